Background: an optimization exercise with open tools, aiming at small area, a short achievable clock period and few clock cycles per item. Do not read the settings as production practice.
In this exercise RTL edits were held to simulation tests only and were not proved equivalent to the original.
Order is by start time. A run may have started before the one above it ended, and the first run may already hold edits.
Not every run is shown, and edits may drop behaviour that the tests do not exercise.

File: flow/config.mk
export PLATFORM = sky130hd
export DESIGN_NAME = radial_vignette_pixel_top
export DESIGN_NICKNAME = radial_vignette_pixel_top
export VERILOG_FILES = /design/flow/design.v
export SDC_FILE = /design/flow/constraint.sdc
export NUM_CORES = 4
export LEC_CHECK = 0
export CAP_MARGIN = 20
export CORE_MARGIN = 2
export CORE_UTILIZATION = 40
export SLEW_MARGIN = 20
File: flow/constraint.sdc
create_clock -name core_clock -period 10.0 [get_ports {clk}]
set_input_delay 2.0000 -clock core_clock [delete_from_list [all_inputs] [get_ports {clk}]]
set_output_delay 2.0000 -clock core_clock [all_outputs]
set_load 0.01 [all_outputs]
File: flow/design.v
`default_nettype none
package rvp_pkg;
	localparam int FRAC     = 16;
	localparam int DIM_W    = 13;
	localparam int CRD_W    = 12;
	localparam int ADX_W    = 13;
	localparam int SQ_W     = 26;
	localparam int NUM_W    = 27;
	localparam int DEN_W    = 26;
	localparam int RATIO_W  = 18;
	localparam int D_W      = 17;
	localparam int FX_W     = 17;
	localparam int CFG_W    = 17;
	localparam logic [DIM_W-1:0] MAX_DIM = 13'd4096;
	localparam logic [FX_W-1:0]  ONE_FX  = 17'h10000;
	typedef enum logic [1:0] {
		CFG_WIDTH    = 2'd0,
		CFG_HEIGHT   = 2'd1,
		CFG_RADIUS   = 2'd2,
		CFG_STRENGTH = 2'd3
	} cfg_idx_t;
	typedef struct packed {
		logic [7:0] blue;
		logic [7:0] green;
		logic [7:0] red;
	} rgb_t;
endpackage
`default_nettype wire
`default_nettype none
module rvp_div_pipe #(
	parameter int RW = 26,
	parameter int QW = 18,
	parameter int SW = 26
) (
	input  wire logic          clk,
	input  wire logic          arst_n,
	input  wire logic          en,
	input  wire logic          in_valid,
	input  wire logic [RW-1:0] rem0,
	input  wire logic [RW-1:0] dvs,
	input  wire logic [QW-1:0] feed,
	input  wire logic [SW-1:0] side_in,
	output logic               out_valid,
	output logic [QW-1:0]      quot,
	output logic [SW-1:0]      side_out
);
	localparam int NS = QW / 2;
	logic          vld_s  [NS];
	logic [RW-1:0] rem_s  [NS];
	logic [RW-1:0] dvs_s  [NS];
	logic [QW-1:0] feed_s [NS];
	logic [QW-1:0] quo_s  [NS];
	logic [SW-1:0] side_s [NS];
	for (genvar g = 0; g < NS; g++) begin : g_stage
		logic          v_in;
		logic [RW-1:0] r_in, d_in, r_nx;
		logic [QW-1:0] f_in, q_in, f_nx, q_nx;
		logic [SW-1:0] sd_in;
		logic [RW:0]   r_w;
		logic          qb;
		if (g == 0) begin : g_first
			assign v_in  = in_valid;
			assign r_in  = rem0;
			assign d_in  = dvs;
			assign f_in  = feed;
			assign q_in  = '0;
			assign sd_in = side_in;
		end else begin : g_next
			assign v_in  = vld_s[g-1];
			assign r_in  = rem_s[g-1];
			assign d_in  = dvs_s[g-1];
			assign f_in  = feed_s[g-1];
			assign q_in  = quo_s[g-1];
			assign sd_in = side_s[g-1];
		end
		always_comb begin
			r_nx = r_in;
			f_nx = f_in;
			q_nx = q_in;
			r_w  = '0;
			qb   = 1'b0;
			for (int k = 0; k < 2; k++) begin
				r_w = {r_nx, f_nx[QW-1]};
				qb  = (r_w >= {1'b0, d_in});
				if (qb) begin
					r_w = r_w - {1'b0, d_in};
				end
				r_nx = r_w[RW-1:0];
				q_nx = {q_nx[QW-2:0], qb};
				f_nx = {f_nx[QW-2:0], 1'b0};
			end
		end
		always_ff @(posedge clk or negedge arst_n) begin
			if (!arst_n) begin
				vld_s[g] <= 1'b0;
			end else if (en) begin
				vld_s[g] <= v_in;
			end
		end
		always_ff @(posedge clk) begin
			if (en) begin
				rem_s[g]  <= r_nx;
				dvs_s[g]  <= d_in;
				feed_s[g] <= f_nx;
				quo_s[g]  <= q_nx;
				side_s[g] <= sd_in;
			end
		end
	end
	assign out_valid = vld_s[NS-1];
	assign quot      = quo_s[NS-1];
	assign side_out  = side_s[NS-1];
endmodule
`default_nettype wire
`default_nettype none
import rvp_pkg::*;
module rvp_sqrt_pipe
#(
	parameter int SW = 25
) (
	input  wire logic               clk,
	input  wire logic               arst_n,
	input  wire logic               en,
	input  wire logic               in_valid,
	input  wire logic [RATIO_W-1:0] radicand,
	input  wire logic [SW-1:0]      side_in,
	output logic                    out_valid,
	output logic [D_W-1:0]          root,
	output logic [SW-1:0]           side_out
);
	localparam int VW = 2 * (D_W + 1);
	localparam int RT = D_W + 1;
	localparam int RW = RT + 2;
	localparam int NS = RT / 2;
	logic          vld_s  [NS];
	logic [RW-1:0] rem_s  [NS];
	logic [RT-1:0] rt_s   [NS];
	logic [VW-1:0] val_s  [NS];
	logic [SW-1:0] side_s [NS];
	for (genvar g = 0; g < NS; g++) begin : g_stage
		logic          v_in;
		logic [RW-1:0] r_in, r_nx;
		logic [RT-1:0] t_in, t_nx;
		logic [VW-1:0] x_in, x_nx;
		logic [SW-1:0] sd_in;
		logic [RW+1:0] rn, tr;
		logic          qb;
		if (g == 0) begin : g_first
			assign v_in  = in_valid;
			assign r_in  = '0;
			assign t_in  = '0;
			assign x_in  = {2'b00, radicand, {FRAC{1'b0}}};
			assign sd_in = side_in;
		end else begin : g_next
			assign v_in  = vld_s[g-1];
			assign r_in  = rem_s[g-1];
			assign t_in  = rt_s[g-1];
			assign x_in  = val_s[g-1];
			assign sd_in = side_s[g-1];
		end
		always_comb begin
			r_nx = r_in;
			t_nx = t_in;
			x_nx = x_in;
			rn   = '0;
			tr   = '0;
			qb   = 1'b0;
			for (int k = 0; k < 2; k++) begin
				rn = {r_nx, x_nx[VW-1:VW-2]};
				tr = {{(RW-RT){1'b0}}, t_nx, 2'b01};
				qb = (rn >= tr);
				if (qb) begin
					rn = rn - tr;
				end
				r_nx = rn[RW-1:0];
				t_nx = {t_nx[RT-2:0], qb};
				x_nx = {x_nx[VW-3:0], 2'b00};
			end
		end
		always_ff @(posedge clk or negedge arst_n) begin
			if (!arst_n) begin
				vld_s[g] <= 1'b0;
			end else if (en) begin
				vld_s[g] <= v_in;
			end
		end
		always_ff @(posedge clk) begin
			if (en) begin
				rem_s[g]  <= r_nx;
				rt_s[g]   <= t_nx;
				val_s[g]  <= x_nx;
				side_s[g] <= sd_in;
			end
		end
	end
	assign out_valid = vld_s[NS-1];
	assign root      = rt_s[NS-1][D_W-1:0];
	assign side_out  = side_s[NS-1];
endmodule
`default_nettype wire
`default_nettype none
import rvp_pkg::*;
module radial_vignette_pixel_top
(
	input  wire logic              clk,
	input  wire logic              arst_n,
	input  wire logic              s_tvalid,
	output logic                   s_tready,
	input  wire logic [47:0]       s_tdata,    
	output logic                   m_tvalid,
	input  wire logic              m_tready,
	output logic [23:0]            m_tdata,    
	input  wire logic              cfg_we,
	input  wire logic [1:0]        cfg_index,
	input  wire logic [CFG_W-1:0]  cfg_data
);
	logic [DIM_W-1:0] width_q, height_q;
	logic [FX_W-1:0]  radius_q, strength_q;
	always_ff @(posedge clk or negedge arst_n) begin
		if (!arst_n) begin
			width_q    <= 13'd640;
			height_q   <= 13'd480;
			radius_q   <= 17'd32768;
			strength_q <= 17'd32768;
		end else if (cfg_we) begin
			unique case (cfg_index)
				CFG_WIDTH:    width_q    <= cfg_data[DIM_W-1:0];
				CFG_HEIGHT:   height_q   <= cfg_data[DIM_W-1:0];
				CFG_RADIUS:   radius_q   <= cfg_data;
				CFG_STRENGTH: strength_q <= cfg_data;
				default: ;
			endcase
		end
	end
	logic [DIM_W-1:0] w_eff, h_eff;
	logic [FX_W-1:0]  str_eff;
	assign w_eff   = (width_q > MAX_DIM) ? MAX_DIM : width_q;
	assign h_eff   = (height_q > MAX_DIM) ? MAX_DIM : height_q;
	assign str_eff = (strength_q > ONE_FX) ? ONE_FX : strength_q;
	logic en;
	logic vld_s7;
	assign en       = !vld_s7 || m_tready;
	assign s_tready = en;
	logic [23:0]           rgb_in;
	logic [CRD_W-1:0] col_in, row_in;
	assign col_in = s_tdata[11:0];
	assign row_in = s_tdata[23:12];
	assign rgb_in = s_tdata[47:24];
	logic [13:0]      dxr, dyr, dxn, dyn;
	logic [ADX_W-1:0] adx, ady;
	assign dxr = {1'b0, col_in, 1'b0} - {1'b0, w_eff};
	assign dyr = {1'b0, row_in, 1'b0} - {1'b0, h_eff};
	assign dxn = 14'd0 - dxr;
	assign dyn = 14'd0 - dyr;
	assign adx = dxr[13] ? dxn[ADX_W-1:0] : dxr[ADX_W-1:0];
	assign ady = dyr[13] ? dyn[ADX_W-1:0] : dyr[ADX_W-1:0];
	logic             vld_s1, vld_s2, vld_s3;
	logic [ADX_W-1:0] adx_s1, ady_s1;
	logic [23:0]           rgb_s1, rgb_s2, rgb_s3;
	logic [SQ_W-1:0]  adx2_s2, ady2_s2, w2_s2, h2_s2;
	logic [NUM_W-1:0] num_s3;
	logic [DEN_W-1:0] den_s3;
	logic             sat_s3, byp_s3;
	logic [NUM_W-1:0] num_c;
	logic [DEN_W-1:0] den_c;
	assign num_c = {1'b0, adx2_s2} + {1'b0, ady2_s2};
	assign den_c = w2_s2 + h2_s2;
	always_ff @(posedge clk or negedge arst_n) begin
		if (!arst_n) begin
			vld_s1 <= 1'b0;
			vld_s2 <= 1'b0;
			vld_s3 <= 1'b0;
		end else if (en) begin
			vld_s1 <= s_tvalid;
			vld_s2 <= vld_s1;
			vld_s3 <= vld_s2;
		end
	end
	always_ff @(posedge clk) begin
		if (en) begin
			adx_s1  <= adx;
			ady_s1  <= ady;
			rgb_s1  <= rgb_in;
			adx2_s2 <= SQ_W'(adx_s1) * SQ_W'(adx_s1);
			ady2_s2 <= SQ_W'(ady_s1) * SQ_W'(ady_s1);
			w2_s2   <= SQ_W'(w_eff) * SQ_W'(w_eff);
			h2_s2   <= SQ_W'(h_eff) * SQ_W'(h_eff);
			rgb_s2  <= rgb_s1;
			num_s3  <= num_c;
			den_s3  <= den_c;
			sat_s3  <= ({1'b0, num_c} >= {den_c, 2'b00});
			byp_s3  <= (den_c == '0) || (radius_q >= ONE_FX);
			rgb_s3  <= rgb_s2;
		end
	end
	logic               vld_q1;
	logic [RATIO_W-1:0] quo1;
	logic [25:0]        side1;
	rvp_div_pipe #(.RW(DEN_W), .QW(RATIO_W), .SW(26)) u_ratio_div (
		.clk      (clk),
		.arst_n   (arst_n),
		.en       (en),
		.in_valid (vld_s3),
		.rem0     ({1'b0, num_s3[NUM_W-1:2]}),
		.dvs      (den_s3),
		.feed     ({num_s3[1:0], {FRAC{1'b0}}}),
		.side_in  ({sat_s3, byp_s3, rgb_s3}),
		.out_valid(vld_q1),
		.quot     (quo1),
		.side_out (side1)
	);
	logic [RATIO_W-1:0] ratio;
	assign ratio = side1[25] ? {RATIO_W{1'b1}} : quo1;
	logic           vld_r;
	logic [D_W-1:0] dnorm;
	logic [24:0]    side2;
	rvp_sqrt_pipe #(.SW(25)) u_sqrt (
		.clk      (clk),
		.arst_n   (arst_n),
		.en       (en),
		.in_valid (vld_q1),
		.radicand (ratio),
		.side_in  (side1[24:0]),
		.out_valid(vld_r),
		.root     (dnorm),
		.side_out (side2)
	);
	logic           vld_s4, act_s4, tsat_s4;
	logic [D_W-1:0] dif_s4;
	logic [23:0]         rgb_s4;
	always_ff @(posedge clk or negedge arst_n) begin
		if (!arst_n) begin
			vld_s4 <= 1'b0;
		end else if (en) begin
			vld_s4 <= vld_r;
		end
	end
	always_ff @(posedge clk) begin
		if (en) begin
			dif_s4  <= dnorm - radius_q;
			act_s4  <= !side2[24] && (dnorm > radius_q);
			tsat_s4 <= (dnorm >= ONE_FX);
			rgb_s4  <= side2[23:0];
		end
	end
	logic            vld_q2;
	logic [FRAC-1:0] quo2;
	logic [25:0]     side3;
	rvp_div_pipe #(.RW(FX_W), .QW(FRAC), .SW(26)) u_fall_div (
		.clk      (clk),
		.arst_n   (arst_n),
		.en       (en),
		.in_valid (vld_s4),
		.rem0     (dif_s4),
		.dvs      (ONE_FX - radius_q),
		.feed     ({FRAC{1'b0}}),
		.side_in  ({tsat_s4, act_s4, rgb_s4}),
		.out_valid(vld_q2),
		.quot     (quo2),
		.side_out (side3)
	);
	logic [FX_W-1:0] tval;
	assign tval = side3[25] ? ONE_FX : {1'b0, quo2};
	logic              vld_s5, vld_s6, act_s5;
	logic [FX_W-1:0]   t2_s5, f_s6;
	logic [23:0]            rgb_s5, rgb_s6, rgb_s7;
	logic [2*FX_W-1:0] tt_c, st_c;
	logic [24:0]       pr_c, pg_c, pb_c;
	assign tt_c = (2*FX_W)'(tval) * (2*FX_W)'(tval);
	assign st_c = (2*FX_W)'(str_eff) * (2*FX_W)'(t2_s5);
	assign pr_c = 25'(rgb_s6[7:0])   * 25'(f_s6);
	assign pg_c = 25'(rgb_s6[15:8]) * 25'(f_s6);
	assign pb_c = 25'(rgb_s6[23:16])  * 25'(f_s6);
	always_ff @(posedge clk or negedge arst_n) begin
		if (!arst_n) begin
			vld_s5 <= 1'b0;
			vld_s6 <= 1'b0;
			vld_s7 <= 1'b0;
		end else if (en) begin
			vld_s5 <= vld_q2;
			vld_s6 <= vld_s5;
			vld_s7 <= vld_s6;
		end
	end
	always_ff @(posedge clk) begin
		if (en) begin
			t2_s5  <= tt_c[FRAC+FX_W-1:FRAC];
			act_s5 <= side3[24];
			rgb_s5 <= side3[23:0];
			f_s6   <= act_s5 ? (ONE_FX - st_c[FRAC+FX_W-1:FRAC]) : ONE_FX;
			rgb_s6 <= rgb_s5;
			rgb_s7[7:0]   <= (pr_c[24:16] > 9'd255) ? 8'hFF : pr_c[23:16];
			rgb_s7[15:8] <= (pg_c[24:16] > 9'd255) ? 8'hFF : pg_c[23:16];
			rgb_s7[23:16]  <= (pb_c[24:16] > 9'd255) ? 8'hFF : pb_c[23:16];
		end
	end
	assign m_tvalid = vld_s7;
	assign m_tdata  = rgb_s7;
endmodule
`default_nettype wire
File: flow/run.sh
#!/bin/bash
# synth_recipe.tcl (not shown) runs the flow's synth.tcl, then flattens the netlist and writes it again
# the make line also repeats each setting of config.mk as NAME=value (left out here)
make -C /OpenROAD-flow-scripts/flow DESIGN_CONFIG=/design/flow/config.mk WORK_HOME=/design/flow/orfs CLKGATE_MAP_FILE= SYNTH_SCRIPT=/design/flow/synth_recipe.tcl finish
==> results.cfg, run 1 <==
[run_status]
status = finished clean

[clock_network]
htreeDepth = 5
cts_made_buffers = 267
cts_resized = 0
clock_sinks = 2238
clock_latency_ns = 0.93
cts_buffer_depth = 4
cts_tree = built
clockRootBuffer = clkbuf_16
post_cts_buffers = 0
clk_pin_slew_ns = 0.06
holdBufCountCts = 0

[yosys]
synth_seq_cells = 2238
synth_enable_flop_cells = 2145
synthFlopType = edfxtp_1
seq_area_frac_synth_pct = 39.4
synth_area_leaders = edfxtp_1, fa_1, ha_1, inv_1, xnor2_1
yosysMostFrequentCell = edfxtp_1
synth-async-reset-ratio_pct = 4.16
ys_warn_count = 21
syn_area_um2 = 169000
yosysTopAreaCell = edfxtp_1
synth_commonest_cells = edfxtp_1, inv_1, ha_1
synth_top_area_share_pct = 38.0
syn_inst = 15600
syn_avg_cell_area_um2 = 10.8
yosysUniqueCellTypes = 102

[layout]
area_growth_pct = 9.88
nets = 18600
drive_gt1_share_pct = 6.80

[setup_path]
critPathMostFrequentCell = fa_1
cp_max_fo = 17
worstPathArrival_ns = 10.05
slowest_delay_ns = 0.59
cp-start-kind = flop
worstPathRequired_ns = 10.69
slowest_stage = fa_1
endpoint_kind = flop
crit_type = reg -> reg

[timing]
report.final.slew_viol_count = 0
rsz0062_at_grt = false
hold_viol = 0
fmax_mhz = 107
relSlewSlack_pct = 24.9
setup_viol = 0
worstMarginPinSlew_ns = 1.13
finalClockSkew_ns = 0.0465
tns_ns = 0
min_period_ns = 9.36
fin_crit_sh_pct = 93.6

[worst_hold_path]
hold_class = reg -> reg

[placement]
place_hpwl_um = 293000
portBuffers = 97
gp_congestion = 0.879

[routing]
drt_iter0_markers = 6945
first_pass_iters = 5
num_vias = 111000
ant_nets = 0
totalWireLength_um = 380000
drc = 0
viasPerCell = 5.13
wl_per_cell_um = 17.6

[floorplanning]
num_rows = 238
start_util_pct = 40.2
core_area_um2 = 421000
die_w_um = 655
die-area_um2 = 429000
ios = 98
fp.dieH_um = 655

[grt]
grt.total_usage_pct = 17.7
grt_antenna_before_repair = 13
grt_overflow = 0
grt_pass1_vias = 112000
grt_pass1_wl_um = 610000
grt_max_degree = 180

[job]
cap_violations = 0
==> cell usage in the layout (no fill, tap or decap), types with 91 or more instances in the layout <==
cell | Yosys | final
o21ai_0 | 642 | 641
buf_4 | 3 | 105
fa_1 | 1091 | 1091
o21a_1 | 137 | 137
a21oi_1 | 848 | 848
edfxtp_1 | 2145 | 2145
nor2_1 | 777 | 776
or3_1 | 91 | 91
o21bai_1 | 124 | 124
ha_1 | 1585 | 1585
xor2_1 | 312 | 312
xnor2_1 | 687 | 687
nand4_1 | 142 | 142
inv_1 | 2060 | 2059
nor3_1 | 252 | 250
nand2b_1 | 147 | 147
nand2_1 | 1206 | 1206
mux2_2 | 414 | 414
and2_1 | 625 | 625
nand3_1 | 209 | 209
a21o_1 | 382 | 382
clkdlybuf4s50_1 | 0 | 96
nor2b_1 | 217 | 212
clkbuf_16 | 0 | 270
==> cell type report <==
class	count	area (um2)
flip-flops and latches	2238	66700
fillers	39700	235000
inverters	2066	7760
well taps	5640	7060
clock inverters	166	1900
repair buffers	209	1900
diodes	2	5.00
clock buffers	315	6950
multi-input cells	11000	93800
==> path summary, 6_finish.rpt <==
path | start | depth (start not counted) | endpoint | slack, ns
min in group asynchronous | arst_n | 1 | height_q[0] | 1.07
max in group asynchronous | arst_n | 2 | strength_q[10] | 7.60
hold reg to reg | u_ratio_div.side_s[7][17] | 0 | u_ratio_div.side_s[8][17] | 0.38
setup reg to reg | strength_q[0] | 33 | f_s6[14] | 0.64
setup / recovery | strength_q[0] | 33 | f_s6[14] | 0.64
hold / removal | u_ratio_div.side_s[7][17] | 0 | u_ratio_div.side_s[8][17] | 0.38
==> sequential cells by signal, summed over array words and instances, names as in the netlist, 25 cells and up <==
register,count
u_sqrt.rem_s,140
u_fall_div.dvs_s,119
den_s3,26
u_ratio_div.quo_s,90
num_s3,27
adx2_s2,25
ady2_s2,25
u_sqrt.side_s,225
u_fall_div.side_s,208
u_fall_div.quo_s,72
u_ratio_div.rem_s,208
u_fall_div.rem_s,119
u_sqrt.rt_s,81
u_ratio_div.dvs_s,208
u_ratio_div.side_s,234
u_sqrt.val_s,40
==> critical path: cells and delay by family (launching register included) <==
family | cells | cell delay (ns)
adder cells (fa/ha/maj) | 8 | 3.60
AO/OA/AOI/OAI | 8 | 2.00
AND/OR/NAND/NOR | 9 | 1.97
buffers and inverters | 5 | 0.59
flip-flops | 1 | 0.38
multiplexers | 1 | 0.29
XOR/XNOR | 2 | 0.26
==> routing by layer <==
metal | global-route usage (%) | vias up | part of all wire [%]
li1 | - | 54600 | -
met3 | 2.14 | 495 | 3.9
met2 | 29.8 | 1849 | 47
met5 | 0 | - | 0
met1 | 24.1 | 54200 | 46
met4 | 4.29 | 0 | 2.4
==> stage by stage <==
stage               cells  utilization [%]  setup slack [ns]  area, um2  hold slack, ns
detailed placement  21200             42.1             0.393     177000           0.405
floorplan           15700                -            -25.19     170000           0.400
global placement    21200             42.1             0.439     177000           0.400
finish              21700             44.2             0.638     186000           0.381
CTS                 21700             44.2             0.370     186000           0.375
global route        21700             44.2            0.0179     186000           0.377
==> logic make-up (layout without fill, tap and decap cells) <==
logic type      after synthesis  after routing  share of synthesized area, %
simple gates               4017           4017                          11.8
compound gates             2810           2810                          10.5
fa+ha+maj                  2676           2676                          24.6
buf+inv                    2411           2756                          5.38
flops                      2238           2238                          39.4
xor+xnor                    999            999                          5.16
mux                         481            481                          3.21
other cells                   2             61                       0.00443
Testbench counts, summed over its fixed seeds: cycles 17,440, items 16,384.
Power of run 1 is left out: the tool's default activity adds up to more than one toggle a clock period on the data nets, which glitch-free logic cannot reach.
==> run 2, diff against run 1 <==
==> flow/design.v (replaced) <==
`default_nettype none
package rvp_pkg;
	localparam int FRAC     = 16;
	localparam int DIM_W    = 13;
	localparam int CRD_W    = 12;
	localparam int ADX_W    = 13;
	localparam int SQ_W     = 26;
	localparam int NUM_W    = 27;
	localparam int DEN_W    = 26;
	localparam int RATIO_W  = 18;
	localparam int D_W      = 17;
	localparam int FX_W     = 17;
	localparam int CFG_W    = 17;
	localparam logic [DIM_W-1:0] MAX_DIM = 13'd4096;
	localparam logic [FX_W-1:0]  ONE_FX  = 17'h10000;
	typedef enum logic [1:0] {
		CFG_WIDTH    = 2'd0,
		CFG_HEIGHT   = 2'd1,
		CFG_RADIUS   = 2'd2,
		CFG_STRENGTH = 2'd3
	} cfg_idx_t;
	typedef struct packed {
		logic [7:0] blue;
		logic [7:0] green;
		logic [7:0] red;
	} rgb_t;
endpackage
`default_nettype wire
`default_nettype none
module rvp_div_pipe #(
	parameter int RW = 26,
	parameter int QW = 18,
	parameter int SW = 26
) (
	input  wire logic          clk,
	input  wire logic          arst_n,
	input  wire logic          en,
	input  wire logic          in_valid,
	input  wire logic [RW-1:0] rem0,
	input  wire logic [RW-1:0] dvs,
	input  wire logic [QW-1:0] feed,
	input  wire logic [SW-1:0] side_in,
	output logic               out_valid,
	output logic [QW-1:0]      quot,
	output logic [SW-1:0]      side_out
);
	localparam int NS = QW / 2;
	logic          vld_s  [NS];
	logic [RW-1:0] rem_s  [NS];
	logic [RW-1:0] dvs_s  [NS];
	logic [QW-1:0] feed_s [NS];
	logic [QW-1:0] quo_s  [NS];
	logic [SW-1:0] side_s [NS];
	for (genvar g = 0; g < NS; g++) begin : g_stage
		logic          v_in;
		logic [RW-1:0] r_in, d_in, r_nx;
		logic [QW-1:0] f_in, q_in, f_nx, q_nx;
		logic [SW-1:0] sd_in;
		logic [RW:0]   r_w;
		logic          qb;
		if (g == 0) begin : g_first
			assign v_in  = in_valid;
			assign r_in  = rem0;
			assign d_in  = dvs;
			assign f_in  = feed;
			assign q_in  = '0;
			assign sd_in = side_in;
		end else begin : g_next
			assign v_in  = vld_s[g-1];
			assign r_in  = rem_s[g-1];
			assign d_in  = dvs_s[g-1];
			assign f_in  = feed_s[g-1];
			assign q_in  = quo_s[g-1];
			assign sd_in = side_s[g-1];
		end
		always_comb begin
			r_nx = r_in;
			f_nx = f_in;
			q_nx = q_in;
			r_w  = '0;
			qb   = 1'b0;
			for (int k = 0; k < 2; k++) begin
				r_w = {r_nx, f_nx[QW-1]};
				qb  = (r_w >= {1'b0, d_in});
				if (qb) begin
					r_w = r_w - {1'b0, d_in};
				end
				r_nx = r_w[RW-1:0];
				q_nx = {q_nx[QW-2:0], qb};
				f_nx = {f_nx[QW-2:0], 1'b0};
			end
		end
		always_ff @(posedge clk or negedge arst_n) begin
			if (!arst_n) begin
				vld_s[g] <= 1'b0;
			end else if (en) begin
				vld_s[g] <= v_in;
			end
		end
		always_ff @(posedge clk) begin
			if (en) begin
				rem_s[g]  <= r_nx;
				dvs_s[g]  <= d_in;
				feed_s[g] <= f_nx;
				quo_s[g]  <= q_nx;
				side_s[g] <= sd_in;
			end
		end
	end
	assign out_valid = vld_s[NS-1];
	assign quot      = quo_s[NS-1];
	assign side_out  = side_s[NS-1];
endmodule
`default_nettype wire
`default_nettype none
import rvp_pkg::*;
module rvp_sqrt_pipe
#(
	parameter int SW = 25
) (
	input  wire logic               clk,
	input  wire logic               arst_n,
	input  wire logic               en,
	input  wire logic               in_valid,
	input  wire logic [RATIO_W-1:0] radicand,
	input  wire logic [SW-1:0]      side_in,
	output logic                    out_valid,
	output logic [D_W-1:0]          root,
	output logic [SW-1:0]           side_out
);
	localparam int VW = 2 * (D_W + 1);
	localparam int RT = D_W + 1;
	localparam int RW = RT + 2;
	localparam int NS = RT / 2;
	logic          vld_s  [NS];
	logic [RW-1:0] rem_s  [NS];
	logic [RT-1:0] rt_s   [NS];
	logic [VW-1:0] val_s  [NS];
	logic [SW-1:0] side_s [NS];
	for (genvar g = 0; g < NS; g++) begin : g_stage
		logic          v_in;
		logic [RW-1:0] r_in, r_nx;
		logic [RT-1:0] t_in, t_nx;
		logic [VW-1:0] x_in, x_nx;
		logic [SW-1:0] sd_in;
		logic [RW+1:0] rn, tr;
		logic          qb;
		if (g == 0) begin : g_first
			assign v_in  = in_valid;
			assign r_in  = '0;
			assign t_in  = '0;
			assign x_in  = {2'b00, radicand, {FRAC{1'b0}}};
			assign sd_in = side_in;
		end else begin : g_next
			assign v_in  = vld_s[g-1];
			assign r_in  = rem_s[g-1];
			assign t_in  = rt_s[g-1];
			assign x_in  = val_s[g-1];
			assign sd_in = side_s[g-1];
		end
		always_comb begin
			r_nx = r_in;
			t_nx = t_in;
			x_nx = x_in;
			rn   = '0;
			tr   = '0;
			qb   = 1'b0;
			for (int k = 0; k < 2; k++) begin
				rn = {r_nx, x_nx[VW-1:VW-2]};
				tr = {{(RW-RT){1'b0}}, t_nx, 2'b01};
				qb = (rn >= tr);
				if (qb) begin
					rn = rn - tr;
				end
				r_nx = rn[RW-1:0];
				t_nx = {t_nx[RT-2:0], qb};
				x_nx = {x_nx[VW-3:0], 2'b00};
			end
		end
		always_ff @(posedge clk or negedge arst_n) begin
			if (!arst_n) begin
				vld_s[g] <= 1'b0;
			end else if (en) begin
				vld_s[g] <= v_in;
			end
		end
		always_ff @(posedge clk) begin
			if (en) begin
				rem_s[g]  <= r_nx;
				rt_s[g]   <= t_nx;
				val_s[g]  <= x_nx;
				side_s[g] <= sd_in;
			end
		end
	end
	assign out_valid = vld_s[NS-1];
	assign root      = rt_s[NS-1][D_W-1:0];
	assign side_out  = side_s[NS-1];
endmodule
`default_nettype wire
`default_nettype none
import rvp_pkg::*;
module radial_vignette_pixel_top
(
	input  wire logic              clk,
	input  wire logic              arst_n,
	input  wire logic              s_tvalid,
	output logic                   s_tready,
	input  wire logic [47:0]       s_tdata,
	output logic                   m_tvalid,
	input  wire logic              m_tready,
	output logic [23:0]            m_tdata,
	input  wire logic              cfg_we,
	input  wire logic [1:0]        cfg_index,
	input  wire logic [CFG_W-1:0]  cfg_data
);
	localparam int NP = 50;    
	logic [DIM_W-1:0] width_q, height_q;
	logic [FX_W-1:0]  radius_q, strength_q;
	logic [25:0]      den_q;
	logic             den_pend;
	logic tok0, tok1;
	logic [26:0] num_c;
	logic en;
	always_ff @(posedge clk or negedge arst_n) begin
		if (!arst_n) begin
			width_q    <= 13'd640;
			height_q   <= 13'd480;
			radius_q   <= 17'd32768;
			strength_q <= 17'd32768;
		end else if (cfg_we) begin
			unique case (cfg_index)
				2'd0: width_q    <= cfg_data[DIM_W-1:0];
				2'd1: height_q   <= cfg_data[DIM_W-1:0];
				2'd2: radius_q   <= cfg_data;
				2'd3: strength_q <= cfg_data;
				default: ;
			endcase
		end
	end
	always_ff @(posedge clk or negedge arst_n) begin
		if (!arst_n) begin
			den_pend <= 1'b0;
			den_q    <= 26'd640000;
		end else begin
			if (cfg_we && !cfg_index[1])
				den_pend <= 1'b1;
			else if (en)
				den_pend <= 1'b0;
			if (en && tok1)
				den_q <= num_c[25:0];
		end
	end
	logic [12:0] w_eff, h_eff;
	logic [16:0] s_eff;
	logic        s_one, den_zero, r_big;
	logic [15:0] r16;
	assign w_eff    = width_q[12]  ? 13'd4096 : width_q;
	assign h_eff    = height_q[12] ? 13'd4096 : height_q;
	assign s_one    = strength_q[16];
	assign s_eff    = s_one ? 17'h10000 : strength_q;
	assign den_zero = (den_q == 26'd0);
	assign r_big    = radius_q[16];
	assign r16      = radius_q[15:0];
	logic [1:0]  oc;           
	logic [23:0] ob0, ob1;     
	logic        vl;           
	logic [23:0] res_c;        
	logic        push, pop;
	logic [1:0]  oc_nx;
	assign m_tvalid = (oc != 2'd0);
	assign m_tdata  = ob0;
	assign s_tready = en && !den_pend;
	assign push  = en && vl;
	assign pop   = m_tvalid && m_tready;
	assign oc_nx = oc + {1'b0, push} - {1'b0, pop};
	always_ff @(posedge clk or negedge arst_n) begin
		if (!arst_n) begin
			oc <= 2'd0;
			en <= 1'b1;
		end else begin
			oc <= oc_nx;
			en <= (oc_nx != 2'd2);
		end
	end
	always_ff @(posedge clk) begin
		if (pop) begin
			ob0 <= (oc == 2'd2) ? ob1 : res_c;
		end else if (push && oc == 2'd0) begin
			ob0 <= res_c;
		end
		if (push && ((oc == 2'd1 && !pop) || (oc == 2'd2)))
			ob1 <= res_c;
	end
	logic        v   [NP];
	logic [23:0] rgb [NP];
	always_ff @(posedge clk or negedge arst_n) begin
		if (!arst_n) begin
			for (int i = 0; i < NP; i++) v[i] <= 1'b0;
			tok0 <= 1'b0;
			tok1 <= 1'b0;
		end else if (en) begin
			v[0] <= s_tvalid && !den_pend;
			for (int i = 1; i < NP; i++) v[i] <= v[i-1];
			tok0 <= den_pend;
			tok1 <= tok0;
		end
	end
	assign vl = v[NP-1];
	always_ff @(posedge clk) begin
		if (en) begin
			rgb[0] <= s_tdata[47:24];
			for (int i = 1; i < NP; i++) rgb[i] <= rgb[i-1];
		end
	end
	logic [11:0] col0, row0;
	always_ff @(posedge clk) begin
		if (en) begin
			col0 <= s_tdata[11:0];
			row0 <= s_tdata[23:12];
		end
	end
	logic [13:0] dxa, dxb, dya, dyb;
	logic [12:0] cx, cy;
	assign cx  = tok0 ? 13'd0 : {col0, 1'b0};
	assign cy  = tok0 ? 13'd0 : {row0, 1'b0};
	assign dxa = {1'b0, cx} - {1'b0, w_eff};
	assign dxb = {1'b0, w_eff} - {1'b0, cx};
	assign dya = {1'b0, cy} - {1'b0, h_eff};
	assign dyb = {1'b0, h_eff} - {1'b0, cy};
	logic [12:0] adx1, ady1;
	always_ff @(posedge clk) begin
		if (en) begin
			adx1 <= dxa[13] ? dxb[12:0] : dxa[12:0];
			ady1 <= dya[13] ? dyb[12:0] : dya[12:0];
		end
	end
	assign num_c = 27'(26'(adx1) * 26'(adx1)) + 27'(26'(ady1) * 26'(ady1));
	logic [26:0] num2;
	always_ff @(posedge clk) begin
		if (en) num2 <= num_c;
	end
	logic [24:0] dr  [3:20];
	logic [1:0]  qp  [3:20];
	logic        nb3;
	logic        sat [3:21];
	always_ff @(posedge clk) begin
		if (en) begin
			sat[3] <= (num2 >= {den_q, 2'b00});
			for (int i = 4; i <= 21; i++) sat[i] <= sat[i-1];
			nb3 <= num2[0];
		end
	end
	for (genvar k = 1; k <= 18; k++) begin : g_div
		localparam int S = k + 2;    
		logic [24:0] r_in;
		logic        b_in;
		logic [26:0] t;
		logic        qb;
		if (k == 1) begin : g_f
			assign r_in = num2[26:2];
			assign b_in = num2[1];
		end else if (k == 2) begin : g_s
			assign r_in = dr[S-1];
			assign b_in = nb3;
		end else begin : g_n
			assign r_in = dr[S-1];
			assign b_in = 1'b0;
		end
		assign t  = {1'b0, r_in, b_in} - {1'b0, den_q};
		assign qb = !t[26];
		always_ff @(posedge clk) begin
			if (en) begin
				dr[S] <= qb ? t[24:0] : {r_in[23:0], b_in};
				if (k % 2 == 1) qp[S] <= {1'b0, qb};
				else            qp[S] <= {qp[S-1][0], qb};
			end
		end
	end
	for (genvar j = 1; j <= 17; j++) begin : g_sq
		localparam int S = (j <= 9) ? (2 * j + 3) : (j + 12);
		logic [j:0]   rem;       
		logic [j-1:0] root;      
		logic [j:0]   remh;      
		logic [j-1:0] rooth;
		logic [1:0]   pr;
		logic [j+1:0] rn, tr, df;
		logic         qb;
		if (j <= 9) begin : g_p
			assign pr = sat[S-1] ? 2'b11 : qp[S-1];
		end else begin : g_z
			assign pr = 2'b00;
		end
		if (j == 1) begin : g_f
			assign rn = {1'b0, pr};
			assign tr = 3'b001;
		end else if (j <= 9) begin : g_h
			assign rn = {g_sq[j-1].remh, pr};
			assign tr = {1'b0, g_sq[j-1].rooth, 2'b01};
		end else begin : g_n
			assign rn = {g_sq[j-1].rem, pr};
			assign tr = {1'b0, g_sq[j-1].root, 2'b01};
		end
		assign df = rn - tr;
		assign qb = !df[j+1];
		if (j < 17) begin : g_r
			always_ff @(posedge clk) begin
				if (en) rem <= qb ? df[j:0] : rn[j:0];
			end
			if (j == 1) begin : g_r1
				always_ff @(posedge clk) begin
					if (en) root <= qb;
				end
			end else if (j <= 9) begin : g_rh
				always_ff @(posedge clk) begin
					if (en) root <= {g_sq[j-1].rooth, qb};
				end
			end else begin : g_rn
				always_ff @(posedge clk) begin
					if (en) root <= {g_sq[j-1].root, qb};
				end
			end
		end
		if (j <= 8) begin : g_hold
			always_ff @(posedge clk) begin
				if (en) begin
					remh  <= rem;
					rooth <= root;
				end
			end
		end
	end
	logic [15:0] rt16;
	assign rt16 = g_sq[16].root;
	logic [17:0] dm0, dm1;   
	assign dm0 = {1'b0, rt16, 1'b0} - {2'b00, r16};
	assign dm1 = {1'b0, rt16, 1'b1} - {2'b00, r16};
	logic [15:0] fr  [29:44];
	logic [15:0] tq  [30:45];
	logic        act [29:49];
	logic        tsat[29:49];
	always_ff @(posedge clk) begin
		if (en) begin
			if (g_sq[17].qb) begin
				fr[29]  <= dm1[15:0];
				act[29] <= !dm1[17] && (dm1[16:0] != 17'd0);
			end else begin
				fr[29]  <= dm0[15:0];
				act[29] <= !dm0[17] && (dm0[16:0] != 17'd0);
			end
			tsat[29] <= rt16[15];
		end
	end
	for (genvar k = 1; k <= 16; k++) begin : g_fd
		localparam int S = 29 + k;
		logic [17:0] s;
		logic        qb;
		logic [15:0] tp;
		if (k == 1) begin : g_f
			assign tp = 16'd0;
		end else begin : g_n
			assign tp = tq[S-1];
		end
		assign s  = {1'b0, fr[S-1], 1'b0} + {2'b00, r16};
		assign qb = (s[17:16] != 2'b00);
		if (k < 16) begin : g_r
			always_ff @(posedge clk) begin
				if (en) begin
					fr[S] <= qb ? s[15:0] : {fr[S-1][14:0], 1'b0};
					tq[S] <= {tp[14:0], qb};
				end
			end
		end else begin : g_l
			always_ff @(posedge clk) begin
				if (en) begin
					tq[S] <= {tp[14:0], qb};
				end
			end
		end
	end
	always_ff @(posedge clk) begin
		if (en) begin
			for (int i = 30; i <= 49; i++) begin
				act[i]  <= act[i-1];
				tsat[i] <= tsat[i-1];
			end
		end
	end
	logic [15:0] tt;
	assign tt = tq[45];
	logic [15:0] sq_hh, sq_hl, sq_ll;
	always_ff @(posedge clk) begin
		if (en) begin
			sq_hh <= tt[15:8] * tt[15:8];
			sq_hl <= tt[15:8] * tt[7:0];
			sq_ll <= tt[7:0] * tt[7:0];
		end
	end
	logic [31:0] sqsum;
	assign sqsum = {sq_hh, 16'd0} + {7'd0, sq_hl, 9'd0} + {16'd0, sq_ll};
	logic [15:0] t2_47;
	always_ff @(posedge clk) begin
		if (en) t2_47 <= sqsum[31:16];
	end
	logic [23:0] pm_h, pm_l;
	logic [15:0] t2_48;
	always_ff @(posedge clk) begin
		if (en) begin
			pm_h  <= strength_q[15:0] * t2_47[15:8];
			pm_l  <= strength_q[15:0] * t2_47[7:0];
			t2_48 <= t2_47;
		end
	end
	logic [31:0] pmsum;
	logic [16:0] st;
	assign pmsum = {pm_h, 8'd0} + {8'd0, pm_l};
	always_comb begin
		if (tsat[48])      st = s_eff;
		else if (s_one)    st = {1'b0, t2_48};
		else               st = {1'b0, pmsum[31:16]};
	end
	logic [16:0] f49;
	always_ff @(posedge clk) begin
		if (en) begin
			if (act[48] && !den_zero && !r_big) f49 <= 17'h10000 - st;
			else                                f49 <= 17'h10000;
		end
	end
	logic [23:0] pr_c, pg_c, pb_c;
	assign pr_c = 24'(rgb[NP-1][7:0])   * 24'(f49[15:0]);
	assign pg_c = 24'(rgb[NP-1][15:8])  * 24'(f49[15:0]);
	assign pb_c = 24'(rgb[NP-1][23:16]) * 24'(f49[15:0]);
	assign res_c = f49[16] ? rgb[NP-1] : {pb_c[23:16], pg_c[23:16], pr_c[23:16]};
endmodule
`default_nettype wire
==> run 2 against run 1 <==
Still clean on timing, DRC and antenna. Wire length is 8.5% lower. Flip-flop and latch count rose by 620. Worst setup slack gained 2.1 ns. Global-route usage fell by 1.4 points. Highest routed layer is now met5.
==> results.cfg, run 2 <==
[floorplanning]
start_util_pct = 40.2
fp.dieH_um = 654
die-area_um2 = 428000
num_rows = 238
ios = 98
core_area_um2 = 420000
die_w_um = 654

[yosys]
synth-async-reset-ratio_pct = 4.97
yosysTopAreaCell = edfxtp_1
syn_avg_cell_area_um2 = 12.5
synth_seq_cells = 2858
yosysUniqueCellTypes = 111
seq_area_frac_synth_pct = 50.3
synthFlopType = edfxtp_1
syn_area_um2 = 169000
synth_enable_flop_cells = 2716
ys_warn_count = 10
yosysMostFrequentCell = edfxtp_1
synth_area_leaders = edfxtp_1, ha_1, fa_1, mux2_2, inv_1
syn_inst = 13500
synth_top_area_share_pct = 48.2
synth_commonest_cells = edfxtp_1, ha_1, inv_1

[grt]
grt_pass1_vias = 101000
grt_antenna_before_repair = 25
grt.total_usage_pct = 16.2
grt_max_degree = 193
grt_overflow = 0
grt_pass1_wl_um = 555000

[routing]
wl_per_cell_um = 17.6
ant_nets = 0
viasPerCell = 5.06
totalWireLength_um = 348000
drc = 0
num_vias = 99900
drt_iter0_markers = 6645
first_pass_iters = 5

[timing]
relSlewSlack_pct = 25.0
rsz0062_at_grt = false
tns_ns = 0
min_period_ns = 7.22
finalClockSkew_ns = 0.0462
fin_crit_sh_pct = 72.2
setup_viol = 0
report.final.slew_viol_count = 0
fmax_mhz = 139
worstMarginPinSlew_ns = 1.12
hold_viol = 0

[clock_network]
cts_resized = 0
cts_made_buffers = 332
clk_pin_slew_ns = 0.06
post_cts_buffers = 0
htreeDepth = 5
clock_sinks = 2858
cts_buffer_depth = 4
clock_latency_ns = 0.95
holdBufCountCts = 0
cts_tree = built
clockRootBuffer = clkbuf_16

[worst_hold_path]
min_to = g_fd[15].tp[8]
hold_path_depth = 0
worstHoldStart = g_fd[14].tp[7]
hold_class = reg -> reg

[setup_path]
worstPathArrival_ns = 7.91
reg2reg_from = ady1[6]
reg2reg_to = num2[26]
crit_type = reg -> reg
endpoint_kind = flop
reg2reg_slack_ns = 2.78
cp_max_fo = 13
cp-start-kind = flop
reg2regPathDepth = 21
worstPathRequired_ns = 10.69

[layout]
n_fill_cell = 38400
nets = 16100
final_common_cell = edfxtp_1
top_register = rgb
utilization_pct = 44.8
final_cell_mix = edfxtp_1, ha_1, inv_1, nand2_1, fa_1
top_regs = rgb: 1200 flops, dr: 425 flops, fr: 256 flops
largest_reg_flops = 1200
drive_gt1_share_pct = 10.1
area_growth_pct = 11.4
design_area_um2 = 188000
layout.cells.non_filler = 19700

[job]
cap_violations = 0

[run_status]
status = finished clean

[placement]
gp_congestion = 0.826
portBuffers = 97
dpl_cell_area_um2 = 177000
place_hpwl_um = 242000
dpl.cell_count = 19100
run 2: changes by cell type after synthesis, moves of 132 or more:
cell / change
edfxtp_1: +571
mux2_2: +223
nand2_1: -218
inv_1: -697
fa_1: -301
and2_1: -179
ha_1: -208
xnor2_1: -132
o21ai_0: -185
run 2: kinds of logic (layout without fill, tap and decap cells):
group,Yosys count,in the layout,share of synthesized area (%)
XOR/XNOR,830,830,4.31
AO/OA/AOI/OAI,2297,2297,8.70
multiplexers,760,760,5.00
buffers and inverters,1662,2222,3.73
adder cells (fa/ha/maj),2167,2167,19.5
other,0,10,0
flip-flops,2858,2858,50.3
AND/OR/NAND/NOR,2959,2959,8.38
run 2: per-layer routing:
layer	vias to the layer above	track usage [%]	wire length [um]
met4	2	5.08	11000
met5	-	0	13
met2	1604	27.4	167000
met1	49100	21.3	154000
li1	48700	-	-
met3	509	2.78	16400
run 2: how the worst max path moves through the flow:
stage,start,endpoint,slack [ns],cells past startpoint
after detailed placement,ady1[6],num2[26],2.75,21
after CTS,ady1[6],num2[26],2.73,21
final,ady1[6],num2[26],2.78,21
after global routing,ady1[6],den_q[22],2.46,21
after global placement,ady1[6],num2[26],2.78,21
after floorplan,en,den_q[0],-10.56,2
run 2: layout make-up:
type                       count  area (um2)  share of cell area, %
sequential                  2858       85100                   45.2
timing repair buffer         242        2140                   1.14
tap                         5640        7060                   3.75
clock buffer                 419        8880                   4.72
antenna                       10        25.0                 0.0133
inverter                    1367        5130                   2.72
multi-input combinational   9013       77800                   41.3
clock inverter               194        2090                   1.11
run 2: critical path, stage by stage, from the launching register on:
cell and delay, ns:
edfxtp_1 0.71, and2_1 0.26, inv_1 0.08, fa_1 0.45, fa_1 0.55, inv_1 0.05, fa_1 0.49, fa_1 0.57
fa_1 0.43, fa_1 0.49, inv_1 0.05, fa_1 0.51, inv_1 0.05, ha_1 0.21, or3_1 0.38, o221ai_1 0.22
o21ai_1 0.19, o41a_1 0.45, a211o_1 0.28, a21oi_1 0.24, mux2i_1 0.21, nand3_1 0.09
run 2: metrics by stage:
step	hold WS (ns)	setup WS [ns]
6_report	0.391	2.78
5_1_grt	0.375	2.46
4_1_cts	0.386	2.73
3_5_place_dp	0.405	2.75
3_3_place_gp	0.400	2.78
2_1_floorplan	0.400	-10.56
Testbench counts for the RTL of run 2, summed over its fixed seeds: cycles 18,016, items 16,384.
Power of run 2 is left out for the same reason.
==> run 3, diff against run 2 <==
==> flow/design.v (replaced) <==
`default_nettype none
package rvp_pkg;
	localparam int FRAC     = 16;
	localparam int DIM_W    = 13;
	localparam int CRD_W    = 12;
	localparam int ADX_W    = 13;
	localparam int SQ_W     = 26;
	localparam int NUM_W    = 27;
	localparam int DEN_W    = 26;
	localparam int RATIO_W  = 18;
	localparam int D_W      = 17;
	localparam int FX_W     = 17;
	localparam int CFG_W    = 17;
	localparam logic [DIM_W-1:0] MAX_DIM = 13'd4096;
	localparam logic [FX_W-1:0]  ONE_FX  = 17'h10000;
	typedef enum logic [1:0] {
		CFG_WIDTH    = 2'd0,
		CFG_HEIGHT   = 2'd1,
		CFG_RADIUS   = 2'd2,
		CFG_STRENGTH = 2'd3
	} cfg_idx_t;
	typedef struct packed {
		logic [7:0] blue;
		logic [7:0] green;
		logic [7:0] red;
	} rgb_t;
endpackage
`default_nettype wire
`default_nettype none
module rvp_div_pipe #(
	parameter int RW = 25,    
	parameter int DW = 26     
) (
	input  wire logic [RW-1:0] r,
	input  wire logic [1:0]    p,
	input  wire logic [DW-1:0] d,
	input  wire logic [DW+1:0] d3,
	output logic [RW-1:0]      ro,
	output logic [1:0]         q
);
	localparam int XW = RW + 2;
	localparam int TW = (XW > DW + 2 ? XW : DW + 2) + 1;
	logic [TW-1:0] x, t1, t2, t3;
	assign x  = TW'({r, p});
	assign t1 = x - TW'(d);
	assign t2 = x - TW'({d, 1'b0});
	assign t3 = x - TW'(d3);
	always_comb begin
		if (!t3[TW-1]) begin
			q  = 2'd3;
			ro = t3[RW-1:0];
		end else if (!t2[TW-1]) begin
			q  = 2'd2;
			ro = t2[RW-1:0];
		end else if (!t1[TW-1]) begin
			q  = 2'd1;
			ro = t1[RW-1:0];
		end else begin
			q  = 2'd0;
			ro = x[RW-1:0];
		end
	end
endmodule
`default_nettype wire
`default_nettype none
module rvp_sqrt_pipe #(
	parameter int J = 2
) (
	input  wire logic [J-1:0] rem,
	input  wire logic [J-1:0] root,    
	input  wire logic [1:0]   pr,
	output logic [J:0]        rem_o,
	output logic [J-1:0]      root_o
);
	logic [J+1:0] rn, tr, df;
	logic         qb;
	if (J == 1) begin : g_f
		assign rn = {1'b0, pr};
		assign tr = 3'b001;
		assign root_o = qb;
	end else begin : g_n
		assign rn = {rem, pr};
		assign tr = {1'b0, root[J-2:0], 2'b01};
		assign root_o = {root[J-2:0], qb};
	end
	assign df = rn - tr;
	assign qb = !df[J+1];
	assign rem_o = qb ? df[J:0] : rn[J:0];
endmodule
`default_nettype wire
`default_nettype none
module rvp_csa_sq2 (
	input wire logic [12:0] a,
	input wire logic [12:0] b,
	output logic [26:0] s,
	output logic [26:0] c
);
	logic [26:0] r0;
	assign r0 = ({27{a[0]}} & ((27'(a[12:1]) << 2) | (27'(1) << 0)));
	logic [26:0] r1;
	assign r1 = ({27{a[1]}} & ((27'(a[12:2]) << 4) | (27'(1) << 2)));
	logic [26:0] r2;
	assign r2 = ({27{a[2]}} & ((27'(a[12:3]) << 6) | (27'(1) << 4)));
	logic [26:0] r3;
	assign r3 = ({27{a[3]}} & ((27'(a[12:4]) << 8) | (27'(1) << 6)));
	logic [26:0] r4;
	assign r4 = ({27{a[4]}} & ((27'(a[12:5]) << 10) | (27'(1) << 8)));
	logic [26:0] r5;
	assign r5 = ({27{a[5]}} & ((27'(a[12:6]) << 12) | (27'(1) << 10)));
	logic [26:0] r6;
	assign r6 = ({27{a[6]}} & ((27'(a[12:7]) << 14) | (27'(1) << 12)));
	logic [26:0] r7;
	assign r7 = ({27{a[7]}} & ((27'(a[12:8]) << 16) | (27'(1) << 14)));
	logic [26:0] r8;
	assign r8 = ({27{a[8]}} & ((27'(a[12:9]) << 18) | (27'(1) << 16)));
	logic [26:0] r9;
	assign r9 = ({27{a[9]}} & ((27'(a[12:10]) << 20) | (27'(1) << 18)));
	logic [26:0] r10;
	assign r10 = ({27{a[10]}} & ((27'(a[12:11]) << 22) | (27'(1) << 20)));
	logic [26:0] r11;
	assign r11 = ({27{a[11]}} & ((27'(a[12:12]) << 24) | (27'(1) << 22)));
	logic [26:0] r12;
	assign r12 = ({27{a[12]}} & (27'(0) | (27'(1) << 24)));
	logic [26:0] r13;
	assign r13 = ({27{b[0]}} & ((27'(b[12:1]) << 2) | (27'(1) << 0)));
	logic [26:0] r14;
	assign r14 = ({27{b[1]}} & ((27'(b[12:2]) << 4) | (27'(1) << 2)));
	logic [26:0] r15;
	assign r15 = ({27{b[2]}} & ((27'(b[12:3]) << 6) | (27'(1) << 4)));
	logic [26:0] r16;
	assign r16 = ({27{b[3]}} & ((27'(b[12:4]) << 8) | (27'(1) << 6)));
	logic [26:0] r17;
	assign r17 = ({27{b[4]}} & ((27'(b[12:5]) << 10) | (27'(1) << 8)));
	logic [26:0] r18;
	assign r18 = ({27{b[5]}} & ((27'(b[12:6]) << 12) | (27'(1) << 10)));
	logic [26:0] r19;
	assign r19 = ({27{b[6]}} & ((27'(b[12:7]) << 14) | (27'(1) << 12)));
	logic [26:0] r20;
	assign r20 = ({27{b[7]}} & ((27'(b[12:8]) << 16) | (27'(1) << 14)));
	logic [26:0] r21;
	assign r21 = ({27{b[8]}} & ((27'(b[12:9]) << 18) | (27'(1) << 16)));
	logic [26:0] r22;
	assign r22 = ({27{b[9]}} & ((27'(b[12:10]) << 20) | (27'(1) << 18)));
	logic [26:0] r23;
	assign r23 = ({27{b[10]}} & ((27'(b[12:11]) << 22) | (27'(1) << 20)));
	logic [26:0] r24;
	assign r24 = ({27{b[11]}} & ((27'(b[12:12]) << 24) | (27'(1) << 22)));
	logic [26:0] r25;
	assign r25 = ({27{b[12]}} & (27'(0) | (27'(1) << 24)));
	logic [26:0] t_s0_0, t_c0_0, t_m0_0;
	assign t_s0_0 = r0 ^ r1 ^ r2;
	assign t_m0_0 = (r0 & r1) | (r0 & r2) | (r1 & r2);
	assign t_c0_0 = {t_m0_0[25:0], 1'b0};
	logic [26:0] t_s0_1, t_c0_1, t_m0_1;
	assign t_s0_1 = r3 ^ r4 ^ r5;
	assign t_m0_1 = (r3 & r4) | (r3 & r5) | (r4 & r5);
	assign t_c0_1 = {t_m0_1[25:0], 1'b0};
	logic [26:0] t_s0_2, t_c0_2, t_m0_2;
	assign t_s0_2 = r6 ^ r7 ^ r8;
	assign t_m0_2 = (r6 & r7) | (r6 & r8) | (r7 & r8);
	assign t_c0_2 = {t_m0_2[25:0], 1'b0};
	logic [26:0] t_s0_3, t_c0_3, t_m0_3;
	assign t_s0_3 = r9 ^ r10 ^ r11;
	assign t_m0_3 = (r9 & r10) | (r9 & r11) | (r10 & r11);
	assign t_c0_3 = {t_m0_3[25:0], 1'b0};
	logic [26:0] t_s0_4, t_c0_4, t_m0_4;
	assign t_s0_4 = r12 ^ r13 ^ r14;
	assign t_m0_4 = (r12 & r13) | (r12 & r14) | (r13 & r14);
	assign t_c0_4 = {t_m0_4[25:0], 1'b0};
	logic [26:0] t_s0_5, t_c0_5, t_m0_5;
	assign t_s0_5 = r15 ^ r16 ^ r17;
	assign t_m0_5 = (r15 & r16) | (r15 & r17) | (r16 & r17);
	assign t_c0_5 = {t_m0_5[25:0], 1'b0};
	logic [26:0] t_s0_6, t_c0_6, t_m0_6;
	assign t_s0_6 = r18 ^ r19 ^ r20;
	assign t_m0_6 = (r18 & r19) | (r18 & r20) | (r19 & r20);
	assign t_c0_6 = {t_m0_6[25:0], 1'b0};
	logic [26:0] t_s0_7, t_c0_7, t_m0_7;
	assign t_s0_7 = r21 ^ r22 ^ r23;
	assign t_m0_7 = (r21 & r22) | (r21 & r23) | (r22 & r23);
	assign t_c0_7 = {t_m0_7[25:0], 1'b0};
	logic [26:0] t_s1_8, t_c1_8, t_m1_8;
	assign t_s1_8 = t_s0_0 ^ t_c0_0 ^ t_s0_1;
	assign t_m1_8 = (t_s0_0 & t_c0_0) | (t_s0_0 & t_s0_1) | (t_c0_0 & t_s0_1);
	assign t_c1_8 = {t_m1_8[25:0], 1'b0};
	logic [26:0] t_s1_9, t_c1_9, t_m1_9;
	assign t_s1_9 = t_c0_1 ^ t_s0_2 ^ t_c0_2;
	assign t_m1_9 = (t_c0_1 & t_s0_2) | (t_c0_1 & t_c0_2) | (t_s0_2 & t_c0_2);
	assign t_c1_9 = {t_m1_9[25:0], 1'b0};
	logic [26:0] t_s1_10, t_c1_10, t_m1_10;
	assign t_s1_10 = t_s0_3 ^ t_c0_3 ^ t_s0_4;
	assign t_m1_10 = (t_s0_3 & t_c0_3) | (t_s0_3 & t_s0_4) | (t_c0_3 & t_s0_4);
	assign t_c1_10 = {t_m1_10[25:0], 1'b0};
	logic [26:0] t_s1_11, t_c1_11, t_m1_11;
	assign t_s1_11 = t_c0_4 ^ t_s0_5 ^ t_c0_5;
	assign t_m1_11 = (t_c0_4 & t_s0_5) | (t_c0_4 & t_c0_5) | (t_s0_5 & t_c0_5);
	assign t_c1_11 = {t_m1_11[25:0], 1'b0};
	logic [26:0] t_s1_12, t_c1_12, t_m1_12;
	assign t_s1_12 = t_s0_6 ^ t_c0_6 ^ t_s0_7;
	assign t_m1_12 = (t_s0_6 & t_c0_6) | (t_s0_6 & t_s0_7) | (t_c0_6 & t_s0_7);
	assign t_c1_12 = {t_m1_12[25:0], 1'b0};
	logic [26:0] t_s1_13, t_c1_13, t_m1_13;
	assign t_s1_13 = t_c0_7 ^ r24 ^ r25;
	assign t_m1_13 = (t_c0_7 & r24) | (t_c0_7 & r25) | (r24 & r25);
	assign t_c1_13 = {t_m1_13[25:0], 1'b0};
	logic [26:0] t_s2_14, t_c2_14, t_m2_14;
	assign t_s2_14 = t_s1_8 ^ t_c1_8 ^ t_s1_9;
	assign t_m2_14 = (t_s1_8 & t_c1_8) | (t_s1_8 & t_s1_9) | (t_c1_8 & t_s1_9);
	assign t_c2_14 = {t_m2_14[25:0], 1'b0};
	logic [26:0] t_s2_15, t_c2_15, t_m2_15;
	assign t_s2_15 = t_c1_9 ^ t_s1_10 ^ t_c1_10;
	assign t_m2_15 = (t_c1_9 & t_s1_10) | (t_c1_9 & t_c1_10) | (t_s1_10 & t_c1_10);
	assign t_c2_15 = {t_m2_15[25:0], 1'b0};
	logic [26:0] t_s2_16, t_c2_16, t_m2_16;
	assign t_s2_16 = t_s1_11 ^ t_c1_11 ^ t_s1_12;
	assign t_m2_16 = (t_s1_11 & t_c1_11) | (t_s1_11 & t_s1_12) | (t_c1_11 & t_s1_12);
	assign t_c2_16 = {t_m2_16[25:0], 1'b0};
	logic [26:0] t_s2_17, t_c2_17, t_m2_17;
	assign t_s2_17 = t_c1_12 ^ t_s1_13 ^ t_c1_13;
	assign t_m2_17 = (t_c1_12 & t_s1_13) | (t_c1_12 & t_c1_13) | (t_s1_13 & t_c1_13);
	assign t_c2_17 = {t_m2_17[25:0], 1'b0};
	logic [26:0] t_s3_18, t_c3_18, t_m3_18;
	assign t_s3_18 = t_s2_14 ^ t_c2_14 ^ t_s2_15;
	assign t_m3_18 = (t_s2_14 & t_c2_14) | (t_s2_14 & t_s2_15) | (t_c2_14 & t_s2_15);
	assign t_c3_18 = {t_m3_18[25:0], 1'b0};
	logic [26:0] t_s3_19, t_c3_19, t_m3_19;
	assign t_s3_19 = t_c2_15 ^ t_s2_16 ^ t_c2_16;
	assign t_m3_19 = (t_c2_15 & t_s2_16) | (t_c2_15 & t_c2_16) | (t_s2_16 & t_c2_16);
	assign t_c3_19 = {t_m3_19[25:0], 1'b0};
	logic [26:0] t_s4_20, t_c4_20, t_m4_20;
	assign t_s4_20 = t_s3_18 ^ t_c3_18 ^ t_s3_19;
	assign t_m4_20 = (t_s3_18 & t_c3_18) | (t_s3_18 & t_s3_19) | (t_c3_18 & t_s3_19);
	assign t_c4_20 = {t_m4_20[25:0], 1'b0};
	logic [26:0] t_s4_21, t_c4_21, t_m4_21;
	assign t_s4_21 = t_c3_19 ^ t_s2_17 ^ t_c2_17;
	assign t_m4_21 = (t_c3_19 & t_s2_17) | (t_c3_19 & t_c2_17) | (t_s2_17 & t_c2_17);
	assign t_c4_21 = {t_m4_21[25:0], 1'b0};
	logic [26:0] t_s5_22, t_c5_22, t_m5_22;
	assign t_s5_22 = t_s4_20 ^ t_c4_20 ^ t_s4_21;
	assign t_m5_22 = (t_s4_20 & t_c4_20) | (t_s4_20 & t_s4_21) | (t_c4_20 & t_s4_21);
	assign t_c5_22 = {t_m5_22[25:0], 1'b0};
	logic [26:0] t_s6_23, t_c6_23, t_m6_23;
	assign t_s6_23 = t_s5_22 ^ t_c5_22 ^ t_c4_21;
	assign t_m6_23 = (t_s5_22 & t_c5_22) | (t_s5_22 & t_c4_21) | (t_c5_22 & t_c4_21);
	assign t_c6_23 = {t_m6_23[25:0], 1'b0};
	assign s = t_s6_23;
	assign c = t_c6_23;
endmodule   
module rvp_csa_sq16 (
	input wire logic [15:0] a,
	output logic [31:0] s,
	output logic [31:0] c
);
	logic [31:0] r0;
	assign r0 = ({32{a[0]}} & ((32'(a[15:1]) << 2) | (32'(1) << 0)));
	logic [31:0] r1;
	assign r1 = ({32{a[1]}} & ((32'(a[15:2]) << 4) | (32'(1) << 2)));
	logic [31:0] r2;
	assign r2 = ({32{a[2]}} & ((32'(a[15:3]) << 6) | (32'(1) << 4)));
	logic [31:0] r3;
	assign r3 = ({32{a[3]}} & ((32'(a[15:4]) << 8) | (32'(1) << 6)));
	logic [31:0] r4;
	assign r4 = ({32{a[4]}} & ((32'(a[15:5]) << 10) | (32'(1) << 8)));
	logic [31:0] r5;
	assign r5 = ({32{a[5]}} & ((32'(a[15:6]) << 12) | (32'(1) << 10)));
	logic [31:0] r6;
	assign r6 = ({32{a[6]}} & ((32'(a[15:7]) << 14) | (32'(1) << 12)));
	logic [31:0] r7;
	assign r7 = ({32{a[7]}} & ((32'(a[15:8]) << 16) | (32'(1) << 14)));
	logic [31:0] r8;
	assign r8 = ({32{a[8]}} & ((32'(a[15:9]) << 18) | (32'(1) << 16)));
	logic [31:0] r9;
	assign r9 = ({32{a[9]}} & ((32'(a[15:10]) << 20) | (32'(1) << 18)));
	logic [31:0] r10;
	assign r10 = ({32{a[10]}} & ((32'(a[15:11]) << 22) | (32'(1) << 20)));
	logic [31:0] r11;
	assign r11 = ({32{a[11]}} & ((32'(a[15:12]) << 24) | (32'(1) << 22)));
	logic [31:0] r12;
	assign r12 = ({32{a[12]}} & ((32'(a[15:13]) << 26) | (32'(1) << 24)));
	logic [31:0] r13;
	assign r13 = ({32{a[13]}} & ((32'(a[15:14]) << 28) | (32'(1) << 26)));
	logic [31:0] r14;
	assign r14 = ({32{a[14]}} & ((32'(a[15:15]) << 30) | (32'(1) << 28)));
	logic [31:0] r15;
	assign r15 = ({32{a[15]}} & (32'(0) | (32'(1) << 30)));
	logic [31:0] t_s0_0, t_c0_0, t_m0_0;
	assign t_s0_0 = r0 ^ r1 ^ r2;
	assign t_m0_0 = (r0 & r1) | (r0 & r2) | (r1 & r2);
	assign t_c0_0 = {t_m0_0[30:0], 1'b0};
	logic [31:0] t_s0_1, t_c0_1, t_m0_1;
	assign t_s0_1 = r3 ^ r4 ^ r5;
	assign t_m0_1 = (r3 & r4) | (r3 & r5) | (r4 & r5);
	assign t_c0_1 = {t_m0_1[30:0], 1'b0};
	logic [31:0] t_s0_2, t_c0_2, t_m0_2;
	assign t_s0_2 = r6 ^ r7 ^ r8;
	assign t_m0_2 = (r6 & r7) | (r6 & r8) | (r7 & r8);
	assign t_c0_2 = {t_m0_2[30:0], 1'b0};
	logic [31:0] t_s0_3, t_c0_3, t_m0_3;
	assign t_s0_3 = r9 ^ r10 ^ r11;
	assign t_m0_3 = (r9 & r10) | (r9 & r11) | (r10 & r11);
	assign t_c0_3 = {t_m0_3[30:0], 1'b0};
	logic [31:0] t_s0_4, t_c0_4, t_m0_4;
	assign t_s0_4 = r12 ^ r13 ^ r14;
	assign t_m0_4 = (r12 & r13) | (r12 & r14) | (r13 & r14);
	assign t_c0_4 = {t_m0_4[30:0], 1'b0};
	logic [31:0] t_s1_5, t_c1_5, t_m1_5;
	assign t_s1_5 = t_s0_0 ^ t_c0_0 ^ t_s0_1;
	assign t_m1_5 = (t_s0_0 & t_c0_0) | (t_s0_0 & t_s0_1) | (t_c0_0 & t_s0_1);
	assign t_c1_5 = {t_m1_5[30:0], 1'b0};
	logic [31:0] t_s1_6, t_c1_6, t_m1_6;
	assign t_s1_6 = t_c0_1 ^ t_s0_2 ^ t_c0_2;
	assign t_m1_6 = (t_c0_1 & t_s0_2) | (t_c0_1 & t_c0_2) | (t_s0_2 & t_c0_2);
	assign t_c1_6 = {t_m1_6[30:0], 1'b0};
	logic [31:0] t_s1_7, t_c1_7, t_m1_7;
	assign t_s1_7 = t_s0_3 ^ t_c0_3 ^ t_s0_4;
	assign t_m1_7 = (t_s0_3 & t_c0_3) | (t_s0_3 & t_s0_4) | (t_c0_3 & t_s0_4);
	assign t_c1_7 = {t_m1_7[30:0], 1'b0};
	logic [31:0] t_s2_8, t_c2_8, t_m2_8;
	assign t_s2_8 = t_s1_5 ^ t_c1_5 ^ t_s1_6;
	assign t_m2_8 = (t_s1_5 & t_c1_5) | (t_s1_5 & t_s1_6) | (t_c1_5 & t_s1_6);
	assign t_c2_8 = {t_m2_8[30:0], 1'b0};
	logic [31:0] t_s2_9, t_c2_9, t_m2_9;
	assign t_s2_9 = t_c1_6 ^ t_s1_7 ^ t_c1_7;
	assign t_m2_9 = (t_c1_6 & t_s1_7) | (t_c1_6 & t_c1_7) | (t_s1_7 & t_c1_7);
	assign t_c2_9 = {t_m2_9[30:0], 1'b0};
	logic [31:0] t_s3_10, t_c3_10, t_m3_10;
	assign t_s3_10 = t_s2_8 ^ t_c2_8 ^ t_s2_9;
	assign t_m3_10 = (t_s2_8 & t_c2_8) | (t_s2_8 & t_s2_9) | (t_c2_8 & t_s2_9);
	assign t_c3_10 = {t_m3_10[30:0], 1'b0};
	logic [31:0] t_s3_11, t_c3_11, t_m3_11;
	assign t_s3_11 = t_c2_9 ^ t_c0_4 ^ r15;
	assign t_m3_11 = (t_c2_9 & t_c0_4) | (t_c2_9 & r15) | (t_c0_4 & r15);
	assign t_c3_11 = {t_m3_11[30:0], 1'b0};
	logic [31:0] t_s4_12, t_c4_12, t_m4_12;
	assign t_s4_12 = t_s3_10 ^ t_c3_10 ^ t_s3_11;
	assign t_m4_12 = (t_s3_10 & t_c3_10) | (t_s3_10 & t_s3_11) | (t_c3_10 & t_s3_11);
	assign t_c4_12 = {t_m4_12[30:0], 1'b0};
	logic [31:0] t_s5_13, t_c5_13, t_m5_13;
	assign t_s5_13 = t_s4_12 ^ t_c4_12 ^ t_c3_11;
	assign t_m5_13 = (t_s4_12 & t_c4_12) | (t_s4_12 & t_c3_11) | (t_c4_12 & t_c3_11);
	assign t_c5_13 = {t_m5_13[30:0], 1'b0};
	assign s = t_s5_13;
	assign c = t_c5_13;
endmodule   
module rvp_csa_mul16 (
	input wire logic [15:0] a,
	input wire logic [15:0] b,
	output logic [31:0] s,
	output logic [31:0] c
);
	logic [31:0] r0;
	assign r0 = (32'({16{b[0]}} & a) << 0);
	logic [31:0] r1;
	assign r1 = (32'({16{b[1]}} & a) << 1);
	logic [31:0] r2;
	assign r2 = (32'({16{b[2]}} & a) << 2);
	logic [31:0] r3;
	assign r3 = (32'({16{b[3]}} & a) << 3);
	logic [31:0] r4;
	assign r4 = (32'({16{b[4]}} & a) << 4);
	logic [31:0] r5;
	assign r5 = (32'({16{b[5]}} & a) << 5);
	logic [31:0] r6;
	assign r6 = (32'({16{b[6]}} & a) << 6);
	logic [31:0] r7;
	assign r7 = (32'({16{b[7]}} & a) << 7);
	logic [31:0] r8;
	assign r8 = (32'({16{b[8]}} & a) << 8);
	logic [31:0] r9;
	assign r9 = (32'({16{b[9]}} & a) << 9);
	logic [31:0] r10;
	assign r10 = (32'({16{b[10]}} & a) << 10);
	logic [31:0] r11;
	assign r11 = (32'({16{b[11]}} & a) << 11);
	logic [31:0] r12;
	assign r12 = (32'({16{b[12]}} & a) << 12);
	logic [31:0] r13;
	assign r13 = (32'({16{b[13]}} & a) << 13);
	logic [31:0] r14;
	assign r14 = (32'({16{b[14]}} & a) << 14);
	logic [31:0] r15;
	assign r15 = (32'({16{b[15]}} & a) << 15);
	logic [31:0] t_s0_0, t_c0_0, t_m0_0;
	assign t_s0_0 = r0 ^ r1 ^ r2;
	assign t_m0_0 = (r0 & r1) | (r0 & r2) | (r1 & r2);
	assign t_c0_0 = {t_m0_0[30:0], 1'b0};
	logic [31:0] t_s0_1, t_c0_1, t_m0_1;
	assign t_s0_1 = r3 ^ r4 ^ r5;
	assign t_m0_1 = (r3 & r4) | (r3 & r5) | (r4 & r5);
	assign t_c0_1 = {t_m0_1[30:0], 1'b0};
	logic [31:0] t_s0_2, t_c0_2, t_m0_2;
	assign t_s0_2 = r6 ^ r7 ^ r8;
	assign t_m0_2 = (r6 & r7) | (r6 & r8) | (r7 & r8);
	assign t_c0_2 = {t_m0_2[30:0], 1'b0};
	logic [31:0] t_s0_3, t_c0_3, t_m0_3;
	assign t_s0_3 = r9 ^ r10 ^ r11;
	assign t_m0_3 = (r9 & r10) | (r9 & r11) | (r10 & r11);
	assign t_c0_3 = {t_m0_3[30:0], 1'b0};
	logic [31:0] t_s0_4, t_c0_4, t_m0_4;
	assign t_s0_4 = r12 ^ r13 ^ r14;
	assign t_m0_4 = (r12 & r13) | (r12 & r14) | (r13 & r14);
	assign t_c0_4 = {t_m0_4[30:0], 1'b0};
	logic [31:0] t_s1_5, t_c1_5, t_m1_5;
	assign t_s1_5 = t_s0_0 ^ t_c0_0 ^ t_s0_1;
	assign t_m1_5 = (t_s0_0 & t_c0_0) | (t_s0_0 & t_s0_1) | (t_c0_0 & t_s0_1);
	assign t_c1_5 = {t_m1_5[30:0], 1'b0};
	logic [31:0] t_s1_6, t_c1_6, t_m1_6;
	assign t_s1_6 = t_c0_1 ^ t_s0_2 ^ t_c0_2;
	assign t_m1_6 = (t_c0_1 & t_s0_2) | (t_c0_1 & t_c0_2) | (t_s0_2 & t_c0_2);
	assign t_c1_6 = {t_m1_6[30:0], 1'b0};
	logic [31:0] t_s1_7, t_c1_7, t_m1_7;
	assign t_s1_7 = t_s0_3 ^ t_c0_3 ^ t_s0_4;
	assign t_m1_7 = (t_s0_3 & t_c0_3) | (t_s0_3 & t_s0_4) | (t_c0_3 & t_s0_4);
	assign t_c1_7 = {t_m1_7[30:0], 1'b0};
	logic [31:0] t_s2_8, t_c2_8, t_m2_8;
	assign t_s2_8 = t_s1_5 ^ t_c1_5 ^ t_s1_6;
	assign t_m2_8 = (t_s1_5 & t_c1_5) | (t_s1_5 & t_s1_6) | (t_c1_5 & t_s1_6);
	assign t_c2_8 = {t_m2_8[30:0], 1'b0};
	logic [31:0] t_s2_9, t_c2_9, t_m2_9;
	assign t_s2_9 = t_c1_6 ^ t_s1_7 ^ t_c1_7;
	assign t_m2_9 = (t_c1_6 & t_s1_7) | (t_c1_6 & t_c1_7) | (t_s1_7 & t_c1_7);
	assign t_c2_9 = {t_m2_9[30:0], 1'b0};
	logic [31:0] t_s3_10, t_c3_10, t_m3_10;
	assign t_s3_10 = t_s2_8 ^ t_c2_8 ^ t_s2_9;
	assign t_m3_10 = (t_s2_8 & t_c2_8) | (t_s2_8 & t_s2_9) | (t_c2_8 & t_s2_9);
	assign t_c3_10 = {t_m3_10[30:0], 1'b0};
	logic [31:0] t_s3_11, t_c3_11, t_m3_11;
	assign t_s3_11 = t_c2_9 ^ t_c0_4 ^ r15;
	assign t_m3_11 = (t_c2_9 & t_c0_4) | (t_c2_9 & r15) | (t_c0_4 & r15);
	assign t_c3_11 = {t_m3_11[30:0], 1'b0};
	logic [31:0] t_s4_12, t_c4_12, t_m4_12;
	assign t_s4_12 = t_s3_10 ^ t_c3_10 ^ t_s3_11;
	assign t_m4_12 = (t_s3_10 & t_c3_10) | (t_s3_10 & t_s3_11) | (t_c3_10 & t_s3_11);
	assign t_c4_12 = {t_m4_12[30:0], 1'b0};
	logic [31:0] t_s5_13, t_c5_13, t_m5_13;
	assign t_s5_13 = t_s4_12 ^ t_c4_12 ^ t_c3_11;
	assign t_m5_13 = (t_s4_12 & t_c4_12) | (t_s4_12 & t_c3_11) | (t_c4_12 & t_c3_11);
	assign t_c5_13 = {t_m5_13[30:0], 1'b0};
	assign s = t_s5_13;
	assign c = t_c5_13;
endmodule   
module rvp_csa_mul16x8 (
	input wire logic [15:0] a,
	input wire logic [7:0] b,
	output logic [23:0] s,
	output logic [23:0] c
);
	logic [23:0] r0;
	assign r0 = (24'({16{b[0]}} & a) << 0);
	logic [23:0] r1;
	assign r1 = (24'({16{b[1]}} & a) << 1);
	logic [23:0] r2;
	assign r2 = (24'({16{b[2]}} & a) << 2);
	logic [23:0] r3;
	assign r3 = (24'({16{b[3]}} & a) << 3);
	logic [23:0] r4;
	assign r4 = (24'({16{b[4]}} & a) << 4);
	logic [23:0] r5;
	assign r5 = (24'({16{b[5]}} & a) << 5);
	logic [23:0] r6;
	assign r6 = (24'({16{b[6]}} & a) << 6);
	logic [23:0] r7;
	assign r7 = (24'({16{b[7]}} & a) << 7);
	logic [23:0] t_s0_0, t_c0_0, t_m0_0;
	assign t_s0_0 = r0 ^ r1 ^ r2;
	assign t_m0_0 = (r0 & r1) | (r0 & r2) | (r1 & r2);
	assign t_c0_0 = {t_m0_0[22:0], 1'b0};
	logic [23:0] t_s0_1, t_c0_1, t_m0_1;
	assign t_s0_1 = r3 ^ r4 ^ r5;
	assign t_m0_1 = (r3 & r4) | (r3 & r5) | (r4 & r5);
	assign t_c0_1 = {t_m0_1[22:0], 1'b0};
	logic [23:0] t_s1_2, t_c1_2, t_m1_2;
	assign t_s1_2 = t_s0_0 ^ t_c0_0 ^ t_s0_1;
	assign t_m1_2 = (t_s0_0 & t_c0_0) | (t_s0_0 & t_s0_1) | (t_c0_0 & t_s0_1);
	assign t_c1_2 = {t_m1_2[22:0], 1'b0};
	logic [23:0] t_s1_3, t_c1_3, t_m1_3;
	assign t_s1_3 = t_c0_1 ^ r6 ^ r7;
	assign t_m1_3 = (t_c0_1 & r6) | (t_c0_1 & r7) | (r6 & r7);
	assign t_c1_3 = {t_m1_3[22:0], 1'b0};
	logic [23:0] t_s2_4, t_c2_4, t_m2_4;
	assign t_s2_4 = t_s1_2 ^ t_c1_2 ^ t_s1_3;
	assign t_m2_4 = (t_s1_2 & t_c1_2) | (t_s1_2 & t_s1_3) | (t_c1_2 & t_s1_3);
	assign t_c2_4 = {t_m2_4[22:0], 1'b0};
	logic [23:0] t_s3_5, t_c3_5, t_m3_5;
	assign t_s3_5 = t_s2_4 ^ t_c2_4 ^ t_c1_3;
	assign t_m3_5 = (t_s2_4 & t_c2_4) | (t_s2_4 & t_c1_3) | (t_c2_4 & t_c1_3);
	assign t_c3_5 = {t_m3_5[22:0], 1'b0};
	assign s = t_s3_5;
	assign c = t_c3_5;
endmodule   
`default_nettype wire
`default_nettype none
import rvp_pkg::*;
module radial_vignette_pixel_top
(
	input  wire logic              clk,
	input  wire logic              arst_n,
	input  wire logic              s_tvalid,
	output logic                   s_tready,
	input  wire logic [47:0]       s_tdata,
	output logic                   m_tvalid,
	input  wire logic              m_tready,
	output logic [23:0]            m_tdata,
	input  wire logic              cfg_we,
	input  wire logic [1:0]        cfg_index,
	input  wire logic [CFG_W-1:0]  cfg_data
);
	localparam int NP = 35;    
	logic [DIM_W-1:0] width_q, height_q;
	logic [FX_W-1:0]  radius_q, strength_q;
	logic             den_pend;
	logic             tok0, tok1, tok2;
	logic [26:0]      num_c;
	logic             en;
	always_ff @(posedge clk or negedge arst_n) begin
		if (!arst_n) begin
			width_q    <= 13'd640;
			height_q   <= 13'd480;
			radius_q   <= 17'd32768;
			strength_q <= 17'd32768;
		end else if (cfg_we) begin
			unique case (cfg_index)
				2'd0: width_q    <= cfg_data[DIM_W-1:0];
				2'd1: height_q   <= cfg_data[DIM_W-1:0];
				2'd2: radius_q   <= cfg_data;
				2'd3: strength_q <= cfg_data;
				default: ;
			endcase
		end
	end
	logic [25:0] den_a, den_b, den_c;
	logic [27:0] d3_a, d3_b, d3_c;
	always_ff @(posedge clk or negedge arst_n) begin
		if (!arst_n) begin
			den_pend <= 1'b0;
			den_a    <= 26'd640000;
			den_b    <= 26'd640000;
			den_c    <= 26'd640000;
			d3_a     <= 28'd1920000;
			d3_b     <= 28'd1920000;
			d3_c     <= 28'd1920000;
		end else begin
			if (cfg_we && !cfg_index[1])
				den_pend <= 1'b1;
			else if (en)
				den_pend <= 1'b0;
			if (en && tok2)
				den_a <= num_c[25:0];
			den_b <= den_a;
			den_c <= den_b;
			d3_a  <= 28'(den_a) + 28'({den_a, 1'b0});
			d3_b  <= d3_a;
			d3_c  <= d3_b;
		end
	end
	logic [16:0] fd_a, fd_b;
	logic [18:0] fd3_a, fd3_b;
	logic [16:0] fd_c;
	assign fd_c = 17'h10000 - radius_q;
	always_ff @(posedge clk or negedge arst_n) begin
		if (!arst_n) begin
			fd_a  <= 17'd32768;
			fd_b  <= 17'd32768;
			fd3_a <= 19'd98304;
			fd3_b <= 19'd98304;
		end else begin
			fd_a  <= fd_c;
			fd_b  <= fd_a;
			fd3_a <= 19'(fd_a) + 19'({fd_a, 1'b0});
			fd3_b <= fd3_a;
		end
	end
	logic [12:0] w_eff, h_eff;
	logic [16:0] s_eff;
	logic        s_one, den_zero, r_big;
	assign w_eff    = width_q[12]  ? 13'd4096 : width_q;
	assign h_eff    = height_q[12] ? 13'd4096 : height_q;
	assign s_one    = strength_q[16];
	assign s_eff    = s_one ? 17'h10000 : strength_q;
	assign den_zero = (den_c == 26'd0);
	assign r_big    = radius_q[16];
	logic [1:0]  oc;           
	logic [23:0] ob0, ob1;     
	logic        vl;           
	logic [23:0] res_c;        
	logic        push, pop;
	logic [1:0]  oc_nx;
	assign m_tvalid = (oc != 2'd0);
	assign m_tdata  = ob0;
	assign s_tready = en && !den_pend && !tok0;
	assign push  = en && vl;
	assign pop   = m_tvalid && m_tready;
	assign oc_nx = oc + {1'b0, push} - {1'b0, pop};
	always_ff @(posedge clk or negedge arst_n) begin
		if (!arst_n) begin
			oc <= 2'd0;
			en <= 1'b1;
		end else begin
			oc <= oc_nx;
			en <= (oc_nx != 2'd2);
		end
	end
	always_ff @(posedge clk) begin
		if (pop) begin
			ob0 <= (oc == 2'd2) ? ob1 : res_c;
		end else if (push && oc == 2'd0) begin
			ob0 <= res_c;
		end
		if (push && ((oc == 2'd1 && !pop) || (oc == 2'd2)))
			ob1 <= res_c;
	end
	logic        v   [NP];
	logic [23:0] rgb [NP];
	always_ff @(posedge clk or negedge arst_n) begin
		if (!arst_n) begin
			for (int i = 0; i < NP; i++) v[i] <= 1'b0;
			tok0 <= 1'b0;
			tok1 <= 1'b0;
			tok2 <= 1'b0;
		end else if (en) begin
			v[0] <= s_tvalid && s_tready;
			for (int i = 1; i < NP; i++) v[i] <= v[i-1];
			tok0 <= den_pend;
			tok1 <= tok0;
			tok2 <= tok1;
		end
	end
	assign vl = v[NP-1];
	always_ff @(posedge clk) begin
		if (en) begin
			rgb[0] <= s_tdata[47:24];
			for (int i = 1; i < NP; i++) rgb[i] <= rgb[i-1];
		end
	end
	logic [11:0] col0, row0;
	always_ff @(posedge clk) begin
		if (en) begin
			col0 <= s_tdata[11:0];
			row0 <= s_tdata[23:12];
		end
	end
	logic [13:0] dxa, dxb, dya, dyb;
	logic [12:0] cx, cy;
	assign cx  = tok0 ? 13'd0 : {col0, 1'b0};
	assign cy  = tok0 ? 13'd0 : {row0, 1'b0};
	assign dxa = {1'b0, cx} - {1'b0, w_eff};
	assign dxb = {1'b0, w_eff} - {1'b0, cx};
	assign dya = {1'b0, cy} - {1'b0, h_eff};
	assign dyb = {1'b0, h_eff} - {1'b0, cy};
	logic [12:0] adx1, ady1;
	always_ff @(posedge clk) begin
		if (en) begin
			adx1 <= dxa[13] ? dxb[12:0] : dxa[12:0];
			ady1 <= dya[13] ? dyb[12:0] : dya[12:0];
		end
	end
	logic [26:0] sqs_c, sqc_c, sqs2, sqc2;
	rvp_csa_sq2 u_sq2 (.a(adx1), .b(ady1), .s(sqs_c), .c(sqc_c));
	always_ff @(posedge clk) begin
		if (en) begin
			sqs2 <= sqs_c;
			sqc2 <= sqc_c;
		end
	end
	assign num_c = sqs2 + sqc2;
	logic [26:0] num3;
	always_ff @(posedge clk) begin
		if (en) num3 <= num_c;
	end
	logic sat [4:12];
	always_ff @(posedge clk) begin
		if (en) begin
			sat[4] <= ({1'b0, num3} >= {den_a, 2'b00});
			for (int i = 5; i <= 12; i++) sat[i] <= sat[i-1];
		end
	end
	for (genvar i = 1; i <= 9; i++) begin : g_rd
		logic [24:0] r_in, r_o, r_q;
		logic [1:0]  p_in, q_o, q_q;
		logic [25:0] dd;
		logic [27:0] dd3;
		if (i == 1) begin : g_f
			assign r_in = num3[26:2];
			assign p_in = num3[1:0];
		end else begin : g_n
			assign r_in = g_rd[i-1].r_q;
			assign p_in = 2'b00;
		end
		if (i <= 3) begin : g_ca
			assign dd  = den_a;
			assign dd3 = d3_a;
		end else if (i <= 6) begin : g_cb
			assign dd  = den_b;
			assign dd3 = d3_b;
		end else begin : g_cc
			assign dd  = den_c;
			assign dd3 = d3_c;
		end
		rvp_div_pipe #(.RW(25), .DW(26)) u_step (
			.r(r_in), .p(p_in), .d(dd), .d3(dd3), .ro(r_o), .q(q_o)
		);
		always_ff @(posedge clk) begin
			if (en) begin
				r_q <= r_o;
				q_q <= q_o;
			end
		end
	end
	for (genvar j = 1; j <= 17; j++) begin : g_sq
		logic [j-1:0] rem_i, root_i;
		logic [j:0]   rem_c, rem_r;
		logic [j-1:0] root_c, root_r;
		logic [1:0]   pr;
		if (j == 1) begin : g_f
			assign rem_i  = '0;
			assign root_i = '0;
		end else begin : g_n
			assign rem_i  = g_sq[j-1].rem_r;
			assign root_i = {1'b0, g_sq[j-1].root_r};
		end
		if (j <= 9) begin : g_p
			assign pr = sat[3+j] ? 2'b11 : g_rd[j].q_q;
		end else begin : g_z
			assign pr = 2'b00;
		end
		rvp_sqrt_pipe #(.J(j)) u_dig (
			.rem(rem_i), .root(root_i), .pr(pr),
			.rem_o(rem_c), .root_o(root_c)
		);
		if (j < 17) begin : g_reg
			always_ff @(posedge clk) begin
				if (en) begin
					rem_r  <= rem_c;
					root_r <= root_c;
				end
			end
		end else begin : g_nreg
			assign rem_r  = rem_c;
			assign root_r = root_c;
		end
	end
	logic [15:0] rt16;
	logic        qb17;
	assign rt16 = g_sq[16].root_r;
	assign qb17 = g_sq[17].root_c[0];
	logic [17:0] dm0, dm1, dm;
	assign dm0 = {1'b0, rt16, 1'b0} - {1'b0, radius_q};
	assign dm1 = {1'b0, rt16, 1'b1} - {1'b0, radius_q};
	assign dm  = qb17 ? dm1 : dm0;
	logic [15:0] fr21;
	logic        act [21:33];
	logic        tsat[21:33];
	always_ff @(posedge clk) begin
		if (en) begin
			fr21     <= dm[15:0];
			act[21]  <= !dm[17] && (dm[16:0] != 17'd0) && !den_zero && !r_big;
			tsat[21] <= rt16[15];
			for (int i = 22; i <= 33; i++) begin
				act[i]  <= act[i-1];
				tsat[i] <= tsat[i-1];
			end
		end
	end
	for (genvar i = 1; i <= 8; i++) begin : g_fd
		logic [15:0] r_in, r_o, r_q;
		logic [1:0]  q_o;
		logic [2*i-1:0] t_q;
		logic [16:0] dd;
		logic [18:0] dd3;
		if (i == 1) begin : g_f
			assign r_in = fr21;
		end else begin : g_n
			assign r_in = g_fd[i-1].r_q;
		end
		if (i <= 4) begin : g_ca
			assign dd  = fd_a;
			assign dd3 = fd3_a;
		end else begin : g_cb
			assign dd  = fd_b;
			assign dd3 = fd3_b;
		end
		rvp_div_pipe #(.RW(16), .DW(17)) u_step (
			.r(r_in), .p(2'b00), .d(dd), .d3(dd3), .ro(r_o), .q(q_o)
		);
		if (i == 1) begin : g_t1
			always_ff @(posedge clk) begin
				if (en) t_q <= q_o;
			end
		end else begin : g_tn
			always_ff @(posedge clk) begin
				if (en) t_q <= {g_fd[i-1].t_q, q_o};
			end
		end
		if (i < 8) begin : g_r
			always_ff @(posedge clk) begin
				if (en) r_q <= r_o;
			end
		end else begin : g_nr
			assign r_q = r_o;
		end
	end
	logic [15:0] tt;
	assign tt = g_fd[8].t_q;
	logic [31:0] t2s_c, t2c_c, t2s30, t2c30;
	rvp_csa_sq16 u_sq16 (.a(tt), .s(t2s_c), .c(t2c_c));
	always_ff @(posedge clk) begin
		if (en) begin
			t2s30 <= t2s_c;
			t2c30 <= t2c_c;
		end
	end
	logic [31:0] t2sum;
	assign t2sum = t2s30 + t2c30;
	logic [15:0] t2_31;
	always_ff @(posedge clk) begin
		if (en) t2_31 <= t2sum[31:16];
	end
	logic [31:0] sts_c, stc_c, sts32, stc32;
	logic [15:0] t2_32;
	rvp_csa_mul16 u_mst (.a(strength_q[15:0]), .b(t2_31), .s(sts_c), .c(stc_c));
	always_ff @(posedge clk) begin
		if (en) begin
			sts32 <= sts_c;
			stc32 <= stc_c;
			t2_32 <= t2_31;
		end
	end
	logic [31:0] stsum;
	logic [16:0] st;
	assign stsum = sts32 + stc32;
	always_comb begin
		if (tsat[32])      st = s_eff;
		else if (s_one)    st = {1'b0, t2_32};
		else               st = {1'b0, stsum[31:16]};
	end
	logic [16:0] ff33;
	always_ff @(posedge clk) begin
		if (en) ff33 <= act[32] ? (17'h10000 - st) : 17'h10000;
	end
	logic [23:0] ps_c [3], pc_c [3], ps34 [3], pc34 [3];
	logic        f16_34;
	for (genvar ch = 0; ch < 3; ch++) begin : g_ch
		rvp_csa_mul16x8 u_m (.a(ff33[15:0]), .b(rgb[33][8*ch+7:8*ch]), .s(ps_c[ch]), .c(pc_c[ch]));
		always_ff @(posedge clk) begin
			if (en) begin
				ps34[ch] <= ps_c[ch];
				pc34[ch] <= pc_c[ch];
			end
		end
	end
	always_ff @(posedge clk) begin
		if (en) f16_34 <= ff33[16];
	end
	logic [23:0] pr_c, pg_c, pb_c;
	assign pr_c = ps34[0] + pc34[0];
	assign pg_c = ps34[1] + pc34[1];
	assign pb_c = ps34[2] + pc34[2];
	assign res_c = f16_34 ? rgb[NP-1] : {pb_c[23:16], pg_c[23:16], pr_c[23:16]};
endmodule
`default_nettype wire
==> run 3 against run 2 <==
Still clean. Clock-buffer cell count is 72 lower. Wire length rose by 13%. Flip-flop and latch count fell by 523. Global-route usage rose by 2.5 points. Register-to-register slack gained 1.8 ns. Fmax grew 34%. Critical path type unchanged. Largest cell class is now multi-input gates. Highest routed layer unchanged.
==> results.cfg, run 3 <==
[run_status]
status = finished clean

[layout]
drive_gt1_share_pct = 6.51
largest_reg_flops = 840
final_cell_mix = edfxtp_1, ha_1, inv_1, a21oi_1, nand2_1
design_area_um2 = 181000
top_regs = rgb: 840 flops, g_rd.r_q: 200 flops, g_sq.rem_r: 145 flops
final_common_cell = edfxtp_1
area_growth_pct = 10.2
top_register = rgb
nets = 17600

[floorplanning]
die_w_um = 644
die-area_um2 = 415000
start_util_pct = 40.1
core_area_um2 = 409000
fp.dieH_um = 644
num_rows = 235
ios = 98

[setup_path]
endpoint_kind = flop
crit_type = reg -> reg
startpoint = d3_b[0]
cp_max_fo = 50
cp-start-kind = flop
reg2reg_slack_ns = 4.63
critPathCapture = g_rd[6].r_q[22]
worstPathRequired_ns = 10.73
reg2reg_from = d3_b[0]
worstPathArrival_ns = 6.11
reg2reg_to = g_rd[6].r_q[22]
reg2regPathDepth = 14

[yosys]
syn_avg_cell_area_um2 = 10.9
synthFlopType = edfxtp_1
yosysMostFrequentCell = edfxtp_1
syn_inst = 15000
yosysTopAreaCell = edfxtp_1
synth_seq_cells = 2335
synth_enable_flop_cells = 2002
syn_area_um2 = 164000
ys_warn_count = 19
yosysUniqueCellTypes = 108
seq_area_frac_synth_pct = 41.8
synth_top_area_share_pct = 36.7
synth_commonest_cells = edfxtp_1, ha_1, inv_1
synth_area_leaders = edfxtp_1, ha_1, fa_1, dfrtp_1, inv_1
synth-async-reset-ratio_pct = 14.3

[timing]
relSlewSlack_pct = 27.4
tns_ns = 0
setup_viol = 0
hold_viol = 0
worstMarginPinSlew_ns = 1.09
fin_crit_sh_pct = 53.7
rsz0062_at_grt = false
hold_ws_ns = 0.366
finalWorstSetupSlack_ns = 4.63
finalClockSkew_ns = 0.0657
min_period_ns = 5.37
fmax_mhz = 186
report.final.slew_viol_count = 0

[clock_network]
cts_buffer_depth = 4
cts_made_buffers = 275
clock_latency_ns = 0.94
clk_pin_slew_ns = 0.06
clockRootBuffer = clkbuf_16
clock_sinks = 2335
htreeDepth = 5
cts_tree = built
cts_resized = 0
post_cts_buffers = 0
holdBufCountCts = 0

[grt]
grt_pass1_vias = 110000
grt_antenna_before_repair = 22
grt_pass1_wl_um = 621000
grt_overflow = 0
grt_max_degree = 189
grt.total_usage_pct = 18.7

[placement]
portBuffers = 97
dpl_cell_area_um2 = 171000
post-place-ws_ns = 4.61
place_hpwl_um = 294000
gp_congestion = 0.886

[worst_hold_path]
worstHoldStart = fd3_a[9]
hold_class = reg -> reg
hold_path_depth = 0

[routing]
drt_iter0_markers = 6586
viasPerCell = 5.29
drc = 0
first_pass_iters = 6
totalWireLength_um = 392000
ant_nets = 0
num_vias = 110000
wl_per_cell_um = 18.9

[job]
cap_violations = 0
[run 3: cell count changes in the layout (fill, tap and decap cells not counted), sizes merged, moves of 105 or more]
| cell | previous run | this run |
|---|---|---|
| a211oi | 44 | 173 |
| a21o | 282 | 387 |
| a21oi | 745 | 968 |
| and2 | 446 | 690 |
| dfrtp | 128 | 282 |
| edfxtp | 2716 | 2002 |
| ha | 1377 | 1729 |
| inv | 1382 | 1489 |
| mux2 | 676 | 276 |
| nor2 | 652 | 833 |
| o21ai | 514 | 722 |
[run 3: metrics by stage]
| step | cells | util, % |
|---|---|---|
| 6_report | 20800 | 44.2 |
| 5_1_grt | 20800 | 44.2 |
| 2_1_floorplan | 15000 | - |
| 3_5_place_dp | 20300 | 41.9 |
| 4_1_cts | 20800 | 44.1 |
| 3_3_place_gp | 20300 | 41.9 |
[run 3: kinds of logic (layout without fill, tap and decap cells)]
| logic type | Yosys count | count (layout) | share of synthesized area, % |
|---|---|---|---|
| other | 0 | 25 | 0 |
| adders and majority gates | 2424 | 2424 | 21.7 |
| DFF | 2335 | 2335 | 41.8 |
| and+or+nand+nor | 3634 | 3634 | 11.0 |
| AOI/OAI and AO/OA | 3389 | 3389 | 13.4 |
| xor gates and xnor gates | 970 | 970 | 5.18 |
| buffers and inverters | 1817 | 2149 | 4.25 |
| muxes | 411 | 411 | 2.72 |
[run 3: how the worst min path moves through the flow]
stage | to | slack, ns
finish | fd3_b[9] | 0.37
global route | fd3_b[9] | 0.37
CTS | d3_b[10] | 0.37
detailed placement | fd3_b[14] | 0.36
global placement | den_c[7] | 0.36
floorplan | d3_b[12] | 0.35
[run 3: layer usage]
layer  wire, um  global-route usage (%)  vias to the layer above
met3      14100                    2.13                      579
met2     186000                    31.6                     1816
li1           -                       -                    53800
met4      15400                    6.85                        6
met1     177000                    24.7                    53800
met5         35                       0                        -
[run 3: critical path, cell delays in order, from the launching register on]
cell and delay [ns]:
dfrtp_1 0.76, inv_1 0.35, ha_1 0.41, a21o_1 0.19
a21oi_1 0.28, o21ai_1 0.16, a211oi_1 0.43, a21oi_1 0.18
o41ai_2 0.55, o31a_1 0.26, a21oi_1 0.12, o41ai_1 0.28
o22a_2 0.78, a21bo_2 0.31, o32ai_1 0.11
[run 3: layout make-up]
cell class                 count  area [um2]
clock buffer                 347        7530
antenna                       25        62.6
tap                         5451        6820
timing repair buffer         194        1820
clock inverter               145        1650
sequential                  2335       68500
fill                       38200      228000
inverter                    1463        5490
multi-input combinational  10800       88800
Testbench counts for the RTL of run 3, summed over its fixed seeds: cycles 17,536, items 16,384.
Power of run 3 is left out for the same reason.
==> run 4, diff against run 3 <==
--- a/flow/design.v
+++ b/flow/design.v
@@ -488,6 +488,184 @@
 	assign s = t_s3_5;
 	assign c = t_c3_5;
 endmodule   
+module rvp_csa_sq13 (
+	input wire logic [12:0] a,
+	output logic [25:0] s,
+	output logic [25:0] c
+);
+	logic [25:0] r0;
+	assign r0 = ({26{a[0]}} & ((26'(a[12:1]) << 2) | (26'(1) << 0)));
+	logic [25:0] r1;
+	assign r1 = ({26{a[1]}} & ((26'(a[12:2]) << 4) | (26'(1) << 2)));
+	logic [25:0] r2;
+	assign r2 = ({26{a[2]}} & ((26'(a[12:3]) << 6) | (26'(1) << 4)));
+	logic [25:0] r3;
+	assign r3 = ({26{a[3]}} & ((26'(a[12:4]) << 8) | (26'(1) << 6)));
+	logic [25:0] r4;
+	assign r4 = ({26{a[4]}} & ((26'(a[12:5]) << 10) | (26'(1) << 8)));
+	logic [25:0] r5;
+	assign r5 = ({26{a[5]}} & ((26'(a[12:6]) << 12) | (26'(1) << 10)));
+	logic [25:0] r6;
+	assign r6 = ({26{a[6]}} & ((26'(a[12:7]) << 14) | (26'(1) << 12)));
+	logic [25:0] r7;
+	assign r7 = ({26{a[7]}} & ((26'(a[12:8]) << 16) | (26'(1) << 14)));
+	logic [25:0] r8;
+	assign r8 = ({26{a[8]}} & ((26'(a[12:9]) << 18) | (26'(1) << 16)));
+	logic [25:0] r9;
+	assign r9 = ({26{a[9]}} & ((26'(a[12:10]) << 20) | (26'(1) << 18)));
+	logic [25:0] r10;
+	assign r10 = ({26{a[10]}} & ((26'(a[12:11]) << 22) | (26'(1) << 20)));
+	logic [25:0] r11;
+	assign r11 = ({26{a[11]}} & ((26'(a[12:12]) << 24) | (26'(1) << 22)));
+	logic [25:0] r12;
+	assign r12 = ({26{a[12]}} & (26'(0) | (26'(1) << 24)));
+	logic [25:0] t_s0_0, t_c0_0, t_m0_0;
+	assign t_s0_0 = r0 ^ r1 ^ r2;
+	assign t_m0_0 = (r0 & r1) | (r0 & r2) | (r1 & r2);
+	assign t_c0_0 = {t_m0_0[24:0], 1'b0};
+	logic [25:0] t_s0_1, t_c0_1, t_m0_1;
+	assign t_s0_1 = r3 ^ r4 ^ r5;
+	assign t_m0_1 = (r3 & r4) | (r3 & r5) | (r4 & r5);
+	assign t_c0_1 = {t_m0_1[24:0], 1'b0};
+	logic [25:0] t_s0_2, t_c0_2, t_m0_2;
+	assign t_s0_2 = r6 ^ r7 ^ r8;
+	assign t_m0_2 = (r6 & r7) | (r6 & r8) | (r7 & r8);
+	assign t_c0_2 = {t_m0_2[24:0], 1'b0};
+	logic [25:0] t_s0_3, t_c0_3, t_m0_3;
+	assign t_s0_3 = r9 ^ r10 ^ r11;
+	assign t_m0_3 = (r9 & r10) | (r9 & r11) | (r10 & r11);
+	assign t_c0_3 = {t_m0_3[24:0], 1'b0};
+	logic [25:0] t_s1_4, t_c1_4, t_m1_4;
+	assign t_s1_4 = t_s0_0 ^ t_c0_0 ^ t_s0_1;
+	assign t_m1_4 = (t_s0_0 & t_c0_0) | (t_s0_0 & t_s0_1) | (t_c0_0 & t_s0_1);
+	assign t_c1_4 = {t_m1_4[24:0], 1'b0};
+	logic [25:0] t_s1_5, t_c1_5, t_m1_5;
+	assign t_s1_5 = t_c0_1 ^ t_s0_2 ^ t_c0_2;
+	assign t_m1_5 = (t_c0_1 & t_s0_2) | (t_c0_1 & t_c0_2) | (t_s0_2 & t_c0_2);
+	assign t_c1_5 = {t_m1_5[24:0], 1'b0};
+	logic [25:0] t_s1_6, t_c1_6, t_m1_6;
+	assign t_s1_6 = t_s0_3 ^ t_c0_3 ^ r12;
+	assign t_m1_6 = (t_s0_3 & t_c0_3) | (t_s0_3 & r12) | (t_c0_3 & r12);
+	assign t_c1_6 = {t_m1_6[24:0], 1'b0};
+	logic [25:0] t_s2_7, t_c2_7, t_m2_7;
+	assign t_s2_7 = t_s1_4 ^ t_c1_4 ^ t_s1_5;
+	assign t_m2_7 = (t_s1_4 & t_c1_4) | (t_s1_4 & t_s1_5) | (t_c1_4 & t_s1_5);
+	assign t_c2_7 = {t_m2_7[24:0], 1'b0};
+	logic [25:0] t_s2_8, t_c2_8, t_m2_8;
+	assign t_s2_8 = t_c1_5 ^ t_s1_6 ^ t_c1_6;
+	assign t_m2_8 = (t_c1_5 & t_s1_6) | (t_c1_5 & t_c1_6) | (t_s1_6 & t_c1_6);
+	assign t_c2_8 = {t_m2_8[24:0], 1'b0};
+	logic [25:0] t_s3_9, t_c3_9, t_m3_9;
+	assign t_s3_9 = t_s2_7 ^ t_c2_7 ^ t_s2_8;
+	assign t_m3_9 = (t_s2_7 & t_c2_7) | (t_s2_7 & t_s2_8) | (t_c2_7 & t_s2_8);
+	assign t_c3_9 = {t_m3_9[24:0], 1'b0};
+	logic [25:0] t_s4_10, t_c4_10, t_m4_10;
+	assign t_s4_10 = t_s3_9 ^ t_c3_9 ^ t_c2_8;
+	assign t_m4_10 = (t_s3_9 & t_c3_9) | (t_s3_9 & t_c2_8) | (t_c3_9 & t_c2_8);
+	assign t_c4_10 = {t_m4_10[24:0], 1'b0};
+	assign s = t_s4_10;
+	assign c = t_c4_10;
+endmodule   
+module rvp_csa_mst (
+	input wire logic [15:0] t,
+	input wire logic [15:0] s1,
+	input wire logic [17:0] s3,
+	output logic [31:0] s,
+	output logic [31:0] c
+);
+	logic [31:0] r0;
+	assign r0 = ((({32{t[1:0] == 2'd1}} & 32'(s1)) | ({32{t[1:0] == 2'd2}} & (32'(s1) << 1)) | ({32{t[1:0] == 2'd3}} & 32'(s3))) << 0);
+	logic [31:0] r1;
+	assign r1 = ((({32{t[3:2] == 2'd1}} & 32'(s1)) | ({32{t[3:2] == 2'd2}} & (32'(s1) << 1)) | ({32{t[3:2] == 2'd3}} & 32'(s3))) << 2);
+	logic [31:0] r2;
+	assign r2 = ((({32{t[5:4] == 2'd1}} & 32'(s1)) | ({32{t[5:4] == 2'd2}} & (32'(s1) << 1)) | ({32{t[5:4] == 2'd3}} & 32'(s3))) << 4);
+	logic [31:0] r3;
+	assign r3 = ((({32{t[7:6] == 2'd1}} & 32'(s1)) | ({32{t[7:6] == 2'd2}} & (32'(s1) << 1)) | ({32{t[7:6] == 2'd3}} & 32'(s3))) << 6);
+	logic [31:0] r4;
+	assign r4 = ((({32{t[9:8] == 2'd1}} & 32'(s1)) | ({32{t[9:8] == 2'd2}} & (32'(s1) << 1)) | ({32{t[9:8] == 2'd3}} & 32'(s3))) << 8);
+	logic [31:0] r5;
+	assign r5 = ((({32{t[11:10] == 2'd1}} & 32'(s1)) | ({32{t[11:10] == 2'd2}} & (32'(s1) << 1)) | ({32{t[11:10] == 2'd3}} & 32'(s3))) << 10);
+	logic [31:0] r6;
+	assign r6 = ((({32{t[13:12] == 2'd1}} & 32'(s1)) | ({32{t[13:12] == 2'd2}} & (32'(s1) << 1)) | ({32{t[13:12] == 2'd3}} & 32'(s3))) << 12);
+	logic [31:0] r7;
+	assign r7 = ((({32{t[15:14] == 2'd1}} & 32'(s1)) | ({32{t[15:14] == 2'd2}} & (32'(s1) << 1)) | ({32{t[15:14] == 2'd3}} & 32'(s3))) << 14);
+	logic [31:0] t_s0_0, t_c0_0, t_m0_0;
+	assign t_s0_0 = r0 ^ r1 ^ r2;
+	assign t_m0_0 = (r0 & r1) | (r0 & r2) | (r1 & r2);
+	assign t_c0_0 = {t_m0_0[30:0], 1'b0};
+	logic [31:0] t_s0_1, t_c0_1, t_m0_1;
+	assign t_s0_1 = r3 ^ r4 ^ r5;
+	assign t_m0_1 = (r3 & r4) | (r3 & r5) | (r4 & r5);
+	assign t_c0_1 = {t_m0_1[30:0], 1'b0};
+	logic [31:0] t_s1_2, t_c1_2, t_m1_2;
+	assign t_s1_2 = t_s0_0 ^ t_c0_0 ^ t_s0_1;
+	assign t_m1_2 = (t_s0_0 & t_c0_0) | (t_s0_0 & t_s0_1) | (t_c0_0 & t_s0_1);
+	assign t_c1_2 = {t_m1_2[30:0], 1'b0};
+	logic [31:0] t_s1_3, t_c1_3, t_m1_3;
+	assign t_s1_3 = t_c0_1 ^ r6 ^ r7;
+	assign t_m1_3 = (t_c0_1 & r6) | (t_c0_1 & r7) | (r6 & r7);
+	assign t_c1_3 = {t_m1_3[30:0], 1'b0};
+	logic [31:0] t_s2_4, t_c2_4, t_m2_4;
+	assign t_s2_4 = t_s1_2 ^ t_c1_2 ^ t_s1_3;
+	assign t_m2_4 = (t_s1_2 & t_c1_2) | (t_s1_2 & t_s1_3) | (t_c1_2 & t_s1_3);
+	assign t_c2_4 = {t_m2_4[30:0], 1'b0};
+	logic [31:0] t_s3_5, t_c3_5, t_m3_5;
+	assign t_s3_5 = t_s2_4 ^ t_c2_4 ^ t_c1_3;
+	assign t_m3_5 = (t_s2_4 & t_c2_4) | (t_s2_4 & t_c1_3) | (t_c2_4 & t_c1_3);
+	assign t_c3_5 = {t_m3_5[30:0], 1'b0};
+	assign s = t_s3_5;
+	assign c = t_c3_5;
+endmodule   
+module rvp_csa_mch (
+	input wire logic [15:0] f,
+	input wire logic [7:0] c1,
+	input wire logic [9:0] c3,
+	output logic [23:0] s,
+	output logic [23:0] c
+);
+	logic [23:0] r0;
+	assign r0 = ((({24{f[1:0] == 2'd1}} & 24'(c1)) | ({24{f[1:0] == 2'd2}} & (24'(c1) << 1)) | ({24{f[1:0] == 2'd3}} & 24'(c3))) << 0);
+	logic [23:0] r1;
+	assign r1 = ((({24{f[3:2] == 2'd1}} & 24'(c1)) | ({24{f[3:2] == 2'd2}} & (24'(c1) << 1)) | ({24{f[3:2] == 2'd3}} & 24'(c3))) << 2);
+	logic [23:0] r2;
+	assign r2 = ((({24{f[5:4] == 2'd1}} & 24'(c1)) | ({24{f[5:4] == 2'd2}} & (24'(c1) << 1)) | ({24{f[5:4] == 2'd3}} & 24'(c3))) << 4);
+	logic [23:0] r3;
+	assign r3 = ((({24{f[7:6] == 2'd1}} & 24'(c1)) | ({24{f[7:6] == 2'd2}} & (24'(c1) << 1)) | ({24{f[7:6] == 2'd3}} & 24'(c3))) << 6);
+	logic [23:0] r4;
+	assign r4 = ((({24{f[9:8] == 2'd1}} & 24'(c1)) | ({24{f[9:8] == 2'd2}} & (24'(c1) << 1)) | ({24{f[9:8] == 2'd3}} & 24'(c3))) << 8);
+	logic [23:0] r5;
+	assign r5 = ((({24{f[11:10] == 2'd1}} & 24'(c1)) | ({24{f[11:10] == 2'd2}} & (24'(c1) << 1)) | ({24{f[11:10] == 2'd3}} & 24'(c3))) << 10);
+	logic [23:0] r6;
+	assign r6 = ((({24{f[13:12] == 2'd1}} & 24'(c1)) | ({24{f[13:12] == 2'd2}} & (24'(c1) << 1)) | ({24{f[13:12] == 2'd3}} & 24'(c3))) << 12);
+	logic [23:0] r7;
+	assign r7 = ((({24{f[15:14] == 2'd1}} & 24'(c1)) | ({24{f[15:14] == 2'd2}} & (24'(c1) << 1)) | ({24{f[15:14] == 2'd3}} & 24'(c3))) << 14);
+	logic [23:0] t_s0_0, t_c0_0, t_m0_0;
+	assign t_s0_0 = r0 ^ r1 ^ r2;
+	assign t_m0_0 = (r0 & r1) | (r0 & r2) | (r1 & r2);
+	assign t_c0_0 = {t_m0_0[22:0], 1'b0};
+	logic [23:0] t_s0_1, t_c0_1, t_m0_1;
+	assign t_s0_1 = r3 ^ r4 ^ r5;
+	assign t_m0_1 = (r3 & r4) | (r3 & r5) | (r4 & r5);
+	assign t_c0_1 = {t_m0_1[22:0], 1'b0};
+	logic [23:0] t_s1_2, t_c1_2, t_m1_2;
+	assign t_s1_2 = t_s0_0 ^ t_c0_0 ^ t_s0_1;
+	assign t_m1_2 = (t_s0_0 & t_c0_0) | (t_s0_0 & t_s0_1) | (t_c0_0 & t_s0_1);
+	assign t_c1_2 = {t_m1_2[22:0], 1'b0};
+	logic [23:0] t_s1_3, t_c1_3, t_m1_3;
+	assign t_s1_3 = t_c0_1 ^ r6 ^ r7;
+	assign t_m1_3 = (t_c0_1 & r6) | (t_c0_1 & r7) | (r6 & r7);
+	assign t_c1_3 = {t_m1_3[22:0], 1'b0};
+	logic [23:0] t_s2_4, t_c2_4, t_m2_4;
+	assign t_s2_4 = t_s1_2 ^ t_c1_2 ^ t_s1_3;
+	assign t_m2_4 = (t_s1_2 & t_c1_2) | (t_s1_2 & t_s1_3) | (t_c1_2 & t_s1_3);
+	assign t_c2_4 = {t_m2_4[22:0], 1'b0};
+	logic [23:0] t_s3_5, t_c3_5, t_m3_5;
+	assign t_s3_5 = t_s2_4 ^ t_c2_4 ^ t_c1_3;
+	assign t_m3_5 = (t_s2_4 & t_c2_4) | (t_s2_4 & t_c1_3) | (t_c2_4 & t_c1_3);
+	assign t_c3_5 = {t_m3_5[22:0], 1'b0};
+	assign s = t_s3_5;
+	assign c = t_c3_5;
+endmodule   
 `default_nettype wire
 `default_nettype none
 import rvp_pkg::*;
@@ -528,17 +706,12 @@
 			endcase
 		end
 	end
-	logic [25:0] den_a, den_b, den_c;
-	logic [27:0] d3_a, d3_b, d3_c;
+	logic [25:0] den_a, den_b;
+	logic [27:0] d3_a, d3_b;
 	always_ff @(posedge clk or negedge arst_n) begin
 		if (!arst_n) begin
 			den_pend <= 1'b0;
 			den_a    <= 26'd640000;
-			den_b    <= 26'd640000;
-			den_c    <= 26'd640000;
-			d3_a     <= 28'd1920000;
-			d3_b     <= 28'd1920000;
-			d3_c     <= 28'd1920000;
 		end else begin
 			if (cfg_we && !cfg_index[1])
 				den_pend <= 1'b1;
@@ -546,29 +719,20 @@
 				den_pend <= 1'b0;
 			if (en && tok2)
 				den_a <= num_c[25:0];
-			den_b <= den_a;
-			den_c <= den_b;
-			d3_a  <= 28'(den_a) + 28'({den_a, 1'b0});
-			d3_b  <= d3_a;
-			d3_c  <= d3_b;
 		end
 	end
-	logic [16:0] fd_a, fd_b;
-	logic [18:0] fd3_a, fd3_b;
-	logic [16:0] fd_c;
-	assign fd_c = 17'h10000 - radius_q;
-	always_ff @(posedge clk or negedge arst_n) begin
-		if (!arst_n) begin
-			fd_a  <= 17'd32768;
-			fd_b  <= 17'd32768;
-			fd3_a <= 19'd98304;
-			fd3_b <= 19'd98304;
-		end else begin
-			fd_a  <= fd_c;
-			fd_b  <= fd_a;
-			fd3_a <= 19'(fd_a) + 19'({fd_a, 1'b0});
-			fd3_b <= fd3_a;
-		end
+	always_ff @(posedge clk) begin
+		den_b <= den_a;
+		d3_a  <= 28'(den_a) + 28'({den_a, 1'b0});
+		d3_b  <= d3_a;
+	end
+	logic [16:0] fd_a;
+	logic [18:0] fd3_a;
+	logic [17:0] s3_q;
+	always_ff @(posedge clk) begin
+		fd_a  <= 17'h10000 - radius_q;
+		fd3_a <= 19'(fd_a) + 19'({fd_a, 1'b0});
+		s3_q  <= 18'(strength_q[15:0]) + 18'({strength_q[15:0], 1'b0});
 	end
 	logic [12:0] w_eff, h_eff;
 	logic [16:0] s_eff;
@@ -577,7 +741,7 @@
 	assign h_eff    = height_q[12] ? 13'd4096 : height_q;
 	assign s_one    = strength_q[16];
 	assign s_eff    = s_one ? 17'h10000 : strength_q;
-	assign den_zero = (den_c == 26'd0);
+	assign den_zero = (den_a == 26'd0);
 	assign r_big    = radius_q[16];
 	logic [1:0]  oc;           
 	logic [23:0] ob0, ob1;     
@@ -654,15 +818,18 @@
 			ady1 <= dya[13] ? dyb[12:0] : dya[12:0];
 		end
 	end
-	logic [26:0] sqs_c, sqc_c, sqs2, sqc2;
-	rvp_csa_sq2 u_sq2 (.a(adx1), .b(ady1), .s(sqs_c), .c(sqc_c));
+	logic [25:0] sxs_c, sxc_c, sys_c, syc_c, sxs2, sxc2, sys2, syc2;
+	rvp_csa_sq13 u_sqx (.a(adx1), .s(sxs_c), .c(sxc_c));
+	rvp_csa_sq13 u_sqy (.a(ady1), .s(sys_c), .c(syc_c));
 	always_ff @(posedge clk) begin
 		if (en) begin
-			sqs2 <= sqs_c;
-			sqc2 <= sqc_c;
+			sxs2 <= sxs_c;
+			sxc2 <= sxc_c;
+			sys2 <= sys_c;
+			syc2 <= syc_c;
 		end
 	end
-	assign num_c = sqs2 + sqc2;
+	assign num_c = 27'(sxs2) + 27'(sxc2) + 27'(sys2) + 27'(syc2);
 	logic [26:0] num3;
 	always_ff @(posedge clk) begin
 		if (en) num3 <= num_c;
@@ -686,15 +853,12 @@
 			assign r_in = g_rd[i-1].r_q;
 			assign p_in = 2'b00;
 		end
-		if (i <= 3) begin : g_ca
+		if (i <= 4) begin : g_ca
 			assign dd  = den_a;
 			assign dd3 = d3_a;
-		end else if (i <= 6) begin : g_cb
+		end else begin : g_cb
 			assign dd  = den_b;
 			assign dd3 = d3_b;
-		end else begin : g_cc
-			assign dd  = den_c;
-			assign dd3 = d3_c;
 		end
 		rvp_div_pipe #(.RW(25), .DW(26)) u_step (
 			.r(r_in), .p(p_in), .d(dd), .d3(dd3), .ro(r_o), .q(q_o)
@@ -772,13 +936,8 @@
 		end else begin : g_n
 			assign r_in = g_fd[i-1].r_q;
 		end
-		if (i <= 4) begin : g_ca
-			assign dd  = fd_a;
-			assign dd3 = fd3_a;
-		end else begin : g_cb
-			assign dd  = fd_b;
-			assign dd3 = fd3_b;
-		end
+		assign dd  = fd_a;
+		assign dd3 = fd3_a;
 		rvp_div_pipe #(.RW(16), .DW(17)) u_step (
 			.r(r_in), .p(2'b00), .d(dd), .d3(dd3), .ro(r_o), .q(q_o)
 		);
@@ -817,7 +976,7 @@
 	end
 	logic [31:0] sts_c, stc_c, sts32, stc32;
 	logic [15:0] t2_32;
-	rvp_csa_mul16 u_mst (.a(strength_q[15:0]), .b(t2_31), .s(sts_c), .c(stc_c));
+	rvp_csa_mst u_mst (.t(t2_31), .s1(strength_q[15:0]), .s3(s3_q), .s(sts_c), .c(stc_c));
 	always_ff @(posedge clk) begin
 		if (en) begin
 			sts32 <= sts_c;
@@ -834,13 +993,18 @@
 		else               st = {1'b0, stsum[31:16]};
 	end
 	logic [16:0] ff33;
+	logic [9:0]  c3_33 [3];
 	always_ff @(posedge clk) begin
-		if (en) ff33 <= act[32] ? (17'h10000 - st) : 17'h10000;
+		if (en) begin
+			ff33 <= act[32] ? (17'h10000 - st) : 17'h10000;
+			for (int ch = 0; ch < 3; ch++)
+				c3_33[ch] <= 10'(rgb[32][8*ch+7 -: 8]) + 10'({rgb[32][8*ch+7 -: 8], 1'b0});
+		end
 	end
 	logic [23:0] ps_c [3], pc_c [3], ps34 [3], pc34 [3];
 	logic        f16_34;
 	for (genvar ch = 0; ch < 3; ch++) begin : g_ch
-		rvp_csa_mul16x8 u_m (.a(ff33[15:0]), .b(rgb[33][8*ch+7:8*ch]), .s(ps_c[ch]), .c(pc_c[ch]));
+		rvp_csa_mch u_m (.f(ff33[15:0]), .c1(rgb[33][8*ch+7:8*ch]), .c3(c3_33[ch]), .s(ps_c[ch]), .c(pc_c[ch]));
 		always_ff @(posedge clk) begin
 			if (en) begin
 				ps34[ch] <= ps_c[ch];
==> run 4 against run 3 <==
Still clean. Fmax decreased by 4.0%. Die area decreased by 0.89%. Flip-flop and latch count decreased by 7. Synthesized area decreased by 0.90%. Synthesized cell count decreased by 1.1%. Critical path depth increased by 1. First-iteration DRC count increased by 13%. Via count increased by 1.4%. Core utilization increased by 0.089 points. Register-to-register slack got worse by 0.23 ns. Hold slack got worse by 0.018 ns. Clock skew decreased by 0.021 ns.
==> results.cfg, run 4 <==
[grt]
grt_antenna_before_repair = 6
grt_pass1_wl_um = 621000
grt_pass1_vias = 110000
grt_overflow = 0
grt.total_usage_pct = 18.8
grt_max_degree = 182

[routing]
first_pass_iters = 6
totalWireLength_um = 393000
drc = 0
drt_iter0_markers = 7414
ant_nets = 0
num_vias = 112000
viasPerCell = 5.42
wl_per_cell_um = 19.1

[floorplanning]
start_util_pct = 40.1
core_area_um2 = 406000
fp.dieH_um = 641
num_rows = 234
die-area_um2 = 411000
ios = 98
die_w_um = 641

[timing]
report.final.slew_viol_count = 0
worstMarginPinSlew_ns = 1.13
fmax_mhz = 179
tns_ns = 0
fin_crit_sh_pct = 56.0
finalClockSkew_ns = 0.0447
hold_viol = 0
min_period_ns = 5.60
relSlewSlack_pct = 24.7
rsz0062_at_grt = false
setup_viol = 0

[clock_network]
cts_tree = built
clk_pin_slew_ns = 0.06
clock_latency_ns = 0.92
post_cts_buffers = 0
cts_resized = 0
clock_sinks = 2328
htreeDepth = 5
holdBufCountCts = 0
cts_buffer_depth = 4
clockRootBuffer = clkbuf_16
cts_made_buffers = 279

[setup_path]
reg2reg_to = g_fd[6].r_q[9]
worstPathArrival_ns = 6.24
reg2reg_from = fd_a[1]
cp_num_buf_inv = 2
slowest_stage = dfxtp_1
crit_family = compound AO/OA/AOI/OAI gates
critPathCapture = g_fd[6].r_q[9]
reg2reg_slack_ns = 4.40
cp-start-kind = flop
reg2regPathDepth = 15
slowest_delay_ns = 0.98
crit_type = reg -> reg
endpoint_kind = flop
critPathMostFrequentCell = a21oi_1
worst-path-stages = 15
worstPathRequired_ns = 10.64
cp_max_fo = 23
startpoint = fd_a[1]
path_cells = inv_1 -> ha_1 -> buf_4 -> a21o_1 -> a21o_1 -> a21oi_1 -> o21ai_0 -> a211oi_1 -> a21oi_1 -> a41oi_1 -> a211o_1 -> mux2i_1 -> nor2_1 -> a211oi_1 -> a21oi_1

[placement]
place_hpwl_um = 291000
portBuffers = 97
gp_congestion = 0.889

[layout]
drive_gt1_share_pct = 8.66
final_cell_mix = edfxtp_1, ha_1, inv_1, a21oi_1, nand2_1
top_register = rgb
final_common_cell = edfxtp_1
top_regs = rgb: 837 flops, g_rd.r_q: 200 flops, g_sq.rem_r: 145 flops
nets = 17300
area_growth_pct = 10.4
largest_reg_flops = 837

[job]
cap_violations = 0

[run_status]
status = finished clean

[yosys]
syn_avg_cell_area_um2 = 11.0
syn_area_um2 = 163000
synth_commonest_cells = edfxtp_1, ha_1, inv_1
synth-async-reset-ratio_pct = 5.50
synthFlopType = edfxtp_1
seq_area_frac_synth_pct = 41.8
ys_warn_count = 21
yosysUniqueCellTypes = 105
synth_area_leaders = edfxtp_1, ha_1, fa_1, mux2_2, xnor2_1
synth_seq_cells = 2328
synth_top_area_share_pct = 38.2
syn_inst = 14800
synth_enable_flop_cells = 2065
yosysMostFrequentCell = edfxtp_1
yosysTopAreaCell = edfxtp_1

[worst_hold_path]
hold_class = reg -> reg
worstHoldStart = d3_a[6]
run 4: area by class of cell:
class / instances / area (um2)
clock buffers: 363 / 7670
well taps: 5428 / 6790
fillers: 37600 / 226000
repair buffers: 262 / 2320
multi-input cells: 10900 / 89000
inverters: 1102 / 4140
flip-flops and latches: 2328 / 67900
clock inverters: 144 / 1560
diodes: 35 / 87.6
run 4: kinds of logic (layout without fill, tap and decap cells):
logic type | count (synthesis) | after routing | synth area share [%]
other | 0 | 35 | 0
DFF | 2328 | 2328 | 41.8
and+or+nand+nor | 3191 | 3191 | 9.62
buffers and inverters | 1548 | 1871 | 3.62
xor gates and xnor gates | 1002 | 1002 | 5.40
muxes | 735 | 735 | 4.97
AOI/OAI and AO/OA | 3724 | 3724 | 15.0
adders and majority gates | 2281 | 2281 | 19.6
run 4: worst min-delay path by stage:
stage                    end  cells after the start
floorplan           d3_b[27]                      0
global placement     d3_b[8]                      0
detailed placement   d3_b[6]                      0
CTS                  d3_b[6]                      0
global route         d3_b[6]                      0
finish               d3_b[6]                      0
run 4: per-stage QoR:
step	util (%)	hold WS (ns)	worst slack (ns)	cells	area, um2
after global routing	44.3	0.349	3.96	20600	179000
after CTS	44.2	0.343	4.39	20600	179000
after floorplan	-	0.329	-4.81	14800	163000
after global placement	42.0	0.332	4.47	20100	170000
final	44.3	0.349	4.40	20600	179000
after detailed placement	42.0	0.335	4.38	20100	170000
run 4: worst reg2reg max path, cell delays in order (launching register included):
cell and delay [ns]:
dfxtp_1 0.98, inv_1 0.63, ha_1 0.47, buf_4 0.24
a21o_1 0.19, a21o_1 0.20, a21oi_1 0.18, o21ai_0 0.15
a211oi_1 0.39, a21oi_1 0.20, a41oi_1 0.30, a211o_1 0.76
mux2i_1 0.29, nor2_1 0.06, a211oi_1 0.24, a21oi_1 0.07
run 4: layer usage:
metal,GRT usage [%],routed length (um),up-vias
met5,0,0,-
met4,5.62,12000,0
met3,2.07,16000,590
met2,31.9,186000,2190
met1,25.1,178000,54100
li1,-,-,54700
Testbench counts for the RTL of run 4, summed over its fixed seeds: cycles 17,536, items 16,384.
Power of run 4 is left out for the same reason.
==> run 5, diff against run 4 <==
--- a/flow/design.v
+++ b/flow/design.v
@@ -751,26 +751,26 @@
 	logic [1:0]  oc_nx;
 	assign m_tvalid = (oc != 2'd0);
 	assign m_tdata  = ob0;
-	assign s_tready = en && !den_pend && !tok0;
+	logic rdy_q;
+	assign s_tready = rdy_q;
 	assign push  = en && vl;
 	assign pop   = m_tvalid && m_tready;
 	assign oc_nx = oc + {1'b0, push} - {1'b0, pop};
 	always_ff @(posedge clk or negedge arst_n) begin
 		if (!arst_n) begin
-			oc <= 2'd0;
-			en <= 1'b1;
+			oc    <= 2'd0;
+			en    <= 1'b1;
+			rdy_q <= 1'b1;
 		end else begin
-			oc <= oc_nx;
-			en <= (oc_nx != 2'd2);
+			oc    <= oc_nx;
+			en    <= (oc_nx != 2'd2);
+			rdy_q <= (oc_nx != 2'd2) && !(cfg_we && !cfg_index[1]) && !(en ? den_pend : (den_pend || tok0));
 		end
 	end
 	always_ff @(posedge clk) begin
-		if (pop) begin
+		if (pop || (push && oc == 2'd0))
 			ob0 <= (oc == 2'd2) ? ob1 : res_c;
-		end else if (push && oc == 2'd0) begin
-			ob0 <= res_c;
-		end
-		if (push && ((oc == 2'd1 && !pop) || (oc == 2'd2)))
+		if (push && oc == 2'd1)
 			ob1 <= res_c;
 	end
 	logic        v   [NP];
--- a/flow/config.mk
+++ b/flow/config.mk
@@ -5,6 +5,7 @@
 export SDC_FILE = /design/flow/constraint.sdc
 export NUM_CORES = 4
 export LEC_CHECK = 0
+export ABC_AREA = 1
 export CAP_MARGIN = 20
 export CORE_MARGIN = 2
 export CORE_UTILIZATION = 40
==> run 5 against run 4 <==
Die area up 3.9%. Critical path type unchanged. Still clean. Clock skew shrank 0.0042 ns. Core utilization down 0.063 points. Wire length is 34% higher. Global-route usage is 5.4 points higher.
==> results.cfg, run 5 <==
[run_status]
status = finished clean

[yosys]
yosysMostFrequentCell = nand2_1
synth_enable_flop_cells = 2065
ys_warn_count = 21
syn_area_um2 = 169000
synth_comb_area_leader = adder cells
synthFlopType = edfxtp_1
synth_commonest_cells = nand2_1, inv_1, edfxtp_1
seq_area_frac_synth_pct = 40.2
yosysTopAreaCell = edfxtp_1
synth_fa_ha_area_share_pct = 18.8
synth_area_leaders = edfxtp_1, ha_1, nand2_1, a21oi_1, fa_1
synth_top_area_share_pct = 36.7
synth-async-reset-ratio_pct = 5.54
synth_xor_area_share_pct = 4.84
syn_avg_cell_area_um2 = 9.04
synthSimpleGateAreaFrac_pct = 15.2
synth_seq_cells = 2329
synth-compound-area-share_pct = 14.4
syn_inst = 18700
synthMuxAreaShare_pct = 0.0659
yosysUniqueCellTypes = 90

[clock_network]
cts_made_buffers = 282
holdBufCountCts = 0
clockRootBuffer = clkbuf_16
clock_sinks = 2329
post_cts_buffers = 0
cts_tree = built
htreeDepth = 5
clk_pin_slew_ns = 0.06
clock_latency_ns = 0.95
cts_buffer_depth = 4
cts_resized = 0

[timing]
fmax_mhz = 219
hold_viol = 0
min_period_ns = 4.56
hold_ws_ns = 0.348
setup_viol = 0
report.final.slew_viol_count = 0
rsz0062_at_grt = false
relSlewSlack_pct = 26.3
finalClockSkew_ns = 0.0405
fin_crit_sh_pct = 45.6
worstMarginPinSlew_ns = 1.10

[floorplanning]
core_area_um2 = 420000
ios = 98
die_w_um = 654
fp.dieH_um = 654
die-area_um2 = 427000
start_util_pct = 40.2
num_rows = 238

[job]
cap_violations = 0

[setup_path]
slowest_stage = inv_1
cp_max_fo = 33
endpoint_kind = flop
worstPathArrival_ns = 5.33
crit_family = buffers and inverters
cp-start-kind = flop
crit_type = reg -> reg
path_cells = inv_1 -> ha_1 -> nand2_1 -> nand2_1 -> nand3_1 -> nand2_1 -> a21oi_1 -> o21ai_2 -> nand4_1 -> nand3_1 -> inv_1 -> buf_4 -> o21ai_0 -> a21oi_1 -> o21ai_0 -> o21ai_0
cp_num_buf_inv = 3
worstPathRequired_ns = 10.77
startpoint = den_a[5]
slowest_delay_ns = 0.70
reg2reg_from = den_a[5]

[placement]
dpl.cell_count = 24200
gp_congestion = 0.982
portBuffers = 97
place_hpwl_um = 392000

[grt]
grt_pass1_wl_um = 794000
grt_pass1_vias = 130000
grt.total_usage_pct = 24.1
grt_antenna_before_repair = 14
grt_overflow = 0
grt_max_degree = 205

[layout]
layout.cells.non_filler = 24700
largest_reg_flops = 837
drive_gt1_share_pct = 4.51
top_register = rgb
final_cell_mix = nand2_1, inv_1, edfxtp_1, ha_1, a21oi_1
nets = 21200
area_growth_pct = 9.97
final_common_cell = nand2_1
top_regs = rgb: 837 flops, g_rd.r_q: 200 flops, g_sq.rem_r: 145 flops

[routing]
totalWireLength_um = 528000
ant_nets = 0
drc = 0
viasPerCell = 5.48
wl_per_cell_um = 21.4
first_pass_iters = 8
num_vias = 135000
drt_iter0_markers = 12600

[worst_hold_path]
hold_class = reg -> reg
worstHoldStart = d3_a[23]
run 5: changes by cell type after synthesis, sizes merged, moves of 268 or more:
| cell | change |
|---|---|
| inv | +1263 |
| mux2 | -569 |
| nand2 | +2991 |
| and2 | -268 |
| a21oi | +850 |
| o21ai | +309 |
| nand3 | +518 |
| nor2 | +285 |
| a21o | -285 |
run 5: cell type report:
type                       count  area (um2)
tap                         5640        7060
multi-input combinational  13600       90200
fill                       40600      234000
inverter                    2389        8970
antenna                       10        25.0
clock inverter               146        1720
timing repair buffer         247        2200
sequential                  2329       68000
clock buffer                 364        7620
run 5: worst reg2reg max path, cell delays in order (launching register included):
cell     delay [ns]
dfrtp_1        0.41
inv_1          0.70
ha_1           0.46
nand2_1        0.10
nand2_1        0.07
nand3_1        0.07
nand2_1        0.08
a21oi_1        0.26
o21ai_2        0.15
nand4_1        0.10
nand3_1        0.57
inv_1          0.42
buf_4          0.39
o21ai_0        0.14
a21oi_1        0.13
o21ai_0        0.20
o21ai_0        0.16
run 5: worst paths after layout:
| check | cells after the start | slack (ns) | endpoint |
|---|---|---|---|
| worst min register to register | 0 | 0.35 | d3_b[23] |
| max in group asynchronous | 2 | 7.60 | strength_q[11] |
| worst max register to register | 16 | 5.44 | g_rd[1].r_q[14] |
| worst min-delay path | 0 | 0.35 | d3_b[23] |
| min in group asynchronous | 1 | 1.03 | tok2 |
| worst max-delay path | 16 | 5.44 | g_rd[1].r_q[14] |
run 5: metal layers:
metal  vias up  share of wire [%]  wire length, um  global-route usage, %
li1      65100                  -                -                      -
met2      4877                 44           232000                   37.9
met4         2                5.1            26900                   11.0
met5         -             0.0025               13                      0
met1     64200                 44           232000                   33.1
met3      1034                7.0            37100                   3.39
run 5: cell families (layout without fill, tap and decap cells):
family          Yosys count  in the layout
compound gates         4145           4145
buf+inv                2798           3146
simple gates           6186           6186
fa+ha+maj              2281           2281
mux                      11             11
xor+xnor                930            930
flops                  2329           2329
other cells               0             10
run 5: stage by stage:
step                      worst slack (ns)  util, %  setup TNS [ns]  cell area (um2)
after CTS                             5.50     44.2               0           186000
after global placement                5.57     42.0               0           176000
after floorplan                      -3.90        -        -6471.02           169000
final                                 5.44     44.2               0           186000
after global routing                  5.13     44.2               0           186000
after detailed placement              5.52     42.0               0           176000
Testbench counts for the RTL of run 5, summed over its fixed seeds: cycles 17,536, items 16,384.
Power of run 5 is left out for the same reason.
==> run 6, diff against run 5 <==
--- a/flow/config.mk
+++ b/flow/config.mk
@@ -9,4 +9,5 @@
 export CAP_MARGIN = 20
 export CORE_MARGIN = 2
 export CORE_UTILIZATION = 40
+export SETUP_SLACK_MARGIN = 5
 export SLEW_MARGIN = 20
==> run 6 against run 5 <==
Still clean. Clock skew unchanged. Sequential share of layout area unchanged. Die area unchanged. Critical path type unchanged.
==> results.cfg, run 6 <==
[timing]
relSlewSlack_pct = 26.3
worstMarginPinSlew_ns = 1.10
hold_viol = 0
report.final.slew_viol_count = 0
fin_crit_sh_pct = 45.6
fmax_mhz = 219
setup_viol = 0
rsz0062_at_grt = false
finalClockSkew_ns = 0.0405
min_period_ns = 4.56

[clock_network]
cts_resized = 0
cts_made_buffers = 282
cts_buffer_depth = 4
clock_latency_ns = 0.95
clock_sinks = 2329
htreeDepth = 5
clockRootBuffer = clkbuf_16
cts_tree = built
holdBufCountCts = 0
post_cts_buffers = 0
clk_pin_slew_ns = 0.06

[yosys]
synth_seq_cells = 2329
syn_avg_cell_area_um2 = 9.04
syn_area_um2 = 169000
synth_enable_flop_cells = 2065
synthFlopType = edfxtp_1
yosysUniqueCellTypes = 90
yosysTopAreaCell = edfxtp_1
yosysMostFrequentCell = nand2_1
synth-async-reset-ratio_pct = 5.54
synth_top_area_share_pct = 36.7
synth_commonest_cells = nand2_1, inv_1, edfxtp_1
synth_area_leaders = edfxtp_1, ha_1, nand2_1, a21oi_1, fa_1
seq_area_frac_synth_pct = 40.2
ys_warn_count = 21
syn_inst = 18700

[setup_path]
endpoint_kind = flop
cp_num_buf_inv = 3
cp_max_fo = 33
slowest_delay_ns = 0.70
crit_family = buffers and inverters
cp-start-kind = flop
worstPathRequired_ns = 10.77
worstPathArrival_ns = 5.33
path_cells = inv_1 -> ha_1 -> nand2_1 -> nand2_1 -> nand3_1 -> nand2_1 -> a21oi_1 -> o21ai_2 -> nand4_1 -> nand3_1 -> inv_1 -> buf_4 -> o21ai_0 -> a21oi_1 -> o21ai_0 -> o21ai_0
reg2reg_from = den_a[5]
slowest_stage = inv_1
startpoint = den_a[5]
crit_type = reg -> reg

[floorplanning]
fp.dieH_um = 654
ios = 98
die_w_um = 654
num_rows = 238
die-area_um2 = 427000
core_area_um2 = 420000
start_util_pct = 40.2

[grt]
grt_antenna_before_repair = 14
grt.total_usage_pct = 24.1
grt_max_degree = 205
grt_overflow = 0
grt_pass1_vias = 130000
grt_pass1_wl_um = 794000

[routing]
wl_per_cell_um = 21.4
num_vias = 135000
drt_iter0_markers = 12600
drc = 0
ant_nets = 0
viasPerCell = 5.48
first_pass_iters = 8
totalWireLength_um = 528000

[layout]
top_regs = rgb: 837 flops, g_rd.r_q: 200 flops, g_sq.rem_r: 145 flops
final_common_cell = nand2_1
drive_gt1_share_pct = 4.51
top_register = rgb
largest_reg_flops = 837
area_growth_pct = 9.97
final_cell_mix = nand2_1, inv_1, edfxtp_1, ha_1, a21oi_1
utilization_pct = 44.2
nets = 21200

[placement]
portBuffers = 97
place_hpwl_um = 392000
gp_congestion = 0.982

[job]
cap_violations = 0

[worst_hold_path]
worstHoldStart = d3_a[23]
hold_class = reg -> reg

[run_status]
status = finished clean
==> run 6: cell counts after synthesis <==
No cell type changed its count.
==> run 6: final cells by class <==
type	instances	area, um2
Fill cell	40600	234000
Clock buffer	364	7620
Antenna cell	10	25.0
Multi-Input combinational cell	13600	90200
Inverter	2389	8970
Timing Repair Buffer	247	2200
Clock inverter	146	1720
Sequential cell	2329	68000
Tap cell	5640	7060
==> run 6: per-layer routing <==
| metal | vias to the layer above | wire length [um] | GRT usage (%) |
|---|---|---|---|
| met3 | 1034 | 37100 | 3.39 |
| met2 | 4877 | 232000 | 37.9 |
| li1 | 65100 | - | - |
| met5 | - | 13 | 0 |
| met4 | 2 | 26900 | 11.0 |
| met1 | 64200 | 232000 | 33.1 |
==> run 6: worst register-to-register path, delay by kind of cell (launching register included) <==
family                   cells  cell delay, ns
AO/OA/AOI/OAI                6            1.04
AND/OR/NAND/NOR              6            0.99
flip-flops                   1            0.41
adder cells (fa/ha/maj)      1            0.46
buffers and inverters        3            1.51
==> run 6: path summary, 6_finish.rpt <==
check | end | slack [ns] | cells after the start
worst min register to register | d3_b[23] | 0.35 | 0
worst min-delay path | d3_b[23] | 0.35 | 0
worst max-delay path | g_rd[1].r_q[14] | 5.44 | 16
worst max register to register | g_rd[1].r_q[14] | 5.44 | 16
min in group asynchronous | tok2 | 1.03 | 1
max in group asynchronous | strength_q[11] | 7.60 | 2
==> run 6: logic make-up (layout without fill, tap and decap cells) <==
| group | count (synthesis) | in the layout | synth area share, % |
|---|---|---|---|
| DFF | 2329 | 2329 | 40.2 |
| other | 0 | 10 | 0 |
| muxes | 11 | 11 | 0.0659 |
| and+or+nand+nor | 6186 | 6186 | 15.2 |
| xor gates and xnor gates | 930 | 930 | 4.84 |
| AOI/OAI and AO/OA | 4145 | 4145 | 14.4 |
| adders and majority gates | 2281 | 2281 | 18.8 |
| buffers and inverters | 2798 | 3146 | 6.41 |
==> run 6: metrics by stage <==
stage | setup WS, ns | std cells | instance area (um2) | hold WS, ns | setup TNS (ns)
floorplan | -3.90 | 18700 | 169000 | 0.331 | -6471.02
global placement | 5.57 | 24200 | 176000 | 0.339 | 0
detailed placement | 5.52 | 24200 | 176000 | 0.342 | 0
CTS | 5.50 | 24700 | 186000 | 0.341 | 0
global route | 5.13 | 24700 | 186000 | 0.355 | 0
finish | 5.44 | 24700 | 186000 | 0.348 | 0
Power of run 6 is left out for the same reason.
==> run 7, diff against run 6 <==
==> flow/flow/run.sh (new file) <==
#!/bin/bash
set -euo pipefail
echo "export SETUP_SLACK_MARGIN = 6" >> config.mk
bash standard.sh > standard.log 2>&1
==> flow/standard.sh (new file) <==
#!/bin/bash
# synth_recipe.tcl (not shown) runs the flow's synth.tcl, then flattens the netlist and writes it again
# the make line also repeats each setting of config.mk as NAME=value (left out here)
make -C /OpenROAD-flow-scripts/flow DESIGN_CONFIG=/design/flow/config.mk WORK_HOME=/design/flow/orfs CLKGATE_MAP_FILE= SYNTH_SCRIPT=/design/flow/synth_recipe.tcl "${@:-finish}"
--- a/flow/config.mk
+++ b/flow/config.mk
@@ -9,5 +9,5 @@
 export CAP_MARGIN = 20
 export CORE_MARGIN = 2
 export CORE_UTILIZATION = 40
-export SETUP_SLACK_MARGIN = 5
 export SLEW_MARGIN = 20
+export SETUP_SLACK_MARGIN = 6
removed: flow/run.sh
==> run 7 against run 6 <==
First-iteration DRC count increased by 0.52%. Global-route usage up 0.085 points. Still clean. Fmax is 17% higher. Core utilization rose by 0.29 points. Flip-flop and latch count is the same. Hold slack barely moved. Wire length up 0.51%. Synthesized area did not move. Non-clock buffer count grew 99. Register-to-register slack gained 0.65 ns.
==> results.cfg, run 7 <==
[floorplanning]
die-area_um2 = 427000
die_w_um = 654
fp.dieH_um = 654
num_rows = 238
core_area_um2 = 420000
start_util_pct = 40.2
ios = 98

[setup_path]
path_cells = inv_1 -> ha_1 -> inv_1 -> o21ai_0 -> a31oi_1 -> o21ai_1 -> a211oi_1 -> nand2_2 -> inv_4 -> nand2_1 -> a21oi_1 -> nor2_1
cp_max_fo = 30
crit_family = compound AO/OA/AOI/OAI gates
reg2reg_from = d3_a[13]
worstPathRequired_ns = 10.67
critPathMostFrequentCell = inv_1
cp-start-kind = flop
endpoint_kind = flop
crit_type = reg -> reg
worstPathArrival_ns = 4.58
startpoint = d3_a[13]
slowest_delay_ns = 0.60
slowest_stage = inv_1
cp_num_buf_inv = 3

[layout]
n_fill_cell = 40500
top_register = rgb
top_regs = rgb: 837 flops, g_rd.r_q: 200 flops, g_sq.rem_r: 145 flops
nets = 21300
final_cell_mix = nand2_1, inv_1, edfxtp_1, ha_1, a21oi_1
area_growth_pct = 10.7
drive_gt1_share_pct = 5.35
largest_reg_flops = 837
final_common_cell = nand2_1

[routing]
ant_nets = 0
drc = 0
drt_iter0_markers = 12700
wl_per_cell_um = 21.4
totalWireLength_um = 531000
num_vias = 136000
first_pass_iters = 7
viasPerCell = 5.47

[yosys]
synth-async-reset-ratio_pct = 5.54
yosysUniqueCellTypes = 90
syn_area_um2 = 169000
synthFlopType = edfxtp_1
syn_avg_cell_area_um2 = 9.04
seq_area_frac_synth_pct = 40.2
synth_enable_flop_cells = 2065
yosysMostFrequentCell = nand2_1
synth_area_leaders = edfxtp_1, ha_1, nand2_1, a21oi_1, fa_1
synth_top_area_share_pct = 36.7
syn_inst = 18700
synth_commonest_cells = nand2_1, inv_1, edfxtp_1
ys_warn_count = 21
yosysTopAreaCell = edfxtp_1
synth_seq_cells = 2329

[placement]
gp_congestion = 0.982
post-place-ws_ns = 5.52
place_hpwl_um = 392000
portBuffers = 97

[run_status]
status = finished clean

[timing]
relSlewSlack_pct = 27.2
rsz0062_at_grt = true
setup_viol = 0
finalWorstSetupSlack_ns = 6.09
finalClockSkew_ns = 0.0393
worstMarginPinSlew_ns = 1.09
fmax_mhz = 256
min_period_ns = 3.91
hold_viol = 0
fin_crit_sh_pct = 39.1
report.final.slew_viol_count = 0
tns_ns = 0

[grt]
grt_overflow = 0
grt.total_usage_pct = 24.2
grt_antenna_before_repair = 14
grt_pass1_wl_um = 796000
grt_max_degree = 205
grt_pass1_vias = 130000

[clock_network]
clockRootBuffer = clkbuf_16
cts_tree = built
clk_pin_slew_ns = 0.06
cts_made_buffers = 282
cts_buffer_depth = 4
clock_sinks = 2329
clock_latency_ns = 0.95
htreeDepth = 5
holdBufCountCts = 0

[job]
cap_violations = 0

[worst_hold_path]
worstHoldStart = d3_a[23]
hold_class = reg -> reg
## run 7: worst paths after layout
path | end | slack [ns] | cells after the start
setup / recovery | g_rd[4].r_q[18] | 6.09 | 12
hold / removal | d3_b[23] | 0.35 | 0
setup reg to reg | g_rd[4].r_q[18] | 6.09 | 12
hold reg to reg | d3_b[23] | 0.35 | 0
max in group asynchronous | strength_q[11] | 7.56 | 2
min in group asynchronous | tok2 | 1.02 | 1
## run 7: kinds of logic after synthesis
family	Yosys count	share of synthesized area, %
buffers and inverters	2798	6.41
AND/OR/NAND/NOR	6186	15.2
XOR/XNOR	930	4.84
adder cells (fa/ha/maj)	2281	18.8
multiplexers	11	0.0659
AO/OA/AOI/OAI	4145	14.4
flip-flops	2329	40.2
## run 7: per-stage QoR
step	cells	instance area (um2)	hold WS (ns)	util, %
after floorplan	18700	169000	0.331	-
after global placement	24200	176000	0.339	42.0
after detailed placement	24200	176000	0.342	42.0
after CTS	24700	186000	0.341	44.3
after global routing	24800	187000	0.355	44.5
final	24800	187000	0.348	44.5
## run 7: timing repair
item / in CTS / in global routing
hold endpoints to repair: 0 / 0
setup buffers: 58 / 41
resized for setup: 27 / 62
gates cloned: 1 / 1
pin swaps: 0 / 1
endpoints found under the setup margin: 128 / 214
## run 7: final cells by class
class	count	area (um2)	share of cell area, %
diodes	10	25.0	0.0134
clock buffers	364	7620	4.08
clock inverters	146	1720	0.918
inverters	2389	9110	4.87
multi-input cells	13600	90300	48.3
flip-flops and latches	2329	68000	36.4
well taps	5640	7060	3.78
repair buffers	346	3140	1.68
repair inverters	2	15.0	0.00803
## run 7: metal layers
layer | vias to the layer above | wire [um] | GRT usage [%]
li1 | 65300 | - | -
met1 | 64400 | 232000 | 33.2
met2 | 4872 | 234000 | 38.0
met3 | 1010 | 37500 | 3.39
met4 | 2 | 27300 | 11.0
met5 | - | 13 | 0
Power of run 7 is left out for the same reason.
==> run 8, diff against run 7 <==
--- a/flow/design.v
+++ b/flow/design.v
@@ -683,7 +683,7 @@
 	input  wire logic [1:0]        cfg_index,
 	input  wire logic [CFG_W-1:0]  cfg_data
 );
-	localparam int NP = 35;    
+	localparam int NP = 32;    
 	logic [DIM_W-1:0] width_q, height_q;
 	logic [FX_W-1:0]  radius_q, strength_q;
 	logic             den_pend;
@@ -870,7 +870,7 @@
 			end
 		end
 	end
-	for (genvar j = 1; j <= 17; j++) begin : g_sq
+	for (genvar j = 1; j <= 9; j++) begin : g_sq
 		logic [j-1:0] rem_i, root_i;
 		logic [j:0]   rem_c, rem_r;
 		logic [j-1:0] root_c, root_r;
@@ -882,44 +882,67 @@
 			assign rem_i  = g_sq[j-1].rem_r;
 			assign root_i = {1'b0, g_sq[j-1].root_r};
 		end
-		if (j <= 9) begin : g_p
-			assign pr = sat[3+j] ? 2'b11 : g_rd[j].q_q;
-		end else begin : g_z
-			assign pr = 2'b00;
-		end
+		assign pr = sat[3+j] ? 2'b11 : g_rd[j].q_q;
 		rvp_sqrt_pipe #(.J(j)) u_dig (
 			.rem(rem_i), .root(root_i), .pr(pr),
 			.rem_o(rem_c), .root_o(root_c)
 		);
-		if (j < 17) begin : g_reg
-			always_ff @(posedge clk) begin
-				if (en) begin
-					rem_r  <= rem_c;
-					root_r <= root_c;
+		always_ff @(posedge clk) begin
+			if (en) begin
+				rem_r  <= rem_c;
+				root_r <= root_c;
+			end
+		end
+	end
+	for (genvar m = 1; m <= 4; m++) begin : g_s4
+		localparam int RB = 7 + 2 * m;       
+		logic [RB-1:0] rt_i;
+		logic [RB:0]   rm_i;
+		logic [RB+2:0] rm_r;
+		logic [RB+1:0] rt_r;
+		logic [RB+5:0] x, t1, t2, t3;
+		if (m == 1) begin : g_f
+			assign rt_i = g_sq[9].root_r;
+			assign rm_i = g_sq[9].rem_r;
+		end else begin : g_n
+			assign rt_i = g_s4[m-1].rt_r;
+			assign rm_i = g_s4[m-1].rm_r;
+		end
+		assign x  = {1'b0, rm_i, 4'b0000};
+		assign t1 = x - ((RB+6)'(rt_i) << 3) - (RB+6)'(1);
+		assign t2 = x - ((RB+6)'(rt_i) << 4) - (RB+6)'(4);
+		assign t3 = x - ((RB+6)'(rt_i) << 4) - ((RB+6)'(rt_i) << 3) - (RB+6)'(9);
+		always_ff @(posedge clk) begin
+			if (en) begin
+				if (!t3[RB+5]) begin
+					rm_r <= t3[RB+2:0];
+					rt_r <= {rt_i, 2'd3};
+				end else if (!t2[RB+5]) begin
+					rm_r <= t2[RB+2:0];
+					rt_r <= {rt_i, 2'd2};
+				end else if (!t1[RB+5]) begin
+					rm_r <= t1[RB+2:0];
+					rt_r <= {rt_i, 2'd1};
+				end else begin
+					rm_r <= x[RB+2:0];
+					rt_r <= {rt_i, 2'd0};
 				end
 			end
-		end else begin : g_nreg
-			assign rem_r  = rem_c;
-			assign root_r = root_c;
 		end
 	end
-	logic [15:0] rt16;
-	logic        qb17;
-	assign rt16 = g_sq[16].root_r;
-	assign qb17 = g_sq[17].root_c[0];
-	logic [17:0] dm0, dm1, dm;
-	assign dm0 = {1'b0, rt16, 1'b0} - {1'b0, radius_q};
-	assign dm1 = {1'b0, rt16, 1'b1} - {1'b0, radius_q};
-	assign dm  = qb17 ? dm1 : dm0;
+	logic [16:0] dd;
+	assign dd = g_s4[4].rt_r;
+	logic [17:0] dm;
+	assign dm = {1'b0, dd} - {1'b0, radius_q};
 	logic [15:0] fr21;
-	logic        act [21:33];
-	logic        tsat[21:33];
+	logic        act [18:30];
+	logic        tsat[18:30];
 	always_ff @(posedge clk) begin
 		if (en) begin
 			fr21     <= dm[15:0];
-			act[21]  <= !dm[17] && (dm[16:0] != 17'd0) && !den_zero && !r_big;
-			tsat[21] <= rt16[15];
-			for (int i = 22; i <= 33; i++) begin
+			act[18]  <= !dm[17] && (dm[16:0] != 17'd0) && !den_zero && !r_big;
+			tsat[18] <= dd[16];
+			for (int i = 19; i <= 30; i++) begin
 				act[i]  <= act[i-1];
 				tsat[i] <= tsat[i-1];
 			end
@@ -988,7 +1011,7 @@
 	logic [16:0] st;
 	assign stsum = sts32 + stc32;
 	always_comb begin
-		if (tsat[32])      st = s_eff;
+		if (tsat[29])      st = s_eff;
 		else if (s_one)    st = {1'b0, t2_32};
 		else               st = {1'b0, stsum[31:16]};
 	end
@@ -996,15 +1019,15 @@
 	logic [9:0]  c3_33 [3];
 	always_ff @(posedge clk) begin
 		if (en) begin
-			ff33 <= act[32] ? (17'h10000 - st) : 17'h10000;
+			ff33 <= act[29] ? (17'h10000 - st) : 17'h10000;
 			for (int ch = 0; ch < 3; ch++)
-				c3_33[ch] <= 10'(rgb[32][8*ch+7 -: 8]) + 10'({rgb[32][8*ch+7 -: 8], 1'b0});
+				c3_33[ch] <= 10'(rgb[29][8*ch+7 -: 8]) + 10'({rgb[29][8*ch+7 -: 8], 1'b0});
 		end
 	end
 	logic [23:0] ps_c [3], pc_c [3], ps34 [3], pc34 [3];
 	logic        f16_34;
 	for (genvar ch = 0; ch < 3; ch++) begin : g_ch
-		rvp_csa_mch u_m (.f(ff33[15:0]), .c1(rgb[33][8*ch+7:8*ch]), .c3(c3_33[ch]), .s(ps_c[ch]), .c(pc_c[ch]));
+		rvp_csa_mch u_m (.f(ff33[15:0]), .c1(rgb[30][8*ch+7:8*ch]), .c3(c3_33[ch]), .s(ps_c[ch]), .c(pc_c[ch]));
 		always_ff @(posedge clk) begin
 			if (en) begin
 				ps34[ch] <= ps_c[ch];
==> flow/run.sh (new file) <==
#!/bin/bash
# synth_recipe.tcl (not shown) runs the flow's synth.tcl, then flattens the netlist and writes it again
# the make line also repeats each setting of config.mk as NAME=value (left out here)
make -C /OpenROAD-flow-scripts/flow DESIGN_CONFIG=/design/flow/config.mk WORK_HOME=/design/flow/orfs CLKGATE_MAP_FILE= SYNTH_SCRIPT=/design/flow/synth_recipe.tcl finish
--- a/flow/config.mk
+++ b/flow/config.mk
@@ -10,4 +10,3 @@
 export CORE_MARGIN = 2
 export CORE_UTILIZATION = 40
 export SLEW_MARGIN = 20
-export SETUP_SLACK_MARGIN = 6
removed: flow/flow/run.sh
removed: flow/standard.sh
==> run 8 against run 7 <==
Still clean. Via count barely moved. Worst setup slack got worse by 0.58 ns. Sequential share of layout area fell by 1.8 points. Flip-flop and latch count fell by 165. Register-to-register slack got worse by 0.58 ns. Core utilization fell by 0.34 points. Clock skew rose by 0.010 ns. Design area fell by 2.5%. Synthesized cell count rose by 0.91%. Highest routed layer is now met4.
==> results.cfg, run 8 <==
[setup_path]
startpoint = g_s4[2].rt_r[4]
worstPathArrival_ns = 5.13
reg2reg_from = g_s4[2].rt_r[4]
cp_num_buf_inv = 3
worstPathRequired_ns = 10.64
worst-path-stages = 20
endpoint_kind = flop
slowest_delay_ns = 0.54
cp_max_fo = 25
reg2regPathDepth = 20
slowest_stage = nand2_1
critPathMostFrequentCell = nand2_1
path_cells = inv_1 -> ha_1 -> a21oi_1 -> o211ai_2 -> xnor2_1 -> ha_1 -> inv_1 -> ha_1 -> nand2_1 -> o21ai_0 -> nand2_1 -> nand4_1 -> nand3_1 -> nand2_1 -> nand2_1 -> a31o_2 -> nand2_1 -> inv_1 -> nand2_1 -> nand2_1
crit_type = reg -> reg
crit_family = simple AND/OR/NAND/NOR gates
cp-start-kind = flop

[grt]
busiest_layer = met2
use_met3_pct = 3.11
grt_overflow = 0
grt_antenna_before_repair = 21
grt_pass1_vias = 130000
grt_pass1_wl_um = 782000
grt.total_usage_pct = 24.2
use_met1_pct = 32.6
grt_max_degree = 184
use_met2_pct = 39.0

[yosys]
yosysUniqueCellTypes = 79
seq_area_frac_synth_pct = 38.0
synth_area_leaders = edfxtp_1, ha_1, nand2_1, inv_1, a21oi_1
synth_seq_cells = 2164
synthFlopType = edfxtp_1
syn_area_um2 = 166000
synth-async-reset-ratio_pct = 5.82
syn_inst = 18900
ys_warn_count = 21
syn_avg_cell_area_um2 = 8.79
yosysTopAreaCell = edfxtp_1
yosysMostFrequentCell = nand2_1
synth_top_area_share_pct = 34.5
synth_enable_flop_cells = 1903
synth_commonest_cells = nand2_1, inv_1, ha_1

[job]
cap_violations = 0

[layout]
nets = 21400
final_cell_mix = nand2_1, inv_1, ha_1, edfxtp_1, a21oi_1
drive_gt1_share_pct = 4.36
n_fill_cell = 40300
design_area_um2 = 182000
area_growth_pct = 9.94
final_common_cell = nand2_1
top_regs = rgb: 765 flops, g_rd.r_q: 200 flops, g_fd.r_q: 112 flops
top_register = rgb
largest_reg_flops = 765

[timing]
setup_viol = 0
fin_crit_sh_pct = 44.9
finalClockSkew_ns = 0.0493
worstMarginPinSlew_ns = 1.20
relSlewSlack_pct = 19.8
hold_ws_ns = 0.343
hold_viol = 0
report.final.slew_viol_count = 0
min_period_ns = 4.49
rsz0062_at_grt = false
finalWorstSetupSlack_ns = 5.51
fmax_mhz = 223
tns_ns = 0

[clock_network]
holdBufCountCts = 0
htreeDepth = 5
cts_made_buffers = 269
clockRootBuffer = clkbuf_16
clock_latency_ns = 0.95
post_cts_buffers = 0
clk_pin_slew_ns = 0.06
cts_resized = 0
clock_sinks = 2164
cts_buffer_depth = 4
cts_tree = built

[worst_hold_path]
hold_path_depth = 0
worstHoldStart = d3_a[21]
hold_class = reg -> reg

[routing]
num_vias = 136000
wl_per_cell_um = 21.1
viasPerCell = 5.49
totalWireLength_um = 520000
drt_iter0_markers = 12800
drc = 0
ant_nets = 0
first_pass_iters = 9

[placement]
place_hpwl_um = 390000
gp_congestion = 0.988
portBuffers = 97
post-place-ws_ns = 5.50
dpl_cell_area_um2 = 173000

[floorplanning]
start_util_pct = 40.2
num_rows = 236
die-area_um2 = 420000
fp.dieH_um = 648
ios = 98
die_w_um = 648
core_area_um2 = 413000

[run_status]
status = finished clean
==> run 8: cell count changes in the layout (fill, tap and decap cells not counted), sizes merged, moves of 29 or more <==
cell      previous run  this run
a31oi              109       141
buf                250       163
clkbuf             364       335
clkinvlp            48        13
edfxtp            2065      1903
ha                1844      1919
inv               2357      2469
nand2             3841      3875
nand3              712       755
nor2              1050      1106
o21ai             1082      1048
==> run 8: path summary, 6_finish.rpt <==
| kind | end | slack (ns) |
|---|---|---|
| min in group asynchronous | width_q[10] | 1.19 |
| max reg2reg | g_s4[3].rm_r[14] | 5.51 |
| max in group asynchronous | strength_q[2] | 7.45 |
| min reg2reg | d3_b[21] | 0.34 |
| max | g_s4[3].rm_r[14] | 5.51 |
| min | d3_b[21] | 0.34 |
==> run 8: cells by family (layout without fill, tap and decap cells) <==
group	count (synthesis)	after routing	share of synthesized area [%]
adder cells (fa/ha/maj)	2353	2353	19.7
AO/OA/AOI/OAI	4163	4163	14.7
AND/OR/NAND/NOR	6358	6358	15.9
XOR/XNOR	945	945	5.03
buffers and inverters	2857	3206	6.60
other	0	10	0
multiplexers	10	10	0.0611
flip-flops	2164	2164	38.0
==> run 8: cell type report <==
cell class              count  area (um2)  area share (%)
well taps                5474        6850            3.76
diodes                     10        25.0          0.0137
multi-input cells       13800       91900            50.4
inverters                2459        9230            5.07
repair buffers            259        2260            1.24
flip-flops and latches   2164       63000            34.6
clock inverters           153        1810           0.991
clock buffers             335        7140            3.92
==> run 8: metrics by stage <==
stage	util [%]	instances
global placement	42.0	24200
floorplan	-	18900
detailed placement	42.0	24200
global route	44.1	24700
CTS	44.1	24700
finish	44.1	24700
==> run 8: routing by layer <==
metal | up-vias | routed length, um
met5 | - | 0
met4 | 0 | 26000
met3 | 1131 | 35500
met2 | 4746 | 232000
met1 | 64100 | 226000
li1 | 65600 | -
Testbench counts for the RTL of run 8, summed over its fixed seeds: cycles 17,440, items 16,384.
Power of run 8 is left out for the same reason.
==> run 9, diff against run 8 <==
==> flow/flow/run.sh (new file) <==
#!/bin/bash
set -euo pipefail
echo "export SETUP_SLACK_MARGIN = 6" >> config.mk
bash standard.sh > standard.log 2>&1
==> flow/standard.sh (new file) <==
#!/bin/bash
# synth_recipe.tcl (not shown) runs the flow's synth.tcl, then flattens the netlist and writes it again
# the make line also repeats each setting of config.mk as NAME=value (left out here)
make -C /OpenROAD-flow-scripts/flow DESIGN_CONFIG=/design/flow/config.mk WORK_HOME=/design/flow/orfs CLKGATE_MAP_FILE= SYNTH_SCRIPT=/design/flow/synth_recipe.tcl "${@:-finish}"
--- a/flow/config.mk
+++ b/flow/config.mk
@@ -10,3 +10,4 @@
 export CORE_MARGIN = 2
 export CORE_UTILIZATION = 40
 export SLEW_MARGIN = 20
+export SETUP_SLACK_MARGIN = 6
removed: flow/run.sh
==> run 9 against run 8 <==
Clock-buffer cell count stayed put. Core utilization is 0.41 points higher. First-iteration DRC count is 0.38% higher. Sequential share of layout area decreased by 0.32 points. Highest routed layer unchanged. Die area unchanged. Non-clock buffer count increased by 117. Final cell count up 0.49%. Design area up 0.93%. Clock skew shrank 0.00075 ns. Critical path depth is 9 lower. Register-to-register slack better by 0.54 ns. Wire length up 0.54%.
==> results.cfg, run 9 <==
[grt]
grt.total_usage_pct = 24.2
grt_max_degree = 184
grt_pass1_wl_um = 783000
grt_pass1_vias = 130000
grt_overflow = 0
grt_antenna_before_repair = 21

[routing]
drt_iter0_markers = 12800
first_pass_iters = 9
viasPerCell = 5.49
num_vias = 136000
totalWireLength_um = 523000
drc = 0
wl_per_cell_um = 21.1
ant_nets = 0

[floorplanning]
die_w_um = 648
fp.dieH_um = 648
core_area_um2 = 413000
die-area_um2 = 420000
num_rows = 236
start_util_pct = 40.2
ios = 98

[clock_network]
clock_sinks = 2164
cts_made_buffers = 269
cts_buffer_depth = 4
htreeDepth = 5
cts_tree = built
clock_latency_ns = 0.95
clk_pin_slew_ns = 0.06
holdBufCountCts = 0
clockRootBuffer = clkbuf_16

[timing]
fmax_mhz = 253
fin_crit_sh_pct = 39.5
finalWorstSetupSlack_ns = 6.05
hold_viol = 0
report.final.slew_viol_count = 0
worstMarginPinSlew_ns = 1.10
relSlewSlack_pct = 25.6
min_period_ns = 3.95
finalClockSkew_ns = 0.0485
rsz0062_at_grt = true
setup_viol = 0
tns_ns = 0

[setup_path]
cp_num_buf_inv = 3
slowest_delay_ns = 0.53
endpoint_kind = flop
startpoint = fd_a[8]
crit_family = buffers and inverters
cp_max_fo = 16
reg2reg_from = fd_a[8]
slowest_stage = inv_1
worstPathArrival_ns = 4.55
cp-start-kind = flop
worstPathRequired_ns = 10.60
crit_type = reg -> reg
path_cells = inv_1 -> buf_4 -> ha_1 -> nand2_1 -> o21ai_0 -> a21oi_1 -> or2_2 -> nand3_1 -> clkinvlp_4 -> nand3_1 -> nand2_1

[yosys]
synth_enable_flop_cells = 1903
yosysTopAreaCell = edfxtp_1
seq_area_frac_synth_pct = 38.0
syn_avg_cell_area_um2 = 8.79
syn_area_um2 = 166000
synth_area_leaders = edfxtp_1, ha_1, nand2_1, inv_1, a21oi_1
synth_seq_cells = 2164
syn_inst = 18900
yosysUniqueCellTypes = 79
ys_warn_count = 21
synth-async-reset-ratio_pct = 5.82
synth_top_area_share_pct = 34.5
synth_commonest_cells = nand2_1, inv_1, ha_1
synthFlopType = edfxtp_1
yosysMostFrequentCell = nand2_1

[layout]
final_common_cell = nand2_1
final_cell_mix = nand2_1, inv_1, edfxtp_1, ha_1, a21oi_1
top_register = rgb
largest_reg_flops = 765
drive_gt1_share_pct = 5.57
nets = 21500
area_growth_pct = 11.0
n_fill_cell = 40200
top_regs = rgb: 765 flops, g_rd.r_q: 200 flops, g_fd.r_q: 112 flops

[run_status]
status = finished clean

[job]
cap_violations = 0

[worst_hold_path]
hold_class = reg -> reg
worstHoldStart = d3_a[21]

[placement]
portBuffers = 97
post-place-ws_ns = 5.50
place_hpwl_um = 390000
gp_congestion = 0.988
[run 9: cell counts after synthesis]
No cell type changed its count.
[run 9: per-layer routing]
layer	vias up	track usage, %	part of all wire (%)
met5	-	0	0
met4	0	10.4	4.9
met3	1113	3.09	6.8
met2	4747	39.0	45
met1	64500	32.7	43
li1	65900	-	-
[run 9: cell type report]
cell class / instances / area, um2 / share of cell area (%)
Antenna cell: 7 / 17.5 / 0.00952
Clock buffer: 335 / 7140 / 3.88
Tap cell: 5474 / 6850 / 3.72
Sequential cell: 2164 / 63000 / 34.3
Timing Repair Buffer: 376 / 3290 / 1.79
Clock inverter: 153 / 1810 / 0.982
Timing Repair inverter: 4 / 30.0 / 0.0163
Inverter: 2459 / 9370 / 5.10
Multi-Input combinational cell: 13800 / 92400 / 50.2
[run 9: worst reg2reg max path: cells and delay by family (launching register included)]
family | cells | cell delay, ns
compound gates | 2 | 0.27
simple gates | 5 | 1.34
flops | 1 | 0.32
buf+inv | 3 | 1.42
fa+ha+maj | 1 | 0.30
[run 9: logic make-up after synthesis]
| group | synth area share (%) |
|---|---|
| simple gates | 15.9 |
| compound gates | 14.7 |
| fa+ha+maj | 19.7 |
| buf+inv | 6.60 |
| mux | 0.0611 |
| flops | 38.0 |
| xor+xnor | 5.03 |
[run 9: worst paths after layout]
check	end	slack, ns	cells after the start
setup reg to reg	g_fd[1].t_q[0]	6.05	11
hold reg to reg	d3_b[21]	0.34	0
max in group asynchronous	strength_q[13]	7.40	2
hold / removal	d3_b[21]	0.34	0
min in group asynchronous	width_q[10]	1.19	1
setup / recovery	g_fd[1].t_q[0]	6.05	11
[run 9: what timing repair did]
action	CTS	global route
gates resized for setup	34	132
cloned	2	4
endpoints found under the hold margin	0	0
pin swaps	2	10
setup buffers	23	94
endpoints found under the setup margin	156	368
[run 9: metrics by stage]
| stage | area, um2 | utilization, % | hold slack, ns | instances |
|---|---|---|---|---|
| floorplan | 166000 | - | 0.331 | 18900 |
| global placement | 173000 | 42.0 | 0.338 | 24200 |
| detailed placement | 173000 | 42.0 | 0.337 | 24200 |
| CTS | 183000 | 44.2 | 0.350 | 24700 |
| global route | 184000 | 44.6 | 0.357 | 24800 |
| finish | 184000 | 44.6 | 0.340 | 24800 |
Power of run 9 is left out for the same reason.
==> run 10, diff against run 9 <==
==> flow/flow/run.sh (replaced) <==
#!/bin/bash
set -euo pipefail
echo "export SETUP_SLACK_MARGIN = 6.5" >> config.mk
bash standard.sh > standard.log 2>&1
--- a/flow/config.mk
+++ b/flow/config.mk
@@ -10,4 +10,4 @@
 export CORE_MARGIN = 2
 export CORE_UTILIZATION = 40
 export SLEW_MARGIN = 20
-export SETUP_SLACK_MARGIN = 6
+export SETUP_SLACK_MARGIN = 6.5
==> run 10 against run 9 <==
Flip-flop and latch count did not move. Global-route usage rose by 0.42 points. Non-clock buffer count rose by 390. Largest cell class unchanged. Highest routed layer is now met5.
==> results.cfg, run 10 <==
[clock_network]
clock_latency_ns = 0.95
holdBufCountCts = 0
clockRootBuffer = clkbuf_16
cts_buffer_depth = 4
htreeDepth = 5
cts_tree = built
cts_made_buffers = 269
clock_sinks = 2164
clk_pin_slew_ns = 0.06

[yosys]
yosysTopAreaCell = edfxtp_1
synthFlopType = edfxtp_1
synth-async-reset-ratio_pct = 5.82
seq_area_frac_synth_pct = 38.0
synth_commonest_cells = nand2_1, inv_1, ha_1
syn_area_um2 = 166000
syn_avg_cell_area_um2 = 8.79
yosysMostFrequentCell = nand2_1
syn_inst = 18900
synth_area_leaders = edfxtp_1, ha_1, nand2_1, inv_1, a21oi_1
synth_top_area_share_pct = 34.5
ys_warn_count = 21
yosysUniqueCellTypes = 79
synth_seq_cells = 2164
synth_enable_flop_cells = 1903

[grt]
grt_pass1_wl_um = 797000
grt_max_degree = 184
grt_pass1_vias = 132000
grt_overflow = 0
grt.total_usage_pct = 24.6
grt_antenna_before_repair = 26

[setup_path]
crit_type = reg -> out
worstPathArrival_ns = 1.72
cp_max_fo = 2
endpoint_kind = primary output
cp-start-kind = flop
reg2regPathDepth = 14
worstPathRequired_ns = 8.00

[layout]
design_area_um2 = 191000
top_regs = rgb: 765 flops, g_rd.r_q: 200 flops, g_fd.r_q: 112 flops
area_growth_pct = 15.0
final_common_cell = nand2_1
utilization_pct = 46.2
final_cell_mix = nand2_1, inv_1, edfxtp_1, ha_1, a21oi_1
largest_reg_flops = 765
drive_gt1_share_pct = 10.2
top_register = rgb
nets = 21900

[timing]
rsz0062_at_grt = true
worstMarginPinSlew_ns = 1.10
hold_ws_ns = 0.342
report.final.slew_viol_count = 0
setup_viol = 0
hold_viol = 0
finalClockSkew_ns = 0.0495
min_period_ns = 3.72
relSlewSlack_pct = 26.0
fin_crit_sh_pct = 37.2
fmax_mhz = 269
tns_ns = 0

[job]
cap_violations = 0

[floorplanning]
ios = 98
die_w_um = 648
fp.dieH_um = 648
core_area_um2 = 413000
die-area_um2 = 420000
num_rows = 236
start_util_pct = 40.2

[routing]
num_vias = 139000
drc = 0
wl_per_cell_um = 21.3
viasPerCell = 5.52
totalWireLength_um = 536000
drt_iter0_markers = 12900
first_pass_iters = 8
ant_nets = 0

[placement]
place_hpwl_um = 390000
gp_congestion = 0.988
portBuffers = 97
dpl_cell_area_um2 = 173000

[worst_hold_path]
hold_path_depth = 0
hold_class = reg -> reg

[run_status]
status = finished clean
==> run 10: through the flow <==
step / std cells / worst slack, ns
6_report: 25200 / 6.28
5_1_grt: 25200 / 6.14
4_1_cts: 25000 / 6.21
3_5_place_dp: 24200 / 5.50
2_1_floorplan: 18900 / -2.88
3_3_place_gp: 24200 / 5.55
==> run 10: cell type report <==
class                           count  area, um2
Antenna cell                        7       17.5
Multi-Input combinational cell  13800      95100
Sequential cell                  2164      63100
Clock buffer                      335       7140
Tap cell                         5474       6850
Timing Repair Buffer              766       7020
Clock inverter                    153       1810
Fill cell                       39500     222000
Inverter                         2459       9540
Timing Repair inverter              5       37.5
==> run 10: per-layer routing <==
metal | part of all wire (%) | up-vias | global-route usage (%)
li1 | - | 66700 | -
met1 | 43 | 66000 | 32.8
met2 | 45 | 5082 | 39.9
met3 | 6.9 | 1203 | 3.46
met4 | 5.2 | 10 | 10.8
met5 | 0.013 | - | 0
==> run 10: timing repair <==
item | in CTS | in global routing
cloned | 13 | 9
pin swaps | 179 | 213
endpoints found under the setup margin | 1240 | 737
gates resized for setup | 621 | 491
setup buffers | 303 | 196
==> run 10: path summary, 6_finish.rpt <==
check | startpoint | end | slack [ns]
setup / recovery | rdy_q | s_tready | 6.28
setup reg to reg | g_fd[8].t_q[9] | t2s30[24] | 6.29
hold reg to reg | d3_a[21] | d3_b[21] | 0.34
min in group asynchronous | arst_n | width_q[10] | 1.19
max in group asynchronous | arst_n | strength_q[2] | 7.38
hold / removal | d3_a[21] | d3_b[21] | 0.34
==> run 10: cells by family after synthesis <==
group | Yosys count | share of synthesized area [%]
simple gates | 6358 | 15.9
xor+xnor | 945 | 5.03
compound gates | 4163 | 14.7
buf+inv | 2857 | 6.60
fa+ha+maj | 2353 | 19.7
flops | 2164 | 38.0
mux | 10 | 0.0611
==> run 10: worst max-delay path, cell delays in order, from the launching register on <==
cell and delay [ns]:
dfstp_2 0.54, buf_12 0.14, buf_6 0.11
Power of run 10 is left out for the same reason.
==> run 11, diff against run 10 <==
==> flow/flow/run.sh (replaced) <==
#!/bin/bash
set -euo pipefail
echo "export SETUP_SLACK_MARGIN = 7" >> config.mk
bash standard.sh > standard.log 2>&1
--- a/flow/config.mk
+++ b/flow/config.mk
@@ -10,4 +10,4 @@
 export CORE_MARGIN = 2
 export CORE_UTILIZATION = 40
 export SLEW_MARGIN = 20
-export SETUP_SLACK_MARGIN = 6.5
+export SETUP_SLACK_MARGIN = 7
==> run 11 against run 10 <==
Non-clock buffer count grew 705. Worst setup slack lost 0.044 ns. Clock skew is essentially flat. Synthesized cell count is the same. Fmax shrank 1.2%. Via count grew 4.3%. Sequential share of layout area shrank 2.7 points. Critical path type is now reg -> reg. Critical endpoint is now t2s30[15].
==> results.cfg, run 11 <==
[clock_network]
clockRootBuffer = clkbuf_16
clk_pin_slew_ns = 0.06
holdBufCountCts = 0
clock_latency_ns = 0.95
cts_tree = built
cts_made_buffers = 269
cts_buffer_depth = 4
htreeDepth = 5
clock_sinks = 2164

[grt]
grt.total_usage_pct = 25.9
grt_pass1_wl_um = 836000
grt_max_degree = 169
grt_overflow = 0
grt_antenna_before_repair = 30
grt_pass1_vias = 138000

[layout]
largest_reg_flops = 765
top_register = rgb
top_regs = rgb: 765 flops, g_rd.r_q: 200 flops, g_fd.r_q: 112 flops
area_growth_pct = 25.4
final_cell_mix = nand2_1, inv_1, edfxtp_1, a21oi_1, ha_1
nets = 22700
final_common_cell = nand2_1
design_area_um2 = 208000
utilization_pct = 50.3
n_fill_cell = 37700
drive_gt1_share_pct = 20.4

[timing]
hold_ws_ns = 0.346
fmax_mhz = 266
min_period_ns = 3.76
setup_viol = 0
relSlewSlack_pct = 25.1
worstMarginPinSlew_ns = 1.12
fin_crit_sh_pct = 37.6
finalClockSkew_ns = 0.0497
hold_viol = 0
rsz0062_at_grt = true
report.final.slew_viol_count = 0

[yosys]
syn_inst = 18900
synth-async-reset-ratio_pct = 5.82
synth_area_leaders = edfxtp_1, ha_1, nand2_1, inv_1, a21oi_1
synthFlopType = edfxtp_1
synth_commonest_cells = nand2_1, inv_1, ha_1
synth_top_area_share_pct = 34.5
yosysMostFrequentCell = nand2_1
ys_warn_count = 21
seq_area_frac_synth_pct = 38.0
syn_avg_cell_area_um2 = 8.79
yosysTopAreaCell = edfxtp_1
synth_seq_cells = 2164
syn_area_um2 = 166000
synth_enable_flop_cells = 1903
yosysUniqueCellTypes = 79

[worst_hold_path]
hold_class = reg -> reg

[floorplanning]
fp.dieH_um = 648
core_area_um2 = 413000
die-area_um2 = 420000
num_rows = 236
start_util_pct = 40.2
ios = 98
die_w_um = 648

[routing]
wl_per_cell_um = 22.2
ant_nets = 0
drt_iter0_markers = 14300
drc = 0
viasPerCell = 5.59
num_vias = 145000
totalWireLength_um = 575000
first_pass_iters = 7

[placement]
portBuffers = 97
dpl_cell_area_um2 = 173000
place_hpwl_um = 390000
gp_congestion = 0.988

[setup_path]
crit_type = reg -> reg
endpoint_kind = flop
worstPathRequired_ns = 10.70
worstPathArrival_ns = 4.46
cp-start-kind = flop
cp_max_fo = 4

[job]
cap_violations = 0

[run_status]
status = finished clean
-- run 11: logic make-up after synthesis --
logic type,Yosys count,synth area share [%]
adders and majority gates,2353,19.7
AOI/OAI and AO/OA,4163,14.7
and+or+nand+nor,6358,15.9
DFF,2164,38.0
buffers and inverters,2857,6.60
muxes,10,0.0611
xor gates and xnor gates,945,5.03
-- run 11: cell type report --
class	instances	area (um2)	share of cell area [%]
multi-input combinational	13900	104000	49.9
sequential	2164	63100	30.4
timing repair buffer	1471	15200	7.30
inverter	2459	9830	4.73
clock buffer	335	7140	3.44
tap	5474	6850	3.30
clock inverter	153	1810	0.870
timing repair inverter	17	151	0.0729
antenna	3	7.51	0.00361
-- run 11: critical path, stage by stage, from the launching register on --
cell,delay (ns)
edfxtp_1,0.42
buf_6,0.16
buf_6,0.11
buf_6,0.12
nand2_4,0.05
inv_2,0.03
fa_1,0.52
inv_2,0.04
fa_1,0.54
inv_2,0.04
fa_2,0.53
fa_1,0.46
ha_4,0.27
ha_4,0.22
-- run 11: final timing paths --
path                                  to           start  slack (ns)  cells past startpoint
setup / recovery               t2s30[15]  g_fd[8].t_q[5]        6.24                     13
hold / removal                  d3_b[21]        d3_a[21]        0.35                      0
setup reg to reg               t2s30[15]  g_fd[8].t_q[5]        6.24                     13
hold reg to reg                 d3_b[21]        d3_a[21]        0.35                      0
max in group asynchronous  strength_q[9]          arst_n        7.35                      2
min in group asynchronous    width_q[10]          arst_n        1.20                      1
-- run 11: metal layers --
layer / vias to the layer above / global-route usage, % / routed length [um]
met2: 6018 / 41.7 / 257000
met1: 69100 / 34.1 / 238000
met5: - / 0 / 92
met3: 1632 / 3.77 / 43300
li1: 68300 / - / -
met4: 12 / 13.0 / 35900
-- run 11: stage by stage --
stage	setup TNS (ns)	worst slack [ns]	std cells
6_report	0	6.24	25900
5_1_grt	0	6.10	25900
4_1_cts	0	6.21	25500
3_5_place_dp	0	5.50	24200
3_3_place_gp	0	5.55	24200
2_1_floorplan	-4015.56	-2.88	18900
-- run 11: what timing repair did --
item / CTS / global route
gates cloned: 65 / 29
endpoints found under the hold margin: 0 / 0
pin swaps: 622 / 563
endpoints found under the setup margin: 1875 / 932
setup buffers: 757 / 409
resized for setup: 1983 / 1486
Power of run 11 is left out for the same reason.
==> run 12, diff against run 11 <==
==> flow/flow/run.sh (replaced) <==
#!/bin/bash
set -euo pipefail
echo "export SETUP_SLACK_MARGIN = 6.5" >> config.mk
bash standard.sh > standard.log 2>&1
--- a/flow/config.mk
+++ b/flow/config.mk
@@ -8,6 +8,6 @@
 export ABC_AREA = 1
 export CAP_MARGIN = 20
 export CORE_MARGIN = 2
-export CORE_UTILIZATION = 40
+export CORE_UTILIZATION = 55
 export SLEW_MARGIN = 20
-export SETUP_SLACK_MARGIN = 7
+export SETUP_SLACK_MARGIN = 6.5
==> run 12 against run 11 <==
Final cell count decreased by 8.9%. Via count shrank 4.3%. Largest cell class unchanged. Register-to-register slack improved by 0.06 ns. Worst setup slack gained 0.057 ns. Hold slack gained 0.0011 ns. Fmax rose by 1.6%. Sequential share of layout area rose by 3.3 points. Non-clock buffer count is 726 lower. Clock-buffer cell count fell by 34.
==> results.cfg, run 12 <==
[routing]
drt_iter0_markers = 12500
drc = 0
wl_per_cell_um = 22.1
ant_nets = 0
totalWireLength_um = 523000
num_vias = 139000
first_pass_iters = 7
viasPerCell = 5.88

[job]
cap_violations = 0

[layout]
final_cell_mix = nand2_1, inv_1, edfxtp_1, ha_1, a21oi_1
top_regs = rgb: 765 flops, g_rd.r_q: 200 flops, g_fd.r_q: 112 flops
final_common_cell = nand2_1
design_area_um2 = 188000
drive_gt1_share_pct = 9.96
largest_reg_flops = 765
area_growth_pct = 13.1
nets = 21900
top_register = rgb

[setup_path]
critPathMostFrequentCell = fa_2
worstPathRequired_ns = 10.63
slowest_stage = fa_2
cp_max_fo = 8
worstPathArrival_ns = 4.34
cp_num_buf_inv = 5
endpoint_kind = flop
cp-start-kind = flop
crit_type = reg -> reg
slowest_delay_ns = 0.60
crit_family = adder cells
path_cells = buf_4 -> buf_6 -> nand2_2 -> inv_2 -> fa_1 -> inv_1 -> fa_2 -> inv_2 -> ha_4 -> fa_2 -> fa_2 -> ha_4

[yosys]
synth_commonest_cells = nand2_1, inv_1, ha_1
seq_area_frac_synth_pct = 38.0
syn_avg_cell_area_um2 = 8.79
synth_enable_flop_cells = 1903
synthFlopType = edfxtp_1
syn_inst = 18900
synth-async-reset-ratio_pct = 5.82
yosysTopAreaCell = edfxtp_1
syn_area_um2 = 166000
synth_seq_cells = 2164
yosysMostFrequentCell = nand2_1
synth_top_area_share_pct = 34.5
ys_warn_count = 21
yosysUniqueCellTypes = 79
synth_area_leaders = edfxtp_1, ha_1, nand2_1, inv_1, a21oi_1

[clock_network]
htreeDepth = 4
cts_made_buffers = 243
cts_tree = built
cts_buffer_depth = 4
clock_latency_ns = 0.98
clock_sinks = 2164
clk_pin_slew_ns = 0.06
holdBufCountCts = 0
clockRootBuffer = clkbuf_16

[grt]
grt_max_degree = 168
grt.total_usage_pct = 32.9
grt_pass1_wl_um = 779000
grt_antenna_before_repair = 23
grt_overflow = 0
grt_pass1_vias = 132000

[placement]
dpl_cell_area_um2 = 171000
place_hpwl_um = 384000
gp_congestion = 1.01
portBuffers = 97

[timing]
rsz0062_at_grt = true
finalClockSkew_ns = 0.0945
fin_crit_sh_pct = 37.0
min_period_ns = 3.70
setup_viol = 0
report.final.slew_viol_count = 0
worstMarginPinSlew_ns = 1.06
fmax_mhz = 270
relSlewSlack_pct = 28.9
hold_viol = 0

[floorplanning]
core_area_um2 = 300000
start_util_pct = 55.3
fp.dieH_um = 553
num_rows = 201
die_w_um = 553
ios = 98
die-area_um2 = 306000

[run_status]
status = finished clean

[worst_hold_path]
hold_class = reg -> reg
## run 12: cell types whose count changed in the layout (fill, tap and decap cells not counted), moves of 156 or more
cell | previous run | this run
buf_4 | 862 | 516
o21ai_0 | 794 | 953
inv_1 | 2052 | 2251
nand2_1 | 3551 | 3757
ha_4 | 354 | 90
a21oi_2 | 217 | 61
buf_6 | 297 | 85
ha_1 | 1487 | 1814
a21oi_1 | 1520 | 1716
## run 12: metrics by stage
step                setup slack (ns)  cells  hold WS (ns)  setup TNS, ns  utilization, %
finish                          6.30  23600         0.347              0            62.5
CTS                             6.21  23400         0.345              0            61.3
global route                    6.13  23600         0.348              0            62.5
floorplan                      -2.88  18900         0.331       -4015.56               -
detailed placement              5.60  22700         0.338              0            57.1
global placement                5.61  22700         0.335              0            57.1
## run 12: area by class of cell
class / count / area [um2]
repair buffers: 745 / 6710
multi-input cells: 13800 / 95000
repair inverters: 7 / 50.0
diodes: 6 / 15.0
flip-flops and latches: 2164 / 63100
clock buffers: 301 / 6490
clock inverters: 150 / 1660
well taps: 3958 / 4950
fillers: 25900 / 112000
inverters: 2459 / 9540
## run 12: what timing repair did
item                                    in CTS  in global routing
gates cloned                                 9                 15
setup buffers                              290                203
endpoints found under the setup margin     737                573
pin swaps                                  144                209
gates resized for setup                    546                502
## run 12: worst paths after layout
path,startpoint,end,slack [ns],cells after the start
worst max-delay path,g_fd[8].t_q[7],t2s30[21],6.30,12
worst min-delay path,d3_a[21],d3_b[21],0.35,0
worst max register to register,g_fd[8].t_q[7],t2s30[21],6.30,12
worst min register to register,d3_a[21],d3_b[21],0.35,0
max in group asynchronous,arst_n,strength_q[13],7.19,2
min in group asynchronous,arst_n,v[20],1.12,1
## run 12: routing by layer
layer / vias up / global-route usage (%) / part of all wire (%)
met5: - / 0 / 0.0069
li1: 66500 / - / -
met1: 65700 / 44.0 / 42
met3: 1257 / 4.31 / 7.2
met2: 5319 / 52.7 / 45
met4: 6 / 16.0 / 5.7
## run 12: worst register-to-register path, cell delays in order (launching register included)
cell and delay [ns]:
edfxtp_1 0.54, buf_4 0.21, buf_6 0.11, nand2_2 0.06, inv_2 0.04, fa_1 0.49
inv_1 0.05, fa_2 0.53, inv_2 0.04, ha_4 0.15, fa_2 0.43, fa_2 0.60
ha_4 0.19
## run 12: cell families after synthesis
family                   share of synthesized area [%]
flip-flops                                        38.0
XOR/XNOR                                          5.03
AND/OR/NAND/NOR                                   15.9
adder cells (fa/ha/maj)                           19.7
AO/OA/AOI/OAI                                     14.7
multiplexers                                    0.0611
buffers and inverters                             6.60
Power of run 12 is left out for the same reason.
==> run 13, diff against run 12 <==
--- a/flow/design.v
+++ b/flow/design.v
@@ -683,11 +683,11 @@
 	input  wire logic [1:0]        cfg_index,
 	input  wire logic [CFG_W-1:0]  cfg_data
 );
-	localparam int NP = 32;    
+	localparam int NP = 31;    
 	logic [DIM_W-1:0] width_q, height_q;
 	logic [FX_W-1:0]  radius_q, strength_q;
 	logic             den_pend;
-	logic             tok0, tok1, tok2;
+	logic             tok0, tok1;
 	logic [26:0]      num_c;
 	logic             en;
 	always_ff @(posedge clk or negedge arst_n) begin
@@ -717,7 +717,7 @@
 				den_pend <= 1'b1;
 			else if (en)
 				den_pend <= 1'b0;
-			if (en && tok2)
+			if (en && tok1)
 				den_a <= num_c[25:0];
 		end
 	end
@@ -780,13 +780,11 @@
 			for (int i = 0; i < NP; i++) v[i] <= 1'b0;
 			tok0 <= 1'b0;
 			tok1 <= 1'b0;
-			tok2 <= 1'b0;
 		end else if (en) begin
 			v[0] <= s_tvalid && s_tready;
 			for (int i = 1; i < NP; i++) v[i] <= v[i-1];
 			tok0 <= den_pend;
 			tok1 <= tok0;
-			tok2 <= tok1;
 		end
 	end
 	assign vl = v[NP-1];
@@ -796,17 +794,10 @@
 			for (int i = 1; i < NP; i++) rgb[i] <= rgb[i-1];
 		end
 	end
-	logic [11:0] col0, row0;
-	always_ff @(posedge clk) begin
-		if (en) begin
-			col0 <= s_tdata[11:0];
-			row0 <= s_tdata[23:12];
-		end
-	end
 	logic [13:0] dxa, dxb, dya, dyb;
 	logic [12:0] cx, cy;
-	assign cx  = tok0 ? 13'd0 : {col0, 1'b0};
-	assign cy  = tok0 ? 13'd0 : {row0, 1'b0};
+	assign cx  = den_pend ? 13'd0 : {s_tdata[11:0], 1'b0};
+	assign cy  = den_pend ? 13'd0 : {s_tdata[23:12], 1'b0};
 	assign dxa = {1'b0, cx} - {1'b0, w_eff};
 	assign dxb = {1'b0, w_eff} - {1'b0, cx};
 	assign dya = {1'b0, cy} - {1'b0, h_eff};
@@ -1021,13 +1012,13 @@
 		if (en) begin
 			ff33 <= act[29] ? (17'h10000 - st) : 17'h10000;
 			for (int ch = 0; ch < 3; ch++)
-				c3_33[ch] <= 10'(rgb[29][8*ch+7 -: 8]) + 10'({rgb[29][8*ch+7 -: 8], 1'b0});
+				c3_33[ch] <= 10'(rgb[28][8*ch+7 -: 8]) + 10'({rgb[28][8*ch+7 -: 8], 1'b0});
 		end
 	end
 	logic [23:0] ps_c [3], pc_c [3], ps34 [3], pc34 [3];
 	logic        f16_34;
 	for (genvar ch = 0; ch < 3; ch++) begin : g_ch
-		rvp_csa_mch u_m (.f(ff33[15:0]), .c1(rgb[30][8*ch+7:8*ch]), .c3(c3_33[ch]), .s(ps_c[ch]), .c(pc_c[ch]));
+		rvp_csa_mch u_m (.f(ff33[15:0]), .c1(rgb[29][8*ch+7:8*ch]), .c3(c3_33[ch]), .s(ps_c[ch]), .c(pc_c[ch]));
 		always_ff @(posedge clk) begin
 			if (en) begin
 				ps34[ch] <= ps_c[ch];
==> run 13 against run 12 <==
Global-route usage decreased by 0.32 points. Wire length decreased by 2.7%. Sequential share of layout area decreased by 0.67 points. Hold slack got worse by 0.016 ns. Clock skew increased by 0.010 ns. Synthesized area decreased by 0.93%. Register-to-register slack about the same. Fmax decreased by 0.27%. Flip-flop and latch count decreased by 50. Critical endpoint is now t2s30[24].
==> results.cfg, run 13 <==
[clock_network]
clockRootBuffer = clkbuf_16
clock_latency_ns = 0.97
cts_buffer_depth = 4
clk_pin_slew_ns = 0.06
clock_sinks = 2114
cts_made_buffers = 240
htreeDepth = 4
cts_tree = built

[grt]
grt_overflow = 0
grt_max_degree = 174
grt_pass1_wl_um = 761000
grt_antenna_before_repair = 18
grt.total_usage_pct = 32.5
grt_pass1_vias = 131000

[yosys]
seq_area_frac_synth_pct = 37.5
synth_commonest_cells = nand2_1, inv_1, ha_1
syn_avg_cell_area_um2 = 8.78
synth_area_leaders = edfxtp_1, ha_1, nand2_1, inv_1, a21oi_1
yosysMostFrequentCell = nand2_1
yosysUniqueCellTypes = 91
synth_seq_cells = 2114
synthFlopType = edfxtp_1
syn_inst = 18700
synth-async-reset-ratio_pct = 5.87
ys_warn_count = 21
synth_top_area_share_pct = 33.9
yosysTopAreaCell = edfxtp_1
syn_area_um2 = 164000
synth_enable_flop_cells = 1855

[setup_path]
critPathMostFrequentCell = inv_2
reg2reg_slack_ns = 6.29
crit_family = adder cells
reg2reg_to = t2s30[24]
reg2regPathDepth = 14
reg2reg_from = g_fd[8].t_q[10]
path_cells = buf_12 -> buf_6 -> nand2_2 -> inv_2 -> fa_1 -> inv_1 -> fa_1 -> fa_1 -> inv_2 -> ha_4 -> inv_2 -> fa_2 -> inv_2 -> ha_4
cp-start-kind = flop
slowest_stage = fa_1
slowest_delay_ns = 0.52
cp_num_buf_inv = 7
crit_type = reg -> reg
endpoint_kind = flop
worstPathRequired_ns = 10.69
worstPathArrival_ns = 4.40
cp_max_fo = 5

[layout]
top_register = rgb
design_area_um2 = 187000
area_growth_pct = 13.7
largest_reg_flops = 741
utilization_pct = 62.9
final_common_cell = nand2_1
drive_gt1_share_pct = 10.7
n_fill_cell = 25500
final_cell_mix = nand2_1, inv_1, edfxtp_1, ha_1, a21oi_1
nets = 21800
top_regs = rgb: 741 flops, g_rd.r_q: 200 flops, g_fd.r_q: 112 flops

[timing]
setup_viol = 0
rsz0062_at_grt = true
finalClockSkew_ns = 0.105
fmax_mhz = 269
report.final.slew_viol_count = 0
hold_ws_ns = 0.331
hold_viol = 0
worstMarginPinSlew_ns = 1.03
fin_crit_sh_pct = 37.1
relSlewSlack_pct = 31.0
finalWorstSetupSlack_ns = 6.29
min_period_ns = 3.71

[placement]
dpl_cell_area_um2 = 170000
post-place-ws_ns = 4.76
portBuffers = 97
place_hpwl_um = 374000
gp_congestion = 0.983

[floorplanning]
die_w_um = 550
ios = 98
die-area_um2 = 303000
start_util_pct = 55.3
num_rows = 200
core_area_um2 = 297000
fp.dieH_um = 550

[routing]
wl_per_cell_um = 21.6
viasPerCell = 5.80
ant_nets = 0
drt_iter0_markers = 12200
totalWireLength_um = 508000
num_vias = 136000
first_pass_iters = 9
drc = 0

[run_status]
status = finished clean

[worst_hold_path]
min_to = d3_b[13]
worstHoldStart = d3_a[13]
hold_path_depth = 0
hold_class = reg -> reg

[job]
cap_violations = 0
-- run 13: metrics by stage --
stage	std cells	setup TNS, ns
final	23500	0
after global routing	23500	0
after CTS	23300	0
after detailed placement	22500	0
after global placement	22500	0
after floorplan	18700	-3359.81
-- run 13: timing repair --
| action | 4_1_cts | 5_1_grt |
|---|---|---|
| setup buffers | 291 | 239 |
| endpoints found under the setup margin | 699 | 589 |
| resized for setup | 613 | 520 |
| gates cloned | 10 | 7 |
| pin swaps | 177 | 227 |
| hold buffers | 0 | 0 |
-- run 13: metal layers --
layer,up-vias,global-route usage [%],share of wire (%)
met2,4703,53.0,46
met3,1215,4.61,6.7
met1,64400,42.7,42
met5,-,0,0.0071
met4,6,15.7,5.6
li1,66200,-,-
-- run 13: cells by family after synthesis --
group / synth area share [%]
simple gates: 15.9
xor+xnor: 5.27
compound gates: 14.8
flops: 37.5
fa+ha+maj: 19.9
buf+inv: 6.65
mux: 0.0495
-- run 13: how the worst max path moves through the flow --
stage               depth (start not counted)              from  slack (ns)                to
floorplan                                  10                en       -2.57             rdy_q
global placement                           15       s_tdata[15]        4.75           ady1[5]
detailed placement                         15       s_tdata[15]        4.76          ady1[11]
CTS                                         1             rdy_q        6.21          s_tready
global route                               22  g_sq[9].rem_r[0]        6.17  g_s4[1].rm_r[10]
finish                                     14   g_fd[8].t_q[10]        6.29         t2s30[24]
-- run 13: layout make-up --
| class | count | area [um2] | share of cell area (%) |
|---|---|---|---|
| multi-input cells | 13800 | 95300 | 51.0 |
| flip-flops and latches | 2114 | 61600 | 33.0 |
| inverters | 2443 | 9480 | 5.08 |
| repair buffers | 786 | 7090 | 3.79 |
| clock buffers | 288 | 6410 | 3.43 |
| well taps | 3939 | 4930 | 2.64 |
| clock inverters | 165 | 1940 | 1.04 |
| diodes | 12 | 30.0 | 0.0161 |
| repair inverters | 2 | 15.0 | 0.00804 |
Testbench counts for the RTL of run 13, summed over its fixed seeds: cycles 17,408, items 16,384.
Power of run 13 is left out for the same reason.
==> run 14, diff against run 13 <==
--- a/flow/config.mk
+++ b/flow/config.mk
@@ -5,7 +5,7 @@
 export SDC_FILE = /design/flow/constraint.sdc
 export NUM_CORES = 4
 export LEC_CHECK = 0
-export ABC_AREA = 1
+export ABC_AREA = 0
 export CAP_MARGIN = 20
 export CORE_MARGIN = 2
 export CORE_UTILIZATION = 55
==> run 14 against run 13 <==
Flip-flop and latch count stayed put. Via count is 8.3% lower. Sequential share of layout area is 1.9 points lower. Design area is 6.2% higher. First-iteration DRC count is 12% lower. Wire length is 5.2% lower. Hold slack better by 0.013 ns. Register-to-register slack worse by 0.54 ns. Worst setup slack worse by 0.54 ns. Synthesized area is 3.5% lower. Highest routed layer unchanged.
==> results.cfg, run 14 <==
[setup_path]
reg2reg_to = g_s4[2].rm_r[11]
reg2reg_slack_ns = 5.75
reg2reg_from = g_s4[1].rm_r[1]
critPathMostFrequentCell = ha_4
reg2regPathDepth = 19
slowest_delay_ns = 0.43
worstPathArrival_ns = 4.90
cp-start-kind = flop
worstPathRequired_ns = 10.65
cp_max_fo = 7
slowest_stage = edfxtp_1
crit_type = reg -> reg
endpoint_kind = flop
path_cells = buf_6 -> ha_4 -> o21a_1 -> o21a_1 -> o21ai_2 -> o21ai_2 -> or3_4 -> nand2_4 -> xor2_4 -> ha_4 -> inv_2 -> ha_4 -> or3_1 -> o21ai_1 -> a21oi_2 -> o32ai_4 -> buf_6 -> nor2_1 -> a221o_1

[layout]
largest_reg_flops = 741
final_cell_mix = edfxtp_1, ha_1, inv_1, buf_4, nor2_1
nets = 18700
top_regs = rgb: 741 flops, g_rd.r_q: 200 flops, g_fd.r_q: 112 flops
final_common_cell = edfxtp_1
utilization_pct = 69.0
drive_gt1_share_pct = 24.8
design_area_um2 = 198000
area_growth_pct = 25.2
top_register = rgb

[yosys]
yosysTopAreaCell = edfxtp_1
synth_commonest_cells = ha_1, edfxtp_1, inv_1
syn_avg_cell_area_um2 = 10.7
seq_area_frac_synth_pct = 38.8
yosysUniqueCellTypes = 104
syn_inst = 14900
synth_seq_cells = 2114
synth_top_area_share_pct = 35.2
synth_enable_flop_cells = 1855
synthFlopType = edfxtp_1
synth_area_leaders = edfxtp_1, ha_1, fa_1, xnor2_1, mux2_2
yosysMostFrequentCell = ha_1
ys_warn_count = 21
synth-async-reset-ratio_pct = 5.87
syn_area_um2 = 158000

[routing]
ant_nets = 0
viasPerCell = 6.17
wl_per_cell_um = 23.8
drt_iter0_markers = 10800
num_vias = 125000
totalWireLength_um = 482000
first_pass_iters = 8
drc = 0

[worst_hold_path]
hold_path_depth = 0
hold_class = reg -> reg
min_to = d3_b[14]
worstHoldStart = d3_a[14]

[placement]
dpl_cell_area_um2 = 164000
portBuffers = 97
post-place-ws_ns = 4.04
gp_congestion = 0.925
place_hpwl_um = 306000

[floorplanning]
ios = 98
start_util_pct = 55.2
fp.dieH_um = 541
num_rows = 197
die-area_um2 = 292000
core_area_um2 = 287000
die_w_um = 541

[grt]
grt_pass1_vias = 123000
grt_overflow = 0
busiest_layer = met2
use_met3_pct = 4.45
grt.total_usage_pct = 31.1
use_met1_pct = 40.2
grt_max_degree = 193
grt_antenna_before_repair = 19
grt_pass1_wl_um = 714000
use_met2_pct = 50.9

[clock_network]
cts_buffer_depth = 4
clk_pin_slew_ns = 0.06
htreeDepth = 4
clockRootBuffer = clkbuf_16
holdBufCountCts = 0
clock_sinks = 2114
cts_made_buffers = 238
cts_tree = built
clock_latency_ns = 0.91

[timing]
rsz0062_at_grt = true
hold_viol = 0
finalClockSkew_ns = 0.0499
finalWorstSetupSlack_ns = 5.75
tns_ns = 0
min_period_ns = 4.25
fmax_mhz = 235
worstMarginPinSlew_ns = 1.11
setup_viol = 0
fin_crit_sh_pct = 42.5
report.final.slew_viol_count = 0
relSlewSlack_pct = 26.0

[job]
cap_violations = 0

[run_status]
status = finished clean
-- run 14: cell types whose count changed in the layout (fill, tap and decap cells not counted), sizes merged, moves of 246 or more --
cell   previous run  this run
nand2          3838       806
inv            2402      1006
a21oi          1791       961
buf             713      1475
nand3           737       185
mux2              1       465
a21o            139       481
o21ai          1075       774
and2             14       301
xnor2           403       672
nor2b             1       247
-- run 14: kinds of logic after synthesis --
| kind of cell | Yosys count | synth area share (%) |
|---|---|---|
| buffers and inverters | 1488 | 3.56 |
| AND/OR/NAND/NOR | 3274 | 10.1 |
| flip-flops | 2114 | 38.8 |
| adder cells (fa/ha/maj) | 2353 | 20.6 |
| AO/OA/AOI/OAI | 3891 | 16.3 |
| XOR/XNOR | 1065 | 5.89 |
| multiplexers | 681 | 4.67 |
-- run 14: repair_timing --
item / CTS / global route
endpoints found under the setup margin: 1046 / 736
setup buffers: 775 / 420
gates resized for setup: 2068 / 1074
cloned: 116 / 38
pin swaps: 669 / 728
-- run 14: cell type report --
| type | count | area [um2] |
|---|---|---|
| Clock inverter | 165 | 1780 |
| Tap cell | 3781 | 4730 |
| Timing Repair Buffer | 1585 | 17700 |
| Inverter | 1048 | 4150 |
| Antenna cell | 7 | 17.5 |
| Sequential cell | 2114 | 61600 |
| Clock buffer | 283 | 6320 |
| Multi-Input combinational cell | 11300 | 102000 |
| Fill cell | 20900 | 88900 |
-- run 14: metrics by stage --
stage / hold WS, ns / instances
finish: 0.344 / 20300
global route: 0.351 / 20300
CTS: 0.346 / 19800
detailed placement: 0.339 / 18500
global placement: 0.343 / 18500
floorplan: 0.331 / 14900
-- run 14: worst max-delay path by stage --
stage	to	start	slack (ns)
floorplan	rdy_q	en	-2.92
global placement	ady1[11]	s_tdata[12]	4.01
detailed placement	ady1[12]	s_tdata[12]	4.04
CTS	g_s4[4].rt_r[0]	g_s4[3].rt_r[2]	5.77
global route	g_s4[2].rm_r[10]	g_s4[1].rt_r[2]	5.59
finish	g_s4[2].rm_r[11]	g_s4[1].rm_r[1]	5.75
-- run 14: routing by layer --
metal | wire length [um] | share of wire [%] | up-vias
li1 | - | - | 57800
met1 | 199000 | 41 | 61200
met2 | 223000 | 46 | 4649
met3 | 33300 | 6.9 | 1381
met4 | 27600 | 5.7 | 2
met5 | 10 | 0.0021 | -
-- run 14: worst max-delay path: cells and delay by family, from the launching register on --
kind / cells / cell delay [ns]
compound gates: 8 / 1.58
simple gates: 4 / 0.82
fa+ha+maj: 3 / 0.57
flops: 1 / 0.43
buf+inv: 3 / 0.41
xor+xnor: 1 / 0.19
Power of run 14 is left out for the same reason.
==> run 15, diff against run 14 <==
--- a/flow/config.mk
+++ b/flow/config.mk
@@ -5,9 +5,10 @@
 export SDC_FILE = /design/flow/constraint.sdc
 export NUM_CORES = 4
 export LEC_CHECK = 0
-export ABC_AREA = 0
+export ABC_AREA = 1
 export CAP_MARGIN = 20
 export CORE_MARGIN = 2
 export CORE_UTILIZATION = 55
+export CTS_CLUSTER_SIZE = 30
 export SLEW_MARGIN = 20
 export SETUP_SLACK_MARGIN = 6.5
==> run 15 against run 14 <==
Still clean on timing, DRC and antenna. Design area down 5.8%. Via count up 9.1%. Critical path depth down 5. Hold slack worse by 0.013 ns. Wire length up 5.4%. Critical path type unchanged. Critical endpoint is now t2s30[24].
==> results.cfg, run 15 <==
[yosys]
yosysUniqueCellTypes = 91
synth_enable_flop_cells = 1855
synthFlopType = edfxtp_1
yosysMostFrequentCell = nand2_1
yosysTopAreaCell = edfxtp_1
synth_top_area_share_pct = 33.9
synth-async-reset-ratio_pct = 5.87
seq_area_frac_synth_pct = 37.5
synth_commonest_cells = nand2_1, inv_1, ha_1
syn_inst = 18700
ys_warn_count = 21
synth_seq_cells = 2114
syn_avg_cell_area_um2 = 8.78
syn_area_um2 = 164000
synth_area_leaders = edfxtp_1, ha_1, nand2_1, inv_1, a21oi_1

[timing]
finalWorstSetupSlack_ns = 6.29
relSlewSlack_pct = 31.0
worstMarginPinSlew_ns = 1.03
fmax_mhz = 269
report.final.slew_viol_count = 0
hold_viol = 0
setup_viol = 0
rsz0062_at_grt = true
min_period_ns = 3.71
fin_crit_sh_pct = 37.1
finalClockSkew_ns = 0.105
tns_ns = 0

[grt]
grt_antenna_before_repair = 18
grt_max_degree = 174
grt_overflow = 0
grt_pass1_vias = 131000
grt_pass1_wl_um = 761000
grt.total_usage_pct = 32.5

[worst_hold_path]
min_to = d3_b[13]
hold_class = reg -> reg
worstHoldStart = d3_a[13]
hold_path_depth = 0

[layout]
largest_reg_flops = 741
top_register = rgb
drive_gt1_share_pct = 10.7
n_fill_cell = 25500
area_growth_pct = 13.7
layout.cells.non_filler = 23500
final_cell_mix = nand2_1, inv_1, edfxtp_1, ha_1, a21oi_1
top_regs = rgb: 741 flops, g_rd.r_q: 200 flops, g_fd.r_q: 112 flops
design_area_um2 = 187000
final_common_cell = nand2_1
nets = 21800

[routing]
ant_nets = 0
first_pass_iters = 9
viasPerCell = 5.80
wl_per_cell_um = 21.6
drc = 0
drt_iter0_markers = 12200
num_vias = 136000
totalWireLength_um = 508000

[floorplanning]
core_area_um2 = 297000
fp.dieH_um = 550
start_util_pct = 55.3
num_rows = 200
ios = 98
die_w_um = 550
die-area_um2 = 303000

[clock_network]
htreeDepth = 4
cts_made_buffers = 240
clock_sinks = 2114
clock_latency_ns = 0.97
holdBufCountCts = 0
clockRootBuffer = clkbuf_16
clk_pin_slew_ns = 0.06
cts_tree = built
cts_buffer_depth = 4

[placement]
dpl_cell_area_um2 = 170000
place_hpwl_um = 374000
post-place-ws_ns = 4.76
dpl.cell_count = 22500
portBuffers = 97
gp_congestion = 0.983

[setup_path]
reg2reg_slack_ns = 6.29
cp-start-kind = flop
reg2reg_from = g_fd[8].t_q[10]
endpoint_kind = flop
reg2reg_to = t2s30[24]
cp_max_fo = 5
worstPathRequired_ns = 10.69
worstPathArrival_ns = 4.40
reg2regPathDepth = 14
crit_type = reg -> reg

[run_status]
status = finished clean

[job]
cap_violations = 0
## run 15: critical path, stage by stage, from the launching register on
cell	delay (ns)
edfxtp_1	0.45
buf_12	0.18
buf_6	0.11
nand2_2	0.06
inv_2	0.04
fa_1	0.52
inv_1	0.05
fa_1	0.45
fa_1	0.51
inv_2	0.05
ha_4	0.25
inv_2	0.03
fa_2	0.52
inv_2	0.05
ha_4	0.20
## run 15: layout make-up
| cell class | count | area, um2 | share of cell area (%) |
|---|---|---|---|
| repair inverters | 2 | 15.0 | 0.00804 |
| flip-flops and latches | 2114 | 61600 | 33.0 |
| well taps | 3939 | 4930 | 2.64 |
| diodes | 12 | 30.0 | 0.0161 |
| repair buffers | 786 | 7090 | 3.79 |
| multi-input cells | 13800 | 95300 | 51.0 |
| clock buffers | 288 | 6410 | 3.43 |
| inverters | 2443 | 9480 | 5.08 |
| clock inverters | 165 | 1940 | 1.04 |
## run 15: how the worst max path moves through the flow
| stage | slack, ns | from | endpoint | depth (start not counted) |
|---|---|---|---|---|
| after floorplan | -2.57 | en | rdy_q | 10 |
| after CTS | 6.21 | rdy_q | s_tready | 1 |
| final | 6.29 | g_fd[8].t_q[10] | t2s30[24] | 14 |
| after detailed placement | 4.76 | s_tdata[15] | ady1[11] | 15 |
| after global placement | 4.75 | s_tdata[15] | ady1[5] | 15 |
| after global routing | 6.17 | g_sq[9].rem_r[0] | g_s4[1].rm_r[10] | 22 |
## run 15: timing repair
| action | in CTS | in global routing |
|---|---|---|
| endpoints found under the setup margin | 699 | 589 |
| pin swaps | 177 | 227 |
| setup buffers | 291 | 239 |
| gates cloned | 10 | 7 |
| gates resized for setup | 613 | 520 |
## run 15: kinds of logic after synthesis
kind of cell / synth area share [%]
xor gates and xnor gates: 5.27
DFF: 37.5
muxes: 0.0495
adders and majority gates: 19.9
and+or+nand+nor: 15.9
buffers and inverters: 6.65
AOI/OAI and AO/OA: 14.8
## run 15: routing by layer
| layer | vias up | wire length [um] | global-route usage [%] |
|---|---|---|---|
| met1 | 64400 | 213000 | 42.7 |
| met4 | 6 | 28400 | 15.7 |
| met5 | - | 36 | 0 |
| met3 | 1215 | 34300 | 4.61 |
| met2 | 4703 | 233000 | 53.0 |
| li1 | 66200 | - | - |
## run 15: stage by stage
step                hold slack (ns)  utilization [%]
floorplan                     0.331                -
detailed placement            0.336             57.1
CTS                           0.317             61.5
global route                  0.336             62.9
finish                        0.331             62.9
global placement              0.333             57.1
Power of run 15 is left out for the same reason.
==> run 16, diff against run 15 <==
--- a/flow/config.mk
+++ b/flow/config.mk
@@ -8,7 +8,6 @@
 export ABC_AREA = 1
 export CAP_MARGIN = 20
 export CORE_MARGIN = 2
-export CORE_UTILIZATION = 55
-export CTS_CLUSTER_SIZE = 30
+export CORE_UTILIZATION = 65
 export SLEW_MARGIN = 20
 export SETUP_SLACK_MARGIN = 6.5
==> run 16 against run 15 <==
First-iteration DRC count up 28%. Flip-flop and latch count unchanged. Highest routed layer unchanged. Still clean on timing, DRC and antenna. Critical path depth down 1. Largest cell class unchanged. Register-to-register slack worse by 0.23 ns. Global-route usage up 5.9 points.
==> results.cfg, run 16 <==
[run_status]
status = finished clean

[yosys]
yosysUniqueCellTypes = 91
synth_commonest_cells = nand2_1, inv_1, ha_1
yosysMostFrequentCell = nand2_1
yosysTopAreaCell = edfxtp_1
seq_area_frac_synth_pct = 37.5
syn_inst = 18700
synth_seq_cells = 2114
synth_area_leaders = edfxtp_1, ha_1, nand2_1, inv_1, a21oi_1
synthFlopType = edfxtp_1
synth_top_area_share_pct = 33.9
synth-async-reset-ratio_pct = 5.87
ys_warn_count = 21
syn_avg_cell_area_um2 = 8.78
syn_area_um2 = 164000
synth_enable_flop_cells = 1855

[timing]
finalClockSkew_ns = 0.0936
min_period_ns = 3.95
fmax_mhz = 253
fin_crit_sh_pct = 39.5
worstMarginPinSlew_ns = 1.09
hold_viol = 0
report.final.slew_viol_count = 0
rsz0062_at_grt = true
relSlewSlack_pct = 27.3
hold_ws_ns = 0.315
setup_viol = 0

[worst_hold_path]
hold_class = reg -> reg
hold_path_depth = 0

[routing]
num_vias = 142000
ant_nets = 0
wl_per_cell_um = 22.5
first_pass_iters = 8
totalWireLength_um = 516000
drt_iter0_markers = 15700
viasPerCell = 6.20
drc = 0

[clock_network]
holdBufCountCts = 0
cts_buffer_depth = 3
clock_latency_ns = 0.96
cts_made_buffers = 223
clock_sinks = 2114
htreeDepth = 4
clk_pin_slew_ns = 0.06
clockRootBuffer = clkbuf_16
cts_tree = built

[grt]
grt_antenna_before_repair = 28
grt_pass1_vias = 136000
grt.total_usage_pct = 38.4
grt_pass1_wl_um = 766000
grt_overflow = 0
grt_max_degree = 173

[layout]
top_register = rgb
final_common_cell = nand2_1
utilization_pct = 74.0
top_regs = rgb: 741 flops, g_rd.r_q: 200 flops, g_fd.r_q: 112 flops
drive_gt1_share_pct = 10.7
nets = 21800
design_area_um2 = 186000
final_cell_mix = nand2_1, inv_1, edfxtp_1, ha_1, a21oi_1
largest_reg_flops = 741
area_growth_pct = 13.3

[floorplanning]
die-area_um2 = 257000
die_w_um = 507
ios = 98
fp.dieH_um = 507
start_util_pct = 65.3
core_area_um2 = 251000
num_rows = 184

[setup_path]
reg2regPathDepth = 13
reg2reg_from = g_fd[8].t_q[8]
critPathCapture = t2s30[13]
worstPathArrival_ns = 4.62
reg2reg_slack_ns = 6.05
crit_type = reg -> reg
worstPathRequired_ns = 10.68
cp_max_fo = 4
endpoint_kind = flop
reg2reg_to = t2s30[13]
cp-start-kind = flop
startpoint = g_fd[8].t_q[8]

[placement]
gp_congestion = 1.02
portBuffers = 97
dpl_cell_area_um2 = 169000
place_hpwl_um = 361000

[job]
cap_violations = 0
[run 16: through the flow]
step	setup WS, ns	instances	TNS, ns
4_1_cts	6.21	22700	0
5_1_grt	6.04	22900	0
6_report	6.05	22900	0
3_3_place_gp	4.90	21900	0
2_1_floorplan	-2.57	18700	-3359.81
3_5_place_dp	4.93	21900	0
[run 16: final cells by class]
cell class	instances	area, um2
multi-input cells	13800	95500
fillers	18400	65400
flip-flops and latches	2114	61600
inverters	2443	9520
repair buffers	819	7470
clock buffers	272	5970
well taps	3348	4190
clock inverters	151	1780
repair inverters	3	20.0
diodes	7	17.5
[run 16: worst min-delay path by stage]
stage,slack (ns),from,end
final,0.31,d3_a[9],d3_b[9]
after global routing,0.34,d3_a[9],d3_b[9]
after CTS,0.32,d3_a[9],d3_b[9]
after detailed placement,0.34,d3_a[9],d3_b[9]
after global placement,0.34,d3_a[22],d3_b[22]
after floorplan,0.33,d3_a[10],d3_b[10]
[run 16: repair_timing]
action / in CTS / in global routing
cloned: 10 / 12
hold endpoints to repair: 0 / 0
gates resized for setup: 604 / 588
endpoints found under the setup margin: 929 / 644
setup buffers: 347 / 235
pin swaps: 171 / 256
[run 16: per-layer routing]
layer / global-route usage (%) / vias up / part of all wire, % / routed length (um)
li1: - / 66200 / - / -
met2: 60.4 / 7469 / 45 / 230000
met3: 7.72 / 2037 / 10 / 52300
met1: 48.8 / 66400 / 38 / 195000
met5: 0 / - / 0.037 / 191
met4: 24.3 / 22 / 7.6 / 39200
[run 16: cell families after synthesis]
kind of cell             Yosys count  synth area share, %
AO/OA/AOI/OAI                   4152                 14.8
buffers and inverters           2840                 6.65
XOR/XNOR                         976                 5.27
AND/OR/NAND/NOR                 6269                 15.9
flip-flops                      2114                 37.5
multiplexers                       8               0.0495
adder cells (fa/ha/maj)         2353                 19.9
[run 16: critical path, stage by stage, from the launching register on]
cell      delay (ns)
edfxtp_1        0.50
buf_6           0.18
buf_6           0.11
buf_4           0.13
nand2_1         0.08
inv_1           0.07
fa_1            0.54
inv_1           0.06
fa_2            0.37
fa_1            0.54
inv_2           0.06
fa_2            0.61
ha_4            0.22
ha_4            0.21
Power of run 16 is left out for the same reason.
==> run 17, diff against run 16 <==
==> flow/flow/run.sh (replaced) <==
#!/bin/bash
set -euo pipefail
echo "export SETUP_SLACK_MARGIN = 6.25" >> config.mk
bash standard.sh > standard.log 2>&1
--- a/flow/config.mk
+++ b/flow/config.mk
@@ -8,6 +8,6 @@
 export ABC_AREA = 1
 export CAP_MARGIN = 20
 export CORE_MARGIN = 2
-export CORE_UTILIZATION = 65
+export CORE_UTILIZATION = 55
 export SLEW_MARGIN = 20
-export SETUP_SLACK_MARGIN = 6.5
+export SETUP_SLACK_MARGIN = 6.25
==> run 17 against run 16 <==
Hold slack better by 0.013 ns. Critical path type unchanged. Wire length shrank 3.1%. Flip-flop and latch count is the same. Fmax up 5.4%.
==> results.cfg, run 17 <==
[run_status]
status = finished clean

[setup_path]
worstPathArrival_ns = 4.41
endpoint_kind = flop
slowest_delay_ns = 0.55
cp-start-kind = flop
critPathMostFrequentCell = fa_1
cp_max_fo = 5
path_cells = buf_6 -> nand2_1 -> inv_1 -> fa_1 -> fa_1 -> fa_1 -> fa_1 -> fa_1 -> ha_2
worstPathRequired_ns = 10.67
crit_type = reg -> reg
slowest_stage = fa_1

[yosys]
syn_avg_cell_area_um2 = 8.78
yosysUniqueCellTypes = 91
ys_warn_count = 21
synthFlopType = edfxtp_1
synth-async-reset-ratio_pct = 5.87
syn_area_um2 = 164000
synth_enable_flop_cells = 1855
synth_top_area_share_pct = 33.9
yosysMostFrequentCell = nand2_1
syn_inst = 18700
synth_area_leaders = edfxtp_1, ha_1, nand2_1, inv_1, a21oi_1
synth_seq_cells = 2114
yosysTopAreaCell = edfxtp_1
synth_commonest_cells = nand2_1, inv_1, ha_1
seq_area_frac_synth_pct = 37.5

[worst_hold_path]
hold_class = reg -> reg

[timing]
relSlewSlack_pct = 22.9
hold_viol = 0
finalClockSkew_ns = 0.104
worstMarginPinSlew_ns = 1.15
rsz0062_at_grt = true
report.final.slew_viol_count = 0
fin_crit_sh_pct = 37.4
fmax_mhz = 267
setup_viol = 0
min_period_ns = 3.74

[routing]
route.met3.wl_um = 33500
first_pass_iters = 10
totalWireLength_um = 500000
drt_iter0_markers = 11800
wl_met1_um = 211000
ant_nets = 0
drc = 0
wl_per_cell_um = 21.5
viasPerCell = 5.79
dr_wl_met2_um = 228000
num_vias = 134000
highest_layer = met5

[floorplanning]
num_rows = 200
die_w_um = 550
fp.dieH_um = 550
core_area_um2 = 297000
die-area_um2 = 303000
start_util_pct = 55.3
ios = 98

[clock_network]
clk_pin_slew_ns = 0.06
clock_latency_ns = 0.97
clockRootBuffer = clkbuf_16
cts_tree = built
cts_made_buffers = 240
cts_buffer_depth = 4
htreeDepth = 4
clock_sinks = 2114

[layout]
largest_reg_flops = 741
final_common_cell = nand2_1
utilization_pct = 61.2
design_area_um2 = 182000
area_growth_pct = 10.7
layout.cells.non_filler = 23200
top_regs = rgb: 741 flops, g_rd.r_q: 200 flops, g_fd.r_q: 112 flops
nets = 21500
final_cell_mix = nand2_1, inv_1, ha_1, edfxtp_1, a21oi_1
top_register = rgb
drive_gt1_share_pct = 7.15

[placement]
dpl.cell_count = 22500
portBuffers = 97
dpl_cell_area_um2 = 170000
place_hpwl_um = 374000
gp_congestion = 0.983

[grt]
grt.total_usage_pct = 32.1
grt_max_degree = 174
grt_overflow = 0
grt_pass1_wl_um = 752000
grt_antenna_before_repair = 14
grt_pass1_vias = 129000

[job]
cap_violations = 0
-- run 17: path summary, 6_finish.rpt --
path / startpoint / end / slack [ns] / cells after the start
setup / recovery: g_fd[8].t_q[12] / t2s30[19] / 6.26 / 9
hold / removal: d3_a[13] / d3_b[13] / 0.33 / 0
setup reg to reg: g_fd[8].t_q[12] / t2s30[19] / 6.26 / 9
hold reg to reg: d3_a[13] / d3_b[13] / 0.33 / 0
max in group asynchronous: arst_n / height_q[12] / 7.37 / 2
min in group asynchronous: arst_n / oc[1] / 1.12 / 1
-- run 17: repair_timing --
action                     CTS  global route
hold buffers                 0             0
pin swaps                   21           147
gates cloned                 3             7
setup endpoints to repair  520           297
resized for setup          172           287
setup buffers              102           124
-- run 17: cell type report --
| cell class | instances | area (um2) |
|---|---|---|
| multi-input cells | 13800 | 93300 |
| fillers | 26100 | 115000 |
| clock inverters | 165 | 1940 |
| well taps | 3939 | 4930 |
| flip-flops and latches | 2114 | 61600 |
| repair buffers | 479 | 4220 |
| inverters | 2443 | 9330 |
| clock buffers | 288 | 6410 |
| diodes | 10 | 25.0 |
| repair inverters | 2 | 15.0 |
-- run 17: metal layers --
metal  track usage, %  vias to the layer above
met4             15.6                        6
met3             4.78                     1075
met5                0                        -
li1                 -                    65500
met2             52.1                     4455
met1             42.2                    63400
-- run 17: critical path: cells and delay by family (launching register included) --
kind          cells  cell delay [ns]
simple gates      1             0.05
flops             1             0.43
fa+ha+maj         6             2.78
buf+inv           2             0.22
-- run 17: stage by stage --
step | hold WS (ns) | TNS (ns) | setup slack [ns]
floorplan | 0.331 | -3359.81 | -2.57
detailed placement | 0.336 | 0 | 4.76
finish | 0.327 | 0 | 6.26
global route | 0.336 | 0 | 6.09
CTS | 0.317 | 0 | 6.14
global placement | 0.333 | 0 | 4.75
-- run 17: logic make-up after synthesis --
family / Yosys count / synth area share, %
AO/OA/AOI/OAI: 4152 / 14.8
XOR/XNOR: 976 / 5.27
adder cells (fa/ha/maj): 2353 / 19.9
buffers and inverters: 2840 / 6.65
flip-flops: 2114 / 37.5
multiplexers: 8 / 0.0495
AND/OR/NAND/NOR: 6269 / 15.9
Power of run 17 is left out for the same reason.
==> run 18, diff against run 17 <==
--- a/flow/design.v
+++ b/flow/design.v
@@ -706,8 +706,8 @@
 			endcase
 		end
 	end
-	logic [25:0] den_a, den_b;
-	logic [27:0] d3_a, d3_b;
+	logic [25:0] den_a;
+	logic [27:0] d3_a;
 	always_ff @(posedge clk or negedge arst_n) begin
 		if (!arst_n) begin
 			den_pend <= 1'b0;
@@ -722,9 +722,7 @@
 		end
 	end
 	always_ff @(posedge clk) begin
-		den_b <= den_a;
 		d3_a  <= 28'(den_a) + 28'({den_a, 1'b0});
-		d3_b  <= d3_a;
 	end
 	logic [16:0] fd_a;
 	logic [18:0] fd3_a;
@@ -844,13 +842,8 @@
 			assign r_in = g_rd[i-1].r_q;
 			assign p_in = 2'b00;
 		end
-		if (i <= 4) begin : g_ca
-			assign dd  = den_a;
-			assign dd3 = d3_a;
-		end else begin : g_cb
-			assign dd  = den_b;
-			assign dd3 = d3_b;
-		end
+		assign dd  = den_a;
+		assign dd3 = d3_a;
 		rvp_div_pipe #(.RW(25), .DW(26)) u_step (
 			.r(r_in), .p(p_in), .d(dd), .d3(dd3), .ro(r_o), .q(q_o)
 		);
==> flow/flow/run.sh (replaced) <==
#!/bin/bash
set -euo pipefail
echo "export SETUP_SLACK_MARGIN = 6.5" >> config.mk
bash standard.sh > standard.log 2>&1
--- a/flow/config.mk
+++ b/flow/config.mk
@@ -10,4 +10,4 @@
 export CORE_MARGIN = 2
 export CORE_UTILIZATION = 55
 export SLEW_MARGIN = 20
-export SETUP_SLACK_MARGIN = 6.25
+export SETUP_SLACK_MARGIN = 6.5
==> run 18 against run 17 <==
Via count grew 2.6%. Hold slack gained 0.045 ns. Design area grew 2.5%. Register-to-register slack lost 0.07 ns. Non-clock buffer count grew 357. Synthesized area shrank 0.70%. Wire length grew 3.8%. Worst setup slack lost 0.071 ns. Core utilization grew 2.1 points. Final cell count grew 1.2%. Global-route usage grew 1.0 points. Clock-buffer cell count shrank 3.
==> results.cfg, run 18 <==
[run_status]
status = finished clean

[clock_network]
cts_buffer_depth = 4
clockRootBuffer = clkbuf_16
clock_latency_ns = 0.93
cts_tree = built
htreeDepth = 4
clk_pin_slew_ns = 0.06
clock_sinks = 2061
cts_made_buffers = 229

[timing]
finalClockSkew_ns = 0.0694
relSlewSlack_pct = 20.4
fin_crit_sh_pct = 38.1
min_period_ns = 3.81
setup_viol = 0
fmax_mhz = 262
rsz0062_at_grt = true
hold_viol = 0
worstMarginPinSlew_ns = 1.19
report.final.slew_viol_count = 0

[job]
cap_violations = 0

[yosys]
synth_enable_flop_cells = 1855
syn_inst = 18700
yosysMostFrequentCell = nand2_1
synth_seq_cells = 2061
syn_avg_cell_area_um2 = 8.74
ys_warn_count = 21
synth_area_leaders = edfxtp_1, ha_1, nand2_1, a21oi_1, fa_1
synth_commonest_cells = nand2_1, inv_1, ha_1
synth_top_area_share_pct = 34.2
syn_area_um2 = 163000
seq_area_frac_synth_pct = 37.1
synth-async-reset-ratio_pct = 6.02
yosysTopAreaCell = edfxtp_1
yosysUniqueCellTypes = 90
synthFlopType = edfxtp_1

[routing]
ant_nets = 0
first_pass_iters = 7
viasPerCell = 5.87
num_vias = 138000
wl_per_cell_um = 22.1
totalWireLength_um = 519000
drt_iter0_markers = 13800
drc = 0

[placement]
gp_congestion = 0.979
portBuffers = 97
place_hpwl_um = 374000
dpl.cell_count = 22400

[floorplanning]
start_util_pct = 55.4
fp.dieH_um = 549
ios = 98
num_rows = 199
core_area_um2 = 295000
die-area_um2 = 301000
die_w_um = 549

[setup_path]
worstPathArrival_ns = 4.50
worstPathRequired_ns = 10.69
critPathMostFrequentCell = fa_1
cp-start-kind = flop
cp_num_buf_inv = 3
path_cells = buf_12 -> buf_6 -> nand2_4 -> inv_2 -> fa_1 -> fa_1 -> fa_2 -> fa_1 -> fa_2 -> ha_4
cp_max_fo = 5
crit_family = adder cells
endpoint_kind = flop
slowest_stage = fa_1
crit_type = reg -> reg
slowest_delay_ns = 0.58

[layout]
area_growth_pct = 14.3
layout.cells.non_filler = 23500
top_regs = rgb: 741 flops, g_rd.r_q: 200 flops, g_fd.r_q: 112 flops
drive_gt1_share_pct = 11.3
n_fill_cell = 25200
final_cell_mix = nand2_1, inv_1, edfxtp_1, ha_1, a21oi_1
nets = 21800
final_common_cell = nand2_1
top_register = rgb
largest_reg_flops = 741

[grt]
grt_pass1_wl_um = 772000
grt_max_degree = 191
grt_pass1_vias = 130000
grt.total_usage_pct = 33.2
grt_antenna_before_repair = 21
grt_overflow = 0

[worst_hold_path]
hold_class = reg -> reg
==> run 18: cell count changes after synthesis, sizes merged, moves of 19 or more <==
| cell | before | now |
|---|---|---|
| a21o | 139 | 164 |
| inv | 2422 | 2340 |
| nand2 | 3831 | 3809 |
| xnor2 | 403 | 422 |
| xor2 | 573 | 545 |
| dfxtp | 135 | 82 |
| nor2 | 1092 | 1122 |
==> run 18: final timing paths <==
path                                 startpoint              to  slack, ns  cells after the start
worst max-delay path            g_fd[8].t_q[10]       t2s30[19]       6.19                     10
worst min-delay path                rgb[20][13]     rgb[21][13]       0.37                      0
worst max register to register  g_fd[8].t_q[10]       t2s30[19]       6.19                     10
worst min register to register      rgb[20][13]     rgb[21][13]       0.37                      0
max in group asynchronous                arst_n  strength_q[14]       7.11                      3
min in group asynchronous                arst_n        den_pend       0.96                      1
==> run 18: layer usage <==
metal / vias up / share of wire (%) / global-route usage [%]
met2: 5647 / 43 / 51.1
met4: 8 / 5.0 / 14.4
li1: 66100 / - / -
met3: 1097 / 8.4 / 5.39
met1: 65000 / 43 / 46.3
met5: - / 0.016 / 0
==> run 18: final cells by class <==
type / instances / area [um2] / area share (%)
repair buffers: 836 / 7560 / 4.06
multi-input cells: 13800 / 96200 / 51.6
well taps: 3919 / 4900 / 2.63
diodes: 28 / 70.1 / 0.0376
clock inverters: 147 / 1580 / 0.847
clock buffers: 285 / 6170 / 3.31
flip-flops and latches: 2061 / 60500 / 32.5
repair inverters: 8 / 58.8 / 0.0316
inverters: 2360 / 9270 / 4.97
==> run 18: logic make-up after synthesis <==
logic type                 Yosys count  share of synthesized area [%]
AOI/OAI and AO/OA                 4184                           14.9
adders and majority gates         2352                           20.0
xor gates and xnor gates           967                           5.26
buffers and inverters             2778                           6.54
and+or+nand+nor                   6309                           16.1
muxes                                8                         0.0499
DFF                               2061                           37.1
==> run 18: what timing repair did <==
| action | CTS | global route |
|---|---|---|
| endpoints found under the setup margin | 932 | 675 |
| gates resized for setup | 732 | 624 |
| gates cloned | 17 | 13 |
| hold buffers | 0 | 0 |
| setup buffers | 384 | 191 |
| pin swaps | 167 | 241 |
==> run 18: worst reg2reg max path, delay by kind of cell (launching register included) <==
family        cells  cell delay (ns)
fa+ha+maj         6             2.78
buf+inv           3             0.32
flops             1             0.41
simple gates      1             0.04
==> run 18: metrics by stage <==
step | worst slack [ns] | hold slack (ns) | util (%) | setup TNS, ns | area, um2
floorplan | -2.57 | 0.372 | - | -3360.01 | 163000
global placement | 4.55 | 0.400 | 57.2 | 0 | 168000
detailed placement | 4.61 | 0.405 | 57.2 | 0 | 168000
CTS | 6.19 | 0.356 | 61.8 | 0 | 182000
global route | 6.10 | 0.361 | 63.2 | 0 | 186000
finish | 6.19 | 0.372 | 63.3 | 0 | 186000
Testbench counts for the RTL of run 18, summed over its fixed seeds: cycles 17,408, items 16,384.
Power of run 18 is left out for the same reason.
==> run 19, diff against run 18 <==
==> flow/flow/run.sh (replaced) <==
#!/bin/bash
set -euo pipefail
echo "export SETUP_SLACK_MARGIN = 6.25" >> config.mk
bash standard.sh > standard.log 2>&1
--- a/flow/config.mk
+++ b/flow/config.mk
@@ -10,4 +10,4 @@
 export CORE_MARGIN = 2
 export CORE_UTILIZATION = 55
 export SLEW_MARGIN = 20
-export SETUP_SLACK_MARGIN = 6.5
+export SETUP_SLACK_MARGIN = 6.25
==> run 19 against run 18 <==
Clock-buffer cell count did not move. Register-to-register slack improved by 0.07 ns. Critical path depth rose by 1. Still clean. Synthesized cell count did not move. Global-route usage fell by 0.53 points. Die area did not move. Via count fell by 1.4%.
==> results.cfg, run 19 <==
[yosys]
syn_area_um2 = 163000
yosysMostFrequentCell = nand2_1
ys_warn_count = 21
synthFlopType = edfxtp_1
synth_xor_area_share_pct = 5.26
synth_area_leaders = edfxtp_1, ha_1, nand2_1, a21oi_1, fa_1
synth_fa_ha_area_share_pct = 20.0
synth-compound-area-share_pct = 14.9
synthMuxAreaShare_pct = 0.0499
synth_top_area_share_pct = 34.2
syn_inst = 18700
yosysTopAreaCell = edfxtp_1
synth_enable_flop_cells = 1855
synth_seq_cells = 2061
synthSimpleGateAreaFrac_pct = 16.1
syn_avg_cell_area_um2 = 8.74
seq_area_frac_synth_pct = 37.1
synth_comb_area_leader = adder cells
synth_commonest_cells = nand2_1, inv_1, ha_1
synth-async-reset-ratio_pct = 6.02
yosysUniqueCellTypes = 90

[routing]
ant_nets = 0
first_pass_iters = 7
drc = 0
drt_iter0_markers = 13300
wl_per_cell_um = 21.8
viasPerCell = 5.87
totalWireLength_um = 506000
num_vias = 136000

[clock_network]
cts_tree = built
htreeDepth = 4
clk_pin_slew_ns = 0.06
cts_buffer_depth = 4
clock_latency_ns = 0.93
clockRootBuffer = clkbuf_16
cts_made_buffers = 229
clock_sinks = 2061

[grt]
grt_max_degree = 191
grt_pass1_wl_um = 760000
grt_pass1_vias = 128000
grt_antenna_before_repair = 21
grt.total_usage_pct = 32.7
grt_overflow = 0

[placement]
portBuffers = 97
gp_congestion = 0.979
place_hpwl_um = 374000
dpl_cell_area_um2 = 168000

[timing]
setup_viol = 0
relSlewSlack_pct = 20.8
fmax_mhz = 267
finalClockSkew_ns = 0.0738
fin_crit_sh_pct = 37.5
rsz0062_at_grt = true
min_period_ns = 3.75
report.final.slew_viol_count = 0
worstMarginPinSlew_ns = 1.19
hold_viol = 0

[setup_path]
reg2reg_from = g_fd[8].t_q[13]
worstPathArrival_ns = 4.42
worstPathRequired_ns = 10.67
reg2reg_to = t2s30[19]
reg2regPathDepth = 11
critPathCapture = t2s30[19]
reg2reg_slack_ns = 6.25
crit_type = reg -> reg
startpoint = g_fd[8].t_q[13]
endpoint_kind = flop
cp-start-kind = flop
cp_max_fo = 7

[layout]
drive_gt1_share_pct = 7.30
largest_reg_flops = 741
top_regs = rgb: 741 flops, g_rd.r_q: 200 flops, g_fd.r_q: 112 flops
final_common_cell = nand2_1
final_cell_mix = nand2_1, inv_1, ha_1, edfxtp_1, a21oi_1
area_growth_pct = 10.8
nets = 21500
design_area_um2 = 181000
top_register = rgb

[floorplanning]
die_w_um = 549
ios = 98
start_util_pct = 55.4
die-area_um2 = 301000
num_rows = 199
fp.dieH_um = 549
core_area_um2 = 295000

[run_status]
status = finished clean

[worst_hold_path]
worstHoldStart = rgb[14][8]
hold_class = reg -> reg

[job]
cap_violations = 0
[run 19: layout make-up]
type                       instances  area (um2)
sequential                      2061       60500
antenna                           15        37.5
tap                             3919        4900
fill                           25900      114000
timing repair buffer             544        4870
inverter                        2360        9130
timing repair inverter             4        30.0
clock inverter                   147        1580
multi-input combinational      13800       93500
clock buffer                     285        6170
[run 19: routing by layer]
metal / global-route usage [%] / wire [um]
met1: 46.0 / 221000
met2: 50.2 / 218000
met3: 5.13 / 42100
met4: 13.7 / 25100
met5: 0 / 73
[run 19: cells by family (layout without fill, tap and decap cells)]
group	after synthesis	count (layout)
XOR/XNOR	967	967
multiplexers	8	8
buffers and inverters	2778	3340
other	0	15
AO/OA/AOI/OAI	4184	4185
AND/OR/NAND/NOR	6309	6316
adder cells (fa/ha/maj)	2352	2352
flip-flops	2061	2061
[run 19: how the worst min path moves through the flow]
stage                     cells after the start           to
after floorplan                               0      s3_q[0]
after global placement                        0  rgb[27][23]
after detailed placement                      0      act[22]
after CTS                                     0  rgb[21][13]
after global routing                          0  rgb[21][13]
final                                         0   rgb[15][8]
[run 19: critical path: stages, from the launching register on]
cell,delay [ns]
edfxtp_1,0.44
buf_12,0.17
nand2_1,0.05
inv_1,0.05
fa_1,0.46
fa_1,0.49
inv_1,0.06
fa_1,0.43
inv_2,0.07
fa_1,0.45
fa_2,0.58
ha_1,0.22
[run 19: metrics by stage]
step	setup WS, ns	setup TNS (ns)	util, %	instances	hold WS [ns]
after floorplan	-2.57	-3360.01	-	18700	0.372
after global placement	4.55	0	57.2	22400	0.400
after detailed placement	4.61	0	57.2	22400	0.405
after CTS	6.19	0	60.5	23000	0.356
after global routing	6.13	0	61.3	23200	0.362
final	6.25	0	61.3	23200	0.375
[run 19: timing repair]
item | CTS | global route
gates resized for setup | 223 | 308
gates cloned | 7 | 7
endpoints found under the setup margin | 639 | 497
pin swaps | 23 | 68
hold buffers | 0 | 0
hold endpoints to repair | 0 | 0
setup buffers | 132 | 157
Power of run 19 is left out for the same reason.

==> what the ideal ports hide <==
The results above use ideal ports. As a check the final layouts listed here were re-extracted and re-timed, cells and wires unchanged. Step 1: set_driving_cell puts a clkbuf_16 on clk and a buf_2 on each other input, an assumption about the parent block. Step 2 also shifts input and output timing later by t, the mid clock arrival at the registers, as if the neighbouring blocks saw the same clock. a / b / c = ideal / step 1 / step 2; a / b = the first two.
run	t, ns	setup slack, ns	worst setup path after step 2
run 1	1.031	0.638 / 0.638 / 0.638	register to register
run 2	1.039	2.783 / 2.783 / 2.783	register to register
run 3	1.012	4.625 / 4.527 / 4.625	register to register
run 4	1.007	4.400 / 4.400 / 4.400	register to register
run 5	1.027	5.444 / 5.444 / 5.444	register to register
run 6	1.027	5.444 / 5.444 / 5.444	register to register
run 7	1.028	6.090 / 5.997 / 5.934	input to register
run 8	1.030	5.513 / 5.438 / 5.513	register to register
run 9	1.033	6.053 / 5.995 / 5.795	input to register
run 10	1.036	6.284 / 6.170 / 5.792	input to register
run 11	1.039	6.240 / 6.161 / 6.095	input to register
run 12	1.040	6.297 / 6.197 / 5.758	input to register
run 13	1.028	6.288 / 6.179 / 5.631	input to register
run 14	0.998	5.749 / 5.749 / 5.281	input to register
run 15	1.028	6.288 / 6.179 / 5.631	input to register
run 16	1.014	6.054 / 6.054 / 5.609	input to register
run 17	1.028	6.258 / 6.188 / 5.395	input to register
run 18	1.002	6.187 / 6.162 / 5.633	input to register
run 19	0.998	6.252 / 6.150 / 5.425	input to register
After both steps setup and hold are still met in every run listed. The setup slack of run 17, which loses most, moves by -0.070 ns with the drivers and by -0.863 ns with both steps.
